Context: an optimization exercise on an open-source flow, tuned for small area, a short achievable clock period and few clock cycles per item. The choices shown serve that exercise and are no tape-out recipe. At most, simulation tests tie the RTL to the original design; equivalence was not proved. The runs stand in the order in which they began. Some may have run side by side, so a run need not build on the results above it, and the first need not be the original design. Some runs may be left out. An edit can pass the tests and still lose a function that they never use. Function not checked in runs 1 to 7, 15 to 18, 21 and 22: the RTL went through the layout flow alone. Power is estimated from default activity; no workload was simulated.

==> design/flow/design.v <==
package emdf_pkg;
  localparam int DUR_W      = 16;
  localparam int SPEED_W    = 12;
  localparam int DIST_W     = 20;
  localparam int COUNT_W    = 3;
  localparam int PROD_W     = DUR_W + SPEED_W;
  localparam int PROD_SHIFT = 8;
  localparam int CFG_IDX_W  = 1;
  localparam logic [SPEED_W-1:0] HALF_SPEED_RESET = 12'd1124;
  localparam logic [DIST_W-1:0]  MIN_DIST_RESET   = 20'd1536;
  localparam logic [DUR_W-1:0]   LIMIT_RESET      = 16'd349;
  localparam logic [CFG_IDX_W-1:0] REG_HALF_SPEED = 1'b0;
  localparam logic [CFG_IDX_W-1:0] REG_MIN_DIST   = 1'b1;
  typedef logic [DIST_W-1:0] dist_t;
  typedef logic [DUR_W-1:0]  dur_t;
endpackage
import emdf_pkg::*;
module emdf_cell (
  input  logic [SPEED_W-1:0] speed,
  input  logic [11:0]        a,
  input  logic [15:0]        d,
  input  logic [12:0]        r2,
  output logic [11:0]        mul_a,
  output logic [15:0]        mul_d,
  output logic [11:0]        div_a,
  output logic               div_q
);
  logic [15:0] sum;
  logic [13:0] diff;
  assign sum   = 16'(a) + 16'(speed) * 16'(d[3:0]);
  assign mul_a = sum[15:4];
  assign mul_d = {sum[3:0], d[15:4]};
  assign diff  = {1'b0, r2} - {2'b00, speed};
  assign div_q = !diff[13];
  assign div_a = div_q ? diff[11:0] : r2[11:0];
endmodule
import emdf_pkg::*;
module emdf_chain (
  input  logic                clk,
  input  logic                acc,
  input  logic [2:0]          pos,
  input  emdf_pkg::dur_t      x,
  output emdf_pkg::dur_t      t0,
  output emdf_pkg::dur_t      t1,
  output emdf_pkg::dur_t      t2
);
  logic c0, c1, c2;
  assign c0 = (pos == 3'd0) || (x > t0);
  assign c1 = (pos <= 3'd1) || (x > t1);
  assign c2 = (pos <= 3'd2) || (x > t2);
  always_ff @(posedge clk) begin
    if (acc) begin
      if (c0) t0 <= x;
      if (c0)      t1 <= t0;
      else if (c1) t1 <= x;
      if (c1)      t2 <= t1;
      else if (c2) t2 <= x;
    end
  end
endmodule
import emdf_pkg::*;
module echo_median_distance_filter_unit #(
  parameter int WINDOW = 5
) (
  input  logic                 clk,
  input  logic                 rst,
  input  logic                 in_valid,
  output logic                 in_stall,
  input  logic [DUR_W-1:0]     echo_duration_us,
  output logic                 out_valid,
  input  logic                 out_stall,
  output logic [DIST_W-1:0]    distance_q8,
  output logic                 found,
  output logic [COUNT_W-1:0]   kept_count,
  input  logic                 cfg_valid,
  output logic                 cfg_ready,
  input  logic [CFG_IDX_W-1:0] cfg_index,
  input  logic [31:0]          cfg_data
);
  logic [SPEED_W-1:0] speed;
  logic [DIST_W-1:0]  min_m1;
  logic               min_zero;
  logic [DIST_W:0]    cfg_min_m1;
  emdf_pkg::dur_t     limit;
  logic [4:0]         div_cnt;
  logic               div_first;
  logic               div_sat;
  logic [12:0]        div_r2;
  logic [11:0]        div_a;
  logic               div_q;
  logic               in_acc;
  logic [2:0]         pos;
  logic [2:0]         kept;
  logic               keep;
  logic               pending;
  emdf_pkg::dur_t     t0, t1, t2;
  emdf_pkg::dur_t     median;
  logic               load;
  logic [1:0]         mul_cnt;
  logic [11:0]        acc_a;
  logic [15:0]        acc_d;
  logic [11:0]        step_a_in;
  logic [15:0]        step_d_in;
  logic [11:0]        mul_a;
  logic [15:0]        mul_d;
  logic [2:0]         res_count;
  assign cfg_ready = 1'b1;
  assign in_stall  = (div_cnt != 5'd0) || (pending && (out_valid || (mul_cnt != 2'd0)));
  assign in_acc    = in_valid && !in_stall;
  assign cfg_min_m1 = {1'b0, cfg_data[DIST_W-1:0]} - 21'd1;
  always_ff @(posedge clk) begin
    if (rst) begin
      speed    <= HALF_SPEED_RESET;
      min_m1   <= MIN_DIST_RESET - 20'd1;
      min_zero <= 1'b0;
    end else if (cfg_valid) begin
      case (cfg_index)
        REG_HALF_SPEED: speed <= cfg_data[SPEED_W-1:0];
        REG_MIN_DIST: begin
          min_m1   <= cfg_min_m1[DIST_W-1:0];
          min_zero <= cfg_min_m1[DIST_W];
        end
        default: ;
      endcase
    end
  end
  assign div_first = (div_cnt == 5'd17);
  assign div_r2    = div_first ? {1'b0, min_m1[19:8]} : {acc_a, limit[15]};
  always_ff @(posedge clk) begin
    if (rst) begin
      div_cnt <= 5'd0;
    end else if (cfg_valid) begin
      div_cnt <= 5'd17;
    end else if (div_cnt != 5'd0) begin
      div_cnt <= div_cnt - 5'd1;
    end
  end
  always_ff @(posedge clk) begin
    if (rst) begin
      limit <= LIMIT_RESET;
    end else if (div_cnt != 5'd0) begin
      if (div_first) begin
        limit   <= {min_m1[7:0], 8'hFF};
        div_sat <= div_q;
      end else begin
        limit <= {limit[14:0], (div_q || div_sat) && !min_zero};
      end
    end
  end
  assign keep = (echo_duration_us > limit);
  always_ff @(posedge clk) begin
    if (rst) begin
      pos     <= 3'd0;
      pending <= 1'b0;
    end else begin
      if (load) pending <= 1'b0;
      if (in_acc) begin
        if (pos == 3'(WINDOW - 1)) begin
          pos     <= 3'd0;
          pending <= 1'b1;
        end else begin
          pos <= pos + 3'd1;
        end
      end
    end
  end
  always_ff @(posedge clk) begin
    if (in_acc) kept <= ((pos == 3'd0) ? 3'd0 : kept) + 3'(keep);
  end
  emdf_chain u_chain (
    .clk (clk),
    .acc (in_acc),
    .pos (pos),
    .x   (echo_duration_us),
    .t0  (t0),
    .t1  (t1),
    .t2  (t2)
  );
  always_comb begin
    case (kept)
      3'd0:         median = '0;
      3'd1, 3'd2:   median = t0;
      3'd3, 3'd4:   median = t1;
      default:      median = t2;
    endcase
  end
  assign load      = pending && (mul_cnt == 2'd0) && (!out_valid || !out_stall);
  assign step_a_in = load ? 12'd0 : acc_a;
  assign step_d_in = load ? median : acc_d;
  emdf_cell u_arith (
    .speed (speed),
    .a     (step_a_in),
    .d     (step_d_in),
    .r2    (div_r2),
    .mul_a (mul_a),
    .mul_d (mul_d),
    .div_a (div_a),
    .div_q (div_q)
  );
  always_ff @(posedge clk) begin
    if (rst) begin
      mul_cnt <= 2'd0;
    end else if (load) begin
      mul_cnt <= 2'd3;
    end else if (mul_cnt != 2'd0) begin
      mul_cnt <= mul_cnt - 2'd1;
    end
  end
  always_ff @(posedge clk) begin
    if (load || (mul_cnt != 2'd0)) begin
      acc_a <= mul_a;
      acc_d <= mul_d;
    end else if (div_cnt != 5'd0) begin
      acc_a <= div_a;
    end
  end
  always_ff @(posedge clk) begin
    if (load) res_count <= kept;
  end
  always_ff @(posedge clk) begin
    if (rst) begin
      out_valid <= 1'b0;
    end else if (mul_cnt == 2'd1) begin
      out_valid <= 1'b1;
    end else if (!out_stall) begin
      out_valid <= 1'b0;
    end
  end
  assign distance_q8 = {acc_a, acc_d[15:8]};
  assign kept_count  = res_count;
  assign found       = (res_count != 3'd0);
endmodule
==> design/flow/run.sh <==
#!/bin/bash
# synth_recipe.tcl (not shown) runs the flow's synth.tcl, then flattens the netlist and writes it again
# the make line also repeats each setting of config.mk as NAME=value (left out here)
make -C /OpenROAD-flow-scripts/flow DESIGN_CONFIG=/design/flow/config.mk WORK_HOME=/design/flow/orfs CLKGATE_MAP_FILE= SYNTH_SCRIPT=/design/flow/synth_recipe.tcl finish
==> design/flow/config.mk <==
export PLATFORM = sky130hd
export DESIGN_NAME = echo_median_distance_filter_unit
export DESIGN_NICKNAME = echo_median_distance_filter_unit
export VERILOG_FILES = /design/flow/design.v
export SDC_FILE = /design/flow/constraint.sdc
export NUM_CORES = 4
export LEC_CHECK = 0
export CAP_MARGIN = 20
export CORE_MARGIN = 2
export CORE_UTILIZATION = 40
export SLEW_MARGIN = 20
==> design/flow/constraint.sdc <==
create_clock -name core_clock -period 7.0 [get_ports {clk}]
set_input_delay 1.4000 -clock core_clock [delete_from_list [all_inputs] [get_ports {clk}]]
set_output_delay 1.4000 -clock core_clock [all_outputs]
set_load 0.01 [all_outputs]
==> reports/metrics.yaml, run 1 <==
overflow: 0
ys_types: 72
worstPathRequired_ns: 7.19
grt_pass1_vias: 8509
critPathKind: "in2reg"
hold_viol_final: 0
grt_antenna_before_repair: 0
cts.sinks: 144
whs_ns: 0.474
period_share_pct: 90.5
fin_crit_ns: 6.34
hold_start: "speed[7]"
ys.flop_type: "edfxtp_1"
setup_viol: 0
slew_headroom_pct: 27.4
max_cap_violations: 0
area_growth_pct: 14.7
clock_latency_ns: 0.43
r2r_end: "acc_a[8]"
p_leak_nw: 5.21
fp-row-count: 60
status: "no timing/DRC/antenna violations"
grt_pass1_wl_um: 45400
max_freq_mhz: 158
cp-endpoint: "acc_a[8]"
ctsRootBufferMaster: "clkbuf_16"
tns_ns: 0
drtPass1Iterations: 5
dp_hpwl_um: 21400
fillerInstances: 2594
yosysTopAreaCellShare_pct: 23.1
ys_warn_count: 2
synth_cells: 1160
io_buffers: 67
final_max_slew_viol_count: 0
finClkSkew_ns: 0.0151
routed_wirelength_um: 28300
track_usage_pct: 20.6
critPathLaunchType: "primary input"
syn_area_per_cell_um2: 9.28
crit_fanout: 33
start_util_pct: 40.3
drive_gt1_share_pct: 9.21
yosysSeqAreaShare_pct: 34.5
hold_class: "reg2reg"
ioPinCount: 81
worst_pin_slew_ns: 1.09
clk_pin_slew_worst_paths_ns: 0.07
final_antenna_net_count: 0
die-area_um2: 28300
power_mw: 4.90
synth_edf_count: 83
rsz0062_at_grt: "no"
endpoint_kind: "flip-flop"
synth_nets: 1357
r2r_cells: 22
htreeDepth: 4
routed-via-count: 8566
r2r_start: "kept[1]"
arrival_ns: 6.53
r2r_setup_slack_ns: 0.87
drt_iter0_drc: 527
cts_hold_buf: 0
layout_commonest_cell: "inv_1"
globalplace.congestion: 0.890
ir_drop_mv: 0.320
drc: 0
cts_buffers: 17
post_cts_buffers: 0
viasPerCell: 5.46
cts_resized: 0
routedWlPerCell_um: 18.0
chipWidth_um: 168
cts_tree: "done"
core-area_um2: 26700
grt_max_degree: 38
layout_common_cells: "inv_1 (126), ha_1 (111), nand2_1 (101), nor2_1 (98), edfxtp_1 (83)"
cts.path.max_buffers: 2
syn_area_um2: 10800
final_nets: 1411
synth_seq_cells: 144
power_per_cell_area_nw_per_um2: 397
diodes: 0
die_height_um: 168
synth_top_cell_by_area: "edfxtp_1"
critPathLaunch: "out_stall"
synthTopCellsByArea: "edfxtp_1 (23%), ha_1 (13%), dfxtp_1 (11%)"
async_flop_share_pct: 0
==> cell usage after synthesis, drive strengths merged, types with 15 or more instances <==
cell    instances
o21ai          63
nand2         103
a221oi         15
and2           19
xnor2          22
a21o           15
ha            111
mux2           42
dfxtp          61
fa             32
clkbuf         40
mux2i          19
edfxtp         83
o211ai         21
inv           126
nand4          17
nor3           22
a21oi          64
nor2           99
nor2b          19
a211oi         20
==> where the power goes <==
part           total [mW]  switching, mW  internal (mW)
combinational        2.72           1.54           1.18
sequential           1.28          0.123           1.15
clock               0.900          0.402          0.499
==> metrics by stage <==
stage	std cells	utilization (%)	setup slack (ns)	area [µm²]
global placement	1536	44.1	0.362	11800
finish	1568	46.2	0.662	12400
CTS	1568	46.2	0.690	12400
floorplan	1160	-	1.32	10800
detailed placement	1536	44.1	0.262	11800
global route	1568	46.2	0.175	12400
==> critical path, stage by stage <==
cell and delay, ns:
clkdlybuf4s50_1 0.55, nand2_1 0.12, nand3_1 0.17, buf_12 0.19
nor2_1 0.06, a21oi_1 0.15, buf_4 0.22, nor2_1 0.08
fa_1 0.49, fa_1 0.54, inv_1 0.06, fa_1 0.53
inv_1 0.04, ha_1 0.24, nor3_1 0.38, nand2_1 0.10
o21ai_0 0.37, o21ai_0 0.16, a31oi_1 0.23, xnor2_1 0.10
a221o_1 0.34
==> metal layers <==
layer  track usage (%)  wire [µm]  part of all wire, %  vias up
li1                  -          -                    -     4221
met1              27.0      12900                   46     4115
met2              34.3      13200                   47      177
met3              2.89       1060                  3.7       53
met4              8.70       1070                  3.8        0
met5                 0          0                    0        -
==> state kept, by name, summed over array words and instances, names as in the netlist, 2 cells and up <==
name	flops
min_m1	20
limit	16
mul_cnt	2
kept	3
u_chain.t1	16
u_chain.t0	16
res_count	3
acc_a	12
pos	3
div_cnt	5
u_chain.t2	16
speed	12
acc_d	16
==> cell type report <==
class	instances	area, µm²	share of cell area [%]
Clock inverter	15	149	1.21
Tap cell	341	427	3.45
Inverter	127	477	3.86
Sequential cell	144	3710	30.1
Timing Repair Buffer	89	848	6.87
Clock buffer	17	425	3.44
Multi-Input combinational cell	835	6320	51.1
==> worst min-delay path by stage <==
| stage | end | slack (ns) | cells after the start |
|---|---|---|---|
| 2_1_floorplan | min_zero | 0.43 | 2 |
| 3_3_place_gp | min_m1[6] | 0.46 | 2 |
| 3_5_place_dp | speed[7] | 0.47 | 2 |
| 4_1_cts | speed[7] | 0.48 | 2 |
| 5_1_grt | min_zero | 0.51 | 2 |
| 6_report | speed[7] | 0.47 | 2 |
==> kinds of logic (layout without fill, tap and decap cells) <==
| group | Yosys count | count (layout) | synth area share, % |
|---|---|---|---|
| other | 1 | 1 | 0.0348 |
| XOR/XNOR | 35 | 35 | 2.85 |
| adder cells (fa/ha/maj) | 143 | 143 | 18.8 |
| flip-flops | 144 | 144 | 34.5 |
| buffers and inverters | 181 | 248 | 6.89 |
| AO/OA/AOI/OAI | 260 | 260 | 15.7 |
| multiplexers | 61 | 61 | 6.16 |
| AND/OR/NAND/NOR | 335 | 335 | 15.0 |
==> run 2, diff against run 1 <==
==> design/flow/design.v (replaced) <==
package emdf_pkg;
  localparam int DUR_W      = 16;
  localparam int SPEED_W    = 12;
  localparam int DIST_W     = 20;
  localparam int COUNT_W    = 3;
  localparam int PROD_W     = DUR_W + SPEED_W;
  localparam int PROD_SHIFT = 8;
  localparam int CFG_IDX_W  = 1;
  localparam logic [SPEED_W-1:0] HALF_SPEED_RESET = 12'd1124;
  localparam logic [DIST_W-1:0]  MIN_DIST_RESET   = 20'd1536;
  localparam logic [DUR_W-1:0]   LIMIT_RESET      = 16'd349;
  localparam logic [CFG_IDX_W-1:0] REG_HALF_SPEED = 1'b0;
  localparam logic [CFG_IDX_W-1:0] REG_MIN_DIST   = 1'b1;
  typedef logic [DIST_W-1:0] dist_t;
  typedef logic [DUR_W-1:0]  dur_t;
endpackage
import emdf_pkg::*;
module emdf_cell (
  input  logic [SPEED_W-1:0] speed,
  input  logic [11:0]        s,
  input  logic [11:0]        c,
  input  logic               cin,
  input  logic [3:0]         m4,
  output logic [11:0]        s_next,
  output logic [11:0]        c_next,
  output logic               cout,
  output logic [3:0]         low
);
  logic [15:0] p0, p1, p2, p3, sv, cv;
  logic [15:0] x1, y1, x2, y2, x3, y3, x4, y4;
  logic [4:0]  lsum;
  assign sv = 16'(s);
  assign cv = 16'(c);
  assign p0 = m4[0] ? 16'(speed)       : 16'd0;
  assign p1 = m4[1] ? 16'(speed) << 1  : 16'd0;
  assign p2 = m4[2] ? 16'(speed) << 2  : 16'd0;
  assign p3 = m4[3] ? 16'(speed) << 3  : 16'd0;
  assign x1 = sv ^ cv ^ p0;
  assign y1 = ((sv & cv) | (sv & p0) | (cv & p0)) << 1;
  assign x2 = p1 ^ p2 ^ p3;
  assign y2 = ((p1 & p2) | (p1 & p3) | (p2 & p3)) << 1;
  assign x3 = x1 ^ y1 ^ x2;
  assign y3 = ((x1 & y1) | (x1 & x2) | (y1 & x2)) << 1;
  assign x4 = x3 ^ y3 ^ y2;
  assign y4 = ((x3 & y3) | (x3 & y2) | (y3 & y2)) << 1;
  assign lsum   = 5'(x4[3:0]) + 5'(y4[3:0]) + 5'(cin);
  assign low    = lsum[3:0];
  assign cout   = lsum[4];
  assign s_next = x4[15:4];
  assign c_next = y4[15:4];
endmodule
import emdf_pkg::*;
module emdf_chain (
  input  logic                clk,
  input  logic                acc,
  input  logic [2:0]          pos,
  input  emdf_pkg::dur_t      x,
  output emdf_pkg::dur_t      t0,
  output emdf_pkg::dur_t      t1,
  output emdf_pkg::dur_t      t2
);
  logic c0, c1, c2;
  function automatic logic dur_gt(input logic [15:0] a, input logic [15:0] b);
    logic g;
    g = 1'b0;
    for (int i = 0; i < 16; i++) g = (a[i] & ~b[i]) | ((a[i] | ~b[i]) & g);
    dur_gt = g;
  endfunction
  assign c0 = (pos == 3'd0) || dur_gt(x, t0);
  assign c1 = (pos <= 3'd1) || dur_gt(x, t1);
  assign c2 = (pos <= 3'd2) || dur_gt(x, t2);
  always_ff @(posedge clk) begin
    if (acc) begin
      if (c0) t0 <= x;
      if (c0)      t1 <= t0;
      else if (c1) t1 <= x;
      if (c1)      t2 <= t1;
      else if (c2) t2 <= x;
    end
  end
endmodule
import emdf_pkg::*;
module echo_median_distance_filter_unit #(
  parameter int WINDOW = 5
) (
  input  logic                 clk,
  input  logic                 rst,
  input  logic                 in_valid,
  output logic                 in_stall,
  input  logic [DUR_W-1:0]     echo_duration_us,
  output logic                 out_valid,
  input  logic                 out_stall,
  output logic [DIST_W-1:0]    distance_q8,
  output logic                 found,
  output logic [COUNT_W-1:0]   kept_count,
  input  logic                 cfg_valid,
  output logic                 cfg_ready,
  input  logic [CFG_IDX_W-1:0] cfg_index,
  input  logic [31:0]          cfg_data
);
  logic [SPEED_W-1:0] speed;
  emdf_pkg::dist_t    min_dist;
  emdf_pkg::dur_t     limit;
  logic [4:0]         div_cnt;
  logic               div_busy;
  logic               div_init;
  logic               div_first;
  logic               div_sat;
  logic               div_zero;
  logic [DIST_W:0]    min_m1;
  logic [12:0]        div_r2;
  logic [13:0]        div_diff;
  logic               div_q;
  logic               in_acc;
  logic [2:0]         pos;
  logic [2:0]         kept;
  logic               keep;
  logic               win_full;
  emdf_pkg::dur_t     t0, t1, t2;
  emdf_pkg::dur_t     median;
  logic               xfer;
  logic               med_v;
  emdf_pkg::dur_t     med;
  logic [2:0]         med_count;
  logic               start;
  logic [2:0]         phase;
  logic [11:0]        acc_s;
  logic [11:0]        acc_c;
  logic               acc_cin;
  logic [7:0]         prod_mid;
  logic [11:0]        s_next;
  logic [11:0]        c_next;
  logic               cout;
  logic [3:0]         low;
  logic [2:0]         res_count;
  function automatic logic dur_gt(input logic [15:0] a, input logic [15:0] b);
    logic g;
    g = 1'b0;
    for (int i = 0; i < 16; i++) g = (a[i] & ~b[i]) | ((a[i] | ~b[i]) & g);
    dur_gt = g;
  endfunction
  assign cfg_ready = 1'b1;
  assign div_busy  = (div_cnt != 5'd0);
  assign in_stall  = div_busy || (win_full && med_v);
  assign in_acc    = in_valid && !in_stall;
  always_ff @(posedge clk) begin
    if (rst) begin
      speed    <= HALF_SPEED_RESET;
      min_dist <= MIN_DIST_RESET;
    end else if (cfg_valid) begin
      case (cfg_index)
        REG_HALF_SPEED: speed    <= cfg_data[SPEED_W-1:0];
        REG_MIN_DIST:   min_dist <= cfg_data[DIST_W-1:0];
        default: ;
      endcase
    end
  end
  assign div_init  = (div_cnt == 5'd18);
  assign div_first = (div_cnt == 5'd17);
  assign min_m1    = {1'b0, min_dist} - 21'd1;
  assign div_r2    = {acc_s, limit[15]};
  assign div_diff  = {1'b0, div_r2} - {2'b00, speed};
  assign div_q     = !div_diff[13];
  always_ff @(posedge clk) begin
    if (rst) begin
      div_cnt <= 5'd0;
    end else if (cfg_valid) begin
      div_cnt <= 5'd18;
    end else if (div_busy) begin
      div_cnt <= div_cnt - 5'd1;
    end
  end
  always_ff @(posedge clk) begin
    if (rst) begin
      limit <= LIMIT_RESET;
    end else if (div_init) begin
      limit    <= {min_m1[8:0], 7'h7F};
      div_zero <= min_m1[DIST_W];
    end else if (div_busy) begin
      if (div_first) begin
        limit   <= {limit[14:0], 1'b1};
        div_sat <= div_q;
      end else begin
        limit <= {limit[14:0], (div_q || div_sat) && !div_zero};
      end
    end
  end
  assign keep = dur_gt(echo_duration_us, limit);
  assign xfer = win_full && !med_v;
  always_ff @(posedge clk) begin
    if (rst) begin
      pos      <= 3'd0;
      win_full <= 1'b0;
    end else begin
      if (xfer) win_full <= 1'b0;
      if (in_acc) begin
        if (pos == 3'(WINDOW - 1)) begin
          pos      <= 3'd0;
          win_full <= 1'b1;
        end else begin
          pos <= pos + 3'd1;
        end
      end
    end
  end
  always_ff @(posedge clk) begin
    if (in_acc) kept <= ((pos == 3'd0) ? 3'd0 : kept) + 3'(keep);
  end
  emdf_chain u_chain (
    .clk (clk),
    .acc (in_acc),
    .pos (pos),
    .x   (echo_duration_us),
    .t0  (t0),
    .t1  (t1),
    .t2  (t2)
  );
  always_comb begin
    case (kept)
      3'd0:         median = '0;
      3'd1, 3'd2:   median = t0;
      3'd3, 3'd4:   median = t1;
      default:      median = t2;
    endcase
  end
  always_ff @(posedge clk) begin
    if (rst) begin
      med_v <= 1'b0;
    end else if (xfer) begin
      med_v <= 1'b1;
    end else if (phase == 3'd4) begin
      med_v <= 1'b0;
    end
  end
  always_ff @(posedge clk) begin
    if (xfer) begin
      med       <= median;
      med_count <= kept;
    end else if (start || (phase != 3'd0 && phase != 3'd5)) begin
      med <= med >> 4;
    end
  end
  assign start = med_v && (phase == 3'd0) && (!out_valid || !out_stall);
  emdf_cell u_step (
    .speed  (speed),
    .s      (start ? 12'd0 : acc_s),
    .c      (start ? 12'd0 : acc_c),
    .cin    (start ? 1'b0 : acc_cin),
    .m4     (med[3:0]),
    .s_next (s_next),
    .c_next (c_next),
    .cout   (cout),
    .low    (low)
  );
  always_ff @(posedge clk) begin
    if (rst) begin
      phase <= 3'd0;
    end else if (start) begin
      phase <= 3'd2;
    end else if (phase == 3'd5) begin
      phase <= 3'd0;
    end else if (phase != 3'd0) begin
      phase <= phase + 3'd1;
    end
  end
  always_ff @(posedge clk) begin
    if (start || (phase != 3'd0 && phase != 3'd5)) begin
      acc_s    <= s_next;
      acc_c    <= c_next;
      acc_cin  <= cout;
      prod_mid <= {low, prod_mid[7:4]};
    end else if (phase == 3'd5) begin
      acc_s <= acc_s + acc_c + 12'(acc_cin);
    end else if (div_init) begin
      acc_s <= {1'b0, min_m1[19:9]};
    end else if (div_busy) begin
      acc_s <= div_q ? div_diff[11:0] : div_r2[11:0];
    end
  end
  always_ff @(posedge clk) begin
    if (start) res_count <= med_count;
  end
  always_ff @(posedge clk) begin
    if (rst) begin
      out_valid <= 1'b0;
    end else if (phase == 3'd5) begin
      out_valid <= 1'b1;
    end else if (!out_stall) begin
      out_valid <= 1'b0;
    end
  end
  assign distance_q8 = {acc_s, prod_mid};
  assign kept_count  = res_count;
  assign found       = (res_count != 3'd0);
endmodule
--- a/design/flow/config.mk
+++ b/design/flow/config.mk
@@ -9,3 +9,4 @@
 export CORE_MARGIN = 2
 export CORE_UTILIZATION = 40
+export SETUP_SLACK_MARGIN = 4.2
 export SLEW_MARGIN = 20
==> reports/metrics.yaml, run 2 <==
max_freq_mhz: 270  # +71%
cts_buffers: 17  # unchanged
overflow: 0  # unchanged
io_buffers: 67  # unchanged
fin_area_um2: 14700  # +19%
track_usage_pct: 22.8  # +2.2 points
routedWlPerCell_um: 19.0  # +5.7%
die-area_um2: 30100  # +6.7%
synth_top_cell_by_area: "edfxtp_1"
grt_pass1_wl_um: 54100  # +19%
synthTopCellsByArea: "edfxtp_1 (28%), dfxtp_1 (11%), fa_1 (8.2%)"
place_ws_ns: 2.01  # +1.75 ns
die_height_um: 174  # +3.3%
power_mw: 6.00  # +22%
critPathLaunchType: "primary input"
ys_warn_count: 2  # unchanged
fillerInstances: 2653  # +2.3%
grt_max_degree: 62  # +63%
cts_hold_buf: 0  # unchanged
fin_util_pct: 51.6  # +5.3 points
grt_pass1_vias: 9642  # +13%
yosysMostFrequentCell: "nand2_1"
status: "no timing/DRC/antenna violations"
htreeDepth: 4  # unchanged
drive_gt1_share_pct: 22.9  # +14 points
drtPass1Iterations: 5  # unchanged
ys.flop_type: "edfxtp_1"
area_growth_pct: 27.9
critPathMaxStageDelay_ns: 0.38  # -0.17 ns
synth_edf_count: 108  # +30%
start_util_pct: 40.3  # about the same
slew_headroom_pct: 22.9  # -4.5 points
stdcell_count: 1780  # +14%
syn_area_um2: 11500  # +6.8%
setup_ws_ns: 3.30  # +2.63 ns
final_nets: 1528  # +8.3%
period_share_pct: 52.9  # -38 points
dp_hpwl_um: 22700  # +5.9%
layout_commonest_cell: "nand2_1"
crit_fanout: 7  # -79%
whs_ns: 0.417  # -0.0576 ns
ioPinCount: 81  # unchanged
ys_types: 71  # -1.4%
finClkSkew_ns: 0.0119  # -0.00321 ns
core-area_um2: 28500  # +6.8%
final_max_slew_viol_count: 0  # unchanged
critPathKind: "in2reg"
final_antenna_net_count: 0  # unchanged
crit_chain: "buf_12, nor2b_4, buf_6, o211ai_1, a31oi_2, o31ai_2, buf_4, a211oi_2, buf_4, a41oi_2, o21ai_2, a31o_4, o31a_4, buf_6"
syn_area_per_cell_um2: 9.20  # -0.87%
yosysSeqAreaShare_pct: 39.0  # +4.5 points
cts_tree: "done"
fin_crit_ns: 3.70  # -2.63 ns
clk_pin_slew_worst_paths_ns: 0.07  # about the same
slowest_stage: "o31a_4"
synth_commonest_cells: "nand2_1 (146), inv_1 (122), edfxtp_1 (108), nor2_1 (85), o21ai_0 (77)"
power_per_cell_area_nw_per_um2: 408  # +2.8%
endpoint_kind: "flip-flop"
setup_viol: 0  # unchanged
yosysTopAreaCellShare_pct: 28.2  # +5.0 points
clock_latency_ns: 0.44  # about the same
routed_wirelength_um: 33900  # +20%
hold_viol_final: 0  # unchanged
dpl.cell_count: 1657  # +7.9%
arrival_ns: 3.91  # -2.62 ns
cts.path.max_buffers: 2  # unchanged
routed-via-count: 9886  # +15%
synth_cells: 1250  # +7.8%
drc: 0  # unchanged
cts.sinks: 170  # +18%
rsz0062_at_grt: "yes"
tns_ns: 0  # unchanged
drt_iter0_drc: 928  # +76%
viasPerCell: 5.55  # +1.7%
grt_antenna_before_repair: 0  # unchanged
synth_nets: 1395  # +2.8%
synth_seq_cells: 170  # +18%
worst_pin_slew_ns: 1.15  # +0.0656 ns
layout_common_cells: "nand2_1 (136), edfxtp_1 (108), inv_1 (94), nor2_1 (82), buf_4 (66)"
globalplace.congestion: 0.881  # -1.1%
top_register: "min_dist"
chipWidth_um: 174  # +3.3%
ctsRootBufferMaster: "clkbuf_16"
p_leak_nw: 5.80  # +11%
crit_buf_inv: 5  # unchanged
critPathTopFamily: "compound AO/OA/AOI/OAI gates"
worstPathRequired_ns: 7.21  # +0.02 ns
hold_class: "reg2reg"
dpl-instance-area_um2: 12700  # +7.6%
async_flop_share_pct: 0  # unchanged
largest_reg_flops: 20  # unchanged
diodes: 0  # unchanged
ir_drop_mv: 0.178  # -44%
fp-row-count: 62  # +3.3%
max_cap_violations: 0  # unchanged
-- run 2: cell count changes after synthesis, moves of 16 or more --
| cell | previous run | this run |
|---|---|---|
| nand2_1 | 101 | 146 |
| nand2b_1 | 11 | 27 |
| and2_1 | 18 | 71 |
| ha_1 | 111 | 44 |
| edfxtp_1 | 83 | 108 |
| mux2_2 | 42 | 13 |
-- run 2: final cells by class --
type / count / area, µm² / area share, %
Clock buffer: 24 / 504 / 3.43
Clock inverter: 8 / 56.3 / 0.383
Inverter: 123 / 483 / 3.28
Multi-Input combinational cell: 909 / 7100 / 48.2
Sequential cell: 170 / 4500 / 30.5
Tap cell: 384 / 480 / 3.26
Timing Repair Buffer: 161 / 1590 / 10.8
Timing Repair inverter: 1 / 7.51 / 0.0510
-- run 2: cell families after synthesis --
kind of cell,synth area share (%)
DFF,39.0
and+or+nand+nor,18.3
buffers and inverters,5.87
other,0.0326
adders and majority gates,14.4
xor gates and xnor gates,2.66
AOI/OAI and AO/OA,17.6
muxes,2.23
-- run 2: repair_timing --
action,CTS,global route
endpoints found under the setup margin,175,117
setup buffers,72,11
pin swaps,72,46
cloned,8,0
hold endpoints to repair,0,0
resized for setup,228,65
-- run 2: layer usage --
metal | GRT usage, % | part of all wire (%) | vias to the layer above
met2 | 37.3 | 47 | 338
met3 | 3.16 | 5.5 | 53
met1 | 31.5 | 45 | 4811
li1 | - | - | 4684
met4 | 7.21 | 2.2 | 0
met5 | 0 | 0 | -
-- run 2: path summary, 6_finish.rpt --
path                       startpoint             to  slack, ns  cells after the start
hold / removal           med_count[1]   res_count[1]       0.42                      0
setup reg to reg             phase[0]       acc_s[5]       3.46                     14
hold reg to reg          med_count[1]   res_count[1]       0.42                      0
setup / recovery  echo_duration_us[0]  u_chain.t2[9]       3.30                     14
-- run 2: report_power, final --
part	internal (mW)	leakage (nW)	switching [mW]
clock network	0.509	0.272	0.413
logic	1.59	3.98	1.83
registers	1.44	1.55	0.218
==> run 3, diff against run 2 <==
--- a/design/flow/config.mk
+++ b/design/flow/config.mk
@@ -6,4 +6,5 @@
 export NUM_CORES = 4
 export LEC_CHECK = 0
+export ABC_CLOCK_PERIOD_IN_PS = 2500
 export CAP_MARGIN = 20
 export CORE_MARGIN = 2
==> reports/metrics.yaml, run 3 <==
globalplace.congestion: 0.881  # unchanged
synth_edf_count: 108  # unchanged
hold_class: "reg2reg"
syn_area_per_cell_um2: 9.20  # unchanged
fin_crit_ns: 3.70  # unchanged
max_freq_mhz: 270  # unchanged
chipWidth_um: 174  # unchanged
drt_iter0_drc: 928  # unchanged
multi_input_comb_area_um2: 7100  # unchanged
die-area_um2: 30100  # unchanged
final_max_slew_viol_count: 0  # unchanged
diodes: 0  # unchanged
endpoint_kind: "flip-flop"
layout_commonest_cell: "nand2_1"
htreeDepth: 4  # unchanged
grt_max_degree: 62  # unchanged
fp-row-count: 62  # unchanged
critPathLaunchType: "primary input"
slew_headroom_pct: 22.9  # unchanged
drive_gt1_share_pct: 22.9  # unchanged
cts_hold_buf: 0  # unchanged
tns_ns: 0  # unchanged
crit_chain: "buf_12, nor2b_4, buf_6, o211ai_1, a31oi_2, o31ai_2, buf_4, a211oi_2, buf_4, a41oi_2, o21ai_2, a31o_4, o31a_4, buf_6"
core-area_um2: 28500  # unchanged
ctsRootBufferMaster: "clkbuf_16"
final_nets: 1528  # unchanged
synth_top_cell_by_area: "edfxtp_1"
yosysMostFrequentCell: "nand2_1"
critPathKind: "in2reg"
cts_tree: "done"
hold_viol_final: 0  # unchanged
yosysTopAreaCellShare_pct: 28.2  # unchanged
cts_buffers: 17  # unchanged
area_growth_pct: 27.9  # unchanged
synth_seq_cells: 170  # unchanged
async_flop_share_pct: 0  # unchanged
arrival_ns: 3.91  # about the same
routed_wirelength_um: 33900  # unchanged
slowest_stage: "o31a_4"
cts.sinks: 170  # unchanged
period_share_pct: 52.9  # unchanged
grt_antenna_before_repair: 0  # unchanged
syn_area_um2: 11500  # unchanged
ys.flop_type: "edfxtp_1"
place_ws_ns: 2.01  # unchanged
rsz0062_at_grt: "yes"
synth_cells: 1250  # unchanged
dpl.cell_count: 1657  # unchanged
overflow: 0  # unchanged
final_antenna_net_count: 0  # unchanged
layout_common_cells: "nand2_1 (136), edfxtp_1 (108), inv_1 (94), nor2_1 (82), buf_4 (66)"
largest_reg_flops: 20  # unchanged
crit_buf_inv: 5  # unchanged
critPathTopFamily: "compound AO/OA/AOI/OAI gates"
ys_types: 71  # unchanged
viasPerCell: 5.55  # unchanged
p_leak_nw: 5.80  # unchanged
clk_pin_slew_worst_paths_ns: 0.07  # about the same
setup_viol: 0  # unchanged
status: "no timing/DRC/antenna violations"
start_util_pct: 40.3  # unchanged
drc: 0  # unchanged
synth_commonest_cells: "nand2_1 (146), inv_1 (122), edfxtp_1 (108), nor2_1 (85), o21ai_0 (77)"
ioPinCount: 81  # unchanged
ys_warn_count: 2  # unchanged
drtPass1Iterations: 5  # unchanged
whs_ns: 0.417  # unchanged
worst_pin_slew_ns: 1.15  # unchanged
io_buffers: 67  # unchanged
critPathMaxStageDelay_ns: 0.38  # about the same
synth_nets: 1395  # unchanged
ff_latch_area_um2: 4500  # unchanged
crit_fanout: 7  # unchanged
track_usage_pct: 22.8  # unchanged
yosysSeqAreaShare_pct: 39.0  # unchanged
max_cap_violations: 0  # unchanged
finClkSkew_ns: 0.0119  # unchanged
power_per_cell_area_nw_per_um2: 408  # unchanged
routed-via-count: 9886  # unchanged
top_register: "min_dist"
stdcell_count: 1780  # unchanged
dp_hpwl_um: 22700  # unchanged
die_height_um: 174  # unchanged
worstPathRequired_ns: 7.21  # about the same
routedWlPerCell_um: 19.0  # unchanged
grt_pass1_vias: 9642  # unchanged
fillerInstances: 2653  # unchanged
setup_ws_ns: 3.30  # unchanged
grt_pass1_wl_um: 54100  # unchanged
clock_latency_ns: 0.44  # about the same
ir_drop_mv: 0.178  # unchanged
cts.path.max_buffers: 2  # unchanged
synthTopCellsByArea: "edfxtp_1 (28%), dfxtp_1 (11%), fa_1 (8.2%)"
## run 3: timing repair
item | 4_1_cts | 5_1_grt
resized for setup | 228 | 65
pin swaps | 72 | 46
setup buffers | 72 | 11
setup endpoints to repair | 175 | 117
cloned | 8 | 0
## run 3: worst paths after layout
kind	slack (ns)	to	cells after the start	startpoint
worst max-delay path	3.30	u_chain.t2[9]	14	echo_duration_us[0]
worst min-delay path	0.42	res_count[1]	0	med_count[1]
worst max register to register	3.46	acc_s[5]	14	phase[0]
worst min register to register	0.42	res_count[1]	0	med_count[1]
## run 3: stage by stage
| step | util (%) | total power, mW | instance area [µm²] |
|---|---|---|---|
| 6_report | 51.6 | 6.00 | 14700 |
| 3_5_place_dp | 44.4 | 4.41 | 12700 |
| 5_1_grt | 51.6 | 6.46 | 14700 |
| 2_1_floorplan | - | 3.54 | 11700 |
| 3_3_place_gp | 44.4 | 4.38 | 12700 |
| 4_1_cts | 50.4 | 5.84 | 14400 |
## run 3: final cells by class
type                    count  share of cell area, %
clock inverters             8                  0.383
repair inverters            1                 0.0510
repair buffers            161                   10.8
clock buffers              24                   3.43
flip-flops and latches    170                   30.5
well taps                 384                   3.26
inverters                 123                   3.28
multi-input cells         909                   48.2
## run 3: power by group
part           switching (mW)  total (mW)  internal [mW]
sequential              0.218        1.66           1.44
combinational            1.83        3.42           1.59
clock                   0.413       0.922          0.509
## run 3: kinds of logic (layout without fill, tap and decap cells)
group           count (synthesis)  count (layout)  share of synthesized area [%]
fa+ha+maj                     107             107                           14.4
xor+xnor                       35              35                           2.66
buf+inv                       175             317                           5.87
flops                         170             170                           39.0
mux                            23              23                           2.23
other cells                     1               1                         0.0326
compound gates                305             306                           17.6
simple gates                  434             437                           18.3
## run 3: per-layer routing
layer  global-route usage [%]  up-vias  wire length [µm]
met3                     3.16       53              1860
li1                         -     4684                 -
met2                     37.3      338             16000
met1                     31.5     4811             15300
met4                     7.21        0               754
met5                        0        -                 0
==> run 4, diff against run 3 <==
--- a/design/flow/design.v
+++ b/design/flow/design.v
@@ -56,27 +56,72 @@
   input  logic [2:0]          pos,
   input  emdf_pkg::dur_t      x,
-  output emdf_pkg::dur_t      t0,
-  output emdf_pkg::dur_t      t1,
-  output emdf_pkg::dur_t      t2
+  input  logic [2:0]          want,
+  output emdf_pkg::dur_t      pick
 );
-  logic c0, c1, c2;
+  emdf_pkg::dur_t slot0, slot1, slot2;
+  logic [2:0]     above;
+  logic           g0, g1, g2;
+  logic           lo0, lo1, lo2;
+  logic           hi0, hi1, hi2;
+  logic           filling;
+  logic           w0, w1, w2;
+  logic           s0, s1, s2;
   function automatic logic dur_gt(input logic [15:0] a, input logic [15:0] b);
-    logic g;
-    g = 1'b0;
-    for (int i = 0; i < 16; i++) g = (a[i] & ~b[i]) | ((a[i] | ~b[i]) & g);
-    dur_gt = g;
+    logic [15:0] g, e;
+    logic [7:0]  g2, e2;
+    logic [3:0]  g4, e4;
+    logic [1:0]  g8, e8;
+    g = a & ~b;
+    e = ~(a ^ b);
+    for (int i = 0; i < 8; i++) begin
+      g2[i] = g[2*i+1] | (e[2*i+1] & g[2*i]);
+      e2[i] = e[2*i+1] & e[2*i];
+    end
+    for (int i = 0; i < 4; i++) begin
+      g4[i] = g2[2*i+1] | (e2[2*i+1] & g2[2*i]);
+      e4[i] = e2[2*i+1] & e2[2*i];
+    end
+    for (int i = 0; i < 2; i++) begin
+      g8[i] = g4[2*i+1] | (e4[2*i+1] & g4[2*i]);
+      e8[i] = e4[2*i+1] & e4[2*i];
+    end
+    dur_gt = g8[1] | (e8[1] & g8[0]);
   endfunction
-  assign c0 = (pos == 3'd0) || dur_gt(x, t0);
-  assign c1 = (pos <= 3'd1) || dur_gt(x, t1);
-  assign c2 = (pos <= 3'd2) || dur_gt(x, t2);
+  assign g0 = dur_gt(x, slot0);
+  assign g1 = dur_gt(x, slot1);
+  assign g2 = dur_gt(x, slot2);
+  assign lo0 = !above[0] && !above[1];
+  assign lo1 =  above[0] && !above[2];
+  assign lo2 =  above[1] &&  above[2];
+  assign hi0 =  above[0] &&  above[1];
+  assign hi1 = !above[0] &&  above[2];
+  assign hi2 = !above[1] && !above[2];
+  assign filling = (pos <= 3'd2);
+  assign w0 = filling ? (pos == 3'd0) : (lo0 && g0);
+  assign w1 = filling ? (pos == 3'd1) : (lo1 && g1);
+  assign w2 = filling ? (pos == 3'd2) : (lo2 && g2);
   always_ff @(posedge clk) begin
     if (acc) begin
-      if (c0) t0 <= x;
-      if (c0)      t1 <= t0;
-      else if (c1) t1 <= x;
-      if (c1)      t2 <= t1;
-      else if (c2) t2 <= x;
+      if (w0) slot0 <= x;
+      if (w1) slot1 <= x;
+      if (w2) slot2 <= x;
+      if (w0) begin
+        above[0] <= g1;
+        above[1] <= g2;
+      end
+      if (w1) begin
+        above[0] <= !g0;
+        above[2] <= g2;
+      end
+      if (w2) begin
+        above[1] <= !g0;
+        above[2] <= !g1;
+      end
     end
   end
+  assign s0 = (want[0] && hi0) || (want[1] && !hi0 && !lo0) || (want[2] && lo0);
+  assign s1 = (want[0] && hi1) || (want[1] && !hi1 && !lo1) || (want[2] && lo1);
+  assign s2 = (want[0] && hi2) || (want[1] && !hi2 && !lo2) || (want[2] && lo2);
+  assign pick = ({16{s0}} & slot0) | ({16{s1}} & slot1) | ({16{s2}} & slot2);
 endmodule
 import emdf_pkg::*;
@@ -117,11 +162,13 @@
   logic               keep;
   logic               win_full;
-  emdf_pkg::dur_t     t0, t1, t2;
   emdf_pkg::dur_t     median;
   logic               xfer;
+  logic               win_full_next;
+  logic               med_v_next;
   logic               med_v;
   emdf_pkg::dur_t     med;
   logic [2:0]         med_count;
   logic               start;
+  logic               idle;
   logic [2:0]         phase;
   logic [11:0]        acc_s;
@@ -135,12 +182,26 @@
   logic [2:0]         res_count;
   function automatic logic dur_gt(input logic [15:0] a, input logic [15:0] b);
-    logic g;
-    g = 1'b0;
-    for (int i = 0; i < 16; i++) g = (a[i] & ~b[i]) | ((a[i] | ~b[i]) & g);
-    dur_gt = g;
+    logic [15:0] g, e;
+    logic [7:0]  g2, e2;
+    logic [3:0]  g4, e4;
+    logic [1:0]  g8, e8;
+    g = a & ~b;
+    e = ~(a ^ b);
+    for (int i = 0; i < 8; i++) begin
+      g2[i] = g[2*i+1] | (e[2*i+1] & g[2*i]);
+      e2[i] = e[2*i+1] & e[2*i];
+    end
+    for (int i = 0; i < 4; i++) begin
+      g4[i] = g2[2*i+1] | (e2[2*i+1] & g2[2*i]);
+      e4[i] = e2[2*i+1] & e2[2*i];
+    end
+    for (int i = 0; i < 2; i++) begin
+      g8[i] = g4[2*i+1] | (e4[2*i+1] & g4[2*i]);
+      e8[i] = e4[2*i+1] & e4[2*i];
+    end
+    dur_gt = g8[1] | (e8[1] & g8[0]);
   endfunction
   assign cfg_ready = 1'b1;
   assign div_busy  = (div_cnt != 5'd0);
-  assign in_stall  = div_busy || (win_full && med_v);
   assign in_acc    = in_valid && !in_stall;
   always_ff @(posedge clk) begin
@@ -212,15 +273,15 @@
     .pos (pos),
     .x   (echo_duration_us),
-    .t0  (t0),
-    .t1  (t1),
-    .t2  (t2)
+    .want ({kept == 3'd5, (kept == 3'd3) || (kept == 3'd4), (kept == 3'd1) || (kept == 3'd2)}),
+    .pick (median)
   );
-  always_comb begin
-    case (kept)
-      3'd0:         median = '0;
-      3'd1, 3'd2:   median = t0;
-      3'd3, 3'd4:   median = t1;
-      default:      median = t2;
-    endcase
+  assign win_full_next = (win_full && !xfer) || (in_acc && (pos == 3'(WINDOW - 1)));
+  assign med_v_next    = xfer || (med_v && (phase != 3'd4));
+  always_ff @(posedge clk) begin
+    if (rst) begin
+      in_stall <= 1'b0;
+    end else begin
+      in_stall <= cfg_valid || (div_cnt > 5'd1) || (win_full_next && med_v_next);
+    end
   end
   always_ff @(posedge clk) begin
@@ -241,10 +302,11 @@
     end
   end
-  assign start = med_v && (phase == 3'd0) && (!out_valid || !out_stall);
+  assign idle  = (phase == 3'd0);
+  assign start = med_v && idle && (!out_valid || !out_stall);
   emdf_cell u_step (
     .speed  (speed),
-    .s      (start ? 12'd0 : acc_s),
-    .c      (start ? 12'd0 : acc_c),
-    .cin    (start ? 1'b0 : acc_cin),
+    .s      (idle ? 12'd0 : acc_s),
+    .c      (idle ? 12'd0 : acc_c),
+    .cin    (idle ? 1'b0 : acc_cin),
     .m4     (med[3:0]),
     .s_next (s_next),
@@ -279,5 +341,8 @@
   end
   always_ff @(posedge clk) begin
-    if (start) res_count <= med_count;
+    if (start) begin
+      res_count <= med_count;
+      found     <= (med_count != 3'd0);
+    end
   end
   always_ff @(posedge clk) begin
@@ -292,4 +357,3 @@
   assign distance_q8 = {acc_s, prod_mid};
   assign kept_count  = res_count;
-  assign found       = (res_count != 3'd0);
 endmodule
--- a/design/flow/config.mk
+++ b/design/flow/config.mk
@@ -6,8 +6,7 @@
 export NUM_CORES = 4
 export LEC_CHECK = 0
-export ABC_CLOCK_PERIOD_IN_PS = 2500
 export CAP_MARGIN = 20
 export CORE_MARGIN = 2
 export CORE_UTILIZATION = 40
-export SETUP_SLACK_MARGIN = 4.2
+export SETUP_SLACK_MARGIN = 4.3
 export SLEW_MARGIN = 20
==> reports/metrics.yaml, run 4 <==
yosysMostFrequentCell: "nand2_1"
tns_ns: 0  # unchanged
yosysSeqAreaShare_pct: 40.5  # +1.5 points
r2r_end: "acc_s[2]"
crit_fanout: 5  # -2
routedWlPerCell_um: 17.7  # -6.8%
synth_edf_count: 112  # +3.7%
overflow: 0  # unchanged
critPathKind: "reg2reg"
max_cap_violations: 0  # unchanged
htreeDepth: 4  # unchanged
arrival_ns: 3.43  # -0.48 ns
core-area_um2: 27900  # -2.1%
fp-row-count: 61  # -1.6%
ys_warn_count: 2  # unchanged
final_nets: 1493  # -2.3%
synth_seq_cells: 175  # +2.9%
drive_gt1_share_pct: 20.0  # -2.9 points
top_register: "min_dist"
layout_common_cells: "nand2_1 (140), inv_1 (120), edfxtp_1 (112), ha_1 (76), a21oi_1 (70)"
hold_class: "reg2reg"
cts_hold_buf: 0  # unchanged
layout_commonest_cell: "nand2_1"
worstPathRequired_ns: 7.29  # +0.08 ns
synth_commonest_cells: "nand2_1 (163), inv_1 (127), edfxtp_1 (112), ha_1 (104), a21oi_1 (83)"
synthTopCellsByArea: "edfxtp_1 (29%), ha_1 (11%), dfxtp_1 (11%)"
ioPinCount: 81  # unchanged
syn_area_per_cell_um2: 9.77  # +6.2%
async_flop_share_pct: 0  # unchanged
grt_pass1_vias: 8584  # -11%
dpl.cell_count: 1576  # -4.9%
viasPerCell: 5.33  # -4.0%
rsz0062_at_grt: "yes"
globalplace.congestion: 0.856  # -2.8%
setup_viol: 0  # unchanged
track_usage_pct: 19.7  # -3.1 points
cts_tree: "done"
r2r_cells: 14  # unchanged
r2r_setup_slack_ns: 3.85  # +0.39 ns
hold_viol_final: 0  # unchanged
final_antenna_net_count: 0  # unchanged
finClkSkew_ns: 0.0122  # +0.000269 ns
area_growth_pct: 27.6
period_share_pct: 44.9  # -8.0 points
synth_cells: 1170  # -6.4%
cts_buffers: 17  # unchanged
routed_wirelength_um: 29800  # -12%
final_max_slew_viol_count: 0  # unchanged
ctsRootBufferMaster: "clkbuf_16"
max_freq_mhz: 318  # +18%
diodes: 0  # unchanged
worst_pin_slew_ns: 0.822  # -0.332 ns
status: "no timing/DRC/antenna violations"
synth_nets: 1375  # -1.4%
slew_headroom_pct: 45.2  # +22 points
yosysTopAreaCellShare_pct: 29.4  # +1.2 points
endpoint_kind: "flip-flop"
hold_start: "prod_mid[7]"
cts.sinks: 175  # +2.9%
cts.path.max_buffers: 2  # unchanged
grt_antenna_before_repair: 0  # unchanged
largest_reg_flops: 20  # unchanged
start_util_pct: 40.9  # +0.62 points
power_mw: 5.73  # -4.5%
drtPass1Iterations: 5  # unchanged
min_path_cells: 0  # unchanged
chipWidth_um: 173  # -0.31%
ys.flop_type: "edfxtp_1"
ir_drop_mv: 0.186  # +4.6%
die-area_um2: 29900  # -0.62%
fin_util_pct: 52.2  # +0.64 points
dp_hpwl_um: 20800  # -8.3%
die_height_um: 173  # -0.31%
power_per_cell_area_nw_per_um2: 393  # -3.6%
io_buffers: 67  # unchanged
clock_latency_ns: 0.44  # about the same
whs_ns: 0.449  # +0.0325 ns
synth_top_cell_by_area: "edfxtp_1"
fillerInstances: 2551  # -3.8%
r2r_start: "phase[0]"
stdcell_count: 1679  # -5.7%
clk_pin_slew_worst_paths_ns: 0.07  # about the same
drc: 0  # unchanged
syn_area_um2: 11400  # -0.63%
whs_endpoint: "prod_mid[3]"
drt_iter0_drc: 631  # -32%
ys_types: 76  # +7.0%
critPathLaunchType: "flip-flop"
fin_crit_ns: 3.15  # -0.558 ns
grt_max_degree: 61  # -1.6%
grt_pass1_wl_um: 46500  # -14%
routed-via-count: 8956  # -9.4%
p_leak_nw: 6.01  # +3.5%
run 4: how the worst max path moves through the flow:
stage,startpoint,end,slack [ns],cells past startpoint
finish,phase[0],acc_s[2],3.85,14
global route,phase[1],acc_s[4],3.75,11
CTS,echo_duration_us[2],u_chain.slot1[15],3.87,11
detailed placement,echo_duration_us[1],u_chain.slot1[10],2.46,9
global placement,echo_duration_us[1],u_chain.slot1[10],2.45,9
floorplan,echo_duration_us[2],u_chain.slot1[0],3.78,8
run 4: logic make-up (layout without fill, tap and decap cells):
logic type | after synthesis | count (layout) | synth area share (%)
muxes | 7 | 7 | 0.613
other | 1 | 1 | 0.0328
DFF | 175 | 175 | 40.5
buffers and inverters | 169 | 300 | 5.59
adders and majority gates | 151 | 151 | 19.6
and+or+nand+nor | 377 | 377 | 16.0
AOI/OAI and AO/OA | 250 | 250 | 14.6
xor gates and xnor gates | 40 | 40 | 3.13
run 4: critical path, stage by stage (launching register included):
cell      delay, ns
dfxtp_2        0.34
inv_2          0.05
ha_4           0.16
nand2b_4       0.13
buf_12         0.12
buf_16         0.12
nand2_4        0.05
fa_1           0.47
fa_1           0.53
inv_2          0.05
fa_2           0.52
nor3_1         0.05
a21oi_1        0.20
o21ai_1        0.09
a21oi_1        0.12
run 4: where the power goes:
part	total, mW	internal [mW]	switching, mW	leakage [nW]
registers	1.57	1.43	0.142	1.59
clock network	0.922	0.468	0.455	0.264
logic	3.23	1.47	1.77	4.15
run 4: per-layer routing:
| layer | routed length, µm | GRT usage (%) |
|---|---|---|
| met4 | 488 | 5.51 |
| met1 | 14200 | 28.1 |
| met5 | 0 | 0 |
| met2 | 13800 | 31.7 |
| met3 | 1220 | 2.33 |
run 4: repair_timing:
action	CTS	global route
pin swaps	59	31
gates resized for setup	221	51
cloned	6	0
endpoints found under the setup margin	182	106
setup buffers	53	12
run 4: area by class of cell:
class / instances / area [µm²] / share of cell area [%]
multi-input combinational: 826 / 6920 / 47.4
tap: 378 / 473 / 3.24
timing repair buffer: 140 / 1530 / 10.5
inverter: 128 / 483 / 3.31
clock inverter: 14 / 118 / 0.807
clock buffer: 18 / 429 / 2.94
sequential: 175 / 4630 / 31.7
run 4: stage by stage:
stage               cell area (µm²)  setup slack (ns)
detailed placement            12600              2.46
finish                        14600              3.85
global placement              12600              2.45
CTS                           14300              3.87
global route                  14600              3.75
floorplan                     11700              3.78
==> run 5, diff against run 4 <==
--- a/design/flow/config.mk
+++ b/design/flow/config.mk
@@ -9,4 +9,4 @@
 export CORE_MARGIN = 2
 export CORE_UTILIZATION = 40
-export SETUP_SLACK_MARGIN = 4.3
+export SETUP_SLACK_MARGIN = 3.8
 export SLEW_MARGIN = 20
==> reports/metrics.yaml, run 5 <==
status: "no timing/DRC/antenna violations"
drt_iter0_drc: 607  # -3.8%
syn_area_um2: 11400  # unchanged
final_nets: 1455  # -2.5%
viasPerCell: 5.35  # +0.27%
finClkSkew_ns: 0.0105  # -0.00171 ns
globalplace.congestion: 0.912  # +6.5%
dpl-instance-area_um2: 12500  # -1.3%
track_usage_pct: 20.0  # +0.29 points
multi_input_comb_area_um2: 6590  # -4.7%
synth_top_cell_by_area: "edfxtp_1"
cts_tree: "done"
dp_hpwl_um: 21200  # +1.9%
ys_types: 76  # unchanged
layout_commonest_cell: "nand2_1"
start_util_pct: 40.9  # unchanged
worst_pin_slew_ns: 0.937  # +0.115 ns
place_ws_ns: 2.45  # -0.0102 ns
yosysMostFrequentCell: "nand2_1"
area_growth_pct: 19.8
synth_nets: 1375  # unchanged
cts.path.max_buffers: 2  # unchanged
setup_viol: 0  # unchanged
routed-via-count: 8772  # -2.1%
fin_area_um2: 13700  # -6.1%
drc: 0  # unchanged
yosysSeqAreaShare_pct: 40.5  # unchanged
hold_class: "reg2reg"
yosysTopAreaCellShare_pct: 29.4  # unchanged
clock_latency_ns: 0.44  # about the same
routed_wirelength_um: 29700  # -0.25%
async_flop_share_pct: 0  # unchanged
layout_common_cells: "nand2_1 (157), inv_1 (122), edfxtp_1 (112), ha_1 (88), a21oi_1 (81)"
diodes: 0  # unchanged
overflow: 0  # unchanged
clk_pin_slew_worst_paths_ns: 0.07  # about the same
die-area_um2: 29900  # unchanged
synth_edf_count: 112  # unchanged
critPathMostFrequentCell: "fa_1"
synth_cells: 1170  # unchanged
final_antenna_net_count: 0  # unchanged
fillerInstances: 2634  # +3.3%
grt_pass1_vias: 8591  # +0.082%
max_freq_mhz: 318  # +0.16%
arrival_ns: 3.32  # -0.11 ns
critPathLaunchType: "flip-flop"
critPathTopFamily: "adder cells"
endpoint_kind: "flip-flop"
grt_pass1_wl_um: 47300  # +1.6%
synthXorXnorAreaFrac_pct: 3.13  # unchanged
htreeDepth: 4  # unchanged
largest_reg_flops: 20  # unchanged
synth_commonest_cells: "nand2_1 (163), inv_1 (127), edfxtp_1 (112), ha_1 (104), a21oi_1 (83)"
syn_area_per_cell_um2: 9.77  # unchanged
critPathKind: "reg2reg"
crit_fanout: 6  # +1
hold_viol_final: 0  # unchanged
power_mw: 5.41  # -5.5%
setup_ws_ns: 3.86  # +0.00500 ns
cts.sinks: 175  # unchanged
cts_hold_buf: 0  # unchanged
p_leak_nw: 5.60  # -6.8%
synthTopCellsByArea: "edfxtp_1 (29%), ha_1 (11%), dfxtp_1 (11%)"
critPathMaxStageDelay_ns: 0.56  # +0.03 ns
slowest_stage: "fa_1"
synth_comb_area_leader: "adder cells"
chipWidth_um: 173  # unchanged
synth_compound_area_share_pct: 14.6  # unchanged
slew_headroom_pct: 37.5  # -7.7 points
top_register: "min_dist"
ff_latch_area_um2: 4630  # about the same
ioPinCount: 81  # unchanged
synthSimpleGateAreaFrac_pct: 16.0  # unchanged
grt_max_degree: 61  # unchanged
crit_chain: "inv_2, ha_4, nand2b_4, nand2_1, fa_1, fa_1, inv_1, fa_1, a221oi_1, o21ai_1"
final_max_slew_viol_count: 0  # unchanged
synth_fa_ha_area_share_pct: 19.6  # unchanged
drtPass1Iterations: 7  # +2
worstPathRequired_ns: 7.18  # -0.11 ns
max_cap_violations: 0  # unchanged
io_buffers: 67  # unchanged
routedWlPerCell_um: 18.1  # +2.1%
crit_buf_inv: 2  # -2
fp-row-count: 61  # unchanged
ctsRootBufferMaster: "clkbuf_16"
synth_seq_cells: 175  # unchanged
grt_antenna_before_repair: 0  # unchanged
power_per_cell_area_nw_per_um2: 395  # +0.57%
rsz0062_at_grt: "yes"
period_share_pct: 44.9  # -0.071 points
synthMuxAreaShare_pct: 0.613  # unchanged
cts_buffers: 17  # unchanged
core-area_um2: 27900  # unchanged
tns_ns: 0  # unchanged
ir_drop_mv: 0.170  # -8.9%
die_height_um: 173  # unchanged
ys.flop_type: "edfxtp_1"
fin_crit_ns: 3.14  # -0.00500 ns
ys_warn_count: 2  # unchanged
drive_gt1_share_pct: 12.6  # -7.4 points
[run 5: cell counts after synthesis]
No cell type changed its count.
[run 5: cells by family (layout without fill, tap and decap cells)]
family,Yosys count,count (layout)
simple gates,377,380
compound gates,250,250
flops,175,175
buf+inv,169,258
fa+ha+maj,151,151
xor+xnor,40,40
mux,7,7
other cells,1,1
[run 5: layout make-up]
class	count	share of cell area, %
inverter	128	3.53
clock buffer	18	3.13
sequential	175	33.8
clock inverter	13	0.895
tap	378	3.45
multi-input combinational	829	48.1
timing repair buffer	99	7.09
[run 5: power breakdown]
| group | internal [mW] | switching, mW |
|---|---|---|
| registers | 1.43 | 0.189 |
| clock network | 0.469 | 0.454 |
| logic | 1.26 | 1.60 |
[run 5: metal layers]
| metal | track usage (%) | part of all wire (%) | vias to the layer above |
|---|---|---|---|
| met4 | 6.00 | 1.7 | 0 |
| met2 | 31.5 | 46 | 207 |
| li1 | - | - | 4274 |
| met5 | 0 | 0 | - |
| met3 | 3.30 | 5.2 | 39 |
| met1 | 28.3 | 47 | 4252 |
[run 5: final timing paths]
path,start,cells past startpoint,end,slack [ns]
worst min-delay path,med_count[2],0,res_count[2],0.45
worst max register to register,phase[0],10,acc_s[6],3.86
worst max-delay path,phase[0],10,acc_s[6],3.86
worst min register to register,med_count[2],0,res_count[2],0.45
[run 5: worst reg2reg max path, stage by stage (launching register included)]
cell and delay (ns):
dfxtp_2 0.34, inv_2 0.05, ha_4 0.20, nand2b_4 0.17
nand2_1 0.10, fa_1 0.55, fa_1 0.56, inv_1 0.06
fa_1 0.49, a221oi_1 0.28, o21ai_1 0.10
[run 5: timing repair]
item / 4_1_cts / 5_1_grt
hold endpoints to repair: 0 / 0
cloned: 2 / 3
endpoints found under the setup margin: 79 / 87
setup buffers: 19 / 10
gates resized for setup: 84 / 75
pin swaps: 18 / 39
[run 5: through the flow]
step | instances | hold slack [ns] | util, %
after floorplan | 1170 | 0.417 | -
after global placement | 1575 | 0.429 | 44.7
after detailed placement | 1575 | 0.433 | 44.7
after CTS | 1627 | 0.449 | 47.8
after global routing | 1640 | 0.467 | 49.0
final | 1640 | 0.447 | 49.0
==> run 6, diff against run 5 <==
--- a/design/flow/design.v
+++ b/design/flow/design.v
@@ -68,23 +68,23 @@
   logic           s0, s1, s2;
   function automatic logic dur_gt(input logic [15:0] a, input logic [15:0] b);
-    logic [15:0] g, e;
-    logic [7:0]  g2, e2;
-    logic [3:0]  g4, e4;
-    logic [1:0]  g8, e8;
+    logic [15:0] g, l;
+    logic [7:0]  g2, l2;
+    logic [3:0]  g4, l4;
+    logic [1:0]  g8, l8;
     g = a & ~b;
-    e = ~(a ^ b);
+    l = ~a & b;
     for (int i = 0; i < 8; i++) begin
-      g2[i] = g[2*i+1] | (e[2*i+1] & g[2*i]);
-      e2[i] = e[2*i+1] & e[2*i];
+      g2[i] = g[2*i+1] | (~l[2*i+1] & g[2*i]);
+      l2[i] = l[2*i+1] | (~g[2*i+1] & l[2*i]);
     end
     for (int i = 0; i < 4; i++) begin
-      g4[i] = g2[2*i+1] | (e2[2*i+1] & g2[2*i]);
-      e4[i] = e2[2*i+1] & e2[2*i];
+      g4[i] = g2[2*i+1] | (~l2[2*i+1] & g2[2*i]);
+      l4[i] = l2[2*i+1] | (~g2[2*i+1] & l2[2*i]);
     end
     for (int i = 0; i < 2; i++) begin
-      g8[i] = g4[2*i+1] | (e4[2*i+1] & g4[2*i]);
-      e8[i] = e4[2*i+1] & e4[2*i];
+      g8[i] = g4[2*i+1] | (~l4[2*i+1] & g4[2*i]);
+      l8[i] = l4[2*i+1] | (~g4[2*i+1] & l4[2*i]);
     end
-    dur_gt = g8[1] | (e8[1] & g8[0]);
+    dur_gt = g8[1] | (~l8[1] & g8[0]);
   endfunction
   assign g0 = dur_gt(x, slot0);
@@ -146,14 +146,14 @@
   logic [SPEED_W-1:0] speed;
   emdf_pkg::dist_t    min_dist;
+  logic               min_zero;
   emdf_pkg::dur_t     limit;
+  logic               lim_exact;
   logic [4:0]         div_cnt;
   logic               div_busy;
-  logic               div_init;
   logic               div_first;
   logic               div_sat;
-  logic               div_zero;
-  logic [DIST_W:0]    min_m1;
   logic [12:0]        div_r2;
   logic [13:0]        div_diff;
+  logic [11:0]        div_rem;
   logic               div_q;
   logic               in_acc;
@@ -181,24 +181,25 @@
   logic [3:0]         low;
   logic [2:0]         res_count;
-  function automatic logic dur_gt(input logic [15:0] a, input logic [15:0] b);
-    logic [15:0] g, e;
-    logic [7:0]  g2, e2;
-    logic [3:0]  g4, e4;
-    logic [1:0]  g8, e8;
+  function automatic logic dur_ge_gt(input logic [15:0] a, input logic [15:0] b,
+                                     input logic ge);
+    logic [15:0] g, l;
+    logic [7:0]  g2, l2;
+    logic [3:0]  g4, l4;
+    logic [1:0]  g8, l8;
     g = a & ~b;
-    e = ~(a ^ b);
+    l = ~a & b;
     for (int i = 0; i < 8; i++) begin
-      g2[i] = g[2*i+1] | (e[2*i+1] & g[2*i]);
-      e2[i] = e[2*i+1] & e[2*i];
+      g2[i] = g[2*i+1] | (~l[2*i+1] & g[2*i]);
+      l2[i] = l[2*i+1] | (~g[2*i+1] & l[2*i]);
     end
     for (int i = 0; i < 4; i++) begin
-      g4[i] = g2[2*i+1] | (e2[2*i+1] & g2[2*i]);
-      e4[i] = e2[2*i+1] & e2[2*i];
+      g4[i] = g2[2*i+1] | (~l2[2*i+1] & g2[2*i]);
+      l4[i] = l2[2*i+1] | (~g2[2*i+1] & l2[2*i]);
     end
     for (int i = 0; i < 2; i++) begin
-      g8[i] = g4[2*i+1] | (e4[2*i+1] & g4[2*i]);
-      e8[i] = e4[2*i+1] & e4[2*i];
+      g8[i] = g4[2*i+1] | (~l4[2*i+1] & g4[2*i]);
+      l8[i] = l4[2*i+1] | (~g4[2*i+1] & l4[2*i]);
     end
-    dur_gt = g8[1] | (e8[1] & g8[0]);
+    dur_ge_gt = (g8[1] | (~l8[1] & g8[0])) | (ge & ~(l8[1] | (~g8[1] & l8[0])));
   endfunction
   assign cfg_ready = 1'b1;
@@ -209,23 +210,26 @@
       speed    <= HALF_SPEED_RESET;
       min_dist <= MIN_DIST_RESET;
+      min_zero <= 1'b0;
     end else if (cfg_valid) begin
       case (cfg_index)
         REG_HALF_SPEED: speed    <= cfg_data[SPEED_W-1:0];
-        REG_MIN_DIST:   min_dist <= cfg_data[DIST_W-1:0];
+        REG_MIN_DIST: begin
+          min_dist <= cfg_data[DIST_W-1:0];
+          min_zero <= (cfg_data[DIST_W-1:0] == '0);
+        end
         default: ;
       endcase
     end
   end
-  assign div_init  = (div_cnt == 5'd18);
   assign div_first = (div_cnt == 5'd17);
-  assign min_m1    = {1'b0, min_dist} - 21'd1;
-  assign div_r2    = {acc_s, limit[15]};
+  assign div_r2    = div_first ? {1'b0, min_dist[19:8]} : {acc_s, limit[15]};
   assign div_diff  = {1'b0, div_r2} - {2'b00, speed};
   assign div_q     = !div_diff[13];
+  assign div_rem   = div_q ? div_diff[11:0] : div_r2[11:0];
   always_ff @(posedge clk) begin
     if (rst) begin
       div_cnt <= 5'd0;
     end else if (cfg_valid) begin
-      div_cnt <= 5'd18;
+      div_cnt <= 5'd17;
     end else if (div_busy) begin
       div_cnt <= div_cnt - 5'd1;
@@ -234,18 +238,17 @@
   always_ff @(posedge clk) begin
     if (rst) begin
-      limit <= LIMIT_RESET;
-    end else if (div_init) begin
-      limit    <= {min_m1[8:0], 7'h7F};
-      div_zero <= min_m1[DIST_W];
+      limit     <= LIMIT_RESET;
+      lim_exact <= 1'b0;
     end else if (div_busy) begin
       if (div_first) begin
-        limit   <= {limit[14:0], 1'b1};
-        div_sat <= div_q;
+        limit   <= {min_dist[7:0], 8'h00};
+        div_sat <= div_q || min_zero;
       end else begin
-        limit <= {limit[14:0], (div_q || div_sat) && !div_zero};
+        limit <= {limit[14:0], (div_q || div_sat) && !min_zero};
       end
+      lim_exact <= (div_rem == 12'd0) && !div_sat && !min_zero;
     end
   end
-  assign keep = dur_gt(echo_duration_us, limit);
+  assign keep = dur_ge_gt(echo_duration_us, limit, lim_exact);
   assign xfer = win_full && !med_v;
   always_ff @(posedge clk) begin
@@ -302,5 +305,4 @@
     end
   end
-  assign idle  = (phase == 3'd0);
   assign start = med_v && idle && (!out_valid || !out_stall);
   emdf_cell u_step (
@@ -318,8 +320,11 @@
     if (rst) begin
       phase <= 3'd0;
+      idle  <= 1'b1;
     end else if (start) begin
       phase <= 3'd2;
+      idle  <= 1'b0;
     end else if (phase == 3'd5) begin
       phase <= 3'd0;
+      idle  <= 1'b1;
     end else if (phase != 3'd0) begin
       phase <= phase + 3'd1;
@@ -334,8 +339,6 @@
     end else if (phase == 3'd5) begin
       acc_s <= acc_s + acc_c + 12'(acc_cin);
-    end else if (div_init) begin
-      acc_s <= {1'b0, min_m1[19:9]};
     end else if (div_busy) begin
-      acc_s <= div_q ? div_diff[11:0] : div_r2[11:0];
+      acc_s <= div_rem;
     end
   end
--- a/design/flow/config.mk
+++ b/design/flow/config.mk
@@ -9,4 +9,4 @@
 export CORE_MARGIN = 2
 export CORE_UTILIZATION = 40
-export SETUP_SLACK_MARGIN = 3.8
+export SETUP_SLACK_MARGIN = 4.4
 export SLEW_MARGIN = 20
==> reports/metrics.yaml, run 6 <==
grt_pass1_vias: 9047  # +5.3%
final_antenna_net_count: 0  # unchanged
track_usage_pct: 22.0  # +2.0 points
drt_iter0_drc: 686  # +13%
die_height_um: 170  # -1.7%
synth_seq_cells: 177  # +1.1%
ctsRootBufferMaster: "clkbuf_16"
worst_pin_slew_ns: 0.862  # -0.0752 ns
grt_pass1_wl_um: 48700  # +3.1%
drive_gt1_share_pct: 24.9  # +12 points
top_register: "min_dist"
ioPinCount: 81  # unchanged
ys_warn_count: 2  # unchanged
setup_viol: 0  # unchanged
syn_area_um2: 11000  # -3.5%
yosysSeqAreaShare_pct: 42.2  # +1.7 points
overflow: 0  # unchanged
arrival_ns: 3.95  # +0.63 ns
diodes: 0  # unchanged
rsz0062_at_grt: "yes"
area_growth_pct: 31.2
layout_common_cells: "nand2_1 (153), edfxtp_1 (111), inv_1 (86), buf_4 (70), dfxtp_1 (61)"
max_freq_mhz: 278  # -13%
status: "no timing/DRC/antenna violations"
slowest_stage: "o31a_1"
syn_area_per_cell_um2: 9.64  # -1.3%
cts.path.max_buffers: 2  # unchanged
grt_antenna_before_repair: 0  # unchanged
place_ws_ns: 1.96  # -0.493 ns
dp_hpwl_um: 20800  # -1.9%
setup_ws_ns: 3.40  # -0.456 ns
routed_wirelength_um: 31900  # +7.2%
p_leak_nw: 5.83  # +4.2%
critPathKind: "reg2reg"
endpoint_kind: "flip-flop"
cts.sinks: 177  # +1.1%
cts_tree: "done"
globalplace.congestion: 0.847  # -7.2%
drtPass1Iterations: 6  # -1
ir_drop_mv: 0.173  # +2.1%
clock_latency_ns: 0.44  # about the same
htreeDepth: 4  # unchanged
critPathMostFrequentCell: "ha_4"
synthTopCellsByArea: "edfxtp_1 (30%), dfxtp_1 (12%), fa_1 (8.5%)"
worstPathRequired_ns: 7.35  # +0.17 ns
hold_class: "reg2reg"
io_buffers: 67  # unchanged
synth_top_cell_by_area: "edfxtp_1"
synth_edf_count: 111  # -0.89%
viasPerCell: 5.54  # +3.6%
final_nets: 1440  # -1.0%
critPathMaxStageDelay_ns: 0.35  # -0.21 ns
synth_nets: 1287  # -6.4%
start_util_pct: 40.8  # -0.11 points
power_per_cell_area_nw_per_um2: 357  # -9.6%
crit_fanout: 7  # +1
critPathLaunchType: "flip-flop"
ys_types: 73  # -3.9%
slew_headroom_pct: 42.6  # +5.0 points
period_share_pct: 51.4  # +6.5 points
synth_cells: 1144  # -2.2%
routedWlPerCell_um: 19.3  # +6.5%
max_cap_violations: 0  # unchanged
cts_buffers: 17  # unchanged
async_flop_share_pct: 0  # unchanged
yosysTopAreaCellShare_pct: 30.2  # +0.80 points
routed-via-count: 9146  # +4.3%
fin_crit_ns: 3.60  # +0.456 ns
yosysMostFrequentCell: "nand2_1"
clk_pin_slew_worst_paths_ns: 0.08  # about the same
crit_chain: "inv_2, ha_4, and3_4, buf_4, nand2_1, o21ai_4, ha_4, nor2b_2, o31a_1, o41ai_4, a21oi_4, a41oi_4, buf_12, mux2i_4, and3_1, nand3_2, o31ai_4"
synth_commonest_cells: "nand2_1 (156), edfxtp_1 (111), inv_1 (107), dfxtp_1 (66), a21oi_1 (63)"
layout_commonest_cell: "nand2_1"
largest_reg_flops: 20  # unchanged
tns_ns: 0  # unchanged
die-area_um2: 28900  # -3.4%
fp-row-count: 60  # -1.6%
grt_max_degree: 69  # +13%
final_max_slew_viol_count: 0  # unchanged
drc: 0  # unchanged
hold_viol_final: 0  # unchanged
ys.flop_type: "edfxtp_1"
finClkSkew_ns: 0.00830  # -0.00218 ns
core-area_um2: 27000  # -3.3%
chipWidth_um: 170  # -1.7%
run 6: cell types whose count changed in the layout (fill, tap and decap cells not counted), sizes merged, moves of 21 or more:
cell,before,now
ha,104,42
buf,42,127
maj3,0,24
clkdlybuf4s50,50,23
nor2b,9,40
a21oi,84,63
inv,137,115
run 6: what timing repair did:
action | in CTS | in global routing
setup buffers | 73 | 26
endpoints found under the setup margin | 178 | 135
cloned | 7 | 2
hold buffers | 0 | 0
pin swaps | 63 | 39
gates resized for setup | 248 | 65
run 6: power breakdown:
| group | total, mW | switching [mW] | internal, mW | leakage [nW] |
|---|---|---|---|---|
| registers | 1.57 | 0.164 | 1.40 | 1.60 |
| logic | 2.66 | 1.38 | 1.28 | 3.97 |
| clock network | 0.942 | 0.469 | 0.473 | 0.268 |
| total | 5.17 | 2.02 | 3.16 | 5.83 |
run 6: worst paths after layout:
path | startpoint | depth (start not counted) | end | slack (ns)
max | div_cnt[1] | 17 | lim_exact | 3.40
max reg2reg | div_cnt[1] | 17 | lim_exact | 3.40
min reg2reg | prod_mid[7] | 0 | prod_mid[3] | 0.45
min | prod_mid[7] | 0 | prod_mid[3] | 0.45
run 6: final cells by class:
class,count,area (µm²)
Clock inverter,15,144
Sequential cell,177,4670
Tap cell,341,427
Fill cell,2362,12600
Multi-Input combinational cell,816,6590
Timing Repair Buffer,177,1780
Clock buffer,17,425
Inverter,108,447
run 6: per-stage QoR:
stage               utilization (%)  total power, mW  hold slack, ns  instances  instance area [µm²]
finish                         53.6             5.17           0.448       1651                14500
global route                   53.6             5.48           0.452       1651                14500
global placement               45.3             3.52           0.428       1511                12200
detailed placement             45.3             3.55           0.433       1511                12200
CTS                            51.7             4.94           0.448       1623                14000
floorplan                         -             2.97           0.417       1144                11300
run 6: per-layer routing:
metal,global-route usage (%),routed length [µm],vias up
met5,0,0,-
met4,8.40,1040,0
met3,2.63,1380,55
met2,39.9,16200,255
met1,26.7,13200,4512
li1,-,-,4324
run 6: cell families (layout without fill, tap and decap cells):
| logic type | after synthesis | in the layout | share of synthesized area (%) |
|---|---|---|---|
| simple gates | 406 | 411 | 18.1 |
| compound gates | 251 | 251 | 15.4 |
| flops | 177 | 177 | 42.2 |
| buf+inv | 156 | 317 | 5.48 |
| fa+ha+maj | 113 | 113 | 15.5 |
| xor+xnor | 28 | 28 | 2.22 |
| mux | 12 | 12 | 1.10 |
| other cells | 1 | 1 | 0.0340 |
run 6: critical path, delay by kind of cell, from the launching register on:
family,cells,cell delay (ns)
compound gates,6,1.39
fa+ha+maj,2,0.37
buf+inv,3,0.39
flops,1,0.33
mux,1,0.24
simple gates,5,0.79
==> run 7, diff against run 6 <==
--- a/design/flow/config.mk
+++ b/design/flow/config.mk
@@ -9,4 +9,4 @@
 export CORE_MARGIN = 2
 export CORE_UTILIZATION = 40
-export SETUP_SLACK_MARGIN = 4.4
+export SETUP_SLACK_MARGIN = 4.0
 export SLEW_MARGIN = 20
==> reports/metrics.yaml, run 7 <==
max_freq_mhz: 281  # +1.2%
yosysMostFrequentCell: "nand2_1"
finClkSkew_ns: 0.0167  # +0.00839 ns
hold_viol_final: 0  # unchanged
syn_area_per_cell_um2: 9.64  # unchanged
dpl.cell_count: 1513  # +0.13%
hold_class: "reg2reg"
top_register: "min_dist"
synth_seq_cells: 177  # unchanged
fin_area_um2: 14200  # -2.0%
crit_chain: "inv_2, ha_4, and3_4, mux2i_4, ha_2, nor2b_2, o31a_1, o41ai_4, a21oi_2, buf_4, and3_4, or4_1, o211ai_1, o21a_1, a21oi_1"
die_height_um: 170  # unchanged
largest_reg_flops: 20  # unchanged
layout_commonest_cell: "nand2_1"
tns_ns: 0  # unchanged
grt_pass1_wl_um: 49300  # +1.1%
clock_latency_ns: 0.44  # about the same
max_cap_violations: 0  # unchanged
track_usage_pct: 22.0  # about the same
dp_hpwl_um: 20900  # +0.86%
ys_warn_count: 2  # unchanged
die-area_um2: 28900  # unchanged
period_share_pct: 50.8  # -0.63 points
critPathLaunchType: "flip-flop"
core-area_um2: 27000  # unchanged
ctsRootBufferMaster: "clkbuf_16"
overflow: 0  # unchanged
cts.path.max_buffers: 2  # unchanged
routed_wirelength_um: 31000  # -2.7%
routedWlPerCell_um: 19.1  # -1.2%
worstPathRequired_ns: 7.17  # -0.18 ns
slowest_stage: "or4_1"
ir_drop_mv: 0.169  # -2.7%
cts_hold_buf: 0  # unchanged
cts.sinks: 177  # unchanged
routed-via-count: 9016  # -1.4%
drt_iter0_drc: 737  # +7.4%
critPathMostFrequentCell: "and3_4"
synth_commonest_cells: "nand2_1 (156), edfxtp_1 (111), inv_1 (107), dfxtp_1 (66), a21oi_1 (63)"
place_ws_ns: 1.92  # -0.0399 ns
fp-row-count: 60  # unchanged
ioPinCount: 81  # unchanged
synth_edf_count: 111  # unchanged
drive_gt1_share_pct: 20.0  # -4.9 points
power_mw: 5.14  # -0.63%
setup_ws_ns: 3.45  # +0.0439 ns
drc: 0  # unchanged
ys_types: 73  # unchanged
crit_fanout: 6  # -1
stdcell_count: 1627  # -1.5%
clk_pin_slew_worst_paths_ns: 0.07  # about the same
worst_pin_slew_ns: 0.767  # -0.0949 ns
viasPerCell: 5.54  # about the same
synth_nets: 1287  # unchanged
ys.flop_type: "edfxtp_1"
power_per_cell_area_nw_per_um2: 362  # +1.4%
critPathMaxStageDelay_ns: 0.40  # +0.05 ns
critPathKind: "reg2reg"
layout_common_cells: "nand2_1 (153), edfxtp_1 (111), inv_1 (98), dfxtp_1 (63), buf_4 (63)"
htreeDepth: 4  # unchanged
setup_viol: 0  # unchanged
yosysSeqAreaShare_pct: 42.2  # unchanged
final_max_slew_viol_count: 0  # unchanged
synth_top_cell_by_area: "edfxtp_1"
final_antenna_net_count: 0  # unchanged
area_growth_pct: 28.6
cts_tree: "done"
cts_buffers: 17  # unchanged
synth_cells: 1144  # unchanged
fin_crit_ns: 3.55  # -0.0439 ns
chipWidth_um: 170  # unchanged
yosysTopAreaCellShare_pct: 30.2  # unchanged
slew_headroom_pct: 48.8  # +6.2 points
grt_antenna_before_repair: 0  # unchanged
p_leak_nw: 5.61  # -3.8%
start_util_pct: 40.8  # unchanged
async_flop_share_pct: 0  # unchanged
endpoint_kind: "flip-flop"
drtPass1Iterations: 9  # +3
rsz0062_at_grt: "yes"
globalplace.congestion: 0.867  # +2.4%
status: "no timing/DRC/antenna violations"
diodes: 0  # unchanged
final_nets: 1416  # -1.7%
grt_max_degree: 69  # unchanged
grt_pass1_vias: 9154  # +1.2%
synthTopCellsByArea: "edfxtp_1 (30%), dfxtp_1 (12%), fa_1 (8.5%)"
arrival_ns: 3.72  # -0.23 ns
dpl-instance-area_um2: 12200  # about the same
io_buffers: 67  # unchanged
syn_area_um2: 11000  # unchanged
-- run 7: cell counts after synthesis --
Identical to the previous run, type by type.
-- run 7: final cells by class --
| type | count | area (µm²) |
|---|---|---|
| clock buffer | 17 | 425 |
| clock inverter | 15 | 165 |
| fill | 2420 | 12800 |
| inverter | 108 | 443 |
| multi-input combinational | 815 | 6490 |
| sequential | 177 | 4660 |
| tap | 341 | 427 |
| timing repair buffer | 154 | 1570 |
-- run 7: critical path, delay by kind of cell, from the launching register on --
family | cells | cell delay (ns)
compound gates | 6 | 1.11
fa+ha+maj | 2 | 0.38
buf+inv | 2 | 0.23
flops | 1 | 0.33
mux | 1 | 0.32
simple gates | 4 | 0.91
-- run 7: kinds of logic after synthesis --
| group | Yosys count | synth area share, % |
|---|---|---|
| flops | 177 | 42.2 |
| xor+xnor | 28 | 2.22 |
| simple gates | 406 | 18.1 |
| fa+ha+maj | 113 | 15.5 |
| buf+inv | 156 | 5.48 |
| other cells | 1 | 0.0340 |
| compound gates | 251 | 15.4 |
| mux | 12 | 1.10 |
-- run 7: layer usage --
| layer | vias up | wire length [µm] | part of all wire (%) | GRT usage, % |
|---|---|---|---|---|
| li1 | 4261 | - | - | - |
| met1 | 4419 | 13000 | 42 | 26.9 |
| met2 | 273 | 15700 | 51 | 39.4 |
| met3 | 63 | 1400 | 4.5 | 3.35 |
| met4 | 0 | 911 | 2.9 | 7.80 |
| met5 | - | 0 | 0 | 0 |
-- run 7: stage by stage --
step	util [%]	hold WS [ns]
after floorplan	-	0.417
after detailed placement	45.3	0.425
after global placement	45.3	0.427
final	52.5	0.442
after CTS	51.4	0.442
after global routing	52.5	0.463
-- run 7: timing repair --
action,in CTS,in global routing
setup endpoints to repair,125,105
gates resized for setup,164,39
setup buffers,60,14
pin swaps,55,34
gates cloned,7,1
-- run 7: path summary, 6_finish.rpt --
path / from / endpoint / slack, ns / cells after the start
worst max-delay path: div_cnt[1] / acc_s[11] / 3.45 / 15
worst min-delay path: med_count[1] / res_count[1] / 0.44 / 0
worst max register to register: div_cnt[1] / acc_s[11] / 3.45 / 15
worst min register to register: med_count[1] / res_count[1] / 0.44 / 0
-- run 7: power by group --
group | internal [mW] | switching, mW | total [mW] | leakage, nW
clock | 0.508 | 0.460 | 0.969 | 0.284
combinational | 1.25 | 1.34 | 2.59 | 3.73
sequential | 1.40 | 0.180 | 1.58 | 1.60
==> run 8, diff against run 7 <==
--- a/design/flow/design.v
+++ b/design/flow/design.v
@@ -151,4 +151,5 @@
   logic [4:0]         div_cnt;
   logic               div_busy;
+  logic               div_init;
   logic               div_first;
   logic               div_sat;
@@ -158,4 +159,7 @@
   logic               div_q;
   logic               in_acc;
+  logic               ir_v;
+  emdf_pkg::dur_t     ir_d;
+  logic               ins;
   logic [2:0]         pos;
   logic [2:0]         kept;
@@ -164,6 +168,4 @@
   emdf_pkg::dur_t     median;
   logic               xfer;
-  logic               win_full_next;
-  logic               med_v_next;
   logic               med_v;
   emdf_pkg::dur_t     med;
@@ -171,4 +173,5 @@
   logic               start;
   logic               idle;
+  logic               step;
   logic [2:0]         phase;
   logic [11:0]        acc_s;
@@ -181,4 +184,7 @@
   logic [3:0]         low;
   logic [2:0]         res_count;
+  logic               ir_v_next;
+  logic               win_full_next;
+  logic               med_v_next;
   function automatic logic dur_ge_gt(input logic [15:0] a, input logic [15:0] b,
                                      input logic ge);
@@ -213,5 +219,5 @@
     end else if (cfg_valid) begin
       case (cfg_index)
-        REG_HALF_SPEED: speed    <= cfg_data[SPEED_W-1:0];
+        REG_HALF_SPEED: speed <= cfg_data[SPEED_W-1:0];
         REG_MIN_DIST: begin
           min_dist <= cfg_data[DIST_W-1:0];
@@ -222,6 +228,7 @@
     end
   end
+  assign div_init  = (div_cnt == 5'd18);
   assign div_first = (div_cnt == 5'd17);
-  assign div_r2    = div_first ? {1'b0, min_dist[19:8]} : {acc_s, limit[15]};
+  assign div_r2    = {acc_c, limit[15]};
   assign div_diff  = {1'b0, div_r2} - {2'b00, speed};
   assign div_q     = !div_diff[13];
@@ -231,5 +238,5 @@
       div_cnt <= 5'd0;
     end else if (cfg_valid) begin
-      div_cnt <= 5'd17;
+      div_cnt <= 5'd18;
     end else if (div_busy) begin
       div_cnt <= div_cnt - 5'd1;
@@ -240,15 +247,28 @@
       limit     <= LIMIT_RESET;
       lim_exact <= 1'b0;
+    end else if (div_init) begin
+      limit <= {min_dist[8:0], 7'd0};
     end else if (div_busy) begin
       if (div_first) begin
-        limit   <= {min_dist[7:0], 8'h00};
-        div_sat <= div_q || min_zero;
+        limit   <= {limit[14:0], 1'b0};
+        div_sat <= div_q;
       end else begin
         limit <= {limit[14:0], (div_q || div_sat) && !min_zero};
       end
-      lim_exact <= (div_rem == 12'd0) && !div_sat && !min_zero;
+      lim_exact <= ((div_r2 == {1'b0, speed}) || (div_r2 == 13'd0)) && !div_sat && !min_zero;
     end
   end
-  assign keep = dur_ge_gt(echo_duration_us, limit, lim_exact);
+  assign ins = ir_v && (!win_full || !med_v);
+  always_ff @(posedge clk) begin
+    if (rst) begin
+      ir_v <= 1'b0;
+    end else begin
+      ir_v <= ir_v_next;
+    end
+  end
+  always_ff @(posedge clk) begin
+    if (in_acc) ir_d <= echo_duration_us;
+  end
+  assign keep = dur_ge_gt(ir_d, limit, lim_exact);
   assign xfer = win_full && !med_v;
   always_ff @(posedge clk) begin
@@ -257,27 +277,21 @@
       win_full <= 1'b0;
     end else begin
-      if (xfer) win_full <= 1'b0;
-      if (in_acc) begin
-        if (pos == 3'(WINDOW - 1)) begin
-          pos      <= 3'd0;
-          win_full <= 1'b1;
-        end else begin
-          pos <= pos + 3'd1;
-        end
-      end
+      win_full <= win_full_next;
+      if (ins) pos <= (pos == 3'(WINDOW - 1)) ? 3'd0 : pos + 3'd1;
     end
   end
   always_ff @(posedge clk) begin
-    if (in_acc) kept <= ((pos == 3'd0) ? 3'd0 : kept) + 3'(keep);
+    if (ins) kept <= ((pos == 3'd0) ? 3'd0 : kept) + 3'(keep);
   end
   emdf_chain u_chain (
-    .clk (clk),
-    .acc (in_acc),
-    .pos (pos),
-    .x   (echo_duration_us),
+    .clk  (clk),
+    .acc  (ins),
+    .pos  (pos),
+    .x    (ir_d),
     .want ({kept == 3'd5, (kept == 3'd3) || (kept == 3'd4), (kept == 3'd1) || (kept == 3'd2)}),
     .pick (median)
   );
-  assign win_full_next = (win_full && !xfer) || (in_acc && (pos == 3'(WINDOW - 1)));
+  assign ir_v_next     = in_acc || (ir_v && !ins);
+  assign win_full_next = (win_full && !xfer) || (ins && (pos == 3'(WINDOW - 1)));
   assign med_v_next    = xfer || (med_v && (phase != 3'd4));
   always_ff @(posedge clk) begin
@@ -285,5 +299,5 @@
       in_stall <= 1'b0;
     end else begin
-      in_stall <= cfg_valid || (div_cnt > 5'd1) || (win_full_next && med_v_next);
+      in_stall <= cfg_valid || (div_cnt > 5'd1) || (ir_v_next && win_full_next && med_v_next);
     end
   end
@@ -291,8 +305,6 @@
     if (rst) begin
       med_v <= 1'b0;
-    end else if (xfer) begin
-      med_v <= 1'b1;
-    end else if (phase == 3'd4) begin
-      med_v <= 1'b0;
+    end else begin
+      med_v <= med_v_next;
     end
   end
@@ -301,9 +313,10 @@
       med       <= median;
       med_count <= kept;
-    end else if (start || (phase != 3'd0 && phase != 3'd5)) begin
+    end else if (step) begin
       med <= med >> 4;
     end
   end
   assign start = med_v && idle && (!out_valid || !out_stall);
+  assign step  = start || (phase == 3'd2) || (phase == 3'd3) || (phase == 3'd4);
   emdf_cell u_step (
     .speed  (speed),
@@ -332,14 +345,22 @@
   end
   always_ff @(posedge clk) begin
-    if (start || (phase != 3'd0 && phase != 3'd5)) begin
-      acc_s    <= s_next;
-      acc_c    <= c_next;
-      acc_cin  <= cout;
-      prod_mid <= {low, prod_mid[7:4]};
+    if (step) begin
+      acc_s <= s_next;
     end else if (phase == 3'd5) begin
       acc_s <= acc_s + acc_c + 12'(acc_cin);
+    end
+  end
+  always_ff @(posedge clk) begin
+    if (div_init) begin
+      acc_c <= {1'b0, min_dist[19:9]};
     end else if (div_busy) begin
-      acc_s <= div_rem;
+      acc_c <= div_rem;
+    end else begin
+      acc_c <= c_next;
     end
+    acc_cin <= cout;
+  end
+  always_ff @(posedge clk) begin
+    if (phase == 3'd3 || phase == 3'd4) prod_mid <= {low, prod_mid[7:4]};
   end
   always_ff @(posedge clk) begin
--- a/design/flow/config.mk
+++ b/design/flow/config.mk
@@ -9,4 +9,4 @@
 export CORE_MARGIN = 2
 export CORE_UTILIZATION = 40
-export SETUP_SLACK_MARGIN = 4.0
+export SETUP_SLACK_MARGIN = 4.5
 export SLEW_MARGIN = 20
==> reports/metrics.yaml, run 8 <==
status: "no timing/DRC/antenna violations"
finClkSkew_ns: 0.0125  # -0.00414 ns
yosysSeqAreaShare_pct: 44.3  # +2.1 points
synth_edf_count: 114  # +2.7%
period_share_pct: 38.6  # -12 points
yosysTopAreaCellShare_pct: 30.2  # about the same
hold_class: "reg2reg"
die-area_um2: 29700  # +2.7%
routed-via-count: 9067  # +0.57%
synth_nets: 1325  # +3.0%
layout_commonest_cell: "nand2_1"
ys.flop_type: "edfxtp_1"
synth_top_cell_by_area: "edfxtp_1"
synthTopCellsByArea: "edfxtp_1 (30%), dfxtp_1 (14%), fa_1 (8.3%)"
grt_pass1_wl_um: 45300  # -8.1%
ys_warn_count: 2  # unchanged
critPathKind: "reg2reg"
synth_commonest_cells: "nand2_1 (198), edfxtp_1 (114), a21oi_1 (101), inv_1 (97), dfxtp_1 (80)"
ir_drop_mv: 0.144  # -15%
cts_tree: "done"
fp-row-count: 61  # +1.7%
largest_reg_flops: 20  # unchanged
power_mw: 3.54  # -31%
syn_area_per_cell_um2: 9.60  # -0.39%
grt_antenna_before_repair: 0  # unchanged
ioPinCount: 81  # unchanged
synth_cells: 1180  # +3.1%
die_height_um: 172  # +1.3%
routed_wirelength_um: 28900  # -6.7%
r2r_cells: 7  # -8
io_buffers: 67  # unchanged
ys_types: 78  # +6.8%
fin_crit_ns: 2.70  # -0.849 ns
drtPass1Iterations: 9  # unchanged
htreeDepth: 4  # unchanged
worstPathRequired_ns: 7.19  # +0.02 ns
syn_area_um2: 11300  # +2.7%
start_util_pct: 40.7  # -0.13 points
synth_seq_cells: 194  # +9.6%
endpoint_kind: "flip-flop"
arrival_ns: 2.90  # -0.82 ns
viasPerCell: 5.34  # -3.7%
crit_fanout: 5  # -1
ctsRootBufferMaster: "clkbuf_16"
area_growth_pct: 26.0
cts_buffers: 17  # unchanged
r2r_end: "prod_mid[7]"
clock_latency_ns: 0.44  # about the same
cts.sinks: 194  # +9.6%
clk_pin_slew_worst_paths_ns: 0.07  # about the same
drt_iter0_drc: 906  # +23%
worst_pin_slew_ns: 1.01  # +0.248 ns
max_cap_violations: 0  # unchanged
power_per_cell_area_nw_per_um2: 248  # -32%
cts.path.max_buffers: 2  # unchanged
drc: 0  # unchanged
track_usage_pct: 19.7  # -2.3 points
async_flop_share_pct: 0  # unchanged
max_freq_mhz: 370  # +31%
top_register: "min_dist"
chipWidth_um: 172  # +1.3%
yosysMostFrequentCell: "nand2_1"
globalplace.congestion: 0.887  # +2.3%
layout_common_cells: "nand2_1 (170), edfxtp_1 (114), a21oi_1 (89), inv_1 (86), buf_4 (70)"
drive_gt1_share_pct: 23.5  # +3.5 points
core-area_um2: 27900  # +3.1%
routedWlPerCell_um: 17.0  # -11%
final_nets: 1454  # +2.7%
diodes: 0  # unchanged
critPathLaunchType: "flip-flop"
final_max_slew_viol_count: 0  # unchanged
cts_hold_buf: 0  # unchanged
slew_headroom_pct: 31.6  # -17 points
tns_ns: 0  # unchanged
r2r_setup_slack_ns: 4.30  # +0.85 ns
setup_viol: 0  # unchanged
grt_max_degree: 69  # unchanged
critPathLaunch: "med[0]"
cp-endpoint: "prod_mid[7]"
grt_pass1_vias: 8625  # -5.8%
hold_viol_final: 0  # unchanged
dp_hpwl_um: 19800  # -5.4%
r2r_start: "med[0]"
rsz0062_at_grt: "yes"
overflow: 0  # unchanged
final_antenna_net_count: 0  # unchanged
p_leak_nw: 5.70  # +1.5%
[run 8: final cells by class]
cell class,count,area [µm²]
inverter,105,403
timing repair buffer,160,1470
tap,378,473
fill,2490,13600
clock buffer,19,433
multi-input combinational,831,6330
sequential,194,5060
clock inverter,12,105
[run 8: worst max-delay path: stages (launching register included)]
cell and delay, ns:
edfxtp_1 0.50, nand2_2 0.10, fa_1 0.44, fa_1 0.51, inv_2 0.04, fa_1 0.54
ha_4 0.21, xnor2_1 0.12
[run 8: kinds of logic after synthesis]
logic type	share of synthesized area [%]
AND/OR/NAND/NOR	16.8
AO/OA/AOI/OAI	15.8
flip-flops	44.3
buffers and inverters	5.35
adder cells (fa/ha/maj)	15.2
XOR/XNOR	1.78
multiplexers	0.707
other	0.0331
[run 8: worst min-delay path by stage]
stage	cells after the start	endpoint	start	slack, ns
global route	0	res_count[1]	med_count[1]	0.46
finish	0	res_count[2]	med_count[2]	0.44
CTS	0	res_count[2]	med_count[2]	0.45
floorplan	0	res_count[2]	med_count[2]	0.42
detailed placement	0	res_count[2]	med_count[2]	0.43
global placement	0	res_count[2]	med_count[2]	0.43
[run 8: power breakdown]
| group | switching [mW] | internal (mW) | total, mW |
|---|---|---|---|
| Sequential | 0.139 | 1.32 | 1.46 |
| Clock | 0.461 | 0.462 | 0.923 |
| Combinational | 0.621 | 0.539 | 1.16 |
| Total | 1.22 | 2.32 | 3.54 |
[run 8: per-stage QoR]
stage	util [%]	hold WS (ns)	instances	setup WS, ns	area, µm²
2_1_floorplan	-	0.417	1180	4.27	11500
3_3_place_gp	44.3	0.430	1578	3.43	12400
3_5_place_dp	44.3	0.430	1578	3.42	12400
4_1_cts	49.3	0.446	1671	4.28	13700
5_1_grt	51.3	0.457	1699	4.23	14300
6_report	51.3	0.445	1699	4.30	14300
[run 8: per-layer routing]
| metal | up-vias | global-route usage (%) | part of all wire (%) |
|---|---|---|---|
| met5 | - | 0 | 0 |
| met4 | 0 | 7.45 | 2.5 |
| met3 | 46 | 2.11 | 4.5 |
| met2 | 238 | 32.1 | 48 |
| met1 | 4380 | 27.1 | 45 |
| li1 | 4403 | - | - |
[run 8: what timing repair did]
action | in CTS | in global routing
resized for setup | 142 | 111
endpoints found under the hold margin | 0 | 0
pin swaps | 38 | 54
setup buffers | 59 | 27
cloned | 3 | 1
setup endpoints to repair | 197 | 133
Testbench counts for the RTL of run 8, summed over its fixed seeds: cycles 8,208, items 1,600.
==> run 9, diff against run 8 <==
--- a/design/flow/config.mk
+++ b/design/flow/config.mk
@@ -9,4 +9,4 @@
 export CORE_MARGIN = 2
 export CORE_UTILIZATION = 40
-export SETUP_SLACK_MARGIN = 4.5
+export SETUP_SLACK_MARGIN = 4.2
 export SLEW_MARGIN = 20
==> reports/metrics.yaml, run 9 <==
grt_max_degree: 69  # unchanged
dp_hpwl_um: 19900  # +0.39%
layout_commonest_cell: "nand2_1"
slew_headroom_pct: 28.9  # -2.7 points
fin_util_pct: 47.6  # -3.6 points
overflow: 0  # unchanged
finClkSkew_ns: 0.0158  # +0.00325 ns
drtPass1Iterations: 7  # -2
fin_crit_ns: 2.74  # +0.0352 ns
cts.sinks: 194  # unchanged
synth_seq_cells: 194  # unchanged
cts.path.max_buffers: 2  # unchanged
final_nets: 1388  # -4.5%
grt_pass1_wl_um: 43500  # -3.8%
ioPinCount: 81  # unchanged
clk_pin_slew_worst_paths_ns: 0.08  # about the same
synthTopCellsByArea: "edfxtp_1 (30%), dfxtp_1 (14%), fa_1 (8.3%)"
synthXorXnorAreaFrac_pct: 1.78  # unchanged
top_register: "min_dist"
arrival_ns: 2.94  # +0.04 ns
start_util_pct: 40.7  # unchanged
viasPerCell: 5.31  # -0.56%
async_flop_share_pct: 0  # unchanged
tns_ns: 0  # unchanged
synth_fa_ha_area_share_pct: 15.2  # unchanged
die_height_um: 172  # unchanged
htreeDepth: 4  # unchanged
synthMuxAreaShare_pct: 0.707  # unchanged
routed-via-count: 8671  # -4.4%
hold_viol_final: 0  # unchanged
synthSimpleGateAreaFrac_pct: 16.8  # unchanged
yosysMostFrequentCell: "nand2_1"
setup_viol: 0  # unchanged
power_per_cell_area_nw_per_um2: 261  # +5.4%
final_max_slew_viol_count: 0  # unchanged
rsz0062_at_grt: "yes"
synth_edf_count: 114  # unchanged
die-area_um2: 29700  # unchanged
ys.flop_type: "edfxtp_1"
critPathLaunchType: "flip-flop"
core-area_um2: 27900  # unchanged
routedWlPerCell_um: 16.4  # -3.6%
clock_latency_ns: 0.44  # about the same
crit_fanout: 16  # +11
drive_gt1_share_pct: 9.32  # -14 points
ys_warn_count: 2  # unchanged
diodes: 0  # unchanged
yosysSeqAreaShare_pct: 44.3  # unchanged
worst_pin_slew_ns: 1.06  # +0.0480 ns
drt_iter0_drc: 727  # -20%
grt_antenna_before_repair: 0  # unchanged
track_usage_pct: 18.9  # -0.77 points
routed_wirelength_um: 26800  # -7.3%
dpl-instance-area_um2: 12300  # -0.28%
grt_pass1_vias: 8247  # -4.4%
max_cap_violations: 0  # unchanged
ir_drop_mv: 0.143  # -0.71%
yosysTopAreaCellShare_pct: 30.2  # unchanged
ys_types: 78  # unchanged
area_growth_pct: 17.1
p_leak_nw: 5.12  # -10%
critPathKind: "reg2reg"
syn_area_um2: 11300  # unchanged
syn_area_per_cell_um2: 9.60  # unchanged
synth_compound_area_share_pct: 15.8  # unchanged
endpoint_kind: "flip-flop"
fp-row-count: 61  # unchanged
io_buffers: 67  # unchanged
period_share_pct: 39.1  # +0.50 points
globalplace.congestion: 0.859  # -3.2%
chipWidth_um: 172  # unchanged
max_freq_mhz: 365  # -1.3%
synth_cells: 1180  # unchanged
cts_tree: "done"
largest_reg_flops: 20  # unchanged
ctsRootBufferMaster: "clkbuf_16"
fin_area_um2: 13300  # -7.1%
hold_class: "reg2reg"
worstPathRequired_ns: 7.20  # about the same
synth_comb_area_leader: "simple AND/OR/NAND/NOR gates"
synth_top_cell_by_area: "edfxtp_1"
drc: 0  # unchanged
cts_buffers: 17  # unchanged
status: "no timing/DRC/antenna violations"
final_antenna_net_count: 0  # unchanged
synth_nets: 1325  # unchanged
layout_common_cells: "nand2_1 (195), edfxtp_1 (114), a21oi_1 (99), inv_1 (96), dfxtp_1 (73)"
synth_commonest_cells: "nand2_1 (198), edfxtp_1 (114), a21oi_1 (101), inv_1 (97), dfxtp_1 (80)"
## run 9: cell counts after synthesis
No cell type changed its count.
## run 9: cells by family after synthesis
group                      Yosys count
and+or+nand+nor                    410
AOI/OAI and AO/OA                  275
DFF                                194
buffers and inverters              156
adders and majority gates          113
xor gates and xnor gates            23
muxes                                8
other                                1
## run 9: per-layer routing
| metal | track usage, % | share of wire, % | vias to the layer above |
|---|---|---|---|
| met5 | 0 | 0 | - |
| met4 | 5.74 | 1.8 | 0 |
| met3 | 3.11 | 4.0 | 35 |
| met2 | 30.9 | 47 | 204 |
| met1 | 25.8 | 47 | 4152 |
| li1 | - | - | 4280 |
## run 9: report_power, final
group,internal [mW],switching [mW]
Clock,0.522,0.481
Sequential,1.32,0.125
Combinational,0.452,0.568
Total,2.29,1.18
## run 9: path summary, 6_finish.rpt
check	from	endpoint	slack [ns]	depth (start not counted)
setup / recovery	ir_d[2]	u_chain.slot2[5]	4.26	9
hold / removal	med_count[1]	res_count[1]	0.45	0
setup reg to reg	ir_d[2]	u_chain.slot2[5]	4.26	9
hold reg to reg	med_count[1]	res_count[1]	0.45	0
## run 9: critical path: stages (launching register included)
cell,delay [ns]
edfxtp_1,0.49
nor2b_4,0.18
maj3_2,0.30
maj3_2,0.31
maj3_2,0.35
o31ai_4,0.22
a221oi_2,0.14
o21ai_2,0.25
nor2_4,0.08
buf_12,0.17
## run 9: final cells by class
class	count	area (µm²)
Clock buffer	19	443
Sequential cell	194	5040
Inverter	105	397
Multi-Input combinational cell	830	5830
Fill cell	2623	14600
Timing Repair Buffer	95	926
Clock inverter	13	164
Tap cell	378	473
## run 9: per-stage QoR
step / setup slack (ns) / std cells / power (mW) / hold WS [ns]
global placement: 3.40 / 1579 / 2.42 / 0.428
detailed placement: 3.42 / 1579 / 2.45 / 0.435
finish: 4.26 / 1634 / 3.47 / 0.450
global route: 4.16 / 1634 / 3.69 / 0.458
CTS: 4.18 / 1626 / 3.46 / 0.452
floorplan: 4.21 / 1180 / 2.19 / 0.417
## run 9: repair_timing
item,4_1_cts,5_1_grt
resized for setup,23,21
setup buffers,15,8
gates cloned,0,0
setup endpoints to repair,104,67
pin swaps,3,7
hold buffers,0,0
==> run 10, diff against run 9 <==
--- a/design/flow/config.mk
+++ b/design/flow/config.mk
@@ -9,4 +9,4 @@
 export CORE_MARGIN = 2
 export CORE_UTILIZATION = 40
-export SETUP_SLACK_MARGIN = 4.2
+export SETUP_SLACK_MARGIN = 3.9
 export SLEW_MARGIN = 20
==> reports/metrics.yaml, run 10 <==
drive_gt1_share_pct: 6.15  # -3.2 points
dpl.cell_count: 1579  # unchanged
cts.path.max_buffers: 2  # unchanged
tns_ns: 0  # unchanged
cts.sinks: 194  # unchanged
synth_cells: 1180  # unchanged
switchingPower_mw: 1.19  # +1.0%
max_freq_mhz: 331  # -9.3%
slew_headroom_pct: 26.2  # -2.7 points
synthTopCellsByArea: "edfxtp_1 (30%), dfxtp_1 (14%), fa_1 (8.3%)"
chipWidth_um: 172  # unchanged
htreeDepth: 4  # unchanged
final_max_slew_viol_count: 0  # unchanged
worstPathRequired_ns: 7.17  # -0.03 ns
combPwrFrac_pct: 28.8  # -0.6 points
pwr-share-clk_pct: 29.0  # about the same
power_mw: 3.42  # -1.2%
fin_crit_ns: 3.02  # +0.280 ns
cts_tree: "done"
grt_pass1_vias: 8268  # +0.25%
cts_buffers: 17  # unchanged
fillerInstances: 2611  # -0.46%
critPathLaunchType: "primary input"
clk_pin_slew_worst_paths_ns: 0.08  # about the same
worst_pin_slew_ns: 1.10  # +0.0406 ns
layout_commonest_cell: "nand2_1"
core-area_um2: 27900  # unchanged
start_util_pct: 40.7  # unchanged
rsz0062_at_grt: "yes"
critPathKind: "in2reg"
viasPerCell: 5.35  # +0.75%
yosysSeqAreaShare_pct: 44.3  # unchanged
overflow: 0  # unchanged
globalplace.congestion: 0.870  # +1.3%
ys_warn_count: 2  # unchanged
r2r_end: "prod_mid[7]"
routed_wirelength_um: 26600  # -0.88%
ir_drop_mv: 0.146  # +1.7%
r2r_setup_slack_ns: 4.02  # -0.24 ns
synth_nets: 1325  # unchanged
clock_latency_ns: 0.44  # about the same
io_buffers: 67  # unchanged
top_register: "min_dist"
die-area_um2: 29700  # unchanged
arrival_ns: 3.19  # +0.25 ns
fin_area_um2: 12900  # -2.4%
grt_pass1_wl_um: 43000  # -1.2%
routedWlPerCell_um: 16.5  # +0.41%
dp_hpwl_um: 19900  # +0.26%
r2r_start: "med[0]"
final_nets: 1367  # -1.5%
setup_viol: 0  # unchanged
ys_types: 78  # unchanged
stdcell_count: 1613  # -1.3%
drt_iter0_drc: 762  # +4.8%
drtPass1Iterations: 7  # unchanged
yosysTopAreaCellShare_pct: 30.2  # unchanged
yosysMostFrequentCell: "nand2_1"
routed-via-count: 8624  # -0.54%
status: "no timing/DRC/antenna violations"
ctsRootBufferMaster: "clkbuf_16"
internal-power_mw: 2.24  # -2.4%
ioPinCount: 81  # unchanged
grt_max_degree: 69  # unchanged
p_leak_nw: 4.97  # -3.0%
synth_commonest_cells: "nand2_1 (198), edfxtp_1 (114), a21oi_1 (101), inv_1 (97), dfxtp_1 (80)"
ys.flop_type: "edfxtp_1"
drc: 0  # unchanged
r2r_cells: 7  # -2
layout_common_cells: "nand2_1 (196), edfxtp_1 (114), a21oi_1 (101), inv_1 (97), dfxtp_1 (79)"
hold_viol_final: 0  # unchanged
switching_share_pct: 34.7  # +0.78 points
grt_antenna_before_repair: 0  # unchanged
syn_area_um2: 11300  # unchanged
place_ws_ns: 3.19  # -0.225 ns
synth_seq_cells: 194  # unchanged
syn_area_per_cell_um2: 9.60  # unchanged
die_height_um: 172  # unchanged
cts_hold_buf: 0  # unchanged
fp-row-count: 61  # unchanged
crit_fanout: 19  # +3
multi_input_comb_area_um2: 5730  # -1.6%
endpoint_kind: "flip-flop"
setup_ws_ns: 3.98  # -0.280 ns
power_per_cell_area_nw_per_um2: 265  # +1.2%
finClkSkew_ns: 0.0106  # -0.00520 ns
hold_class: "reg2reg"
track_usage_pct: 18.6  # -0.30 points
diodes: 0  # unchanged
period_share_pct: 43.1  # +4.0 points
p_seq_share_pct: 42.2  # +0.6 points
area_growth_pct: 14.3
max_cap_violations: 0  # unchanged
ff_latch_area_um2: 5030  # -0.30%
synth_edf_count: 114  # unchanged
final_antenna_net_count: 0  # unchanged
largest_reg_flops: 20  # unchanged
async_flop_share_pct: 0  # unchanged
critPathLaunch: "out_stall"
synth_top_cell_by_area: "edfxtp_1"
dpl-instance-area_um2: 12300  # -0.12%
cp-endpoint: "acc_s[2]"
[run 10: cell counts after synthesis]
No cell type changed its count.
[run 10: final cells by class]
cell class / count / share of cell area, %
clock buffers: 17 / 3.29
clock inverters: 15 / 1.36
inverters: 105 / 3.04
multi-input cells: 830 / 44.3
flip-flops and latches: 194 / 38.8
well taps: 378 / 3.65
repair buffers: 74 / 5.55
[run 10: power groups by stage]
stage / logic, mW / registers (mW) / clock network [mW]
3_5_place_dp: 0.974 / 1.47 / 0
4_1_cts: 0.978 / 1.45 / 1.01
5_1_grt: 1.12 / 1.46 / 1.06
6_report: 0.985 / 1.45 / 0.993
3_3_place_gp: 0.954 / 1.47 / 0
2_1_floorplan: 0.778 / 1.41 / 0
[run 10: cell families (layout without fill, tap and decap cells)]
family | Yosys count | in the layout | share of synthesized area [%]
AOI/OAI and AO/OA | 275 | 275 | 15.8
xor gates and xnor gates | 23 | 23 | 1.78
buffers and inverters | 156 | 211 | 5.35
muxes | 8 | 8 | 0.707
DFF | 194 | 194 | 44.3
and+or+nand+nor | 410 | 410 | 16.8
other | 1 | 1 | 0.0331
adders and majority gates | 113 | 113 | 15.2
[run 10: how the worst min path moves through the flow]
stage                 start           end  slack, ns  cells after the start
2_1_floorplan  med_count[2]  res_count[2]       0.42                      0
3_3_place_gp   med_count[0]  res_count[0]       0.43                      0
3_5_place_dp   med_count[2]  res_count[2]       0.44                      0
4_1_cts        med_count[2]  res_count[2]       0.45                      0
5_1_grt        med_count[0]  res_count[0]       0.47                      0
6_report       med_count[2]  res_count[2]       0.45                      0
[run 10: repair_timing]
action,in CTS,in global routing
pin swaps,0,0
endpoints found under the setup margin,31,58
resized for setup,4,4
setup buffers,0,2
[run 10: metrics by stage]
stage	util [%]	hold WS [ns]
2_1_floorplan	-	0.417
3_3_place_gp	44.2	0.429
3_5_place_dp	44.2	0.436
4_1_cts	46.4	0.449
5_1_grt	46.5	0.467
6_report	46.5	0.450
[run 10: critical path, stage by stage]
cell and delay (ns):
clkdlybuf4s50_1 0.46, nand2_1 0.07, and3_1 0.31, a211oi_1 0.31
nand2_1 0.38, nand2_1 0.18, o21ai_1 0.07
[run 10: metal layers]
metal | vias up | track usage, % | part of all wire, %
met1 | 4121 | 25.4 | 47
met3 | 28 | 2.93 | 4.9
met4 | 0 | 5.33 | 1.6
met2 | 239 | 30.6 | 47
li1 | 4236 | - | -
met5 | - | 0 | 0
==> run 11, diff against run 10 <==
==> design/flow/flow/run.sh (new file) <==
#!/bin/bash
# Standard layout (standard.sh: standard synthesis, ORFS floorplan to finish), with
# one change: the port buffers are sky130_fd_sc_hd__buf_2 instead of the cell buffer_ports
# picks by default (clkdlybuf4s50_1, a delay cell). Every port still gets its buffer.
set -euo pipefail
bash standard.sh BUFFER_PORTS_ARGS="-buffer_cell sky130_fd_sc_hd__buf_2" finish > standard_flow.log 2>&1
==> design/flow/standard.sh (new file) <==
#!/bin/bash
# synth_recipe.tcl (not shown) runs the flow's synth.tcl, then flattens the netlist and writes it again
# the make line also repeats each setting of config.mk as NAME=value (left out here)
make -C /OpenROAD-flow-scripts/flow DESIGN_CONFIG=/design/flow/config.mk WORK_HOME=/design/flow/orfs CLKGATE_MAP_FILE= SYNTH_SCRIPT=/design/flow/synth_recipe.tcl "${@:-finish}"
--- a/design/flow/config.mk
+++ b/design/flow/config.mk
@@ -9,4 +9,4 @@
 export CORE_MARGIN = 2
 export CORE_UTILIZATION = 40
-export SETUP_SLACK_MARGIN = 3.9
+export SETUP_SLACK_MARGIN = 4.4
 export SLEW_MARGIN = 20
removed: design/flow/run.sh
==> reports/metrics.yaml, run 11 <==
status: "no timing/DRC/antenna violations"
p_leak_nw: 5.38  # +8.3%
setup_viol: 0  # unchanged
routedWlPerCell_um: 16.8  # +1.9%
tns_ns: 0  # unchanged
largest_reg_flops: 20  # unchanged
io_buffers: 67  # unchanged
async_flop_share_pct: 0  # unchanged
routed_wirelength_um: 27900  # +5.2%
hold_class: "reg2reg"
multi_input_comb_area_um2: 6100  # +6.4%
htreeDepth: 4  # unchanged
yosysMostFrequentCell: "nand2_1"
dp_hpwl_um: 19700  # -1.2%
ir_drop_mv: 0.134  # -7.9%
whs_ns: 0.447  # -0.00370 ns
final_antenna_net_count: 0  # unchanged
max_cap_violations: 0  # unchanged
chipWidth_um: 172  # unchanged
ff_latch_area_um2: 5050  # +0.45%
grt_pass1_wl_um: 43800  # +1.9%
synth_nets: 1325  # unchanged
pwr-share-clk_pct: 28.2  # -0.8 points
internal-power_mw: 2.31  # +3.2%
slew_headroom_pct: 43.8  # +18 points
power_per_cell_area_nw_per_um2: 261  # -1.3%
synthTopCellsByArea: "edfxtp_1 (30%), dfxtp_1 (14%), fa_1 (8.3%)"
ys_warn_count: 2  # unchanged
drtPass1Iterations: 6  # -1
top_register: "min_dist"
worst_pin_slew_ns: 0.831  # -0.273 ns
switchingPower_mw: 1.21  # +1.6%
hold_viol_final: 0  # unchanged
fillerInstances: 2594  # -0.65%
cts.sinks: 194  # unchanged
synth_edf_count: 114  # unchanged
syn_area_um2: 11300  # unchanged
syn_area_per_cell_um2: 9.60  # unchanged
switching_share_pct: 34.3  # -0.37 points
grt_max_degree: 69  # unchanged
combPwrFrac_pct: 30.6  # +1.8 points
fin_util_pct: 48.3  # +1.9 points
grt_antenna_before_repair: 0  # unchanged
setup_ws_ns: 4.29  # +0.310 ns
ioPinCount: 81  # unchanged
globalplace.congestion: 0.911  # +4.7%
core-area_um2: 27900  # unchanged
area_growth_pct: 18.8
ctsRootBufferMaster: "clkbuf_16"
start_util_pct: 40.7  # unchanged
drive_gt1_share_pct: 20.9  # +15 points
viasPerCell: 5.38  # +0.70%
crit_fanout: 4  # -15
overflow: 0  # unchanged
rsz0062_at_grt: "yes"
arrival_ns: 2.91  # -0.28 ns
dpl-instance-area_um2: 12000  # -2.3%
final_max_slew_viol_count: 0  # unchanged
die-area_um2: 29700  # unchanged
worstPathRequired_ns: 7.20  # +0.03 ns
diodes: 0  # unchanged
grt_pass1_vias: 8587  # +3.9%
cts_tree: "done"
ys_types: 78  # unchanged
layout_commonest_cell: "nand2_1"
cts.path.max_buffers: 2  # unchanged
clk_pin_slew_worst_paths_ns: 0.08  # about the same
cts_hold_buf: 0  # unchanged
fin_area_um2: 13500  # +4.0%
yosysSeqAreaShare_pct: 44.3  # unchanged
ys.flop_type: "edfxtp_1"
synth_cells: 1180  # unchanged
max_freq_mhz: 369  # +11%
finClkSkew_ns: 0.0127  # +0.00208 ns
die_height_um: 172  # unchanged
period_share_pct: 38.7  # -4.4 points
cts_buffers: 17  # unchanged
endpoint_kind: "flip-flop"
final_nets: 1418  # +3.7%
drc: 0  # unchanged
fp-row-count: 61  # unchanged
p_seq_share_pct: 41.3  # -0.9 points
synth_seq_cells: 194  # unchanged
drt_iter0_drc: 772  # +1.3%
track_usage_pct: 19.0  # +0.39 points
synth_top_cell_by_area: "edfxtp_1"
layout_common_cells: "nand2_1 (180), edfxtp_1 (114), a21oi_1 (97), inv_1 (89)"
clock_latency_ns: 0.44  # about the same
place_ws_ns: 3.82  # +0.621 ns
routed-via-count: 8959  # +3.9%
critPathLaunchType: "flip-flop"
fin_crit_ns: 2.71  # -0.310 ns
synth_commonest_cells: "nand2_1 (198), edfxtp_1 (114), a21oi_1 (101), inv_1 (97), dfxtp_1 (80)"
yosysTopAreaCellShare_pct: 30.2  # unchanged
critPathKind: "reg2reg"
run 11: layout make-up:
| type | instances | area share (%) |
|---|---|---|
| multi-input cells | 830 | 45.3 |
| flip-flops and latches | 194 | 37.5 |
| repair buffers | 125 | 6.30 |
| well taps | 378 | 3.51 |
| clock buffers | 18 | 3.19 |
| inverters | 105 | 2.95 |
| clock inverters | 14 | 1.22 |
run 11: kinds of logic (layout without fill, tap and decap cells):
family	Yosys count	in the layout	synth area share [%]
xor+xnor	23	23	1.78
buf+inv	156	262	5.35
fa+ha+maj	113	113	15.2
mux	8	8	0.707
flops	194	194	44.3
simple gates	410	410	16.8
other cells	1	1	0.0331
compound gates	275	275	15.8
run 11: what timing repair did:
action                                  4_1_cts  5_1_grt
gates cloned                                  2        0
pin swaps                                    39       53
setup buffers                                26       25
endpoints found under the setup margin      108       87
gates resized for setup                      57       53
run 11: stage by stage:
stage,instances,power [mW]
after floorplan,1180,2.19
after global placement,1579,2.41
after detailed placement,1579,2.43
after CTS,1639,3.47
after global routing,1664,3.71
final,1664,3.52
run 11: path summary, 6_finish.rpt:
path / startpoint / to / slack, ns / depth (start not counted)
min reg2reg: med_count[2] / res_count[2] / 0.45 / 0
max: med[1] / prod_mid[7] / 4.29 / 7
min: med_count[2] / res_count[2] / 0.45 / 0
max reg2reg: med[1] / prod_mid[7] / 4.29 / 7
run 11: power groups by stage:
stage	Clock, mW	Sequential (mW)	Combinational, mW
after floorplan	0	1.41	0.779
after global placement	0	1.47	0.941
after detailed placement	0	1.47	0.959
after CTS	1.01	1.45	1.01
after global routing	1.05	1.46	1.20
final	0.990	1.45	1.07
run 11: critical path, stage by stage, from the launching register on:
cell and delay, ns:
edfxtp_1 0.49, nand2_2 0.11, fa_1 0.43, fa_1 0.54, inv_1 0.05, fa_1 0.51
ha_4 0.21, xnor2_1 0.11
run 11: metal layers:
metal	part of all wire [%]	global-route usage, %
met5	0	0
met4	2.8	6.47
met3	4.7	2.88
met2	47	31.4
met1	46	25.5
==> run 12, diff against run 11 <==
--- a/design/flow/config.mk
+++ b/design/flow/config.mk
@@ -8,5 +8,5 @@
 export CAP_MARGIN = 20
 export CORE_MARGIN = 2
-export CORE_UTILIZATION = 40
-export SETUP_SLACK_MARGIN = 4.4
+export CORE_UTILIZATION = 60
+export SETUP_SLACK_MARGIN = 4.2
 export SLEW_MARGIN = 20
==> reports/metrics.yaml, run 12 <==
ff_latch_area_um2: 5040  # -0.17%
synth_cells: 1180  # unchanged
overflow: 0  # unchanged
cts_tree: "done"
power_per_cell_area_nw_per_um2: 270  # +3.2%
cts.sinks: 194  # unchanged
ys_types: 78  # unchanged
wl_met3_um: 1280  # -1.6%
multi_input_comb_area_um2: 5790  # -5.1%
critPathTopFamily: "compound AO/OA/AOI/OAI gates"
layout_common_cells: "nand2_1 (195), edfxtp_1 (114), a21oi_1 (99), inv_1 (96), dfxtp_1 (74)"
critPathLaunchType: "flip-flop"
ys.flop_type: "edfxtp_1"
wl_met1_um: 12500  # -2.0%
critPathMaxStageDelay_ns: 0.42  # -0.12 ns
status: "no timing/DRC/antenna violations"
ys_warn_count: 2  # unchanged
ir_drop_mv: 0.176  # +31%
crit_fanout: 13  # +9
fp-row-count: 50  # -18%
wl_met2_um: 12000  # -8.6%
htreeDepth: 4  # unchanged
finClkSkew_ns: 0.0144  # +0.00173 ns
setup_viol: 0  # unchanged
die_height_um: 141  # -18%
top_register: "min_dist"
grt_max_degree: 69  # unchanged
drtPass1Iterations: 5  # -1
dp_hpwl_um: 19000  # -3.7%
period_share_pct: 39.3  # +0.63 points
clock_latency_ns: 0.44  # about the same
worstPathRequired_ns: 7.32  # +0.12 ns
drt_iter0_drc: 604  # -22%
power_mw: 3.41  # -2.9%
endpoint_kind: "flip-flop"
p_leak_nw: 5.06  # -5.9%
yosysMostFrequentCell: "nand2_1"
grt_pass1_vias: 8332  # -3.0%
max_cap_violations: 0  # unchanged
final_max_slew_viol_count: 0  # unchanged
hold_viol_final: 0  # unchanged
synth_commonest_cells: "nand2_1 (198), edfxtp_1 (114), a21oi_1 (101), inv_1 (97), dfxtp_1 (80)"
synth_seq_cells: 194  # unchanged
worst_pin_slew_ns: 1.05  # +0.223 ns
yosysSeqAreaShare_pct: 44.3  # unchanged
core-area_um2: 18600  # -33%
fillerInstances: 1487  # -43%
io_buffers: 67  # unchanged
viasPerCell: 5.90  # +9.6%
final_nets: 1384  # -2.4%
slew_headroom_pct: 28.8  # -15 points
arrival_ns: 3.07  # +0.16 ns
syn_area_per_cell_um2: 9.60  # unchanged
grt_pass1_wl_um: 42000  # -4.2%
diodes: 0  # unchanged
crit_chain: "inv_1, ha_1, a21o_1, a211o_1, or3_1, o21ai_4, inv_2, o2111a_1, a211oi_1, a21oi_1"
top_layer_used: "met4"
largest_reg_flops: 20  # unchanged
start_util_pct: 60.8  # +20 points
fin_crit_ns: 2.75  # +0.0438 ns
routed_wirelength_um: 26100  # -6.4%
synth_nets: 1325  # unchanged
synth_top_cell_by_area: "edfxtp_1"
drive_gt1_share_pct: 13.9  # -7.0 points
yosysTopAreaCellShare_pct: 30.2  # unchanged
critPathKind: "reg2reg"
ctsRootBufferMaster: "clkbuf_16"
async_flop_share_pct: 0  # unchanged
slowest_stage: "dfxtp_1"
syn_area_um2: 11300  # unchanged
synth_edf_count: 114  # unchanged
cts.path.max_buffers: 2  # unchanged
chipWidth_um: 141  # -18%
max_freq_mhz: 363  # -1.6%
final_antenna_net_count: 0  # unchanged
tns_ns: 0  # unchanged
drc: 0  # unchanged
layout_commonest_cell: "nand2_1"
ioPinCount: 81  # unchanged
hold_class: "reg2reg"
globalplace.congestion: 0.952  # +4.5%
crit_buf_inv: 2  # +1
die-area_um2: 20000  # -33%
clk_pin_slew_worst_paths_ns: 0.08  # about the same
track_usage_pct: 26.7  # +7.7 points
cts_buffers: 17  # unchanged
rsz0062_at_grt: "yes"
grt_antenna_before_repair: 0  # unchanged
routedWlPerCell_um: 17.6  # +4.8%
synthTopCellsByArea: "edfxtp_1 (30%), dfxtp_1 (14%), fa_1 (8.3%)"
routed-via-count: 8765  # -2.2%
area_growth_pct: 11.8
-- run 12: cell counts after synthesis --
No cell type changed its count.
-- run 12: timing repair --
| action | CTS | global route |
|---|---|---|
| pin swaps | 2 | 8 |
| setup buffers | 8 | 12 |
| resized for setup | 12 | 13 |
| endpoints found under the setup margin | 72 | 82 |
| gates cloned | 0 | 0 |
| hold buffers | 0 | 0 |
-- run 12: worst paths after layout --
kind,from,endpoint,cells past startpoint,slack (ns)
worst max-delay path,speed[10],acc_c[8],10,4.25
worst min-delay path,med_count[1],res_count[1],0,0.45
worst max register to register,speed[10],acc_c[8],10,4.25
worst min register to register,med_count[1],res_count[1],0,0.45
-- run 12: stage by stage --
step | worst slack, ns | cell area, µm² | hold slack (ns) | util (%) | cells
after floorplan | 4.21 | 11400 | 0.417 | - | 1180
after global placement | 3.55 | 11800 | 0.426 | 63.3 | 1434
after detailed placement | 3.53 | 11800 | 0.434 | 63.3 | 1434
after CTS | 4.20 | 12500 | 0.453 | 67.1 | 1474
after global routing | 4.11 | 12700 | 0.458 | 67.9 | 1486
final | 4.25 | 12700 | 0.449 | 67.9 | 1486
-- run 12: layout make-up --
class / count / area share (%)
repair buffers: 91 / 4.40
multi-input cells: 830 / 45.7
flip-flops and latches: 194 / 39.8
well taps: 234 / 2.31
inverters: 105 / 3.11
clock buffers: 17 / 3.36
clock inverters: 15 / 1.30
-- run 12: cell families after synthesis --
family                     Yosys count  synth area share (%)
other                                1                0.0331
buffers and inverters              156                  5.35
muxes                                8                 0.707
AOI/OAI and AO/OA                  275                  15.8
adders and majority gates          113                  15.2
and+or+nand+nor                    410                  16.8
DFF                                194                  44.3
xor gates and xnor gates            23                  1.78
-- run 12: power breakdown --
group / switching, mW / internal [mW] / total, mW
Sequential: 0.129 / 1.32 / 1.45
Combinational: 0.571 / 0.439 / 1.01
Clock: 0.479 / 0.478 / 0.957
-- run 12: per-layer routing --
| layer | vias to the layer above | track usage (%) |
|---|---|---|
| li1 | 4268 | - |
| met1 | 4224 | 38.1 |
| met2 | 239 | 43.0 |
| met3 | 34 | 3.81 |
| met4 | 0 | 7.74 |
| met5 | - | 0 |
==> run 13, diff against run 12 <==
--- a/design/flow/config.mk
+++ b/design/flow/config.mk
@@ -8,5 +8,5 @@
 export CAP_MARGIN = 20
 export CORE_MARGIN = 2
-export CORE_UTILIZATION = 60
+export CORE_UTILIZATION = 40
 export SETUP_SLACK_MARGIN = 4.2
 export SLEW_MARGIN = 20
==> reports/metrics.yaml, run 13 <==
dp_hpwl_um: 19600  # +3.6%
internal-power_mw: 2.31  # +3.4%
max_cap_violations: 0  # unchanged
layout_common_cells: "nand2_1 (196), edfxtp_1 (114), a21oi_1 (99), inv_1 (96), dfxtp_1 (72)"
top_register: "min_dist"
syn_area_per_cell_um2: 9.60  # unchanged
die-area_um2: 29700  # +48%
finClkSkew_ns: 0.0122  # -0.00221 ns
p_seq_share_pct: 41.2  # -1.2 points
fin_util_pct: 46.4  # -22 points
globalplace.congestion: 0.871  # -8.6%
grt_max_degree: 69  # unchanged
max_freq_mhz: 364  # +0.25%
drive_gt1_share_pct: 13.8  # -0.10 points
layout_commonest_cell: "nand2_1"
final_max_slew_viol_count: 0  # unchanged
ys_warn_count: 2  # unchanged
hold_viol_final: 0  # unchanged
routed_wirelength_um: 26800  # +2.4%
drtPass1Iterations: 8  # +3
critPathLaunchType: "flip-flop"
switching_share_pct: 34.1  # -0.47 points
grt_pass1_wl_um: 42800  # +2.0%
ir_drop_mv: 0.161  # -8.7%
min_path_cells: 0  # unchanged
hold_class: "reg2reg"
r2r_setup_slack_ns: 4.25  # about the same
routed-via-count: 8689  # -0.87%
final_nets: 1386  # +0.14%
whs_endpoint: "prod_mid[0]"
synth_nets: 1325  # unchanged
ys.flop_type: "edfxtp_1"
core-area_um2: 27900  # +49%
viasPerCell: 5.32  # -9.7%
endpoint_kind: "flip-flop"
yosysTopAreaCellShare_pct: 30.2  # unchanged
ys_types: 78  # unchanged
clk_pin_slew_worst_paths_ns: 0.08  # about the same
critPathKind: "reg2reg"
switchingPower_mw: 1.19  # +1.3%
clock_latency_ns: 0.45  # about the same
r2r_start: "med[0]"
period_share_pct: 39.2  # -0.099 points
cts_tree: "done"
largest_reg_flops: 20  # unchanged
slew_headroom_pct: 37.3  # +8.6 points
status: "no timing/DRC/antenna violations"
arrival_ns: 2.95  # -0.12 ns
io_buffers: 67  # unchanged
power_mw: 3.50  # +2.7%
r2r_end: "prod_mid[7]"
worst_pin_slew_ns: 0.937  # -0.117 ns
synthTopCellsByArea: "edfxtp_1 (30%), dfxtp_1 (14%), fa_1 (8.3%)"
overflow: 0  # unchanged
start_util_pct: 40.7  # -20 points
ioPinCount: 81  # unchanged
yosysMostFrequentCell: "nand2_1"
ctsRootBufferMaster: "clkbuf_16"
final_antenna_net_count: 0  # unchanged
routedWlPerCell_um: 16.4  # -6.8%
cts.path.max_buffers: 2  # unchanged
chipWidth_um: 172  # +22%
pwr-share-clk_pct: 30.3  # +2.3 points
synth_edf_count: 114  # unchanged
cts_buffers: 17  # unchanged
area_growth_pct: 13.9
drt_iter0_drc: 803  # +33%
synth_seq_cells: 194  # unchanged
cts.sinks: 194  # unchanged
tns_ns: 0  # unchanged
async_flop_share_pct: 0  # unchanged
r2r_cells: 7  # -3
cts_hold_buf: 0  # unchanged
grt_antenna_before_repair: 0  # unchanged
track_usage_pct: 18.6  # -8.1 points
crit_fanout: 4  # -9
power_per_cell_area_nw_per_um2: 271  # +0.70%
syn_area_um2: 11300  # unchanged
fp-row-count: 61  # +22%
synth_cells: 1180  # unchanged
die_height_um: 172  # +22%
yosysSeqAreaShare_pct: 44.3  # unchanged
setup_viol: 0  # unchanged
synth_top_cell_by_area: "edfxtp_1"
grt_pass1_vias: 8198  # -1.6%
diodes: 0  # unchanged
hold_start: "prod_mid[4]"
synth_commonest_cells: "nand2_1 (198), edfxtp_1 (114), a21oi_1 (101), inv_1 (97), dfxtp_1 (80)"
drc: 0  # unchanged
p_leak_nw: 5.11  # +0.91%
worstPathRequired_ns: 7.20  # -0.12 ns
fin_crit_ns: 2.75  # -0.00694 ns
combPwrFrac_pct: 28.5  # -1.1 points
htreeDepth: 4  # unchanged
rsz0062_at_grt: "yes"
-- run 13: cell counts after synthesis --
No cell type changed its count.
-- run 13: cell families after synthesis --
logic type      share of synthesized area (%)
xor+xnor                                 1.78
compound gates                           15.8
fa+ha+maj                                15.2
flops                                    44.3
mux                                     0.707
buf+inv                                  5.35
other cells                            0.0331
simple gates                             16.8
-- run 13: final cells by class --
class                           instances  area [µm²]
Sequential cell                       194        5040
Clock inverter                         15         229
Tap cell                              378         473
Clock buffer                           17         425
Timing Repair Buffer                   93         576
Fill cell                            2646       14900
Inverter                              105         397
Multi-Input combinational cell        830        5770
-- run 13: per-layer routing --
| layer | GRT usage (%) | routed length, µm | up-vias |
|---|---|---|---|
| li1 | - | - | 4270 |
| met1 | 25.7 | 12700 | 4152 |
| met2 | 30.4 | 12500 | 226 |
| met3 | 2.77 | 1110 | 41 |
| met4 | 5.37 | 518 | 0 |
| met5 | 0 | 0 | - |
-- run 13: critical path, stage by stage, from the launching register on --
cell and delay, ns:
edfxtp_1 0.43, nand2_1 0.10, fa_1 0.52, fa_1 0.50, inv_1 0.05, fa_1 0.44
ha_1 0.32, xnor2_1 0.14
-- run 13: stage by stage --
stage          hold WS (ns)  area [µm²]  instances  setup WS, ns
2_1_floorplan         0.417       11400       1180          4.21
3_3_place_gp          0.430       12000       1580          3.77
3_5_place_dp          0.429       12000       1580          3.76
4_1_cts               0.446       12800       1621          4.20
5_1_grt               0.468       12900       1632          4.10
6_report              0.444       12900       1632          4.25
-- run 13: worst max-delay path by stage --
stage | from | end | slack [ns] | cells past startpoint
floorplan | idle | prod_mid[7] | 4.21 | 8
global placement | out_stall | acc_s[11] | 3.77 | 6
detailed placement | out_stall | acc_s[11] | 3.76 | 6
CTS | idle | prod_mid[7] | 4.20 | 7
global route | ir_d[9] | kept[2] | 4.10 | 11
finish | med[0] | prod_mid[7] | 4.25 | 7
-- run 13: what timing repair did --
action                                  in CTS  in global routing
gates resized for setup                     11                 16
endpoints found under the setup margin      61                 63
pin swaps                                    3                  3
setup buffers                                9                 11
-- run 13: power by group through the flow --
stage	registers [mW]	clock network [mW]	logic, mW
after floorplan	1.41	0	0.778
after global placement	1.47	0	0.945
after detailed placement	1.47	0	0.962
after CTS	1.44	1.09	0.975
after global routing	1.46	1.13	1.12
final	1.45	1.06	0.999
==> run 14, diff against run 13 <==
==> design/flow/flow/run.sh (replaced) <==
#!/bin/bash
# Standard layout (standard.sh: standard synthesis, ORFS floorplan to finish), with
# two changes: the port buffers are sky130_fd_sc_hd__buf_2 instead of the cell buffer_ports
# picks by default (clkdlybuf4s50_1, a delay cell), and timing repair may resize a cell to
# any cell of the same function (MATCH_CELL_FOOTPRINT=0). Every port still gets its buffer.
set -euo pipefail
bash standard.sh BUFFER_PORTS_ARGS="-buffer_cell sky130_fd_sc_hd__buf_2" MATCH_CELL_FOOTPRINT=0 finish > standard_flow.log 2>&1
==> reports/metrics.yaml, run 14 <==
status: "no timing/DRC/antenna violations"
combPwrFrac_pct: 29.2  # +0.7 points
yosysTopAreaCellShare_pct: 30.2  # unchanged
r2r_setup_slack_ns: 4.28  # +0.03 ns
ioPinCount: 81  # unchanged
top_register: "min_dist"
drive_gt1_share_pct: 14.7  # +0.88 points
max_freq_mhz: 368  # +1.0%
drtPass1Iterations: 9  # +1
p_seq_share_pct: 42.1  # +0.9 points
fp-row-count: 61  # unchanged
largest_reg_flops: 20  # unchanged
ys_types: 78  # unchanged
final_max_slew_viol_count: 0  # unchanged
grt_pass1_vias: 8211  # +0.16%
crit_fanout: 4  # unchanged
diodes: 0  # unchanged
tns_ns: 0  # unchanged
fin_crit_ns: 2.72  # -0.0285 ns
synth_nets: 1325  # unchanged
worst_pin_slew_ns: 0.956  # +0.0193 ns
chipWidth_um: 172  # unchanged
internal-power_mw: 2.27  # -1.7%
worstPathRequired_ns: 7.19  # about the same
yosysSeqAreaShare_pct: 44.3  # unchanged
stdcell_count: 1632  # unchanged
arrival_ns: 2.91  # -0.04 ns
finClkSkew_ns: 0.0134  # +0.00121 ns
drc: 0  # unchanged
endpoint_kind: "flip-flop"
grt_pass1_wl_um: 42800  # about the same
clk_pin_slew_worst_paths_ns: 0.08  # about the same
layout_common_cells: "nand2_1 (196), edfxtp_1 (114), a21oi_1 (99), inv_1 (96), dfxtp_1 (70)"
cts_buffers: 17  # unchanged
layout_commonest_cell: "nand2_1"
core-area_um2: 27900  # unchanged
final_antenna_net_count: 0  # unchanged
synth_commonest_cells: "nand2_1 (198), edfxtp_1 (114), a21oi_1 (101), inv_1 (97), dfxtp_1 (80)"
routedWlPerCell_um: 16.5  # +0.70%
critPathKind: "reg2reg"
track_usage_pct: 18.6  # -0.024 points
synthTopCellsByArea: "edfxtp_1 (30%), dfxtp_1 (14%), fa_1 (8.3%)"
synth_cells: 1180  # unchanged
globalplace.congestion: 0.871  # about the same
start_util_pct: 40.7  # unchanged
synth_top_cell_by_area: "edfxtp_1"
rsz0062_at_grt: "yes"
slew_headroom_pct: 36.1  # -1.3 points
overflow: 0  # unchanged
synth_edf_count: 114  # unchanged
routed-via-count: 8679  # -0.12%
cts_tree: "done"
setup_ws_ns: 4.28  # +0.0285 ns
fin_util_pct: 46.4  # about the same
dpl.cell_count: 1578  # -0.13%
routed_wirelength_um: 27000  # +0.70%
ys_warn_count: 2  # unchanged
ys.flop_type: "edfxtp_1"
final_nets: 1386  # unchanged
die_height_um: 172  # unchanged
async_flop_share_pct: 0  # unchanged
switching_share_pct: 33.9  # -0.12 points
ir_drop_mv: 0.134  # -17%
ctsRootBufferMaster: "clkbuf_16"
syn_area_per_cell_um2: 9.60  # unchanged
synth_seq_cells: 194  # unchanged
clock_latency_ns: 0.44  # about the same
min_path_cells: 0  # unchanged
htreeDepth: 4  # unchanged
p_leak_nw: 5.10  # -0.23%
power_per_cell_area_nw_per_um2: 266  # -2.0%
r2r_start: "med[0]"
whs_endpoint: "prod_mid[0]"
cts.path.max_buffers: 2  # unchanged
area_growth_pct: 14.0  # about the same
cts.sinks: 194  # unchanged
critPathLaunchType: "flip-flop"
grt_max_degree: 69  # unchanged
syn_area_um2: 11300  # unchanged
pwr-share-clk_pct: 28.7  # -1.6 points
hold_viol_final: 0  # unchanged
hold_start: "prod_mid[4]"
r2r_cells: 7  # unchanged
r2r_end: "prod_mid[7]"
drt_iter0_drc: 727  # -9.5%
setup_viol: 0  # unchanged
dp_hpwl_um: 19800  # +0.80%
viasPerCell: 5.32  # -0.12%
io_buffers: 67  # unchanged
yosysMostFrequentCell: "nand2_1"
grt_antenna_before_repair: 0  # unchanged
max_cap_violations: 0  # unchanged
period_share_pct: 38.8  # -0.41 points
die-area_um2: 29700  # unchanged
place_ws_ns: 3.74  # -0.0145 ns
switchingPower_mw: 1.17  # -2.2%
hold_class: "reg2reg"
run 14: worst max-delay path by stage:
| stage | start | to | slack [ns] | depth (start not counted) |
|---|---|---|---|---|
| CTS | acc_c[3] | prod_mid[7] | 4.21 | 7 |
| global placement | out_stall | acc_s[11] | 3.76 | 6 |
| finish | med[0] | prod_mid[7] | 4.28 | 7 |
| detailed placement | out_stall | acc_s[11] | 3.74 | 6 |
| floorplan | idle | prod_mid[7] | 4.21 | 8 |
| global route | speed[10] | acc_c[8] | 4.13 | 11 |
run 14: cells by family (layout without fill, tap and decap cells):
group / Yosys count / in the layout / share of synthesized area (%)
fa+ha+maj: 113 / 113 / 15.2
other cells: 1 / 1 / 0.0331
buf+inv: 156 / 230 / 5.35
compound gates: 275 / 275 / 15.8
flops: 194 / 194 / 44.3
xor+xnor: 23 / 23 / 1.78
mux: 8 / 8 / 0.707
simple gates: 410 / 410 / 16.8
run 14: area by class of cell:
type	instances	area, µm²
Fill cell	2668	14900
Multi-Input combinational cell	830	5830
Sequential cell	194	5050
Timing Repair Buffer	93	582
Tap cell	378	473
Clock buffer	18	429
Inverter	105	394
Clock inverter	14	161
run 14: stage by stage:
step	hold slack (ns)	power [mW]	instance area [µm²]
finish	0.449	3.44	12900
global route	0.460	3.64	12900
CTS	0.451	3.42	12700
detailed placement	0.432	2.43	12000
global placement	0.432	2.41	12000
floorplan	0.417	2.19	11400
run 14: critical path, cell delays in order (launching register included):
cell and delay [ns]:
edfxtp_1 0.44, nand2_1 0.11, fa_1 0.52, fa_1 0.50, inv_1 0.05, fa_1 0.52, ha_4 0.21, xnor2_1 0.12
run 14: metal layers:
metal,wire (µm),vias to the layer above,global-route usage (%)
li1,-,4268,-
met1,12700,4172,25.3
met2,12600,201,30.3
met3,1040,38,3.02
met4,554,0,6.17
met5,0,-,0
run 14: power groups by stage:
stage	combinational, mW	clock [mW]	sequential (mW)
after floorplan	0.778	0	1.41
after global placement	0.941	0	1.47
after detailed placement	0.959	0	1.47
after CTS	0.970	1.01	1.44
after global routing	1.13	1.05	1.46
final	1.00	0.985	1.45
run 14: what timing repair did:
item	in CTS	in global routing
cloned	0	0
hold buffers	0	0
pin swaps	2	12
endpoints found under the setup margin	72	54
resized for setup	11	26
setup buffers	7	14
==> run 15, diff against run 14 <==
--- a/design/flow/design.v
+++ b/design/flow/design.v
@@ -187,4 +187,9 @@
   logic               win_full_next;
   logic               med_v_next;
+  logic [2:0]         pos_next;
+  logic               phase4_next;
+  logic               xfer_next;
+  logic               win_full_2;
+  logic               med_v_2;
   function automatic logic dur_ge_gt(input logic [15:0] a, input logic [15:0] b,
                                      input logic ge);
@@ -259,5 +264,5 @@
     end
   end
-  assign ins = ir_v && (!win_full || !med_v);
+  assign ins = ir_v;
   always_ff @(posedge clk) begin
     if (rst) begin
@@ -268,5 +273,5 @@
   end
   always_ff @(posedge clk) begin
-    if (in_acc) ir_d <= echo_duration_us;
+    ir_d <= echo_duration_us;
   end
   assign keep = dur_ge_gt(ir_d, limit, lim_exact);
@@ -278,5 +283,5 @@
     end else begin
       win_full <= win_full_next;
-      if (ins) pos <= (pos == 3'(WINDOW - 1)) ? 3'd0 : pos + 3'd1;
+      pos      <= pos_next;
     end
   end
@@ -292,12 +297,17 @@
     .pick (median)
   );
-  assign ir_v_next     = in_acc || (ir_v && !ins);
+  assign ir_v_next     = in_acc;
   assign win_full_next = (win_full && !xfer) || (ins && (pos == 3'(WINDOW - 1)));
   assign med_v_next    = xfer || (med_v && (phase != 3'd4));
+  assign pos_next      = ins ? ((pos == 3'(WINDOW - 1)) ? 3'd0 : pos + 3'd1) : pos;
+  assign phase4_next   = (phase == 3'd3);
+  assign xfer_next     = win_full_next && !med_v_next;
+  assign win_full_2    = (win_full_next && !xfer_next) || (ir_v_next && (pos_next == 3'(WINDOW - 1)));
+  assign med_v_2       = xfer_next || (med_v_next && !phase4_next);
   always_ff @(posedge clk) begin
     if (rst) begin
       in_stall <= 1'b0;
     end else begin
-      in_stall <= cfg_valid || (div_cnt > 5'd1) || (ir_v_next && win_full_next && med_v_next);
+      in_stall <= cfg_valid || (div_cnt > 5'd1) || (win_full_2 && med_v_2);
     end
   end
==> design/flow/flow/run.sh (replaced) <==
#!/bin/bash
# Standard layout (standard.sh: standard synthesis, ORFS floorplan to finish), with
# one change: the port buffers are sky130_fd_sc_hd__buf_2 instead of the cell buffer_ports
# picks by default (clkdlybuf4s50_1, a delay cell). Every port still gets its buffer.
set -euo pipefail
bash standard.sh BUFFER_PORTS_ARGS="-buffer_cell sky130_fd_sc_hd__buf_2" finish > standard_flow.log 2>&1
==> reports/metrics.yaml, run 15 <==
diodes: 0  # unchanged
hold_viol_final: 0  # unchanged
synth_edf_count: 98  # -14%
crit_buf_inv: 1  # unchanged
critPathLaunch: "lim_exact"
async_flop_share_pct: 0  # unchanged
endpoint_kind: "flip-flop"
ys_warn_count: 2  # unchanged
r2r_cells: 12  # +5
routedWlPerCell_um: 17.2  # +3.9%
viasPerCell: 5.37  # +0.89%
cp_num_cells: 12  # +5
start_util_pct: 40.9  # +0.24 points
area_growth_pct: 18.3
largest_reg_flops: 20  # unchanged
worstPathRequired_ns: 7.20  # about the same
clock_latency_ns: 0.46  # +0.02 ns
setup_viol: 0  # unchanged
ir_drop_mv: 0.128  # -4.3%
ff_latch_area_um2: 4890  # -3.0%
yosysTopAreaCellShare_pct: 26.6  # -3.6 points
drive_gt1_share_pct: 18.7  # +4.1 points
yosysMostFrequentCell: "nand2_1"
synth_cells: 1151  # -2.5%
place_ws_ns: 3.46  # -0.280 ns
crit_chain: "inv_2, maj3_2, maj3_2, maj3_2, maj3_2, o221a_1, o21ai_2, maj3_2, maj3_2, ha_4, ha_4, xnor2_2"
drt_iter0_drc: 737  # +1.4%
slew_headroom_pct: 27.6  # -8.5 points
max_cap_violations: 0  # unchanged
cp-endpoint: "kept[2]"
core-area_um2: 27000  # -3.0%
synth_top_cell_by_area: "edfxtp_1"
whs_ns: 0.451  # +0.00189 ns
cts_hold_buf: 0  # unchanged
worst_pin_slew_ns: 1.08  # +0.126 ns
drc: 0  # unchanged
critPathMostFrequentCell: "maj3_2"
ys.flop_type: "edfxtp_1"
critPathMaxStageDelay_ns: 0.36  # -0.16 ns
layout_commonest_cell: "nand2_1"
globalplace.congestion: 0.903  # +3.7%
power_per_cell_area_nw_per_um2: 266  # about the same
slowest_stage: "dfxtp_2"
finClkSkew_ns: 0.0123  # -0.00115 ns
grt_antenna_before_repair: 0  # unchanged
final_antenna_net_count: 0  # unchanged
ys_types: 67  # -14%
stdcell_count: 1590  # -2.6%
cts_buffers: 17  # unchanged
io_buffers: 67  # unchanged
routed_wirelength_um: 27300  # +1.3%
synth_seq_cells: 194  # unchanged
drtPass1Iterations: 5  # -4
dpl-instance-area_um2: 11700  # -2.1%
fin_util_pct: 48.4  # +2.0 points
clk_pin_slew_worst_paths_ns: 0.08  # about the same
tns_ns: 0  # unchanged
critPathLaunchType: "flip-flop"
r2r_end: "kept[2]"
ctsRootBufferMaster: "clkbuf_16"
period_share_pct: 42.3  # +3.5 points
overflow: 0  # unchanged
synth_commonest_cells: "nand2_1 (177), inv_1 (100), edfxtp_1 (98), dfxtp_1 (96), a21oi_1 (76)"
syn_area_per_cell_um2: 9.61  # about the same
htreeDepth: 4  # unchanged
status: "no timing/DRC/antenna violations"
synth_nets: 1296  # -2.2%
ioPinCount: 81  # unchanged
chipWidth_um: 170  # -1.2%
crit_fanout: 2  # -2
rsz0062_at_grt: "yes"
grt_pass1_wl_um: 43400  # +1.4%
top_register: "min_dist"
hold_class: "reg2reg"
p_leak_nw: 5.17  # +1.4%
die_height_um: 170  # -1.2%
cts_tree: "done"
synthTopCellsByArea: "edfxtp_1 (27%), dfxtp_1 (17%), fa_1 (8.5%)"
layout_common_cells: "nand2_1 (173), edfxtp_1 (98), inv_1 (94), dfxtp_1 (81), nor2_1 (74)"
fp-row-count: 60  # -1.6%
final_max_slew_viol_count: 0  # unchanged
cts.sinks: 194  # unchanged
die-area_um2: 29000  # -2.3%
r2r_start: "lim_exact"
final_nets: 1381  # -0.36%
max_freq_mhz: 338  # -8.2%
track_usage_pct: 19.3  # +0.69 points
setup_ws_ns: 4.04  # -0.243 ns
arrival_ns: 3.16  # +0.25 ns
fin_crit_ns: 2.96  # +0.243 ns
syn_area_um2: 11100  # -2.4%
dpl.cell_count: 1515  # -4.0%
critPathTopFamily: "adder cells"
power_mw: 3.48  # +1.2%
cts.path.max_buffers: 2  # unchanged
r2r_setup_slack_ns: 4.04  # -0.24 ns
fillerInstances: 2562  # -4.0%
routed-via-count: 8531  # -1.7%
yosysSeqAreaShare_pct: 44.0  # -0.35 points
grt_pass1_vias: 8320  # +1.3%
fin_area_um2: 13100  # +1.2%
critPathKind: "reg2reg"
dp_hpwl_um: 19600  # -1.2%
multi_input_comb_area_um2: 5910  # +1.4%
grt_max_degree: 69  # unchanged
run 15: cell types whose count changed in the layout (fill, tap and decap cells not counted), moves of 11 or more:
cell	previous run	this run
a21oi_1	99	71
buf_4	20	33
dfxtp_1	70	81
edfxtp_1	114	98
nand2_1	196	173
o21ai_0	27	47
o21ai_1	27	5
run 15: cell type report:
type | count | area share (%)
Multi-Input combinational cell | 806 | 45.2
Timing Repair Buffer | 114 | 6.12
Clock inverter | 15 | 1.77
Inverter | 103 | 2.97
Tap cell | 341 | 3.26
Sequential cell | 194 | 37.4
Clock buffer | 17 | 3.25
run 15: timing repair:
action,in CTS,in global routing
hold endpoints to repair,0,0
cloned,1,0
setup buffers,27,15
pin swaps,16,41
endpoints found under the setup margin,106,95
resized for setup,46,40
run 15: cell families (layout without fill, tap and decap cells):
| group | Yosys count | after routing | synth area share, % |
|---|---|---|---|
| compound gates | 244 | 244 | 14.4 |
| xor+xnor | 24 | 24 | 1.90 |
| fa+ha+maj | 128 | 128 | 16.9 |
| buf+inv | 151 | 249 | 5.16 |
| flops | 194 | 194 | 44.0 |
| mux | 10 | 10 | 0.928 |
| other cells | 1 | 1 | 0.0339 |
| simple gates | 399 | 399 | 16.7 |
run 15: layer usage:
metal	vias to the layer above	GRT usage, %	wire length (µm)
met1	4123	26.7	12900
met3	32	3.28	1250
met2	202	31.1	12600
met4	0	5.50	473
met5	-	0	0
li1	4174	-	-
run 15: worst min-delay path by stage:
stage / startpoint / to / slack, ns / cells after the start
2_1_floorplan: med_count[2] / res_count[2] / 0.42 / 0
3_3_place_gp: prod_mid[4] / prod_mid[0] / 0.43 / 0
3_5_place_dp: med_count[1] / res_count[1] / 0.44 / 0
4_1_cts: med_count[1] / res_count[1] / 0.45 / 0
5_1_grt: med_count[1] / res_count[1] / 0.46 / 0
6_report: prod_mid[5] / prod_mid[1] / 0.45 / 0
run 15: power breakdown:
group | total (mW) | switching (mW) | internal, mW
Sequential | 1.43 | 0.128 | 1.30
Combinational | 0.976 | 0.525 | 0.451
Clock | 1.07 | 0.516 | 0.558
Total | 3.48 | 1.17 | 2.31
run 15: worst reg2reg max path, delay by kind of cell, from the launching register on:
kind / cells / cell delay [ns]
buffers and inverters: 1 / 0.04
AOI/OAI and AO/OA: 2 / 0.34
DFF: 1 / 0.36
adders and majority gates: 8 / 1.92
xor gates and xnor gates: 1 / 0.05
==> run 16, diff against run 15 <==
--- a/design/flow/config.mk
+++ b/design/flow/config.mk
@@ -9,4 +9,4 @@
 export CORE_MARGIN = 2
 export CORE_UTILIZATION = 40
-export SETUP_SLACK_MARGIN = 4.2
+export SETUP_SLACK_MARGIN = 4.3
 export SLEW_MARGIN = 20
==> reports/metrics.yaml, run 16 <==
ir_drop_mv: 0.135  # +5.4%
pwr-share-clk_pct: 29.7  # -1.2 points
routed-via-count: 8584  # +0.62%
critPathLaunchType: "flip-flop"
switching_share_pct: 34.6  # +0.97 points
slowest_stage: "dfxtp_2"
synth_edf_count: 98  # unchanged
synth_top_cell_by_area: "edfxtp_1"
clk_pin_slew_worst_paths_ns: 0.08  # about the same
diodes: 0  # unchanged
hold_class: "reg2reg"
yosysTopAreaCellShare_pct: 26.6  # unchanged
final_max_slew_viol_count: 0  # unchanged
power_per_cell_area_nw_per_um2: 259  # -2.7%
globalplace.congestion: 0.896  # -0.82%
finClkSkew_ns: 0.0156  # +0.00334 ns
ys_types: 67  # unchanged
synth_nets: 1296  # unchanged
multi_input_comb_area_um2: 6090  # +2.9%
layout_common_cells: "nand2_1 (157), edfxtp_1 (98), inv_1 (92), dfxtp_1 (76), nor2_1 (74)"
layout_commonest_cell: "nand2_1"
cts_buffers: 17  # unchanged
viasPerCell: 5.38  # +0.18%
start_util_pct: 40.9  # unchanged
switchingPower_mw: 1.19  # +2.1%
max_cap_violations: 0  # unchanged
period_share_pct: 41.7  # -0.62 points
htreeDepth: 4  # unchanged
whs_ns: 0.445  # -0.00580 ns
die-area_um2: 29000  # unchanged
syn_area_um2: 11100  # unchanged
ys_warn_count: 2  # unchanged
grt_pass1_wl_um: 44400  # +2.1%
p_leak_nw: 5.29  # +2.4%
fillerInstances: 2531  # -1.2%
internal-power_mw: 2.26  # -2.2%
crit_chain: "inv_2, maj3_2, maj3_2, maj3_2, maj3_2, o221a_1, o21ai_2, maj3_2, maj3_2, ha_4, ha_4"
grt_pass1_vias: 8425  # +1.3%
cts.path.max_buffers: 2  # unchanged
endpoint_kind: "flip-flop"
dp_hpwl_um: 19600  # +0.11%
track_usage_pct: 19.6  # +0.29 points
drt_iter0_drc: 666  # -9.6%
p_seq_share_pct: 41.5  # +0.4 points
slew_headroom_pct: 30.3  # +2.7 points
rsz0062_at_grt: "yes"
synth_seq_cells: 194  # unchanged
yosysSeqAreaShare_pct: 44.0  # unchanged
ys.flop_type: "edfxtp_1"
critPathMaxStageDelay_ns: 0.36  # about the same
crit_fanout: 2  # unchanged
drtPass1Iterations: 6  # +1
top_register: "min_dist"
overflow: 0  # unchanged
drive_gt1_share_pct: 22.3  # +3.6 points
routedWlPerCell_um: 17.1  # -0.14%
synth_cells: 1151  # unchanged
final_nets: 1388  # +0.51%
tns_ns: 0  # unchanged
arrival_ns: 3.13  # -0.03 ns
max_freq_mhz: 343  # +1.5%
worst_pin_slew_ns: 1.05  # -0.0370 ns
hold_viol_final: 0  # unchanged
fp-row-count: 60  # unchanged
critPathKind: "reg2reg"
combPwrFrac_pct: 28.8  # +0.7 points
io_buffers: 67  # unchanged
async_flop_share_pct: 0  # unchanged
ff_latch_area_um2: 4900  # +0.18%
area_growth_pct: 20.6
status: "no timing/DRC/antenna violations"
worstPathRequired_ns: 7.22  # +0.02 ns
grt_max_degree: 69  # unchanged
grt_antenna_before_repair: 0  # unchanged
synthTopCellsByArea: "edfxtp_1 (27%), dfxtp_1 (17%), fa_1 (8.5%)"
ioPinCount: 81  # unchanged
ctsRootBufferMaster: "clkbuf_16"
synth_commonest_cells: "nand2_1 (177), inv_1 (100), edfxtp_1 (98), dfxtp_1 (96), a21oi_1 (76)"
core-area_um2: 27000  # unchanged
final_antenna_net_count: 0  # unchanged
critPathMostFrequentCell: "maj3_2"
cts_tree: "done"
cts.sinks: 194  # unchanged
die_height_um: 170  # unchanged
fin_crit_ns: 2.92  # -0.0437 ns
drc: 0  # unchanged
largest_reg_flops: 20  # unchanged
yosysMostFrequentCell: "nand2_1"
clock_latency_ns: 0.46  # about the same
chipWidth_um: 170  # unchanged
syn_area_per_cell_um2: 9.61  # unchanged
routed_wirelength_um: 27400  # +0.30%
setup_viol: 0  # unchanged
[run 16: cell counts after synthesis]
Identical to the previous run, type by type.
[run 16: kinds of logic after synthesis]
kind of cell	after synthesis	synth area share [%]
other	1	0.0339
AND/OR/NAND/NOR	399	16.7
multiplexers	10	0.928
AO/OA/AOI/OAI	244	14.4
buffers and inverters	151	5.16
adder cells (fa/ha/maj)	128	16.9
XOR/XNOR	24	1.90
flip-flops	194	44.0
[run 16: routing by layer]
| layer | part of all wire [%] | wire [µm] | track usage (%) | up-vias |
|---|---|---|---|---|
| li1 | - | - | - | 4195 |
| met1 | 47 | 12900 | 26.8 | 4193 |
| met2 | 48 | 13100 | 32.2 | 171 |
| met3 | 3.7 | 1010 | 3.00 | 25 |
| met4 | 1.2 | 339 | 5.72 | 0 |
| met5 | 0 | 0 | 0 | - |
[run 16: per-stage QoR]
stage               setup WS (ns)  power [mW]  utilization [%]  cells  cell area (µm²)
global placement             3.60        2.32             43.6   1516            11800
floorplan                    4.19        2.11                -   1151            11200
finish                       4.08        3.45             49.3   1597            13300
CTS                          4.07        3.42             48.1   1580            13000
global route                 3.96        3.65             49.3   1597            13300
detailed placement           3.55        2.34             43.6   1516            11800
[run 16: power groups by stage]
| stage | clock (mW) | combinational [mW] | sequential [mW] |
|---|---|---|---|
| after detailed placement | 0 | 0.887 | 1.45 |
| after floorplan | 0 | 0.714 | 1.40 |
| after global routing | 1.10 | 1.11 | 1.45 |
| after CTS | 1.05 | 0.940 | 1.43 |
| after global placement | 0 | 0.872 | 1.45 |
| final | 1.03 | 0.995 | 1.43 |
[run 16: worst paths after layout]
check	to	slack, ns	from	depth (start not counted)
worst max-delay path	kept[1]	4.08	lim_exact	11
worst min-delay path	prod_mid[2]	0.45	prod_mid[6]	0
worst max register to register	kept[1]	4.08	lim_exact	11
worst min register to register	prod_mid[2]	0.45	prod_mid[6]	0
[run 16: timing repair]
action / 4_1_cts / 5_1_grt
endpoints found under the setup margin: 110 / 79
pin swaps: 58 / 52
gates cloned: 1 / 0
hold buffers: 0 / 0
resized for setup: 80 / 60
setup buffers: 31 / 17
[run 16: worst max-delay path, delay by kind of cell (launching register included)]
kind | cells | cell delay [ns]
adders and majority gates | 8 | 1.95
AOI/OAI and AO/OA | 2 | 0.33
buffers and inverters | 1 | 0.04
DFF | 1 | 0.36
[run 16: cell type report]
class / instances / share of cell area [%]
multi-input cells: 806 / 45.7
flip-flops and latches: 194 / 36.8
repair buffers: 121 / 6.78
well taps: 341 / 3.20
clock buffers: 17 / 3.19
inverters: 103 / 2.92
clock inverters: 15 / 1.49
==> run 17, diff against run 16 <==
--- a/design/flow/design.v
+++ b/design/flow/design.v
@@ -164,4 +164,6 @@
   logic [2:0]         pos;
   logic [2:0]         kept;
+  logic [2:0]         kept_acc;
+  logic               keep_r;
   logic               keep;
   logic               win_full;
@@ -287,6 +289,10 @@
   end
   always_ff @(posedge clk) begin
-    if (ins) kept <= ((pos == 3'd0) ? 3'd0 : kept) + 3'(keep);
+    if (ins) begin
+      kept_acc <= (pos == 3'd0) ? 3'd0 : kept;
+      keep_r   <= keep;
+    end
   end
+  assign kept = kept_acc + 3'(keep_r);
   emdf_chain u_chain (
     .clk  (clk),
==> reports/metrics.yaml, run 17 <==
status: "no timing/DRC/antenna violations"
viasPerCell: 5.28  # -1.8%
use_met1_pct: 28.1  # +1.3 points
synth_seq_cells: 195  # +0.52%
critPathKind: "reg2reg"
die-area_um2: 29500  # +1.6%
clock_latency_ns: 0.45  # about the same
layout_common_cells: "nand2_1 (178), edfxtp_1 (99), inv_1 (91), a21oi_1 (85), nor2_1 (76)"
setup_viol: 0  # unchanged
slew_headroom_pct: 34.8  # +4.6 points
dpl-instance-area_um2: 12000  # +1.4%
fin_crit_ns: 2.79  # -0.123 ns
routed_wirelength_um: 28100  # +2.8%
synthSimpleGateAreaFrac_pct: 17.6  # +0.86 points
crit_fanout: 4  # +2
cts_tree: "done"
layout_commonest_cell: "nand2_1"
synth_cells: 1177  # +2.3%
area_growth_pct: 20.7  # about the same
use_met3_pct: 2.72  # -0.28 points
crit_chain: "maj3_2, maj3_2, maj3_2, maj3_2, o21ai_2, a221oi_2, maj3_2, maj3_2"
largest_reg_flops: 20  # unchanged
arrival_ns: 2.98  # -0.15 ns
multi_input_comb_area_um2: 6170  # +1.3%
drtPass1Iterations: 5  # -1
top_register: "min_dist"
syn_area_per_cell_um2: 9.55  # -0.64%
synth_compound_area_share_pct: 14.5  # +0.11 points
dpl.cell_count: 1578  # +4.1%
critPathLaunch: "ir_d[0]"
worst_pin_slew_ns: 0.977  # -0.0684 ns
final_max_slew_viol_count: 0  # unchanged
core-area_um2: 27700  # +2.5%
gr-usage-met2_pct: 31.3  # -0.93 points
ioPinCount: 81  # unchanged
max_cap_violations: 0  # unchanged
finClkSkew_ns: 0.0141  # -0.00149 ns
grt_max_degree: 69  # unchanged
worstPathRequired_ns: 7.19  # -0.03 ns
async_flop_share_pct: 0  # unchanged
grt_antenna_before_repair: 1  # +1
die_height_um: 172  # +0.78%
critPathMostFrequentCell: "maj3_2"
hold_viol_final: 0  # unchanged
chipWidth_um: 172  # +0.78%
routed-via-count: 8799  # +2.5%
max_freq_mhz: 358  # +4.4%
routedWlPerCell_um: 16.9  # -1.5%
syn_area_um2: 11200  # +1.6%
ctsRootBufferMaster: "clkbuf_16"
overflow: 0  # unchanged
cts_buffers: 17  # unchanged
fillerInstances: 2550  # +0.75%
drc: 0  # unchanged
ir_drop_mv: 0.127  # -5.9%
r2r_cells: 8  # -3
synth_comb_area_leader: "simple AND/OR/NAND/NOR gates"
track_usage_pct: 19.6  # +0.024 points
cts.path.max_buffers: 2  # unchanged
synthTopCellsByArea: "edfxtp_1 (26%), dfxtp_1 (17%), fa_1 (8.4%)"
top_usage_layer: "met2"
r2r_start: "ir_d[0]"
cts.sinks: 195  # +0.52%
p_leak_nw: 5.37  # +1.6%
drt_iter0_drc: 707  # +6.2%
endpoint_kind: "flip-flop"
synth_commonest_cells: "nand2_1 (187), edfxtp_1 (99), inv_1 (97), dfxtp_1 (96), a21oi_1 (92)"
synth_fa_ha_area_share_pct: 16.5  # -0.42 points
yosysMostFrequentCell: "nand2_1"
globalplace.congestion: 0.911  # +1.7%
slowest_stage: "dfxtp_4"
stdcell_count: 1667  # +4.4%
grt_pass1_vias: 8496  # +0.84%
diodes: 0  # unchanged
ys_types: 78  # +16%
final_antenna_net_count: 0  # unchanged
fp-row-count: 61  # +1.7%
synthXorXnorAreaFrac_pct: 2.03  # +0.13 points
critPathMaxStageDelay_ns: 0.36  # about the same
tns_ns: 0  # unchanged
rsz0062_at_grt: "yes"
r2r_setup_slack_ns: 4.21  # +0.12 ns
cp-endpoint: "keep_r"
htreeDepth: 4  # unchanged
critPathLaunchType: "flip-flop"
hold_class: "reg2reg"
r2r_end: "keep_r"
synth_top_cell_by_area: "edfxtp_1"
yosysSeqAreaShare_pct: 43.6  # -0.43 points
grt_pass1_wl_um: 44900  # +1.2%
synthMuxAreaShare_pct: 0.724  # -0.20 points
clk_pin_slew_worst_paths_ns: 0.08  # about the same
drive_gt1_share_pct: 22.2  # -0.11 points
ys.flop_type: "edfxtp_1"
final_nets: 1421  # +2.4%
power_per_cell_area_nw_per_um2: 257  # -0.78%
synth_nets: 1322  # +2.0%
ff_latch_area_um2: 4940  # +0.79%
fin_area_um2: 13600  # +1.7%
ys_warn_count: 2  # unchanged
dp_hpwl_um: 19600  # -0.14%
start_util_pct: 40.6  # -0.36 points
yosysTopAreaCellShare_pct: 26.5  # -0.15 points
io_buffers: 67  # unchanged
period_share_pct: 39.9  # -1.8 points
synth_edf_count: 99  # +1.0%
[run 17: cells by family after synthesis]
kind of cell / after synthesis
fa+ha+maj: 126
mux: 8
other cells: 1
flops: 195
buf+inv: 151
simple gates: 418
compound gates: 252
xor+xnor: 26
[run 17: metal layers]
layer | part of all wire (%) | vias to the layer above
li1 | - | 4310
met1 | 49 | 4225
met2 | 46 | 241
met3 | 5.0 | 21
met4 | 0.88 | 2
met5 | 0.025 | -
[run 17: how the worst min path moves through the flow]
stage,start,to,slack (ns),cells after the start
after global placement,med_count[2],res_count[2],0.43,0
after floorplan,med_count[2],res_count[2],0.42,0
after detailed placement,med_count[2],res_count[2],0.43,0
after CTS,med_count[2],res_count[2],0.45,0
after global routing,med_count[2],res_count[2],0.45,0
final,med_count[2],res_count[2],0.44,0
[run 17: timing repair]
item,4_1_cts,5_1_grt
endpoints found under the hold margin,0,0
endpoints found under the setup margin,120,97
pin swaps,39,44
hold buffers,0,0
setup buffers,36,18
gates resized for setup,55,74
cloned,0,3
[run 17: report_power, final]
| group | internal, mW | switching (mW) |
|---|---|---|
| registers | 1.31 | 0.127 |
| logic | 0.476 | 0.558 |
| clock network | 0.494 | 0.523 |
| total | 2.28 | 1.21 |
[run 17: critical path: cells and delay by family, from the launching register on]
kind / cells / cell delay, ns
fa+ha+maj: 6 / 1.95
flops: 1 / 0.36
compound gates: 2 / 0.23
[run 17: per-stage QoR]
step / hold slack (ns) / total power, mW / setup WS, ns / utilization [%]
floorplan: 0.417 / 2.14 / 4.20 / -
global placement: 0.428 / 2.37 / 3.42 / 43.1
detailed placement: 0.427 / 2.39 / 3.38 / 43.1
CTS: 0.447 / 3.44 / 4.21 / 47.3
global route: 0.453 / 3.69 / 4.09 / 49.0
finish: 0.442 / 3.48 / 4.21 / 49.0
[run 17: layout make-up]
| class | instances | share of cell area (%) |
|---|---|---|
| clock inverter | 15 | 1.50 |
| inverter | 99 | 2.74 |
| multi-input combinational | 831 | 45.5 |
| tap | 378 | 3.49 |
| clock buffer | 17 | 3.14 |
| sequential | 195 | 36.4 |
| timing repair buffer | 132 | 7.22 |
==> run 18, diff against run 17 <==
--- a/design/flow/config.mk
+++ b/design/flow/config.mk
@@ -9,4 +9,4 @@
 export CORE_MARGIN = 2
 export CORE_UTILIZATION = 40
-export SETUP_SLACK_MARGIN = 4.3
+export SETUP_SLACK_MARGIN = 4.2
 export SLEW_MARGIN = 20
==> reports/metrics.yaml, run 18 <==
area_growth_pct: 17.0
final_max_slew_viol_count: 0  # unchanged
syn_area_per_cell_um2: 9.55  # unchanged
ys_types: 78  # unchanged
power_per_cell_area_nw_per_um2: 263  # +2.6%
die-area_um2: 29500  # unchanged
ys.flop_type: "edfxtp_1"
synth_cells: 1177  # unchanged
core-area_um2: 27700  # unchanged
drive_gt1_share_pct: 17.9  # -4.3 points
chipWidth_um: 172  # unchanged
syn_area_um2: 11200  # unchanged
fin_area_um2: 13200  # -3.0%
htreeDepth: 4  # unchanged
layout_common_cells: "nand2_1 (185), edfxtp_1 (99), inv_1 (92), a21oi_1 (89), dfxtp_1 (79)"
status: "no timing/DRC/antenna violations"
ctsRootBufferMaster: "clkbuf_16"
critPathLaunchType: "flip-flop"
ff_latch_area_um2: 4930  # -0.15%
synth_nets: 1322  # unchanged
start_util_pct: 40.6  # unchanged
drt_iter0_drc: 650  # -8.1%
rsz0062_at_grt: "yes"
endpoint_kind: "flip-flop"
layout_commonest_cell: "nand2_1"
dpl-instance-area_um2: 11900  # -0.29%
power_mw: 3.46  # -0.56%
r2r_start: "med[2]"
critPathKind: "reg2reg"
synth_edf_count: 99  # unchanged
synthTopCellsByArea: "edfxtp_1 (26%), dfxtp_1 (17%), fa_1 (8.4%)"
arrival_ns: 3.00  # +0.02 ns
hold_class: "reg2reg"
routed-via-count: 8632  # -1.9%
final_antenna_net_count: 0  # unchanged
routed_wirelength_um: 27300  # -3.2%
tns_ns: 0  # unchanged
r2r_end: "acc_s[1]"
globalplace.congestion: 0.881  # -3.4%
top_register: "min_dist"
die_height_um: 172  # unchanged
io_buffers: 67  # unchanged
grt_pass1_vias: 8268  # -2.7%
r2r_cells: 7  # -1
fillerInstances: 2620  # +2.7%
diodes: 0  # unchanged
yosysMostFrequentCell: "nand2_1"
max_cap_violations: 0  # unchanged
cts.sinks: 195  # unchanged
worst_pin_slew_ns: 1.02  # +0.0473 ns
async_flop_share_pct: 0  # unchanged
synth_commonest_cells: "nand2_1 (187), edfxtp_1 (99), inv_1 (97), dfxtp_1 (96), a21oi_1 (92)"
setup_viol: 0  # unchanged
max_freq_mhz: 357  # -0.28%
grt_antenna_before_repair: 1  # unchanged
fin_crit_ns: 2.80  # +0.00789 ns
slew_headroom_pct: 31.7  # -3.2 points
overflow: 0  # unchanged
crit_fanout: 10  # +6
largest_reg_flops: 20  # unchanged
hold_viol_final: 0  # unchanged
cp-endpoint: "acc_s[1]"
grt_max_degree: 69  # unchanged
drtPass1Iterations: 7  # +2
yosysTopAreaCellShare_pct: 26.5  # unchanged
cts.path.max_buffers: 2  # unchanged
viasPerCell: 5.25  # -0.59%
p_leak_nw: 5.20  # -3.3%
r2r_setup_slack_ns: 4.20  # about the same
ir_drop_mv: 0.139  # +9.2%
ioPinCount: 81  # unchanged
cts_tree: "done"
whs_ns: 0.451  # +0.00863 ns
ys_warn_count: 2  # unchanged
drc: 0  # unchanged
period_share_pct: 40.0  # +0.11 points
final_nets: 1399  # -1.5%
grt_pass1_wl_um: 44300  # -1.5%
critPathLaunch: "med[2]"
track_usage_pct: 19.2  # -0.36 points
routedWlPerCell_um: 16.6  # -1.9%
dp_hpwl_um: 19400  # -0.62%
multi_input_comb_area_um2: 5970  # -3.2%
clk_pin_slew_worst_paths_ns: 0.08  # about the same
synth_top_cell_by_area: "edfxtp_1"
clock_latency_ns: 0.45  # about the same
finClkSkew_ns: 0.0190  # +0.00493 ns
fp-row-count: 61  # unchanged
synth_seq_cells: 195  # unchanged
cts_buffers: 17  # unchanged
worstPathRequired_ns: 7.20  # about the same
yosysSeqAreaShare_pct: 43.6  # unchanged
run 18: worst min-delay path by stage:
stage | start | endpoint | slack, ns | cells after the start
floorplan | med_count[2] | res_count[2] | 0.42 | 0
global placement | med_count[2] | res_count[2] | 0.43 | 0
detailed placement | prod_mid[5] | prod_mid[1] | 0.44 | 0
CTS | prod_mid[5] | prod_mid[1] | 0.46 | 0
global route | med_count[1] | res_count[1] | 0.47 | 0
finish | med_count[2] | res_count[2] | 0.45 | 0
run 18: logic make-up (layout without fill, tap and decap cells):
logic type | Yosys count | in the layout | share of synthesized area, %
buffers and inverters | 151 | 241 | 5.12
adder cells (fa/ha/maj) | 126 | 126 | 16.5
multiplexers | 8 | 8 | 0.724
other | 1 | 1 | 0.0334
XOR/XNOR | 26 | 26 | 2.03
flip-flops | 195 | 195 | 43.6
AND/OR/NAND/NOR | 418 | 418 | 17.6
AO/OA/AOI/OAI | 252 | 252 | 14.5
run 18: what timing repair did:
| item | CTS | global route |
|---|---|---|
| cloned | 0 | 2 |
| pin swaps | 12 | 25 |
| setup endpoints to repair | 109 | 96 |
| setup buffers | 20 | 13 |
| hold buffers | 0 | 0 |
| gates resized for setup | 37 | 45 |
run 18: per-layer routing:
| metal | track usage, % | part of all wire, % | up-vias | wire, µm |
|---|---|---|---|---|
| met5 | 0 | 0.026 | - | 7 |
| met4 | 4.75 | 1.0 | 2 | 283 |
| met3 | 2.16 | 3.9 | 23 | 1070 |
| met2 | 30.6 | 46 | 163 | 12400 |
| met1 | 27.9 | 50 | 4191 | 13500 |
| li1 | - | - | 4253 | - |
run 18: critical path: stages (launching register included):
cell      delay (ns)
edfxtp_1        0.46
buf_6           0.18
nand2_1         0.08
fa_1            0.50
fa_1            0.54
inv_1           0.05
fa_1            0.47
mux2_2          0.28
run 18: through the flow:
step | worst slack (ns) | std cells | util [%]
after floorplan | 4.20 | 1177 | -
after global placement | 3.46 | 1578 | 43.0
after detailed placement | 3.44 | 1578 | 43.0
after CTS | 4.20 | 1630 | 46.5
after global routing | 4.12 | 1645 | 47.5
final | 4.20 | 1645 | 47.5
run 18: final cells by class:
type,count,area share [%]
timing repair buffer,110,5.69
tap,378,3.60
clock inverter,15,1.72
clock buffer,17,3.24
sequential,195,37.5
inverter,99,2.83
multi-input combinational,831,45.4
run 18: report_power, final:
part           internal [mW]  total (mW)  switching, mW
clock network          0.508        1.05          0.544
logic                  0.445       0.982          0.538
registers               1.31        1.43          0.125
total                   2.26        3.46           1.21
==> run 19, diff against run 18 <==
--- a/design/flow/design.v
+++ b/design/flow/design.v
@@ -164,6 +164,4 @@
   logic [2:0]         pos;
   logic [2:0]         kept;
-  logic [2:0]         kept_acc;
-  logic               keep_r;
   logic               keep;
   logic               win_full;
@@ -189,9 +187,4 @@
   logic               win_full_next;
   logic               med_v_next;
-  logic [2:0]         pos_next;
-  logic               phase4_next;
-  logic               xfer_next;
-  logic               win_full_2;
-  logic               med_v_2;
   function automatic logic dur_ge_gt(input logic [15:0] a, input logic [15:0] b,
                                      input logic ge);
@@ -266,5 +259,5 @@
     end
   end
-  assign ins = ir_v;
+  assign ins = ir_v && (!win_full || !med_v);
   always_ff @(posedge clk) begin
     if (rst) begin
@@ -275,5 +268,5 @@
   end
   always_ff @(posedge clk) begin
-    ir_d <= echo_duration_us;
+    if (in_acc) ir_d <= echo_duration_us;
   end
   assign keep = dur_ge_gt(ir_d, limit, lim_exact);
@@ -285,14 +278,10 @@
     end else begin
       win_full <= win_full_next;
-      pos      <= pos_next;
+      if (ins) pos <= (pos == 3'(WINDOW - 1)) ? 3'd0 : pos + 3'd1;
     end
   end
   always_ff @(posedge clk) begin
-    if (ins) begin
-      kept_acc <= (pos == 3'd0) ? 3'd0 : kept;
-      keep_r   <= keep;
-    end
+    if (ins) kept <= ((pos == 3'd0) ? 3'd0 : kept) + 3'(keep);
   end
-  assign kept = kept_acc + 3'(keep_r);
   emdf_chain u_chain (
     .clk  (clk),
@@ -303,17 +292,12 @@
     .pick (median)
   );
-  assign ir_v_next     = in_acc;
+  assign ir_v_next     = in_acc || (ir_v && !ins);
   assign win_full_next = (win_full && !xfer) || (ins && (pos == 3'(WINDOW - 1)));
   assign med_v_next    = xfer || (med_v && (phase != 3'd4));
-  assign pos_next      = ins ? ((pos == 3'(WINDOW - 1)) ? 3'd0 : pos + 3'd1) : pos;
-  assign phase4_next   = (phase == 3'd3);
-  assign xfer_next     = win_full_next && !med_v_next;
-  assign win_full_2    = (win_full_next && !xfer_next) || (ir_v_next && (pos_next == 3'(WINDOW - 1)));
-  assign med_v_2       = xfer_next || (med_v_next && !phase4_next);
   always_ff @(posedge clk) begin
     if (rst) begin
       in_stall <= 1'b0;
     end else begin
-      in_stall <= cfg_valid || (div_cnt > 5'd1) || (win_full_2 && med_v_2);
+      in_stall <= cfg_valid || (div_cnt > 5'd1) || (ir_v_next && win_full_next && med_v_next);
     end
   end
--- a/design/flow/config.mk
+++ b/design/flow/config.mk
@@ -9,4 +9,6 @@
 export CORE_MARGIN = 2
 export CORE_UTILIZATION = 40
+export CTS_CLUSTER_DIAMETER = 80
+export CTS_CLUSTER_SIZE = 40
 export SETUP_SLACK_MARGIN = 4.2
 export SLEW_MARGIN = 20
==> reports/metrics.yaml, run 19 <==
viasPerCell: 5.32  # +1.5%
track_usage_pct: 18.6  # -0.62 points
clk_pin_slew_worst_paths_ns: 0.08  # about the same
cts.sinks: 194  # -0.51%
arrival_ns: 2.95  # -0.05 ns
fin_util_pct: 46.4  # -1.1 points
final_max_slew_viol_count: 0  # unchanged
syn_area_per_cell_um2: 9.60  # +0.59%
clock_latency_ns: 0.45  # about the same
critPathLaunchType: "flip-flop"
ys_warn_count: 2  # unchanged
p_seq_share_pct: 41.2  # about the same
max_cap_violations: 0  # unchanged
pwr-share-clk_pct: 30.3  # about the same
start_util_pct: 40.7  # +0.12 points
routed_wirelength_um: 26800  # -1.8%
switchingPower_mw: 1.19  # -1.0%
setup_viol: 0  # unchanged
use_met1_pct: 25.7  # -2.2 points
use_met3_pct: 2.77  # +0.61 points
grt_antenna_before_repair: 0  # -1
final_nets: 1386  # -0.93%
hold_viol_final: 0  # unchanged
endpoint_kind: "flip-flop"
grt_pass1_wl_um: 42800  # -3.3%
yosysMostFrequentCell: "nand2_1"
ctsRootBufferMaster: "clkbuf_16"
power_per_cell_area_nw_per_um2: 271  # +3.0%
ys.flop_type: "edfxtp_1"
largest_reg_flops: 20  # unchanged
synth_fa_ha_area_share_pct: 15.2  # -1.3 points
yosysTopAreaCellShare_pct: 30.2  # +3.8 points
dp_hpwl_um: 19600  # +1.0%
combPwrFrac_pct: 28.5  # about the same
synthMuxAreaShare_pct: 0.707  # -0.017 points
synth_top_cell_by_area: "edfxtp_1"
r2r_cells: 7  # unchanged
die_height_um: 172  # +0.41%
core-area_um2: 27900  # +0.55%
max_freq_mhz: 364  # +2.0%
whs_endpoint: "prod_mid[0]"
routedWlPerCell_um: 16.4  # -0.97%
htreeDepth: 4  # unchanged
gr-usage-met2_pct: 30.4  # -0.19 points
p_leak_nw: 5.11  # -1.7%
finClkSkew_ns: 0.0122  # -0.00684 ns
synth_seq_cells: 194  # -0.51%
slowest_stage: "fa_1"
fin_crit_ns: 2.75  # -0.0557 ns
drc: 0  # unchanged
min_path_cells: 0  # unchanged
syn_area_um2: 11300  # +0.85%
fp-row-count: 61  # unchanged
r2r_end: "prod_mid[7]"
worst_pin_slew_ns: 0.937  # -0.0874 ns
final_antenna_net_count: 0  # unchanged
synth_edf_count: 114  # +15%
status: "no timing/DRC/antenna violations"
ys_types: 78  # unchanged
async_flop_share_pct: 0  # unchanged
period_share_pct: 39.2  # -0.80 points
r2r_start: "med[0]"
overflow: 0  # unchanged
drtPass1Iterations: 8  # +1
grt_pass1_vias: 8198  # -0.85%
ioPinCount: 81  # unchanged
yosysSeqAreaShare_pct: 44.3  # +0.78 points
chipWidth_um: 172  # +0.41%
synthTopCellsByArea: "edfxtp_1 (30%), dfxtp_1 (14%), fa_1 (8.3%)"
cts_buffers: 17  # unchanged
layout_common_cells: "nand2_1 (196), edfxtp_1 (114), a21oi_1 (99), inv_1 (96), dfxtp_1 (72)"
grt_max_degree: 69  # unchanged
switching_share_pct: 34.1  # -0.76 points
synthXorXnorAreaFrac_pct: 1.78  # -0.25 points
cts.path.max_buffers: 2  # unchanged
io_buffers: 67  # unchanged
rsz0062_at_grt: "yes"
critPathKind: "reg2reg"
r2r_setup_slack_ns: 4.25  # +0.06 ns
drive_gt1_share_pct: 13.8  # -4.1 points
internal-power_mw: 2.31  # +2.4%
hold_class: "reg2reg"
synth_compound_area_share_pct: 15.8  # +1.3 points
crit_fanout: 4  # -6
top_usage_layer: "met2"
cts_tree: "done"
setup_ws_ns: 4.25  # +0.0557 ns
synth_cells: 1180  # +0.25%
synth_nets: 1325  # +0.23%
area_growth_pct: 13.9
synth_comb_area_leader: "simple AND/OR/NAND/NOR gates"
top_register: "min_dist"
synthSimpleGateAreaFrac_pct: 16.8  # -0.71 points
critPathMaxStageDelay_ns: 0.52  # -0.02 ns
slew_headroom_pct: 37.3  # +5.6 points
die-area_um2: 29700  # +0.82%
tns_ns: 0  # unchanged
synth_commonest_cells: "nand2_1 (198), edfxtp_1 (114), a21oi_1 (101), inv_1 (97), dfxtp_1 (80)"
place_ws_ns: 3.76  # +0.316 ns
crit_chain: "nand2_1, fa_1, fa_1, inv_1, fa_1, ha_1, xnor2_1"
layout_commonest_cell: "nand2_1"
ir_drop_mv: 0.161  # +16%
hold_start: "prod_mid[4]"
routed-via-count: 8689  # +0.66%
power_mw: 3.50  # +1.2%
critPathMostFrequentCell: "fa_1"
globalplace.congestion: 0.871  # -1.1%
drt_iter0_drc: 803  # +24%
worstPathRequired_ns: 7.20  # about the same
diodes: 0  # unchanged
-- run 19: changes by cell type after synthesis, moves of 11 or more --
cell      previous run  this run
nor2_1              79        68
edfxtp_1            99       114
o22ai_1              5        16
a222oi_1             6        20
maj3_1              26        15
o21ai_1             12        27
dfxtp_1             96        80
a221oi_1            12         1
nand2_1            187       198
-- run 19: repair_timing --
item | in CTS | in global routing
setup buffers | 9 | 11
cloned | 0 | 0
hold buffers | 0 | 0
pin swaps | 3 | 3
endpoints found under the setup margin | 61 | 63
gates resized for setup | 11 | 16
endpoints found under the hold margin | 0 | 0
-- run 19: logic make-up (layout without fill, tap and decap cells) --
logic type	Yosys count	after routing
flip-flops	194	194
other	1	1
XOR/XNOR	23	23
AO/OA/AOI/OAI	275	275
AND/OR/NAND/NOR	410	410
multiplexers	8	8
adder cells (fa/ha/maj)	113	113
buffers and inverters	156	230
-- run 19: worst max-delay path, delay by kind of cell (launching register included) --
kind	cells	cell delay [ns]
buffers and inverters	1	0.05
adder cells (fa/ha/maj)	4	1.78
flip-flops	1	0.43
XOR/XNOR	1	0.14
AND/OR/NAND/NOR	1	0.10
-- run 19: how the worst max path moves through the flow --
stage,startpoint,to,slack [ns],cells after the start
2_1_floorplan,idle,prod_mid[7],4.21,8
3_3_place_gp,out_stall,acc_s[11],3.77,6
3_5_place_dp,out_stall,acc_s[11],3.76,6
4_1_cts,idle,prod_mid[7],4.20,7
5_1_grt,ir_d[9],kept[2],4.10,11
6_report,med[0],prod_mid[7],4.25,7
-- run 19: final cells by class --
class | count | area (µm²)
clock buffers | 17 | 425
clock inverters | 15 | 229
fillers | 2646 | 14900
inverters | 105 | 397
multi-input cells | 830 | 5770
flip-flops and latches | 194 | 5040
well taps | 378 | 473
repair buffers | 93 | 576
-- run 19: per-stage QoR --
step | hold WS [ns] | area [µm²] | instances
2_1_floorplan | 0.417 | 11400 | 1180
3_3_place_gp | 0.430 | 12000 | 1580
3_5_place_dp | 0.429 | 12000 | 1580
4_1_cts | 0.446 | 12800 | 1621
5_1_grt | 0.468 | 12900 | 1632
6_report | 0.444 | 12900 | 1632
-- run 19: power groups by stage --
stage | logic (mW) | clock network [mW] | registers (mW)
2_1_floorplan | 0.778 | 0 | 1.41
3_3_place_gp | 0.945 | 0 | 1.47
3_5_place_dp | 0.962 | 0 | 1.47
4_1_cts | 0.975 | 1.09 | 1.44
5_1_grt | 1.12 | 1.13 | 1.46
6_report | 0.999 | 1.06 | 1.45
-- run 19: metal layers --
layer	routed length (µm)	share of wire, %
met1	12700	47
met5	0	0
met4	518	1.9
met2	12500	47
met3	1110	4.1
Testbench counts for the RTL of run 19, summed over its fixed seeds: cycles 8,208, items 1,600.
==> run 20, diff against run 19 <==
--- a/design/flow/config.mk
+++ b/design/flow/config.mk
@@ -9,6 +9,5 @@
 export CORE_MARGIN = 2
 export CORE_UTILIZATION = 40
-export CTS_CLUSTER_DIAMETER = 80
-export CTS_CLUSTER_SIZE = 40
+export PLACE_DENSITY = 0.75
 export SETUP_SLACK_MARGIN = 4.2
 export SLEW_MARGIN = 20
==> reports/metrics.yaml, run 20 <==
status: "no timing/DRC/antenna violations"
fillerInstances: 2556  # -3.4%
synth_cells: 1180  # unchanged
globalplace.congestion: 0.948  # +8.8%
max_cap_violations: 0  # unchanged
ys_warn_count: 2  # unchanged
yosysTopAreaCellShare_pct: 30.2  # unchanged
final_nets: 1385  # -0.072%
routedWlPerCell_um: 16.5  # +0.87%
synth_seq_cells: 194  # unchanged
critPathLaunchType: "flip-flop"
rsz0062_at_grt: "yes"
critPathKind: "reg2reg"
cts.sinks: 194  # unchanged
synth_top_cell_by_area: "edfxtp_1"
worst_pin_slew_ns: 0.987  # +0.0496 ns
diodes: 0  # unchanged
core-area_um2: 27900  # unchanged
dp_hpwl_um: 19600  # about the same
period_share_pct: 40.5  # +1.2 points
drt_iter0_drc: 873  # +8.7%
ctsRootBufferMaster: "clkbuf_16"
ys_types: 78  # unchanged
clk_pin_slew_worst_paths_ns: 0.07  # about the same
ir_drop_mv: 0.176  # +9.8%
ioPinCount: 81  # unchanged
synth_edf_count: 114  # unchanged
top_register: "min_dist"
cts_hold_buf: 0  # unchanged
drive_gt1_share_pct: 14.5  # +0.73 points
cts_tree: "done"
setup_viol: 0  # unchanged
wl_met1_um: 11700  # -7.9%
area_growth_pct: 13.8  # about the same
layout_commonest_cell: "nand2_1"
tns_ns: 0  # unchanged
slew_headroom_pct: 34.0  # -3.3 points
grt_max_degree: 69  # unchanged
largest_reg_flops: 20  # unchanged
viasPerCell: 5.46  # +2.6%
synthTopCellsByArea: "edfxtp_1 (30%), dfxtp_1 (14%), fa_1 (8.3%)"
max_freq_mhz: 353  # -3.1%
yosysSeqAreaShare_pct: 44.3  # unchanged
synth_commonest_cells: "nand2_1 (198), edfxtp_1 (114), a21oi_1 (101), inv_1 (97), dfxtp_1 (80)"
crit_fanout: 3  # -1
top_layer_used: "met4"
wl_met2_um: 12700  # +2.2%
endpoint_kind: "flip-flop"
wl_met3_um: 1760  # +58%
hold_viol_final: 0  # unchanged
async_flop_share_pct: 0  # unchanged
cts.path.max_buffers: 2  # unchanged
fin_crit_ns: 2.83  # +0.0870 ns
ff_latch_area_um2: 5030  # -0.27%
drtPass1Iterations: 8  # unchanged
critPathMaxStageDelay_ns: 0.56  # +0.04 ns
worstPathRequired_ns: 7.18  # -0.02 ns
dpl-instance-area_um2: 12000  # -0.15%
htreeDepth: 4  # unchanged
cts_buffers: 17  # unchanged
yosysMostFrequentCell: "nand2_1"
grt_antenna_before_repair: 0  # unchanged
die-area_um2: 29700  # unchanged
syn_area_per_cell_um2: 9.60  # unchanged
p_leak_nw: 5.11  # about the same
grt_pass1_vias: 8643  # +5.4%
start_util_pct: 40.7  # unchanged
final_antenna_net_count: 0  # unchanged
synth_nets: 1325  # unchanged
clock_latency_ns: 0.43  # -0.02 ns
drc: 0  # unchanged
slowest_stage: "fa_1"
routed_wirelength_um: 27000  # +0.81%
chipWidth_um: 172  # unchanged
grt_pass1_wl_um: 43600  # +1.8%
arrival_ns: 3.02  # +0.07 ns
track_usage_pct: 18.7  # +0.069 points
fp-row-count: 61  # unchanged
layout_common_cells: "nand2_1 (191), edfxtp_1 (114), a21oi_1 (99), inv_1 (94), dfxtp_1 (77)"
routed-via-count: 8912  # +2.6%
multi_input_comb_area_um2: 5820  # +0.85%
power_per_cell_area_nw_per_um2: 270  # -0.53%
syn_area_um2: 11300  # unchanged
crit_chain: "nand2_1, fa_1, fa_1, inv_1, fa_2, ha_4, xnor2_1"
overflow: 0  # unchanged
ys.flop_type: "edfxtp_1"
fin_area_um2: 12900  # about the same
finClkSkew_ns: 0.0139  # +0.00174 ns
final_max_slew_viol_count: 0  # unchanged
hold_class: "reg2reg"
die_height_um: 172  # unchanged
critPathMostFrequentCell: "fa_1"
io_buffers: 67  # unchanged
run 20: cell counts after synthesis:
No cell type changed its count.
run 20: path summary, 6_finish.rpt:
kind	start	end	slack, ns	cells after the start
max	med[1]	prod_mid[7]	4.17	7
min	med_count[2]	res_count[2]	0.44	0
max reg2reg	med[1]	prod_mid[7]	4.17	7
min reg2reg	med_count[2]	res_count[2]	0.44	0
run 20: per-stage QoR:
step,hold slack [ns],power [mW],cells,setup WS (ns),util [%]
after floorplan,0.417,2.19,1180,4.21,-
after global placement,0.427,2.39,1578,3.71,43.0
after detailed placement,0.427,2.43,1578,3.70,43.0
after CTS,0.444,3.46,1619,4.19,45.6
after global routing,0.447,3.67,1631,4.06,46.3
final,0.443,3.48,1631,4.17,46.3
run 20: layout make-up:
type	count	area share (%)
repair buffers	92	4.39
clock buffers	17	3.30
flip-flops and latches	194	39.0
clock inverters	15	1.50
multi-input cells	830	45.1
well taps	378	3.67
inverters	105	3.05
run 20: power breakdown:
group | switching, mW | total [mW] | internal (mW)
clock network | 0.482 | 1.03 | 0.548
logic | 0.569 | 1.01 | 0.439
registers | 0.127 | 1.44 | 1.32
run 20: cell families (layout without fill, tap and decap cells):
| kind of cell | Yosys count | count (layout) | share of synthesized area (%) |
|---|---|---|---|
| and+or+nand+nor | 410 | 410 | 16.8 |
| xor gates and xnor gates | 23 | 23 | 1.78 |
| AOI/OAI and AO/OA | 275 | 275 | 15.8 |
| other | 1 | 1 | 0.0331 |
| DFF | 194 | 194 | 44.3 |
| buffers and inverters | 156 | 229 | 5.35 |
| muxes | 8 | 8 | 0.707 |
| adders and majority gates | 113 | 113 | 15.2 |
run 20: repair_timing:
item | CTS | global route
endpoints found under the setup margin | 71 | 49
setup buffers | 9 | 11
gates cloned | 0 | 1
resized for setup | 11 | 24
pin swaps | 4 | 27
run 20: layer usage:
layer / GRT usage [%] / vias to the layer above
met3: 3.18 / 53
met5: 0 / -
met2: 30.6 / 329
met4: 7.45 / 0
li1: - / 4259
met1: 24.7 / 4271
run 20: critical path, delay by kind of cell (launching register included):
family / cells / cell delay (ns)
adders and majority gates: 4 / 1.78
DFF: 1 / 0.48
buffers and inverters: 1 / 0.06
xor gates and xnor gates: 1 / 0.13
and+or+nand+nor: 1 / 0.13
==> run 21, diff against run 20 <==
--- a/design/flow/design.v
+++ b/design/flow/design.v
@@ -18,4 +18,5 @@
 module emdf_cell (
   input  logic [SPEED_W-1:0] speed,
+  input  logic [13:0]        speed3,
   input  logic [11:0]        s,
   input  logic [11:0]        c,
@@ -27,26 +28,29 @@
   output logic [3:0]         low
 );
-  logic [15:0] p0, p1, p2, p3, sv, cv;
-  logic [15:0] x1, y1, x2, y2, x3, y3, x4, y4;
+  logic [15:0] r0, r1, sv, cv;
+  logic [15:0] x1, y1, x2, y2;
   logic [4:0]  lsum;
+  function automatic logic [13:0] pick(input logic [1:0] dig, input logic [11:0] sp,
+                                       input logic [13:0] sp3);
+    case (dig)
+      2'd0:    pick = 14'd0;
+      2'd1:    pick = 14'(sp);
+      2'd2:    pick = 14'(sp) << 1;
+      default: pick = sp3;
+    endcase
+  endfunction
   assign sv = 16'(s);
   assign cv = 16'(c);
-  assign p0 = m4[0] ? 16'(speed)       : 16'd0;
-  assign p1 = m4[1] ? 16'(speed) << 1  : 16'd0;
-  assign p2 = m4[2] ? 16'(speed) << 2  : 16'd0;
-  assign p3 = m4[3] ? 16'(speed) << 3  : 16'd0;
-  assign x1 = sv ^ cv ^ p0;
-  assign y1 = ((sv & cv) | (sv & p0) | (cv & p0)) << 1;
-  assign x2 = p1 ^ p2 ^ p3;
-  assign y2 = ((p1 & p2) | (p1 & p3) | (p2 & p3)) << 1;
-  assign x3 = x1 ^ y1 ^ x2;
-  assign y3 = ((x1 & y1) | (x1 & x2) | (y1 & x2)) << 1;
-  assign x4 = x3 ^ y3 ^ y2;
-  assign y4 = ((x3 & y3) | (x3 & y2) | (y3 & y2)) << 1;
-  assign lsum   = 5'(x4[3:0]) + 5'(y4[3:0]) + 5'(cin);
+  assign r0 = 16'(pick(m4[1:0], speed, speed3));
+  assign r1 = 16'(pick(m4[3:2], speed, speed3)) << 2;
+  assign x1 = sv ^ cv ^ r0;
+  assign y1 = ((sv & cv) | (sv & r0) | (cv & r0)) << 1;
+  assign x2 = x1 ^ y1 ^ r1;
+  assign y2 = ((x1 & y1) | (x1 & r1) | (y1 & r1)) << 1;
+  assign lsum   = 5'(x2[3:0]) + 5'(y2[3:0]) + 5'(cin);
   assign low    = lsum[3:0];
   assign cout   = lsum[4];
-  assign s_next = x4[15:4];
-  assign c_next = y4[15:4];
+  assign s_next = x2[15:4];
+  assign c_next = y2[15:4];
 endmodule
 import emdf_pkg::*;
@@ -145,4 +149,5 @@
 );
   logic [SPEED_W-1:0] speed;
+  logic [13:0]        speed3;
   emdf_pkg::dist_t    min_dist;
   logic               min_zero;
@@ -215,9 +220,13 @@
     if (rst) begin
       speed    <= HALF_SPEED_RESET;
+      speed3   <= 14'(HALF_SPEED_RESET) * 14'd3;
       min_dist <= MIN_DIST_RESET;
       min_zero <= 1'b0;
     end else if (cfg_valid) begin
       case (cfg_index)
-        REG_HALF_SPEED: speed <= cfg_data[SPEED_W-1:0];
+        REG_HALF_SPEED: begin
+          speed  <= cfg_data[SPEED_W-1:0];
+          speed3 <= 14'(cfg_data[SPEED_W-1:0]) + {1'b0, cfg_data[SPEED_W-1:0], 1'b0};
+        end
         REG_MIN_DIST: begin
           min_dist <= cfg_data[DIST_W-1:0];
@@ -321,4 +330,5 @@
   emdf_cell u_step (
     .speed  (speed),
+    .speed3 (speed3),
     .s      (idle ? 12'd0 : acc_s),
     .c      (idle ? 12'd0 : acc_c),
--- a/design/flow/config.mk
+++ b/design/flow/config.mk
@@ -9,5 +9,4 @@
 export CORE_MARGIN = 2
 export CORE_UTILIZATION = 40
-export PLACE_DENSITY = 0.75
-export SETUP_SLACK_MARGIN = 4.2
+export SETUP_SLACK_MARGIN = 4.6
 export SLEW_MARGIN = 20
==> reports/metrics.yaml, run 21 <==
cts_tree: "done"
min_path_cells: 0  # unchanged
routed-via-count: 9853  # +11%
core-area_um2: 29500  # +5.8%
max_cap_violations: 0  # unchanged
drive_gt1_share_pct: 28.9  # +14 points
drc: 0  # unchanged
synth_edf_count: 114  # unchanged
synth_fa_ha_area_share_pct: 14.2  # -1.0 points
synthXorXnorAreaFrac_pct: 2.35  # +0.57 points
r2r_setup_slack_ns: 4.00  # -0.17 ns
rsz0062_at_grt: "yes"
drt_iter0_drc: 782  # -10%
routed_wirelength_um: 32800  # +21%
synthMuxAreaShare_pct: 1.06  # +0.35 points
synth_compound_area_share_pct: 18.4  # +2.6 points
p_leak_nw: 6.11  # +20%
worst_pin_slew_ns: 1.16  # +0.178 ns
ir_drop_mv: 0.166  # -5.8%
dpl.cell_count: 1657  # +5.0%
slew_headroom_pct: 22.4  # -12 points
ys_warn_count: 3  # +1
syn_area_per_cell_um2: 9.60  # about the same
power_per_cell_area_nw_per_um2: 270  # -0.13%
final_antenna_net_count: 0  # unchanged
diodes: 0  # unchanged
globalplace.congestion: 0.877  # -7.5%
grt_pass1_wl_um: 51100  # +17%
endpoint_kind: "flip-flop"
fin_crit_ns: 3.00  # +0.169 ns
cts.sinks: 207  # +6.7%
io_buffers: 67  # unchanged
fillerInstances: 2662  # +4.1%
crit_fanout: 3  # unchanged
stdcell_count: 1810  # +11%
layout_common_cells: "nand2_1 (155), edfxtp_1 (114), dfxtp_1 (82), inv_1 (77), buf_4 (77)"
viasPerCell: 5.44  # -0.37%
ys.flop_type: "edfxtp_1"
hold_viol_final: 0  # unchanged
r2r_start: "ir_d[6]"
yosysTopAreaCellShare_pct: 28.7  # -1.5 points
synth_cells: 1243  # +5.3%
critPathLaunch: "ir_d[6]"
fp-row-count: 63  # +3.3%
yosysMostFrequentCell: "nand2_1"
critPathLaunchType: "flip-flop"
routedWlPerCell_um: 18.1  # +9.4%
setup_viol: 0  # unchanged
synthTopCellsByArea: "edfxtp_1 (29%), dfxtp_1 (16%), ha_1 (6.4%)"
overflow: 0  # unchanged
synth_comb_area_leader: "compound AO/OA/AOI/OAI gates"
area_growth_pct: 28.8
r2r_cells: 11  # +4
hold_class: "reg2reg"
cts_buffers: 24  # +7
htreeDepth: 1  # -3
synth_commonest_cells: "nand2_1 (165), edfxtp_1 (114), a21oi_1 (94), dfxtp_1 (93), inv_1 (91)"
chipWidth_um: 177  # +2.6%
ys_types: 69  # -12%
synth_top_cell_by_area: "edfxtp_1"
drtPass1Iterations: 8  # unchanged
dp_hpwl_um: 22000  # +12%
ctsRootBufferMaster: "clkbuf_16"
clk_pin_slew_worst_paths_ns: 0.06  # about the same
layout_commonest_cell: "nand2_1"
finClkSkew_ns: 0.0135  # -0.000474 ns
start_util_pct: 40.5  # -0.19 points
cts.path.max_buffers: 3  # +1
top_register: "min_dist"
arrival_ns: 3.28  # +0.26 ns
hold_start: "med_count[0]"
clock_latency_ns: 0.52  # +0.09 ns
die-area_um2: 31200  # +5.2%
synthSimpleGateAreaFrac_pct: 15.3  # -1.6 points
cp-endpoint: "kept[1]"
yosysSeqAreaShare_pct: 44.3  # -0.069 points
syn_area_um2: 11900  # +5.3%
track_usage_pct: 20.5  # +1.8 points
max_freq_mhz: 333  # -5.6%
worstPathRequired_ns: 7.28  # +0.10 ns
die_height_um: 177  # +2.6%
tns_ns: 0  # unchanged
cts_hold_buf: 0  # unchanged
final_nets: 1544  # +11%
grt_pass1_vias: 9536  # +10%
async_flop_share_pct: 0  # unchanged
grt_antenna_before_repair: 0  # unchanged
r2r_end: "kept[1]"
status: "no timing/DRC/antenna violations"
ioPinCount: 81  # unchanged
grt_max_degree: 53  # -23%
critPathKind: "reg2reg"
period_share_pct: 42.9  # +2.4 points
final_max_slew_viol_count: 0  # unchanged
synth_seq_cells: 207  # +6.7%
largest_reg_flops: 20  # unchanged
synth_nets: 1385  # +4.5%
==> run 21: report_power, final <==
group	internal, mW	switching (mW)	leakage [nW]
combinational	0.669	0.703	3.91
sequential	1.40	0.125	1.81
clock	0.749	0.502	0.390
==> run 21: through the flow <==
step	total power, mW	util, %	hold WS, ns	worst slack, ns	instance area [µm²]
after floorplan	2.29	-	0.417	3.59	12300
after global placement	2.52	43.7	0.430	3.25	12900
after global routing	4.36	52.2	0.466	3.87	15400
after CTS	3.98	49.9	0.447	4.00	14700
final	4.15	52.2	0.445	4.00	15400
after detailed placement	2.54	43.7	0.434	3.24	12900
==> run 21: logic make-up (layout without fill, tap and decap cells) <==
kind of cell | Yosys count | in the layout
AND/OR/NAND/NOR | 388 | 390
XOR/XNOR | 32 | 32
flip-flops | 207 | 207
other | 1 | 1
multiplexers | 12 | 12
buffers and inverters | 141 | 316
AO/OA/AOI/OAI | 336 | 336
adder cells (fa/ha/maj) | 126 | 126
==> run 21: worst max-delay path: stages (launching register included) <==
cell and delay (ns):
edfxtp_1 0.36, or2b_1 0.23, maj3_2 0.31, o2111ai_2 0.07, o21bai_1 0.13, nand3_1 0.11, maj3_2 0.31, maj3_2 0.29
a221o_1 0.29, o211ai_1 0.19, ha_2 0.27, ha_4 0.19
==> run 21: how the worst min path moves through the flow <==
stage,to
finish,res_count[0]
global route,res_count[0]
CTS,res_count[0]
detailed placement,prod_mid[1]
global placement,res_count[2]
floorplan,res_count[2]
==> run 21: final cells by class <==
cell class / count / area, µm² / area share (%)
inverter: 93 / 372 / 2.42
multi-input combinational: 897 / 6980 / 45.4
sequential: 207 / 5310 / 34.5
timing repair buffer: 179 / 1440 / 9.37
tap: 390 / 488 / 3.17
clock inverter: 11 / 76.3 / 0.496
clock buffer: 33 / 717 / 4.66
==> run 21: metal layers <==
layer | track usage, % | part of all wire [%] | vias to the layer above
li1 | - | - | 4793
met1 | 29.2 | 46 | 4764
met2 | 33.4 | 47 | 258
met3 | 2.66 | 5.2 | 38
met4 | 4.41 | 1.6 | 0
met5 | 0 | 0 | -
==> run 21: what timing repair did <==
action                     4_1_cts  5_1_grt
hold endpoints to repair         0        0
gates resized for setup        103      116
setup buffers                   81       26
cloned                           0        2
setup endpoints to repair      151      140
pin swaps                       78       77
==> run 22, diff against run 21 <==
--- a/design/flow/config.mk
+++ b/design/flow/config.mk
@@ -9,4 +9,4 @@
 export CORE_MARGIN = 2
 export CORE_UTILIZATION = 40
-export SETUP_SLACK_MARGIN = 4.6
+export SETUP_SLACK_MARGIN = 4.4
 export SLEW_MARGIN = 20
==> reports/metrics.yaml, run 22 <==
status: "no timing/DRC/antenna violations"
dpl.cell_count: 1656  # -0.060%
ys_types: 69  # unchanged
fillerInstances: 2699  # +1.4%
crit_buf_inv: 2  # +2
ys.flop_type: "edfxtp_1"
diodes: 0  # unchanged
synthTopCellsByArea: "edfxtp_1 (29%), dfxtp_1 (16%), ha_1 (6.4%)"
p_leak_nw: 5.94  # -2.7%
clk_pin_slew_worst_paths_ns: 0.06  # about the same
drtPass1Iterations: 6  # -2
r2r_end: "u_chain.slot0[7]"
ff_latch_area_um2: 5300  # about the same
worst_pin_slew_ns: 0.945  # -0.220 ns
final_antenna_net_count: 0  # unchanged
critPathKind: "reg2reg"
min_path_cells: 0  # unchanged
critPathTopFamily: "adder cells"
synth_seq_cells: 207  # unchanged
viasPerCell: 5.41  # -0.62%
r2r_cells: 11  # unchanged
routed_wirelength_um: 31700  # -3.3%
ir_drop_mv: 0.192  # +16%
layout_commonest_cell: "nand2_1"
ioPinCount: 81  # unchanged
synth_cells: 1243  # unchanged
finClkSkew_ns: 0.0175  # +0.00408 ns
whs_ns: 0.437  # -0.00754 ns
die-area_um2: 31200  # unchanged
cts_hold_buf: 0  # unchanged
slowest_stage: "edfxtp_1"
layout_common_cells: "nand2_1 (161), edfxtp_1 (114), dfxtp_1 (86), inv_1 (76), a21oi_1 (73)"
synth_edf_count: 114  # unchanged
final_nets: 1524  # -1.3%
syn_area_um2: 11900  # unchanged
fin_util_pct: 50.6  # -1.5 points
grt_max_degree: 52  # -1.9%
crit_fanout: 8  # +5
final_max_slew_viol_count: 0  # unchanged
drc: 0  # unchanged
setup_ws_ns: 3.88  # -0.121 ns
cts.sinks: 207  # unchanged
yosysTopAreaCellShare_pct: 28.7  # unchanged
worstPathRequired_ns: 7.25  # -0.03 ns
largest_reg_flops: 20  # unchanged
area_growth_pct: 25.0
stdcell_count: 1790  # -1.1%
synth_nets: 1385  # unchanged
arrival_ns: 3.37  # +0.09 ns
rsz0062_at_grt: "yes"
overflow: 0  # unchanged
max_cap_violations: 0  # unchanged
globalplace.congestion: 0.836  # -4.7%
track_usage_pct: 20.2  # -0.33 points
max_freq_mhz: 320  # -3.9%
cts.path.max_buffers: 3  # unchanged
fp-row-count: 63  # unchanged
critPathMostFrequentCell: "maj3_2"
power_per_cell_area_nw_per_um2: 273  # +1.4%
grt_pass1_wl_um: 50100  # -1.9%
yosysSeqAreaShare_pct: 44.3  # unchanged
synth_commonest_cells: "nand2_1 (165), edfxtp_1 (114), a21oi_1 (94), dfxtp_1 (93), inv_1 (91)"
chipWidth_um: 177  # unchanged
grt_antenna_before_repair: 0  # unchanged
drive_gt1_share_pct: 24.5  # -4.4 points
dp_hpwl_um: 21800  # -0.86%
ys_warn_count: 3  # unchanged
core-area_um2: 29500  # unchanged
ctsRootBufferMaster: "clkbuf_16"
hold_viol_final: 0  # unchanged
critPathMaxStageDelay_ns: 0.51  # +0.15 ns
crit_chain: "nand2b_4, maj3_2, maj3_2, maj3_2, and3_4, o41ai_4, maj3_2, a31oi_4, nor2_4, buf_6, buf_12"
setup_viol: 0  # unchanged
drt_iter0_drc: 760  # -2.8%
whs_endpoint: "res_count[2]"
async_flop_share_pct: 0  # unchanged
multi_input_comb_area_um2: 6700  # -4.0%
routedWlPerCell_um: 17.7  # -2.3%
slew_headroom_pct: 36.9  # +15 points
tns_ns: 0  # unchanged
cts_buffers: 25  # +4.2%
htreeDepth: 1  # unchanged
place_ws_ns: 3.25  # +0.00784 ns
syn_area_per_cell_um2: 9.60  # unchanged
yosysMostFrequentCell: "nand2_1"
endpoint_kind: "flip-flop"
top_register: "min_dist"
io_buffers: 67  # unchanged
hold_class: "reg2reg"
clock_latency_ns: 0.54  # +0.02 ns
period_share_pct: 44.6  # +1.7 points
cts_tree: "done"
grt_pass1_vias: 9172  # -3.8%
routed-via-count: 9684  # -1.7%
die_height_um: 177  # unchanged
r2r_start: "ir_d[0]"
r2r_setup_slack_ns: 3.88  # -0.12 ns
hold_start: "med_count[2]"
fin_crit_ns: 3.12  # +0.121 ns
synth_top_cell_by_area: "edfxtp_1"
critPathLaunchType: "flip-flop"
start_util_pct: 40.5  # unchanged
## run 22: timing repair
item / in CTS / in global routing
cloned: 2 / 0
setup buffers: 50 / 37
setup endpoints to repair: 121 / 90
endpoints found under the hold margin: 0 / 0
pin swaps: 41 / 54
gates resized for setup: 65 / 83
## run 22: logic make-up after synthesis
logic type,after synthesis,synth area share [%]
buf+inv,141,4.46
xor+xnor,32,2.35
compound gates,336,18.4
other cells,1,0.0314
flops,207,44.3
fa+ha+maj,126,14.2
mux,12,1.06
simple gates,388,15.3
## run 22: area by class of cell
type,count,share of cell area (%)
Timing Repair Buffer,159,8.17
Tap cell,390,3.27
Clock inverter,15,1.15
Inverter,93,2.41
Clock buffer,30,4.59
Multi-Input combinational cell,896,44.9
Sequential cell,207,35.5
## run 22: worst max-delay path by stage
stage / start / endpoint / slack (ns) / depth (start not counted)
6_report: ir_d[0] / u_chain.slot0[7] / 3.88 / 11
5_1_grt: ir_d[8] / u_chain.above[0] / 3.80 / 12
4_1_cts: ir_d[6] / kept[1] / 3.91 / 11
3_5_place_dp: cfg_data[2] / speed3[12] / 3.25 / 11
3_3_place_gp: cfg_data[2] / speed3[12] / 3.26 / 11
2_1_floorplan: cfg_data[1] / speed3[12] / 3.59 / 10
## run 22: layer usage
layer  vias up  share of wire, %  global-route usage [%]
li1       4761                 -                       -
met1      4640                48                    29.3
met2       240                45                    31.8
met3        43               5.3                    3.16
met4         0               1.7                    4.20
met5         -                 0                       0
## run 22: report_power, final
group / internal, mW / total (mW) / switching (mW)
logic: 0.583 / 1.23 / 0.644
clock network: 0.811 / 1.34 / 0.527
registers: 1.40 / 1.51 / 0.117
total: 2.79 / 4.08 / 1.29
## run 22: metrics by stage
stage	total power, mW	area [µm²]
3_5_place_dp	2.52	12800
4_1_cts	3.99	14400
2_1_floorplan	2.27	12200
3_3_place_gp	2.51	12800
5_1_grt	4.30	14900
6_report	4.08	14900

==> static timing again, ports no longer ideal <==
Ports are ideal in the flow. The routed layouts listed here were re-timed in OpenROAD.
Step 1, drivers: a clkbuf_16 drives clk and a buf_2 each remaining input, both assumed.
Step 2 times the ports against the registers' clock, not the clock port: input delays grow and output delays shrink by t, the midpoint of the rising clock arrivals with the driver on.
Slacks: no drivers / after step 1 / after step 2; pairs: no drivers / after step 1.
run | t (ns) | setup WS [ns] | hold slack, ns | worst setup path at the end | slew at the worst register clock pin (ns)
run 1 | 0.475 | 0.662 / 0.684 / 0.210 | 0.474 / 0.474 / 0.474 | input to register | 0.07 / 0.07
run 2 | 0.480 | 3.296 / 3.296 / 2.815 | 0.417 / 0.417 / 0.417 | input to register | 0.07 / 0.07
run 3 | 0.480 | 3.296 / 3.296 / 2.815 | 0.417 / 0.417 / 0.417 | input to register | 0.07 / 0.07
run 4 | 0.477 | 3.854 / 3.854 / 3.411 | 0.449 / 0.449 / 0.449 | input to register | 0.08 / 0.08
run 5 | 0.484 | 3.859 / 3.859 / 3.404 | 0.447 / 0.447 / 0.447 | input to register | 0.07 / 0.07
run 6 | 0.485 | 3.403 / 3.403 / 2.982 | 0.448 / 0.448 / 0.448 | input to register | 0.08 / 0.08
run 7 | 0.481 | 3.446 / 3.446 / 3.053 | 0.442 / 0.442 / 0.442 | input to register | 0.08 / 0.08
run 8 | 0.487 | 4.295 / 4.295 / 4.133 | 0.445 / 0.445 / 0.445 | input to register | 0.08 / 0.08
run 9 | 0.483 | 4.260 / 4.222 / 3.815 | 0.450 / 0.450 / 0.450 | input to register | 0.08 / 0.08
run 10 | 0.482 | 3.980 / 3.998 / 3.516 | 0.450 / 0.450 / 0.450 | input to register | 0.08 / 0.08
run 11 | 0.482 | 4.290 / 4.290 / 4.042 | 0.447 / 0.447 / 0.447 | input to register | 0.08 / 0.08
run 12 | 0.475 | 4.246 / 4.246 / 3.961 | 0.449 / 0.449 / 0.449 | input to register | 0.08 / 0.08
run 13 | 0.485 | 4.253 / 4.253 / 3.939 | 0.444 / 0.444 / 0.444 | input to register | 0.08 / 0.08
run 14 | 0.478 | 4.282 / 4.282 / 3.926 | 0.449 / 0.449 / 0.449 | input to register | 0.08 / 0.08
run 15 | 0.497 | 4.038 / 4.038 / 3.841 | 0.451 / 0.451 / 0.451 | input to register | 0.08 / 0.09
run 16 | 0.499 | 4.082 / 4.082 / 3.928 | 0.445 / 0.445 / 0.445 | input to register | 0.09 / 0.09
run 17 | 0.486 | 4.206 / 4.206 / 4.000 | 0.442 / 0.442 / 0.442 | input to register | 0.09 / 0.09
run 18 | 0.494 | 4.198 / 4.198 / 3.960 | 0.451 / 0.451 / 0.451 | input to register | 0.10 / 0.10
run 19 | 0.485 | 4.253 / 4.253 / 3.939 | 0.444 / 0.444 / 0.444 | input to register | 0.08 / 0.08
run 20 | 0.474 | 4.166 / 4.166 / 3.903 | 0.443 / 0.443 / 0.443 | input to register | 0.08 / 0.08
run 21 | 0.567 | 3.998 / 3.998 / 3.485 | 0.445 / 0.445 / 0.445 | input to register | 0.06 / 0.06
run 22 | 0.577 | 3.876 / 3.876 / 3.475 | 0.437 / 0.437 / 0.437 | input to register | 0.06 / 0.06
After both steps setup and hold are still met in every run listed. For run 21, which loses most, drivers alone change the setup slack by 0.000 ns; drivers and shift together by -0.513 ns.
